This is an optimization exercise on Yosys and OpenROAD, whose aim is small area and a short achievable clock period, not a production implementation. At most, simulation tests tie the RTL to the original design; equivalence was not proved. Runs are listed by start time; runs that overlapped did not see each other's results, and the first one shown may already differ from the original design. Not every run is shown, and edits may drop behaviour that the tests do not exercise. Only the layout flow was run in runs 1 to 4; the RTL was not checked for function there. No activity file was given, so power comes from the tool's default toggle rates.

**flow/config.mk**
```make
export PLATFORM = sky130hd
export DESIGN_NAME = tru_top
export DESIGN_NICKNAME = tru_top
export VERILOG_FILES = /design/flow/design.v
export SDC_FILE = /design/flow/constraint.sdc
export NUM_CORES = 4
export LEC_CHECK = 0
export CAP_MARGIN = 20
export CORE_MARGIN = 2
export CORE_UTILIZATION = 40
export SLEW_MARGIN = 20
```
**flow/constraint.sdc**
```tcl
create_clock -name core_clock -period 5.0 [get_ports {clk}]
set_input_delay 1.0000 -clock core_clock [delete_from_list [all_inputs] [get_ports {clk}]]
set_output_delay 1.0000 -clock core_clock [all_outputs]
set_load 0.01 [all_outputs]
```
**flow/design.v**
```verilog
package tru_pkg;
   localparam int NUM_PORTS = 8;
   localparam int PORT_ID_W = 3;
   localparam int FID_W    = 4;
   localparam int FID_NUM  = 16;
   localparam int SUB_NUM  = 4;
   localparam int SUB_ID_W = 2;
   localparam int STABLE_UP_CYCLES = 100;
   localparam int STABLE_CNT_W     = 7;   
   localparam logic [STABLE_CNT_W-1:0] STABLE_CNT_MAX = 7'd100;
   localparam int SUB_W      = 1 + 5 * NUM_PORTS;
   localparam int SUB_VALID  = SUB_W - 1;
   localparam int SUB_PMASK  = 4 * NUM_PORTS;   
   localparam int SUB_PMATCH = 3 * NUM_PORTS;
   localparam int SUB_SEL    = 2 * NUM_PORTS;
   localparam int SUB_EGRESS = 1 * NUM_PORTS;
   localparam int SUB_INGR   = 0;
   localparam int ENTRY_W = SUB_NUM * SUB_W;
endpackage
`timescale 1ns/1ps
module tru_port_state
(
   input  logic                           clk,
   input  logic                           rst_n_i,
   input  logic [tru_pkg::NUM_PORTS-1:0]  ep_status_i,
   output logic [tru_pkg::NUM_PORTS-1:0]  up_o,       
   output logic [tru_pkg::NUM_PORTS-1:0]  stable_o    
);
   logic [tru_pkg::NUM_PORTS-1:0] up_q;
   logic [tru_pkg::NUM_PORTS-1:0] stable_w;
   logic [tru_pkg::STABLE_CNT_W-1:0] cnt_q [tru_pkg::NUM_PORTS];
   always_ff @(posedge clk)
   begin
      if (!rst_n_i)
      begin
         up_q <= '0;
      end
      else
      begin
         up_q <= ep_status_i;   
      end
   end
   always_ff @(posedge clk)
   begin
      if (!rst_n_i)
      begin
         for (int p = 0; p < tru_pkg::NUM_PORTS; p++)
         begin
            cnt_q[p] <= '0;
         end
      end
      else
      begin
         for (int p = 0; p < tru_pkg::NUM_PORTS; p++)
         begin
            if (!up_q[p])
            begin
               cnt_q[p] <= '0;   
            end
            else if (cnt_q[p] != tru_pkg::STABLE_CNT_MAX)
            begin
               cnt_q[p] <= cnt_q[p] + 1'b1;
            end
         end
      end
   end
   always_comb
   begin
      for (int p = 0; p < tru_pkg::NUM_PORTS; p++)
      begin
         stable_w[p] = up_q[p] && (cnt_q[p] == tru_pkg::STABLE_CNT_MAX);
      end
   end
   assign up_o     = up_q;
   assign stable_o = stable_w;
endmodule
`timescale 1ns/1ps
module tru_tab
(
   input  logic                             clk,
   input  logic                             rst_n_i,
   input  logic                             wr_i,      
   input  logic [tru_pkg::FID_W-1:0]        wr_fid_i,
   input  logic [tru_pkg::SUB_ID_W-1:0]     wr_sub_i,
   input  logic [tru_pkg::SUB_W-1:0]        wr_data_i,
   input  logic [tru_pkg::FID_W-1:0]        rd_fid_i,
   output logic [tru_pkg::ENTRY_W-1:0]      rd_entry_o
);
   localparam int SUB_W   = tru_pkg::SUB_W;
   localparam int DATA_W  = SUB_W - 1;   
   localparam int ENT_NUM = tru_pkg::FID_NUM * tru_pkg::SUB_NUM;
   logic [DATA_W-1:0] mem_q [ENT_NUM];
   logic [ENT_NUM-1:0] valid_q;
   logic [tru_pkg::FID_W+tru_pkg::SUB_ID_W-1:0] wr_addr;
   logic [tru_pkg::ENTRY_W-1:0] rd_w;
   logic [tru_pkg::ENTRY_W-1:0] rd_q;
   assign wr_addr = {wr_fid_i, wr_sub_i};
   always_ff @(posedge clk)
   begin
      if (wr_i)
      begin
         mem_q[wr_addr] <= wr_data_i[DATA_W-1:0];
      end
   end
   always_ff @(posedge clk)
   begin
      if (!rst_n_i)
      begin
         valid_q <= '0;
      end
      else if (wr_i)
      begin
         valid_q[wr_addr] <= wr_data_i[tru_pkg::SUB_VALID];
      end
   end
   always_comb
   begin
      for (int s = 0; s < tru_pkg::SUB_NUM; s++)
      begin
         rd_w[s*SUB_W +: SUB_W] = {valid_q[{rd_fid_i, tru_pkg::SUB_ID_W'(s)}],
                                   mem_q[{rd_fid_i, tru_pkg::SUB_ID_W'(s)}]};
      end
   end
   always_ff @(posedge clk)
   begin
      rd_q <= rd_w;
   end
   assign rd_entry_o = rd_q;
endmodule
`timescale 1ns/1ps
module tru_resolve
(
   input  logic                             clk,
   input  logic                             rst_n_i,
   input  logic                             req_valid_i,   
   input  logic [tru_pkg::FID_W-1:0]        req_fid_i,
   input  logic [tru_pkg::PORT_ID_W-1:0]    req_port_i,
   output logic [tru_pkg::FID_W-1:0]        rd_fid_o,
   input  logic [tru_pkg::ENTRY_W-1:0]      entry_i,
   input  logic [tru_pkg::NUM_PORTS-1:0]    stable_i,
   input  logic [tru_pkg::NUM_PORTS-1:0]    pass_all_i,
   output logic                             resp_valid_o,   
   output logic                             resp_drop_o,
   output logic [tru_pkg::PORT_ID_W-1:0]    resp_port_o,
   output logic [tru_pkg::NUM_PORTS-1:0]    resp_port_mask_o
);
   localparam int NP    = tru_pkg::NUM_PORTS;
   localparam int SUB_W = tru_pkg::SUB_W;
   logic                          s1_valid_q;
   logic [tru_pkg::PORT_ID_W-1:0] s1_port_q;
   logic [NP-1:0]                 s1_pass_all_q;
   logic [NP-1:0] down_w;
   logic [NP-1:0] ingress_w;
   logic [NP-1:0] egress_w;
   logic [NP-1:0] enabled_w;
   logic [NP-1:0] req_bit_w;
   logic          drop_w;
   logic [SUB_W-1:0] sub_w;   
   logic                          resp_valid_q;
   logic                          resp_drop_q;
   logic [tru_pkg::PORT_ID_W-1:0] resp_port_q;
   logic [NP-1:0]                 resp_port_mask_q;
   assign rd_fid_o = req_fid_i;   
   always_ff @(posedge clk)
   begin
      if (!rst_n_i)
      begin
         s1_valid_q <= 1'b0;
      end
      else
      begin
         s1_valid_q <= req_valid_i;
      end
   end
   always_ff @(posedge clk)
   begin
      s1_port_q     <= req_port_i;
      s1_pass_all_q <= pass_all_i;
   end
   always_comb
   begin
      down_w = ~stable_i;
      sub_w = entry_i[0 +: SUB_W];
      if (sub_w[tru_pkg::SUB_VALID])
      begin
         ingress_w = sub_w[tru_pkg::SUB_INGR +: NP];
         egress_w  = sub_w[tru_pkg::SUB_EGRESS +: NP];
      end
      else
      begin
         ingress_w = '0;
         egress_w  = '0;
      end
      for (int s = 1; s < tru_pkg::SUB_NUM; s++)
      begin
         sub_w = entry_i[s*SUB_W +: SUB_W];
         if (sub_w[tru_pkg::SUB_VALID] &&
             ((down_w & sub_w[tru_pkg::SUB_PMASK +: NP]) == sub_w[tru_pkg::SUB_PMATCH +: NP]))
         begin
            ingress_w = (ingress_w & ~sub_w[tru_pkg::SUB_SEL +: NP]) |
                        (sub_w[tru_pkg::SUB_INGR +: NP] & sub_w[tru_pkg::SUB_SEL +: NP]);
            egress_w  = (egress_w & ~sub_w[tru_pkg::SUB_SEL +: NP]) |
                        (sub_w[tru_pkg::SUB_EGRESS +: NP] & sub_w[tru_pkg::SUB_SEL +: NP]);
         end
      end
   end
   assign enabled_w = s1_pass_all_q & stable_i;   
   assign req_bit_w = NP'(1) << s1_port_q;
   assign drop_w    = ((ingress_w & enabled_w & req_bit_w) == '0);
   always_ff @(posedge clk)
   begin
      if (!rst_n_i)
      begin
         resp_valid_q     <= 1'b0;
         resp_drop_q      <= 1'b0;
         resp_port_q      <= '0;
         resp_port_mask_q <= '0;
      end
      else
      begin
         resp_valid_q     <= s1_valid_q;
         resp_drop_q      <= drop_w;
         resp_port_q      <= s1_port_q;
         resp_port_mask_q <= drop_w ? '0 : (egress_w & enabled_w & ~req_bit_w);
      end
   end
   assign resp_valid_o     = resp_valid_q;
   assign resp_drop_o      = resp_drop_q;
   assign resp_port_o      = resp_port_q;
   assign resp_port_mask_o = resp_port_mask_q;
endmodule
`timescale 1ns/1ps
module tru_top
(
   input  logic        clk,
   input  logic        rst_n_i,
   input  logic        tab_wr_en_i,
   input  logic [3:0]  tab_wr_fid_i,
   input  logic [1:0]  tab_wr_sub_i,
   input  logic        tab_wr_valid_i,
   input  logic [7:0]  tab_wr_pattern_mask_i,
   input  logic [7:0]  tab_wr_pattern_match_i,
   input  logic [7:0]  tab_wr_ports_mask_i,
   input  logic [7:0]  tab_wr_ports_egress_i,
   input  logic [7:0]  tab_wr_ports_ingress_i,
   input  logic        req_valid_i,
   input  logic [3:0]  req_fid_i,
   input  logic [2:0]  req_port_i,
   input  logic [7:0]  ep_status_i,
   input  logic [7:0]  pass_all_i,
   output logic        resp_valid_o,
   output logic        resp_drop_o,
   output logic [2:0]  resp_port_o,
   output logic [7:0]  resp_port_mask_o
);
   logic [tru_pkg::NUM_PORTS-1:0] port_up;
   logic [tru_pkg::NUM_PORTS-1:0] port_stable;
   logic [tru_pkg::FID_W-1:0]     rd_fid;
   logic [tru_pkg::ENTRY_W-1:0]   rd_entry;
   logic [tru_pkg::SUB_W-1:0]     wr_data;
   assign wr_data = {tab_wr_valid_i, tab_wr_pattern_mask_i, tab_wr_pattern_match_i,
                     tab_wr_ports_mask_i, tab_wr_ports_egress_i, tab_wr_ports_ingress_i};
   tru_port_state u_port_state
   (
      .clk         (clk),
      .rst_n_i     (rst_n_i),
      .ep_status_i (ep_status_i),
      .up_o        (port_up),
      .stable_o    (port_stable)
   );
   tru_tab u_tab
   (
      .clk         (clk),
      .rst_n_i     (rst_n_i),
      .wr_i        (tab_wr_en_i),
      .wr_fid_i    (tab_wr_fid_i),
      .wr_sub_i    (tab_wr_sub_i),
      .wr_data_i   (wr_data),
      .rd_fid_i    (rd_fid),
      .rd_entry_o  (rd_entry)
   );
   tru_resolve u_resolve
   (
      .clk              (clk),
      .rst_n_i          (rst_n_i),
      .req_valid_i      (req_valid_i),
      .req_fid_i        (req_fid_i),
      .req_port_i       (req_port_i),
      .rd_fid_o         (rd_fid),
      .entry_i          (rd_entry),
      .stable_i         (port_stable),
      .pass_all_i       (pass_all_i),
      .resp_valid_o     (resp_valid_o),
      .resp_drop_o      (resp_drop_o),
      .resp_port_o      (resp_port_o),
      .resp_port_mask_o (resp_port_mask_o)
   );
endmodule
```
**flow/run.sh**
```bash
#!/bin/bash
# synth_recipe.tcl (not shown) runs the flow's synth.tcl, then flattens the netlist and writes it again
# the make line also repeats each setting of config.mk as NAME=value (left out here)
make -C /OpenROAD-flow-scripts/flow DESIGN_CONFIG=/design/flow/config.mk WORK_HOME=/design/flow/orfs CLKGATE_MAP_FILE= SYNTH_SCRIPT=/design/flow/synth_recipe.tcl finish
```
==> impl_metrics.env, run 1 <==
export IMPL_run_status="no timing/DRC/antenna violations"
export IMPL_required_ps=5780
export IMPL_cts_buffers=238
export IMPL_antenna_found_initial=19
export IMPL_yosysWarningCount=4
export IMPL_worst_pin_slew_ps=1100
export IMPL_p_sw_frac=0.212
export IMPL_cts_buffer_depth=3
export IMPL_r2r_cells=12
export IMPL_hold_end="u_resolve.resp_valid_q$_SDFF_PN0_"
export IMPL_syn_area_per_cell_um2=21.6
export IMPL_grt_overflow=0
export IMPL_grt_max_degree=75
export IMPL_gp_congestion=0.833
export IMPL_fmax_mhz=235
export IMPL_intPower_w=0.0342
export IMPL_end_kind="flip-flop"
export IMPL_dp_hpwl_um=133000
export IMPL_worst_slack_ps=750
export IMPL_synthesis_nets=4406
export IMPL_crit_fanout=9
export IMPL_worstSetupPathType="flip-flop to flip-flop"
export IMPL_final_cell_area_mm2=0.107
export IMPL_p_sw_w=0.00918
export IMPL_pwr_share_comb=0.044
export IMPL_dr_total_vias=44500
export IMPL_setup_violations=0
export IMPL_cts_tree="built"
export IMPL_grt_pass1_wl_um=332000
export IMPL_port_buffers=86
export IMPL_core_area_mm2=0.231
export IMPL_clk_pin_slew_ps=70
export IMPL_slew_limit_headroom=0.265
export IMPL_yosys_area_top_type="edfxtp_1"
export IMPL_htree_levels=4
export IMPL_synth_top_area_frac=0.703
export IMPL_fillers=18700
export IMPL_start_util=0.403
export IMPL_fin_crit_sh=0.850
export IMPL_peakVddDrop_v=0.000316
export IMPL_start_kind="flip-flop"
export IMPL_reg2reg_from="u_port_state.cnt_q[6][0]$_SDFFE_PN0P_"
export IMPL_synth_area_mm2=0.0929
export IMPL_final_max_slew_viol_count=0
export IMPL_grt_util_all_layers=0.196
export IMPL_ant_nets=0
export IMPL_postPlaceCellArea_mm2=0.0991
export IMPL_worst_hold_path_num_cells=1
export IMPL_p_clk_frac=0.429
export IMPL_power_frac_seq=0.528
export IMPL_grt_setup_unrepaired="no"
export IMPL_area_growth_pct=15.6
export IMPL_power_density_mw_per_mm2=404
export IMPL_pre_cts_ws_ps=723
export IMPL_tns_ps=0
export IMPL_hold_viol_final=0
export IMPL_cp_slowest_stage_delay_ps=580
export IMPL_clock_tree_root_cell="clkbuf_16"
export IMPL_drtIter0Drc=5026
export IMPL_min_from="u_resolve.s1_valid_q$_SDFF_PN0_"
export IMPL_synth_edf_count=2176
export IMPL_crit_path_top_delay_cell="mux2i_1"
export IMPL_grt_pass1_vias=45100
export IMPL_wl_per_cell_um=29.6
export IMPL_synth_cell_type_count=71
export IMPL_finalClockSkew_ps=84.1
export IMPL_drcViolationCount=0
export IMPL_drive_gt1_frac=0.278
export IMPL_routed_wl_um=233000
export IMPL_crit_chain="inv_1 > ha_1 > and3_1 > and2_1 > a22o_1 > nor4_4 > nand4_1 > mux2i_1 > a21oi_1 > a41oi_2 > nand4_4 > nor3b_1"
export IMPL_r2r_end="u_resolve.resp_port_mask_q[3]$_SDFF_PP0_"
export IMPL_clk_latency_ps=910
export IMPL_max_cap_violations=0
export IMPL_worstHoldPathType="flip-flop to flip-flop"
export IMPL_reg2reg_slack_ps=750
export IMPL_die_y_um=486
export IMPL_holdBufCountCts=0
export IMPL_cts_setup_buffers=0
export IMPL_arrival_ps=5030
export IMPL_period_minus_slack_ps=4250
export IMPL_ios=87
export IMPL_clock_sinks=2469
export IMPL_viasPerCell=5.67
export IMPL_dieArea_mm2=0.236
export IMPL_synthCells=4312
export IMPL_p_leak_nw=33.7
export IMPL_die_w_um=486
export IMPL_synth_seq_cells=2469
export IMPL_async_reset_ff_frac=0
export IMPL_ys_seq_area_frac=0.766
export IMPL_fp_row_count=176
export IMPL_firstDrtPassIters=6
export IMPL_cts_repair_resized=0
export IMPL_synth_ff_type="edfxtp_1"
export IMPL_nets=4701
export IMPL_synth_area_leaders="edfxtp_1 (70%), mux4_2 (16%), dfxtp_1 (6.3%), nor2_1 (0.86%), clkbuf_1 (0.60%)"
-- critical path: cells and delay by family, from the launching register on --
| kind | cells | cell delay, ps |
|---|---|---|
| DFF | 1 | 390 |
| and+or+nand+nor | 6 | 2080 |
| adders and majority gates | 1 | 210 |
| AOI/OAI and AO/OA | 3 | 740 |
| muxes | 1 | 580 |
| buffers and inverters | 1 | 100 |
-- worst max path at each step --
stage               slack, ps  depth (start not counted)                                  endpoint                                   from
floorplan                 960                          4              u_tab.mem_q[10][0]$_DFFE_PP_                        tab_wr_fid_i[1]
global placement          520                         12  u_resolve.resp_port_mask_q[3]$_SDFF_PP0_  u_port_state.cnt_q[0][0]$_SDFFE_PN0P_
detailed placement        720                         11             u_tab.valid_q[3]$_SDFFE_PN0P_                        tab_wr_sub_i[1]
CTS                       710                         12  u_resolve.resp_port_mask_q[3]$_SDFF_PP0_  u_port_state.cnt_q[6][0]$_SDFFE_PN0P_
global route              650                         12  u_resolve.resp_port_mask_q[3]$_SDFF_PP0_  u_port_state.cnt_q[6][0]$_SDFFE_PN0P_
finish                    750                         12  u_resolve.resp_port_mask_q[3]$_SDFF_PP0_  u_port_state.cnt_q[6][0]$_SDFFE_PN0P_
-- registers in the layout, summed over array words and instances, names as in the netlist --
register                    flops
u_tab.mem_q                  2176
u_resolve.resp_port_mask_q      8
u_port_state.cnt_q             56
u_resolve.s1_port_q             3
u_resolve.s1_valid_q            1
u_tab.valid_q                  64
u_resolve.s1_pass_all_q         8
u_resolve.resp_valid_q          1
u_resolve.resp_drop_q           1
u_port_state.up_q               8
u_tab.rd_q                    140
u_resolve.resp_port_q           3
-- per-layer routing --
| metal | up-vias | track usage | part of all wire |
|---|---|---|---|
| met5 | - | 0 | 0.000095 |
| met4 | 4 | 0.0585 | 0.027 |
| li1 | 18500 | - | - |
| met2 | 1547 | 0.323 | 0.49 |
| met3 | 320 | 0.0306 | 0.062 |
| met1 | 24200 | 0.270 | 0.42 |
-- layout make-up --
| class | count | area [um2] | share of cell area |
|---|---|---|---|
| sequential | 2469 | 71200 | 0.663 |
| multi-input combinational | 1591 | 21100 | 0.197 |
| clock buffer | 311 | 6550 | 0.0610 |
| tap | 3026 | 3790 | 0.0353 |
| timing repair buffer | 257 | 2810 | 0.0262 |
| clock inverter | 141 | 1700 | 0.0159 |
| inverter | 50 | 188 | 0.00175 |
| antenna | 6 | 15.0 | 0.000140 |
-- metrics by stage --
step / std cells / utilization / hold slack [ps] / total power (W)
2_1_floorplan: 4312 / - / 412 / 0.0243
3_3_place_gp: 7393 / 0.430 / 423 / 0.0252
3_5_place_dp: 7393 / 0.430 / 431 / 0.0252
4_1_cts: 7845 / 0.466 / 447 / 0.0437
5_1_grt: 7848 / 0.466 / 469 / 0.0447
6_report: 7851 / 0.466 / 442 / 0.0434
-- logic make-up (layout without fill, tap and decap cells) --
logic type                 count (synthesis)  in the layout  synth area share
muxes                                    736            736             0.171
other                                      0              6                 0
buffers and inverters                    252            759            0.0104
adders and majority gates                 20             20           0.00269
DFF                                     2469           2469             0.766
AOI/OAI and AO/OA                        211            211            0.0144
xor gates and xnor gates                  60             60           0.00565
and+or+nand+nor                          564            564            0.0299
-- placed cells by master, fill, tap and decap left out, drive strengths merged, types with 3 or more instances in the layout --
cell	Yosys	routed
edfxtp	2176	2176
mux4	680	680
clkbuf	148	311
dfxtp	293	293
nor2	214	214
buf	54	205
nand2	114	114
clkinv	1	98
nand3	70	70
a21oi	63	63
inv	49	58
mux2i	55	55
o21ai	55	55
clkdlybuf4s50	0	52
xor2	44	44
a22oi	34	34
nor2b	30	30
bufinv	0	28
nor3	27	27
a211oi	21	21
and2	20	20
ha	20	20
nand4	19	19
xnor2	16	16
and3	16	16
nor3b	13	13
nand2b	9	9
a31oi	8	8
nand4b	7	7
clkinvlp	0	7
diode	0	6
nand4bb	6	6
o211ai	6	6
or3b	4	4
and4	3	3
o2111ai	3	3
o22ai	3	3
nor4	3	3
-- Yosys cell counts, types with 2 or more instances --
| cell | number |
|---|---|
| nand4bb_1 | 6 |
| a31oi_1 | 7 |
| inv_1 | 49 |
| edfxtp_1 | 2176 |
| nand2_1 | 113 |
| clkbuf_1 | 148 |
| nor4_4 | 2 |
| mux2i_1 | 55 |
| nor2b_1 | 30 |
| buf_1 | 46 |
| a22oi_1 | 33 |
| and3_1 | 15 |
| and2_1 | 20 |
| nand4b_1 | 7 |
| xnor2_1 | 16 |
| nor2_1 | 212 |
| nor3_1 | 25 |
| o22ai_1 | 3 |
| o32ai_1 | 2 |
| dfxtp_1 | 293 |
| o2111ai_1 | 3 |
| xor2_1 | 44 |
| nand3_1 | 70 |
| o221ai_1 | 2 |
| o211ai_1 | 6 |
| nand3b_1 | 2 |
| or3b_2 | 3 |
| a22o_1 | 2 |
| mux4_2 | 680 |
| o21ai_0 | 55 |
| and4_1 | 3 |
| a21oi_1 | 62 |
| a211oi_1 | 21 |
| ha_1 | 20 |
| buf_2 | 7 |
| a311oi_1 | 2 |
| nand2b_1 | 9 |
| nand4_1 | 18 |
| nor3b_1 | 13 |
-- power groups by stage --
stage	registers, W	logic (W)	clock network [W]
after CTS	0.0229	0.00193	0.0189
final	0.0229	0.00190	0.0186
after global placement	0.0233	0.00190	0
after global routing	0.0229	0.00203	0.0197
after detailed placement	0.0233	0.00192	0
after floorplan	0.0232	0.00108	0
==> run 2, diff against run 1 <==
==> flow/design.v (replaced) <==
package tru_pkg;
   localparam int NUM_PORTS = 8;
   localparam int PORT_ID_W = 3;
   localparam int FID_W    = 4;
   localparam int FID_NUM  = 16;
   localparam int SUB_NUM  = 4;
   localparam int SUB_ID_W = 2;
   localparam int STABLE_CNT_W = 7;
   localparam logic [STABLE_CNT_W-1:0] STABLE_CNT_MAX = 7'd101;
   localparam int PAT_W  = 2 * NUM_PORTS;
   localparam int PAIR_W = 5;
   localparam int PORT_W = PAIR_W * NUM_PORTS / 2;
endpackage
`timescale 1ns/1ps
module tru_port_state
(
   input  logic                           clk,
   input  logic                           rst_n_i,
   input  logic [tru_pkg::NUM_PORTS-1:0]  ep_status_i,
   output logic [tru_pkg::NUM_PORTS-1:0]  stable_o    
);
   logic [tru_pkg::STABLE_CNT_W-1:0] cnt_q [tru_pkg::NUM_PORTS];
   always_ff @(posedge clk)
   begin
      for (int p = 0; p < tru_pkg::NUM_PORTS; p++)
      begin
         if (!rst_n_i || !ep_status_i[p])
         begin
            cnt_q[p] <= '0;
         end
         else if (!stable_o[p])
         begin
            cnt_q[p] <= cnt_q[p] + 1'b1;
         end
      end
   end
   always_comb
   begin
      for (int p = 0; p < tru_pkg::NUM_PORTS; p++)
      begin
         stable_o[p] = cnt_q[p][6] & cnt_q[p][5] & cnt_q[p][2] & cnt_q[p][0];
      end
   end
endmodule
`timescale 1ns/1ps
module tru_tab
(
   input  logic                                      clk,
   input  logic                                      rst_n_i,
   input  logic                                      wr_i,
   input  logic [tru_pkg::FID_W-1:0]                 wr_fid_i,
   input  logic [tru_pkg::SUB_ID_W-1:0]              wr_sub_i,
   input  logic [tru_pkg::PAT_W-1:0]                 wr_pat_i,
   input  logic [tru_pkg::PORT_W-1:0]                wr_port_i,
   input  logic [tru_pkg::FID_NUM-1:0]               rd_sel_i,
   output logic [tru_pkg::SUB_NUM*tru_pkg::PAT_W-1:0] rd_pat_o,    
   output logic [3*tru_pkg::PORT_W-1:0]              rd_port_o    
);
   localparam int NF    = tru_pkg::FID_NUM;
   localparam int NS    = tru_pkg::SUB_NUM;
   localparam int PAT_W = tru_pkg::PAT_W;
   localparam int POR_W = tru_pkg::PORT_W;
   logic [PAT_W-1:0] pat_q [NF*NS];
   logic [POR_W-1:0] port_q [NF*(NS-1)];
   always_ff @(posedge clk)
   begin
      for (int f = 0; f < NF; f++)
      begin
         for (int s = 0; s < NS; s++)
         begin
            if (!rst_n_i)
            begin
               pat_q[f*NS+s] <= '0;
            end
            else if (wr_i && wr_fid_i == f && wr_sub_i == s)
            begin
               pat_q[f*NS+s] <= wr_pat_i;
            end
         end
      end
   end
   always_ff @(posedge clk)
   begin
      for (int f = 0; f < NF; f++)
      begin
         for (int s = 1; s < NS; s++)
         begin
            if (wr_i && wr_fid_i == f && wr_sub_i == s)
            begin
               port_q[f*(NS-1)+s-1] <= wr_port_i;
            end
         end
      end
   end
   logic [NS*PAT_W-1:0]     pat_acc;
   logic [(NS-1)*POR_W-1:0] port_acc;
   always_comb
   begin
      pat_acc  = '0;
      port_acc = '0;
      for (int f = 0; f < NF; f++)
      begin
         for (int s = 0; s < NS; s++)
         begin
            pat_acc[s*PAT_W +: PAT_W] = pat_acc[s*PAT_W +: PAT_W] |
                                        (pat_q[f*NS+s] & {PAT_W{rd_sel_i[f]}});
         end
         for (int s = 1; s < NS; s++)
         begin
            port_acc[(s-1)*POR_W +: POR_W] = port_acc[(s-1)*POR_W +: POR_W] |
                                             (port_q[f*(NS-1)+s-1] & {POR_W{rd_sel_i[f]}});
         end
      end
   end
   assign rd_pat_o  = pat_acc;
   assign rd_port_o = port_acc;
endmodule
`timescale 1ns/1ps
module tru_resolve
(
   input  logic                                       clk,
   input  logic                                       rst_n_i,
   input  logic                                       req_valid_i,   
   input  logic [tru_pkg::FID_W-1:0]                  req_fid_i,
   input  logic [tru_pkg::PORT_ID_W-1:0]              req_port_i,
   input  logic [tru_pkg::NUM_PORTS-1:0]              pass_all_i,
   output logic [tru_pkg::FID_NUM-1:0]                rd_sel_o,      
   input  logic [tru_pkg::SUB_NUM*tru_pkg::PAT_W-1:0] rd_pat_i,
   input  logic [3*tru_pkg::PORT_W-1:0]               rd_port_i,
   input  logic [tru_pkg::NUM_PORTS-1:0]              stable_i,      
   output logic                                       resp_valid_o,  
   output logic                                       resp_drop_o,
   output logic [tru_pkg::PORT_ID_W-1:0]              resp_port_o,
   output logic [tru_pkg::NUM_PORTS-1:0]              resp_port_mask_o
);
   localparam int NP    = tru_pkg::NUM_PORTS;
   localparam int PAT_W = tru_pkg::PAT_W;
   localparam int POR_W = tru_pkg::PORT_W;
   localparam int PR_W  = tru_pkg::PAIR_W;
   logic                          s1_valid_q;
   logic [tru_pkg::FID_NUM-1:0]   s1_sel_q;
   logic [tru_pkg::PORT_ID_W-1:0] s1_port_q;
   logic [NP-1:0]                 s1_pass_all_q;
   logic [NP-1:0] down_w;
   logic [NP-1:0] enabled_w;
   logic [NP-1:0] egress_w;
   logic [3*NP-1:0] sel_w;    
   logic [3*NP-1:0] egr_w;
   logic [3*NP-1:0] ingr_w;
   logic [3:1]      match_w;
   logic          ingr_r;
   logic          drop_w;
   logic                          resp_valid_q;
   logic                          resp_drop_q;
   logic [tru_pkg::PORT_ID_W-1:0] resp_port_q;
   logic [NP-1:0]                 resp_port_mask_q;
   always_ff @(posedge clk)
   begin
      if (!rst_n_i)
      begin
         s1_valid_q <= 1'b0;
      end
      else
      begin
         s1_valid_q <= req_valid_i;
      end
   end
   always_ff @(posedge clk)
   begin
      for (int f = 0; f < tru_pkg::FID_NUM; f++)
      begin
         s1_sel_q[f] <= (req_fid_i == f);
      end
      s1_port_q     <= req_port_i;
      s1_pass_all_q <= pass_all_i;
   end
   assign rd_sel_o = s1_sel_q;
   assign down_w = ~stable_i;
   for (genvar s = 1; s < 4; s++)
   begin : g_sub
      logic [NP-1:0] pat_x, pat_y;
      assign {pat_x, pat_y} = rd_pat_i[s*PAT_W +: PAT_W];
      assign match_w[s] = &((down_w & pat_x) | (~down_w & pat_y));
      for (genvar q = 0; q < NP/2; q++)
      begin : g_pair
         logic [PR_W-1:0] pc;
         assign pc = rd_port_i[(s-1)*POR_W + q*PR_W +: PR_W];
         assign sel_w[(s-1)*NP+2*q]    = ~(pc[4] & pc[3]);
         assign sel_w[(s-1)*NP+2*q+1]  = ~pc[4] | (pc[3] & ~pc[2]);
         assign egr_w[(s-1)*NP+2*q]    = pc[1];
         assign ingr_w[(s-1)*NP+2*q]   = pc[0];
         assign egr_w[(s-1)*NP+2*q+1]  = pc[4] ? pc[1] : pc[3];
         assign ingr_w[(s-1)*NP+2*q+1] = pc[4] ? pc[0] : pc[2];
      end
   end
   always_comb
   begin
      egress_w = rd_pat_i[NP +: NP];
      ingr_r   = rd_pat_i[s1_port_q];
      for (int s = 1; s < 4; s++)
      begin
         if (match_w[s])
         begin
            egress_w = (egress_w & ~sel_w[(s-1)*NP +: NP]) |
                       (egr_w[(s-1)*NP +: NP] & sel_w[(s-1)*NP +: NP]);
            if (sel_w[(s-1)*NP + s1_port_q])
            begin
               ingr_r = ingr_w[(s-1)*NP + s1_port_q];
            end
         end
      end
   end
   assign enabled_w = s1_pass_all_q & stable_i;   
   assign drop_w    = !(ingr_r && enabled_w[s1_port_q]);
   always_ff @(posedge clk)
   begin
      if (!rst_n_i)
      begin
         resp_valid_q     <= 1'b0;
         resp_drop_q      <= 1'b0;
         resp_port_q      <= '0;
         resp_port_mask_q <= '0;
      end
      else
      begin
         resp_valid_q     <= s1_valid_q;
         resp_drop_q      <= drop_w;
         resp_port_q      <= s1_port_q;
         resp_port_mask_q <= drop_w ? '0 : (egress_w & enabled_w & ~(NP'(1) << s1_port_q));
      end
   end
   assign resp_valid_o     = resp_valid_q;
   assign resp_drop_o      = resp_drop_q;
   assign resp_port_o      = resp_port_q;
   assign resp_port_mask_o = resp_port_mask_q;
endmodule
`timescale 1ns/1ps
module tru_top
(
   input  logic        clk,
   input  logic        rst_n_i,
   input  logic        tab_wr_en_i,
   input  logic [3:0]  tab_wr_fid_i,
   input  logic [1:0]  tab_wr_sub_i,
   input  logic        tab_wr_valid_i,
   input  logic [7:0]  tab_wr_pattern_mask_i,
   input  logic [7:0]  tab_wr_pattern_match_i,
   input  logic [7:0]  tab_wr_ports_mask_i,
   input  logic [7:0]  tab_wr_ports_egress_i,
   input  logic [7:0]  tab_wr_ports_ingress_i,
   input  logic        req_valid_i,
   input  logic [3:0]  req_fid_i,
   input  logic [2:0]  req_port_i,
   input  logic [7:0]  ep_status_i,
   input  logic [7:0]  pass_all_i,
   output logic        resp_valid_o,
   output logic        resp_drop_o,
   output logic [2:0]  resp_port_o,
   output logic [7:0]  resp_port_mask_o
);
   localparam int NP    = tru_pkg::NUM_PORTS;
   localparam int PAT_W = tru_pkg::PAT_W;
   localparam int POR_W = tru_pkg::PORT_W;
   localparam int PR_W  = tru_pkg::PAIR_W;
   logic [NP-1:0]                             port_stable;
   logic [tru_pkg::FID_NUM-1:0]               rd_sel;
   logic [tru_pkg::SUB_NUM*PAT_W-1:0]         rd_pat;
   logic [3*POR_W-1:0]                        rd_port;
   logic          never_w;
   logic [NP-1:0] pat_x, pat_y;
   logic [PAT_W-1:0] wr_pat;
   logic [POR_W-1:0] wr_port;
   logic                        wq_en;
   logic [tru_pkg::FID_W-1:0]   wq_fid;
   logic [tru_pkg::SUB_ID_W-1:0] wq_sub;
   logic [PAT_W-1:0]            wq_pat;
   logic [POR_W-1:0]            wq_port;
   assign never_w = !tab_wr_valid_i ||
                    ((tab_wr_pattern_match_i & ~tab_wr_pattern_mask_i) != '0);
   assign pat_x   = {NP{!never_w}} & (~tab_wr_pattern_mask_i | tab_wr_pattern_match_i);
   assign pat_y   = {NP{!never_w}} & (~tab_wr_pattern_mask_i | ~tab_wr_pattern_match_i);
   assign wr_pat  = (tab_wr_sub_i == '0) ?
                    ({PAT_W{tab_wr_valid_i}} & {tab_wr_ports_egress_i, tab_wr_ports_ingress_i}) :
                    {pat_x, pat_y};
   for (genvar q = 0; q < NP/2; q++)
   begin : g_pair
      logic [1:0] ps, pe, pi;
      assign ps = tab_wr_ports_mask_i[2*q +: 2];
      assign pe = tab_wr_ports_egress_i[2*q +: 2];
      assign pi = tab_wr_ports_ingress_i[2*q +: 2];
      assign wr_port[q*PR_W +: PR_W] =
         (ps == 2'b11) ? {1'b0, pe[1], pi[1], pe[0], pi[0]} :
         (ps == 2'b01) ? {3'b100, pe[0], pi[0]} :
         (ps == 2'b10) ? {3'b110, pe[1], pi[1]} :
                         5'b11100;
   end
   always_ff @(posedge clk)
   begin
      if (!rst_n_i)
      begin
         wq_en <= 1'b0;
      end
      else
      begin
         wq_en <= tab_wr_en_i;
      end
   end
   always_ff @(posedge clk)
   begin
      wq_fid  <= tab_wr_fid_i;
      wq_sub  <= tab_wr_sub_i;
      wq_pat  <= wr_pat;
      wq_port <= wr_port;
   end
   tru_port_state u_port_state
   (
      .clk         (clk),
      .rst_n_i     (rst_n_i),
      .ep_status_i (ep_status_i),
      .stable_o    (port_stable)
   );
   tru_tab u_tab
   (
      .clk         (clk),
      .rst_n_i     (rst_n_i),
      .wr_i        (wq_en),
      .wr_fid_i    (wq_fid),
      .wr_sub_i    (wq_sub),
      .wr_pat_i    (wq_pat),
      .wr_port_i   (wq_port),
      .rd_sel_i    (rd_sel),
      .rd_pat_o    (rd_pat),
      .rd_port_o   (rd_port)
   );
   tru_resolve u_resolve
   (
      .clk              (clk),
      .rst_n_i          (rst_n_i),
      .req_valid_i      (req_valid_i),
      .req_fid_i        (req_fid_i),
      .req_port_i       (req_port_i),
      .pass_all_i       (pass_all_i),
      .rd_sel_o         (rd_sel),
      .rd_pat_i         (rd_pat),
      .rd_port_i        (rd_port),
      .stable_i         (port_stable),
      .resp_valid_o     (resp_valid_o),
      .resp_drop_o      (resp_drop_o),
      .resp_port_o      (resp_port_o),
      .resp_port_mask_o (resp_port_mask_o)
   );
endmodule
==> run 2 against run 1 <==
  * Still clean
  * Global-route usage grew 8.3 points
  * Routed wire length grew 30%
  * Register-to-register slack lost 80 ps
  * Core utilization shrank 1.1 points
  * Worst hold slack lost 4.1 ps
  * Via count grew 47%
  * Sequential power shrank about 20%
  * Area after synthesis shrank 12%
  * Clock power shrank 14%
  * Maximum frequency shrank 1.8%
  * Final cell count grew 35%
  * Critical path type unchanged
  * Largest cell class unchanged
==> impl_metrics.env, run 2 <==
export IMPL_start_kind="flip-flop"
export IMPL_ys_seq_area_frac=0.635
export IMPL_layoutNonFillerInstCount=10600
export IMPL_clk_latency_ps=910
export IMPL_cts_buffers=211
export IMPL_yosysWarningCount=7
export IMPL_firstDrtPassIters=9
export IMPL_synth_area_mm2=0.0820
export IMPL_final_cell_mix="nand2_1 (2,226), dfxtp_1 (1,131), a21oi_1 (1,088)"
export IMPL_fp_row_count=166
export IMPL_syn_area_per_cell_um2=10.5
export IMPL_synth_xor_area_frac=0.00363
export IMPL_regMostFlops="u_tab.pat_q"
export IMPL_nets=7835
export IMPL_p_leak_nw=29.6
export IMPL_drtIter0Drc=10000
export IMPL_postPlaceCellArea_mm2=0.0858
export IMPL_grt_max_degree=137
export IMPL_max_cap_violations=0
export IMPL_area_growth_pct=13.2
export IMPL_cp_slowest_stage_delay_ps=1100
export IMPL_start_util=0.402
export IMPL_setup_violations=0
export IMPL_end_kind="flip-flop"
export IMPL_final_common_cell="nand2_1"
export IMPL_final_cell_area_mm2=0.0928
export IMPL_synth_area_leaders="edfxtp_1 (35%), dfxtp_1 (28%), nand2_1 (10%), a21oi_1 (6.6%), a22o_1 (4.0%)"
export IMPL_synth_most_common_cell="nand2_1"
export IMPL_peakVddDrop_v=0.000358
export IMPL_port_buffers=86
export IMPL_grt_setup_unrepaired="no"
export IMPL_synth_edf_count=960
export IMPL_run_status="no timing/DRC/antenna violations"
export IMPL_final_max_slew_viol_count=0
export IMPL_fillers=18500
export IMPL_ios=87
export IMPL_cts_buffer_depth=3
export IMPL_synth_fa_ha_area_frac=0.00305
export IMPL_synth_comb_area_leader="compound AO/OA/AOI/OAI gates"
export IMPL_worst_pin_slew_ps=1200
export IMPL_die_y_um=457
export IMPL_worst_hold_slack_ps=438
export IMPL_muxShareOfSynthArea=0.00233
export IMPL_gp_congestion=0.947
export IMPL_holdBufCountCts=0
export IMPL_largest_reg_flops=1024
export IMPL_grt_pass1_wl_um=430000
export IMPL_grt_util_all_layers=0.279
export IMPL_clock_tree_root_cell="clkbuf_16"
export IMPL_antenna_found_initial=13
export IMPL_placed_cells=10200
export IMPL_worstSetupPathType="flip-flop to flip-flop"
export IMPL_ys_top_cells_by_count="nand2_1 (2,226), dfxtp_1 (1,164), a21oi_1 (1,088)"
export IMPL_synthesis_nets=7879
export IMPL_synth_compound_gate_area_share=0.182
export IMPL_die_w_um=457
export IMPL_dp_hpwl_um=175000
export IMPL_top_regs="u_tab.pat_q x1024, u_tab.port_q x960, u_port_state.cnt_q x56"
export IMPL_synth_ff_type="dfxtp_1"
export IMPL_required_ps=5760
export IMPL_crit_path_top_delay_cell="dfxtp_4"
export IMPL_crit_chain="buf_4 > a22oi_1 > and3_1 > nand4_1 > o2111ai_1 > nor4_4 > buf_4 > and3_1 > a211oi_2 > o211ai_4 > a2111oi_2"
export IMPL_routed_wl_um=303000
export IMPL_ant_nets=0
export IMPL_tns_ps=0
export IMPL_crit_fanout=49
export IMPL_htree_levels=4
export IMPL_synth_seq_cells=2124
export IMPL_synth_top_area_frac=0.351
export IMPL_dieArea_mm2=0.209
export IMPL_grt_pass1_vias=60900
export IMPL_cts_tree="built"
export IMPL_total_power_w=0.0358
export IMPL_grt_overflow=0
export IMPL_clk_pin_slew_ps=60
export IMPL_period_minus_slack_ps=4330
export IMPL_drcViolationCount=0
export IMPL_synth_simple_gate_area_share=0.134
export IMPL_arrival_ps=5080
export IMPL_core_area_mm2=0.204
export IMPL_dr_total_vias=65600
export IMPL_yosys_area_top_type="edfxtp_1"
export IMPL_cts_repair_resized=0
export IMPL_hold_viol_final=0
export IMPL_fin_crit_sh=0.865
export IMPL_power_density_mw_per_mm2=386
export IMPL_worstHoldPathType="flip-flop to flip-flop"
export IMPL_wl_per_cell_um=28.5
export IMPL_drive_gt1_frac=0.0926
export IMPL_async_reset_ff_frac=0
export IMPL_viasPerCell=6.18
export IMPL_cts_setup_buffers=0
export IMPL_clock_sinks=2124
export IMPL_slew_limit_headroom=0.196
export IMPL_fmax_mhz=231
export IMPL_synthCells=7785
export IMPL_synth_cell_type_count=79
export IMPL_finalClockSkew_ps=69.8
## run 2: cell count changes after synthesis, moves of 363 or more
| cell | delta |
|---|---|
| nand2_1 | +2113 |
| dfxtp_1 | +871 |
| a22o_1 | +372 |
| edfxtp_1 | -1216 |
| mux4_2 | -678 |
| a221oi_1 | +363 |
| a21oi_1 | +1026 |
## run 2: routing by layer
layer / part of all wire / global-route usage / wire, um / vias up
met2: 0.45 / 0.429 / 135000 / 4292
met5: 0.00022 / 0 / 67 / -
met1: 0.39 / 0.380 / 119000 / 32400
li1: - / - / - / 28100
met3: 0.12 / 0.0567 / 35100 / 745
met4: 0.046 / 0.122 / 13900 / 10
## run 2: per-stage QoR
stage           util  worst slack [ps]
4_1_cts        0.454               894
2_1_floorplan      -              2210
3_5_place_dp   0.420               878
6_report       0.455               673
3_3_place_gp   0.420               887
5_1_grt        0.455               707
## run 2: worst paths after layout
check / startpoint / to / slack, ps / cells after the start
hold reg to reg: u_resolve.s1_valid_q$_SDFF_PN0_ / u_resolve.resp_valid_q$_SDFF_PN0_ / 440 / 1
hold / removal: u_resolve.s1_valid_q$_SDFF_PN0_ / u_resolve.resp_valid_q$_SDFF_PN0_ / 440 / 1
setup reg to reg: u_resolve.s1_sel_q[2]$_DFF_P_ / u_resolve.resp_port_mask_q[5]$_SDFF_PN0_ / 670 / 11
setup / recovery: u_resolve.s1_sel_q[2]$_DFF_P_ / u_resolve.resp_port_mask_q[5]$_SDFF_PN0_ / 670 / 11
## run 2: critical path, delay by kind of cell, from the launching register on
kind	cells	cell delay, ps
compound gates	5	950
simple gates	4	1410
flops	1	1100
buf+inv	2	680
## run 2: kinds of logic after synthesis
| logic type | Yosys count |
|---|---|
| compound gates | 2203 |
| xor+xnor | 34 |
| mux | 16 |
| simple gates | 2696 |
| fa+ha+maj | 20 |
| flops | 2124 |
| buf+inv | 692 |
## run 2: layout make-up
| type | count | area, um2 | area share |
|---|---|---|---|
| Antenna cell | 9 | 22.5 | 0.000243 |
| Inverter | 81 | 319 | 0.00344 |
| Sequential cell | 2124 | 52200 | 0.562 |
| Timing Repair Buffer | 354 | 3280 | 0.0354 |
| Multi-Input combinational cell | 4969 | 26700 | 0.287 |
| Tap cell | 2688 | 3360 | 0.0362 |
| Clock inverter | 79 | 871 | 0.00938 |
| Clock buffer | 310 | 6120 | 0.0659 |
## run 2: where the power goes
part / switching, W / leakage (nW) / internal, W
Combinational: 0.00108 / 8.04 / 0.000333
Sequential: 0.000157 / 18.1 / 0.0183
Clock: 0.00704 / 3.44 / 0.00895
==> run 3, diff against run 2 <==
--- a/flow/config.mk
+++ b/flow/config.mk
@@ -8,4 +8,5 @@
 export CAP_MARGIN = 20
 export CORE_MARGIN = 2
 export CORE_UTILIZATION = 40
+export SETUP_SLACK_MARGIN = 2.5
 export SLEW_MARGIN = 20
==> run 3 against run 2 <==
  * Still clean on timing, DRC and antenna
  * Combinational power rose by 23%
  * Sequential power barely moved
  * Register-to-register slack better by 1000 ps
  * First-iteration DRC count rose by 13%
  * Design area grew 4.9%
  * Flip-flop and latch count unchanged
  * Global-route usage is 1.9 points higher
  * Final cell count up 1.8%
  * Largest cell class unchanged
==> impl_metrics.env, run 3 <==
export IMPL_run_status="no timing/DRC/antenna violations"
export IMPL_routed_wl_um=327000
export IMPL_yosysWarningCount=7
export IMPL_setup_violations=0
export IMPL_die_w_um=457
export IMPL_pre_cts_ws_ps=888
export IMPL_max_cap_violations=0
export IMPL_cts_buffers=211
export IMPL_finalClockSkew_ps=50.4
export IMPL_cts_tree="built"
export IMPL_final_cell_mix="nand2_1 (2,220), dfxtp_1 (1,109), a21oi_1 (1,084)"
export IMPL_start_util=0.402
export IMPL_seq_area_mm2=0.0523
export IMPL_dr_total_vias=67700
export IMPL_reg2reg_slack_ps=1700
export IMPL_hold_viol_final=0
export IMPL_power_density_mw_per_mm2=376
export IMPL_reg2reg_from="u_resolve.s1_sel_q[7]$_DFF_P_"
export IMPL_ios=87
export IMPL_crit_end="u_resolve.resp_port_mask_q[5]$_SDFF_PN0_"
export IMPL_required_ps=5750
export IMPL_synth_area_mm2=0.0820
export IMPL_drive_gt1_frac=0.137
export IMPL_synth_ff_type="dfxtp_1"
export IMPL_wl_per_cell_um=30.3
export IMPL_fmax_mhz=303
export IMPL_start_kind="flip-flop"
export IMPL_r2r_cells=13
export IMPL_peakVddDrop_v=0.000370
export IMPL_worst_pin_slew_ps=1220
export IMPL_drcViolationCount=0
export IMPL_ys_top_cells_by_count="nand2_1 (2,226), dfxtp_1 (1,164), a21oi_1 (1,088)"
export IMPL_gp_congestion=0.891
export IMPL_synthesis_nets=7879
export IMPL_tns_ps=0
export IMPL_synth_top_area_frac=0.351
export IMPL_viasPerCell=6.27
export IMPL_synthCells=7785
export IMPL_worst_slack_ps=1700
export IMPL_worstHoldPathType="flip-flop to flip-flop"
export IMPL_grt_pass1_wl_um=454000
export IMPL_synth_edf_count=960
export IMPL_critPathLaunch="u_resolve.s1_sel_q[7]$_DFF_P_"
export IMPL_dieArea_mm2=0.209
export IMPL_multi_input_area_mm2=0.0276
export IMPL_cts_buffer_depth=3
export IMPL_syn_area_per_cell_um2=10.5
export IMPL_fp_row_count=166
export IMPL_synth_seq_cells=2124
export IMPL_ys_seq_area_frac=0.635
export IMPL_port_buffers=86
export IMPL_synth_most_common_cell="nand2_1"
export IMPL_dp_hpwl_um=173000
export IMPL_final_max_slew_viol_count=0
export IMPL_clk_latency_ps=900
export IMPL_synth_area_leaders="edfxtp_1 (35%), dfxtp_1 (28%), nand2_1 (10%), a21oi_1 (6.6%), a22o_1 (4.0%)"
export IMPL_die_y_um=457
export IMPL_postPlaceCellArea_mm2=0.0856
export IMPL_placed_cells=10200
export IMPL_nets=8017
export IMPL_grt_pass1_vias=62600
export IMPL_area_growth_pct=18.7
export IMPL_clock_tree_root_cell="clkbuf_16"
export IMPL_arrival_ps=4050
export IMPL_period_minus_slack_ps=3300
export IMPL_final_common_cell="nand2_1"
export IMPL_ant_nets=0
export IMPL_largest_reg_flops=1024
export IMPL_synth_cell_type_count=79
export IMPL_firstDrtPassIters=8
export IMPL_yosys_area_top_type="edfxtp_1"
export IMPL_antenna_found_initial=14
export IMPL_crit_fanout=6
export IMPL_regMostFlops="u_tab.pat_q"
export IMPL_grt_overflow=0
export IMPL_p_leak_nw=31.5
export IMPL_fillers=18100
export IMPL_clock_sinks=2124
export IMPL_fin_crit_sh=0.660
export IMPL_drtIter0Drc=11400
export IMPL_final_cell_area_mm2=0.0974
export IMPL_grt_util_all_layers=0.298
export IMPL_clk_pin_slew_ps=60
export IMPL_worstSetupPathType="flip-flop to flip-flop"
export IMPL_async_reset_ff_frac=0
export IMPL_grt_max_degree=137
export IMPL_end_kind="flip-flop"
export IMPL_r2r_end="u_resolve.resp_port_mask_q[5]$_SDFF_PN0_"
export IMPL_grt_setup_unrepaired="yes"
export IMPL_slew_limit_headroom=0.183
export IMPL_htree_levels=4
export IMPL_layoutNonFillerInstCount=10800
export IMPL_top_regs="u_tab.pat_q x1024, u_tab.port_q x960, u_port_state.cnt_q x56"
export IMPL_core_area_mm2=0.204
## run 3: kinds of logic after synthesis
logic type      share of synthesized area
simple gates                        0.134
compound gates                      0.182
flops                               0.635
buf+inv                            0.0403
fa+ha+maj                         0.00305
xor+xnor                          0.00363
mux                               0.00233
## run 3: final cells by class
type	instances	area share
Multi-Input combinational cell	4969	0.284
Clock buffer	302	0.0625
Tap cell	2688	0.0345
Inverter	81	0.00588
Timing Repair Buffer	536	0.0643
Antenna cell	7	0.000180
Sequential cell	2124	0.537
Clock inverter	95	0.0123
## run 3: where the power goes
part / switching, W / total, W / internal (W)
clock: 0.00713 / 0.0166 / 0.00945
combinational: 0.00125 / 0.00173 / 0.000475
sequential: 0.0000879 / 0.0184 / 0.0183
total: 0.00847 / 0.0367 / 0.0282
## run 3: worst max-delay path, cell delays in order (launching register included)
cell and delay (ps):
dfxtp_4 560, buf_12 200, buf_4 140, a22o_1 150, a221oi_2 50, nand4_1 110, o22ai_2 100, or3_4 410
nor4_4 320, buf_12 200, o21ai_0 90, a222oi_1 470, a2bb2oi_2 260, a2111oi_4 70
## run 3: how the worst min path moves through the flow
stage	from	cells after the start	endpoint	slack, ps
floorplan	u_resolve.s1_valid_q$_SDFF_PN0_	1	u_resolve.resp_valid_q$_SDFF_PN0_	410
global placement	u_resolve.s1_valid_q$_SDFF_PN0_	1	u_resolve.resp_valid_q$_SDFF_PN0_	420
detailed placement	u_resolve.s1_valid_q$_SDFF_PN0_	1	u_resolve.resp_valid_q$_SDFF_PN0_	420
CTS	u_resolve.s1_valid_q$_SDFF_PN0_	1	u_resolve.resp_valid_q$_SDFF_PN0_	440
global route	u_tab.pat_q[49][15]$_SDFFE_PN0P_	2	u_tab.pat_q[49][15]$_SDFFE_PN0P_	460
finish	u_resolve.s1_valid_q$_SDFF_PN0_	1	u_resolve.resp_valid_q$_SDFF_PN0_	430
## run 3: timing repair
action	in CTS	in global routing
hold buffers	0	0
gates resized for setup	387	118
pin swaps	42	32
setup endpoints to repair	1856	752
gates cloned	17	7
setup buffers	152	28
endpoints found under the hold margin	0	0
## run 3: per-stage QoR
stage,utilization,power [W],hold slack [ps]
after CTS,0.473,0.0366,438
after global placement,0.419,0.0201,416
after detailed placement,0.419,0.0201,420
after global routing,0.477,0.0374,464
final,0.477,0.0367,434
after floorplan,-,0.0195,412
## run 3: layer usage
layer | GRT usage | routed length (um)
met5 | 0 | 53
met4 | 0.166 | 20400
met3 | 0.0727 | 42200
met2 | 0.448 | 142000
met1 | 0.394 | 122000
==> run 4, diff against run 3 <==
--- a/flow/design.v
+++ b/flow/design.v
@@ -6,7 +6,7 @@
    localparam int SUB_NUM  = 4;
    localparam int SUB_ID_W = 2;
    localparam int STABLE_CNT_W = 7;
-   localparam logic [STABLE_CNT_W-1:0] STABLE_CNT_MAX = 7'd101;
+   localparam logic [STABLE_CNT_W-1:0] STABLE_CNT_MAX = 7'd100;
    localparam int PAT_W  = 2 * NUM_PORTS;
    localparam int PAIR_W = 5;
    localparam int PORT_W = PAIR_W * NUM_PORTS / 2;
@@ -20,6 +20,14 @@
    output logic [tru_pkg::NUM_PORTS-1:0]  stable_o    
 );
    logic [tru_pkg::STABLE_CNT_W-1:0] cnt_q [tru_pkg::NUM_PORTS];
+   logic [tru_pkg::NUM_PORTS-1:0]    sat_w;
+   always_comb
+   begin
+      for (int p = 0; p < tru_pkg::NUM_PORTS; p++)
+      begin
+         sat_w[p] = cnt_q[p][6] & cnt_q[p][5] & cnt_q[p][2];
+      end
+   end
    always_ff @(posedge clk)
    begin
       for (int p = 0; p < tru_pkg::NUM_PORTS; p++)
@@ -28,19 +36,13 @@
          begin
             cnt_q[p] <= '0;
          end
-         else if (!stable_o[p])
+         else if (!sat_w[p])
          begin
             cnt_q[p] <= cnt_q[p] + 1'b1;
          end
       end
    end
-   always_comb
-   begin
-      for (int p = 0; p < tru_pkg::NUM_PORTS; p++)
-      begin
-         stable_o[p] = cnt_q[p][6] & cnt_q[p][5] & cnt_q[p][2] & cnt_q[p][0];
-      end
-   end
+   assign stable_o = {tru_pkg::NUM_PORTS{rst_n_i}} & ep_status_i & sat_w;
 endmodule
 `timescale 1ns/1ps
 module tru_tab
@@ -52,7 +54,7 @@
    input  logic [tru_pkg::SUB_ID_W-1:0]              wr_sub_i,
    input  logic [tru_pkg::PAT_W-1:0]                 wr_pat_i,
    input  logic [tru_pkg::PORT_W-1:0]                wr_port_i,
-   input  logic [tru_pkg::FID_NUM-1:0]               rd_sel_i,
+   input  logic [tru_pkg::FID_NUM-1:0]               rd_sel_i,    
    output logic [tru_pkg::SUB_NUM*tru_pkg::PAT_W-1:0] rd_pat_o,    
    output logic [3*tru_pkg::PORT_W-1:0]              rd_port_o    
 );
@@ -62,19 +64,17 @@
    localparam int POR_W = tru_pkg::PORT_W;
    logic [PAT_W-1:0] pat_q [NF*NS];
    logic [POR_W-1:0] port_q [NF*(NS-1)];
+   logic [PAT_W-1:0] pat_wdata;
+   assign pat_wdata = wr_pat_i & {PAT_W{rst_n_i}};
    always_ff @(posedge clk)
    begin
       for (int f = 0; f < NF; f++)
       begin
          for (int s = 0; s < NS; s++)
          begin
-            if (!rst_n_i)
+            if (!rst_n_i || (wr_i && wr_fid_i == f && wr_sub_i == s))
             begin
-               pat_q[f*NS+s] <= '0;
-            end
-            else if (wr_i && wr_fid_i == f && wr_sub_i == s)
-            begin
-               pat_q[f*NS+s] <= wr_pat_i;
+               pat_q[f*NS+s] <= pat_wdata;
             end
          end
       end
@@ -121,12 +121,10 @@
    input  logic                                       clk,
    input  logic                                       rst_n_i,
    input  logic                                       req_valid_i,   
-   input  logic [tru_pkg::FID_W-1:0]                  req_fid_i,
    input  logic [tru_pkg::PORT_ID_W-1:0]              req_port_i,
    input  logic [tru_pkg::NUM_PORTS-1:0]              pass_all_i,
-   output logic [tru_pkg::FID_NUM-1:0]                rd_sel_o,      
-   input  logic [tru_pkg::SUB_NUM*tru_pkg::PAT_W-1:0] rd_pat_i,
-   input  logic [3*tru_pkg::PORT_W-1:0]               rd_port_i,
+   input  logic [tru_pkg::SUB_NUM*tru_pkg::PAT_W-1:0] entry_pat_i,   
+   input  logic [3*tru_pkg::PORT_W-1:0]               entry_port_i,
    input  logic [tru_pkg::NUM_PORTS-1:0]              stable_i,      
    output logic                                       resp_valid_o,  
    output logic                                       resp_drop_o,
@@ -137,54 +135,34 @@
    localparam int PAT_W = tru_pkg::PAT_W;
    localparam int POR_W = tru_pkg::PORT_W;
    localparam int PR_W  = tru_pkg::PAIR_W;
-   logic                          s1_valid_q;
-   logic [tru_pkg::FID_NUM-1:0]   s1_sel_q;
-   logic [tru_pkg::PORT_ID_W-1:0] s1_port_q;
-   logic [NP-1:0]                 s1_pass_all_q;
-   logic [NP-1:0] down_w;
-   logic [NP-1:0] enabled_w;
-   logic [NP-1:0] egress_w;
+   logic [NP-1:0]   down_w;
+   logic [NP-1:0]   enabled_w;
+   logic [NP-1:0]   egress_w;
    logic [3*NP-1:0] sel_w;    
    logic [3*NP-1:0] egr_w;
    logic [3*NP-1:0] ingr_w;
    logic [3:1]      match_w;
-   logic          ingr_r;
-   logic          drop_w;
+   logic            ingr_r;
+   logic            drop_w;
+   logic [NP-1:0]   mask_w;
+   logic                          s1_valid_q;
+   logic                          s1_drop_q;
+   logic [tru_pkg::PORT_ID_W-1:0] s1_port_q;
+   logic [NP-1:0]                 s1_port_mask_q;
    logic                          resp_valid_q;
    logic                          resp_drop_q;
    logic [tru_pkg::PORT_ID_W-1:0] resp_port_q;
    logic [NP-1:0]                 resp_port_mask_q;
-   always_ff @(posedge clk)
-   begin
-      if (!rst_n_i)
-      begin
-         s1_valid_q <= 1'b0;
-      end
-      else
-      begin
-         s1_valid_q <= req_valid_i;
-      end
-   end
-   always_ff @(posedge clk)
-   begin
-      for (int f = 0; f < tru_pkg::FID_NUM; f++)
-      begin
-         s1_sel_q[f] <= (req_fid_i == f);
-      end
-      s1_port_q     <= req_port_i;
-      s1_pass_all_q <= pass_all_i;
-   end
-   assign rd_sel_o = s1_sel_q;
    assign down_w = ~stable_i;
    for (genvar s = 1; s < 4; s++)
    begin : g_sub
       logic [NP-1:0] pat_x, pat_y;
-      assign {pat_x, pat_y} = rd_pat_i[s*PAT_W +: PAT_W];
+      assign {pat_x, pat_y} = entry_pat_i[s*PAT_W +: PAT_W];
       assign match_w[s] = &((down_w & pat_x) | (~down_w & pat_y));
       for (genvar q = 0; q < NP/2; q++)
       begin : g_pair
          logic [PR_W-1:0] pc;
-         assign pc = rd_port_i[(s-1)*POR_W + q*PR_W +: PR_W];
+         assign pc = entry_port_i[(s-1)*POR_W + q*PR_W +: PR_W];
          assign sel_w[(s-1)*NP+2*q]    = ~(pc[4] & pc[3]);
          assign sel_w[(s-1)*NP+2*q+1]  = ~pc[4] | (pc[3] & ~pc[2]);
          assign egr_w[(s-1)*NP+2*q]    = pc[1];
@@ -195,23 +173,41 @@
    end
    always_comb
    begin
-      egress_w = rd_pat_i[NP +: NP];
-      ingr_r   = rd_pat_i[s1_port_q];
+      egress_w = entry_pat_i[NP +: NP];
+      ingr_r   = entry_pat_i[req_port_i];
       for (int s = 1; s < 4; s++)
       begin
          if (match_w[s])
          begin
             egress_w = (egress_w & ~sel_w[(s-1)*NP +: NP]) |
                        (egr_w[(s-1)*NP +: NP] & sel_w[(s-1)*NP +: NP]);
-            if (sel_w[(s-1)*NP + s1_port_q])
+            if (sel_w[(s-1)*NP + req_port_i])
             begin
-               ingr_r = ingr_w[(s-1)*NP + s1_port_q];
+               ingr_r = ingr_w[(s-1)*NP + req_port_i];
             end
          end
       end
    end
-   assign enabled_w = s1_pass_all_q & stable_i;   
-   assign drop_w    = !(ingr_r && enabled_w[s1_port_q]);
+   assign enabled_w = pass_all_i & stable_i;   
+   assign drop_w    = !(ingr_r && enabled_w[req_port_i]);
+   assign mask_w    = drop_w ? '0 : (egress_w & enabled_w & ~(NP'(1) << req_port_i));
+   always_ff @(posedge clk)
+   begin
+      if (!rst_n_i)
+      begin
+         s1_valid_q <= 1'b0;
+      end
+      else
+      begin
+         s1_valid_q <= req_valid_i;
+      end
+   end
+   always_ff @(posedge clk)
+   begin
+      s1_drop_q      <= drop_w;
+      s1_port_q      <= req_port_i;
+      s1_port_mask_q <= mask_w;
+   end
    always_ff @(posedge clk)
    begin
       if (!rst_n_i)
@@ -224,9 +220,9 @@
       else
       begin
          resp_valid_q     <= s1_valid_q;
-         resp_drop_q      <= drop_w;
+         resp_drop_q      <= s1_drop_q;
          resp_port_q      <= s1_port_q;
-         resp_port_mask_q <= drop_w ? '0 : (egress_w & enabled_w & ~(NP'(1) << s1_port_q));
+         resp_port_mask_q <= s1_port_mask_q;
       end
    end
    assign resp_valid_o     = resp_valid_q;
@@ -263,18 +259,17 @@
    localparam int POR_W = tru_pkg::PORT_W;
    localparam int PR_W  = tru_pkg::PAIR_W;
    logic [NP-1:0]                             port_stable;
-   logic [tru_pkg::FID_NUM-1:0]               rd_sel;
    logic [tru_pkg::SUB_NUM*PAT_W-1:0]         rd_pat;
    logic [3*POR_W-1:0]                        rd_port;
+   logic [tru_pkg::FID_NUM-1:0]               rd_sel;
+   for (genvar f = 0; f < tru_pkg::FID_NUM; f++)
+   begin : g_sel
+      assign rd_sel[f] = (req_fid_i == f);
+   end
    logic          never_w;
    logic [NP-1:0] pat_x, pat_y;
    logic [PAT_W-1:0] wr_pat;
    logic [POR_W-1:0] wr_port;
-   logic                        wq_en;
-   logic [tru_pkg::FID_W-1:0]   wq_fid;
-   logic [tru_pkg::SUB_ID_W-1:0] wq_sub;
-   logic [PAT_W-1:0]            wq_pat;
-   logic [POR_W-1:0]            wq_port;
    assign never_w = !tab_wr_valid_i ||
                     ((tab_wr_pattern_match_i & ~tab_wr_pattern_mask_i) != '0);
    assign pat_x   = {NP{!never_w}} & (~tab_wr_pattern_mask_i | tab_wr_pattern_match_i);
@@ -294,24 +289,6 @@
          (ps == 2'b10) ? {3'b110, pe[1], pi[1]} :
                          5'b11100;
    end
-   always_ff @(posedge clk)
-   begin
-      if (!rst_n_i)
-      begin
-         wq_en <= 1'b0;
-      end
-      else
-      begin
-         wq_en <= tab_wr_en_i;
-      end
-   end
-   always_ff @(posedge clk)
-   begin
-      wq_fid  <= tab_wr_fid_i;
-      wq_sub  <= tab_wr_sub_i;
-      wq_pat  <= wr_pat;
-      wq_port <= wr_port;
-   end
    tru_port_state u_port_state
    (
       .clk         (clk),
@@ -323,11 +300,11 @@
    (
       .clk         (clk),
       .rst_n_i     (rst_n_i),
-      .wr_i        (wq_en),
-      .wr_fid_i    (wq_fid),
-      .wr_sub_i    (wq_sub),
-      .wr_pat_i    (wq_pat),
-      .wr_port_i   (wq_port),
+      .wr_i        (tab_wr_en_i),
+      .wr_fid_i    (tab_wr_fid_i),
+      .wr_sub_i    (tab_wr_sub_i),
+      .wr_pat_i    (wr_pat),
+      .wr_port_i   (wr_port),
       .rd_sel_i    (rd_sel),
       .rd_pat_o    (rd_pat),
       .rd_port_o   (rd_port)
@@ -337,12 +314,10 @@
       .clk              (clk),
       .rst_n_i          (rst_n_i),
       .req_valid_i      (req_valid_i),
-      .req_fid_i        (req_fid_i),
       .req_port_i       (req_port_i),
       .pass_all_i       (pass_all_i),
-      .rd_sel_o         (rd_sel),
-      .rd_pat_i         (rd_pat),
-      .rd_port_i        (rd_port),
+      .entry_pat_i      (rd_pat),
+      .entry_port_i     (rd_port),
       .stable_i         (port_stable),
       .resp_valid_o     (resp_valid_o),
       .resp_drop_o      (resp_drop_o),
--- a/flow/config.mk
+++ b/flow/config.mk
@@ -8,5 +8,6 @@
 export CAP_MARGIN = 20
 export CORE_MARGIN = 2
 export CORE_UTILIZATION = 40
-export SETUP_SLACK_MARGIN = 2.5
+export SETUP_SLACK_MARGIN = 2.0
 export SLEW_MARGIN = 20
+export SYNTH_HIERARCHICAL = 1
==> run 4 against run 3 <==
  * Critical path depth rose by 5
  * Count of clock-buffer cells in the layout decreased by 50
  * Worst setup slack worse by 290 ps
  * Total power is 1.7% higher
  * Clock skew up 11 ps
  * Critical endpoint is now u_resolve.s1_port_mask_q[6]$_SDFF_PN0_
  * Synthesized cell count shrank 46%
  * Highest routed layer is now met4
==> impl_metrics.env, run 4 <==
export IMPL_power_density_mw_per_mm2=397
export IMPL_cts_tree="built"
export IMPL_fp_row_count=160
export IMPL_regMostFlops="u_tab.pat_q"
export IMPL_ys_seq_area_frac=0.796
export IMPL_final_cell_mix="edfxtp_1 (1,984), a22o_1 (512), buf_4 (406)"
export IMPL_dp_hpwl_um=132000
export IMPL_nets=4883
export IMPL_synth_most_common_cell="edfxtp_1"
export IMPL_clock_sinks=2066
export IMPL_synth_area_leaders="edfxtp_1 (77%), a22o_1 (5.8%), a221oi_1 (5.7%), dfxtp_1 (2.1%), nand4_1 (1.1%)"
export IMPL_dieArea_mm2=0.196
export IMPL_hold_viol_final=0
export IMPL_dr_total_vias=45000
export IMPL_final_util=0.493
export IMPL_syn_area_per_cell_um2=18.3
export IMPL_arrival_ps=4280
export IMPL_synthesis_nets=4306
export IMPL_ant_nets=0
export IMPL_viasPerCell=6.02
export IMPL_grt_setup_unrepaired="yes"
export IMPL_worst_pin_slew_ps=1100
export IMPL_worstHoldPathType="flip-flop to flip-flop"
export IMPL_clk_pin_slew_ps=60
export IMPL_area_growth_pct=22.0
export IMPL_die_w_um=443
export IMPL_final_max_slew_viol_count=0
export IMPL_port_buffers=86
export IMPL_yosys_area_top_type="edfxtp_1"
export IMPL_period_minus_slack_ps=3590
export IMPL_ios=87
export IMPL_start_util=0.404
export IMPL_grt_pass1_wl_um=313000
export IMPL_end_kind="flip-flop"
export IMPL_peakVddDrop_v=0.000309
export IMPL_layoutNonFillerInstCount=7468
export IMPL_p_leak_nw=30.8
export IMPL_setup_violations=0
export IMPL_synth_ff_type="edfxtp_1"
export IMPL_routed_wl_um=219000
export IMPL_grt_util_all_layers=0.218
export IMPL_drcViolationCount=0
export IMPL_synth_area_mm2=0.0769
export IMPL_core_area_mm2=0.191
export IMPL_clock_tree_root_cell="clkbuf_16"
export IMPL_start_kind="input pin"
export IMPL_synthCells=4212
export IMPL_top_regs="u_tab.pat_q x1024, u_tab.port_q x960, u_port_state.cnt_q x56"
export IMPL_required_ps=5690
export IMPL_clk_latency_ps=840
export IMPL_grt_max_degree=65
export IMPL_grt_pass1_vias=43300
export IMPL_run_status="no timing/DRC/antenna violations"
export IMPL_ys_top_cells_by_count="edfxtp_1 (1,984), a22o_1 (513), a221oi_1 (497)"
export IMPL_synth_edf_count=1984
export IMPL_async_reset_ff_frac=0
export IMPL_finalClockSkew_ps=61.1
export IMPL_firstDrtPassIters=5
export IMPL_worstSetupPathType="input pin to flip-flop"
export IMPL_drtIter0Drc=5374
export IMPL_final_common_cell="edfxtp_1"
export IMPL_fin_crit_sh=0.719
export IMPL_die_y_um=443
export IMPL_fmax_mhz=278
export IMPL_fillers=15400
export IMPL_cts_buffer_depth=3
export IMPL_htree_levels=4
export IMPL_synth_cell_type_count=69
export IMPL_synth_seq_cells=2066
export IMPL_synth_top_area_frac=0.775
export IMPL_gp_congestion=0.908
export IMPL_total_power_w=0.0373
export IMPL_grt_overflow=0
export IMPL_drive_gt1_frac=0.242
export IMPL_holdBufCountCts=0
export IMPL_cts_buffers=199
export IMPL_yosysWarningCount=12
export IMPL_slew_limit_headroom=0.268
export IMPL_wl_per_cell_um=29.3
export IMPL_placed_cells=6966
export IMPL_crit_fanout=12
export IMPL_max_cap_violations=0
export IMPL_largest_reg_flops=1024
export IMPL_antenna_found_initial=11
==> run 4: cell count changes in the layout (fill, tap and decap cells not counted), moves of 34 or more <==
cell	previous run	this run
a21oi_1	1084	35
a221oi_1	306	354
a221oi_2	62	132
a22o_1	373	512
a22oi_1	229	1
buf_4	285	406
clkbuf_8	42	8
dfxtp_1	1109	82
edfxtp_1	960	1984
nand2_1	2220	84
nand3_1	96	45
nor2_1	98	51
o21ai_2	1	35
==> run 4: final cells by class <==
type,count,area (um2),share of cell area
Antenna cell,2,5.00,0.0000533
Timing Repair Buffer,636,6870,0.0731
Clock inverter,115,1260,0.0134
Sequential cell,2066,61200,0.652
Clock buffer,252,5270,0.0562
Multi-Input combinational cell,1856,16000,0.170
Tap cell,2511,3140,0.0335
Inverter,30,113,0.00120
==> run 4: modules after synthesis, one instance, submodules excluded <==
module / area, um2 / flops+latches
tru_resolve: 2560 / 26
tru_port_state: 2380 / 56
tru_top: 840 / 0
tru_tab: 71100 / 1984
==> run 4: kinds of logic after synthesis <==
| kind of cell | share of synthesized area |
|---|---|
| XOR/XNOR | 0.00137 |
| AND/OR/NAND/NOR | 0.0369 |
| multiplexers | 0.00917 |
| adder cells (fa/ha/maj) | 0.00325 |
| flip-flops | 0.796 |
| buffers and inverters | 0.0203 |
| AO/OA/AOI/OAI | 0.133 |
==> run 4: per-stage QoR <==
step | worst slack (ps) | area (um2) | TNS, ps | hold WS [ps]
finish | 1410 | 93900 | 0 | 435
global route | 1370 | 93900 | 0 | 450
CTS | 1570 | 93400 | 0 | 436
global placement | -175 | 84200 | -1360 | 416
detailed placement | -208 | 84200 | -1720 | 421
floorplan | 1250 | 77200 | 0 | 406
==> run 4: power by group <==
group	switching (W)	total [W]	internal [W]	leakage (nW)
logic	0.00148	0.00226	0.000787	8.56
registers	0.000205	0.0199	0.0197	19.1
clock network	0.00645	0.0151	0.00866	3.19
==> run 4: critical path: stages <==
cell and delay [ps]:
buf_6 120, buf_8 130, nor4_4 330, buf_12 210, buf_12 120, buf_16 160
a22o_1 220, a221oi_4 60, nand4_1 150, mux2i_4 100, nor4_4 360, buf_12 180
nand3_2 80, mux2_4 340, mux2_4 290, mux2i_2 190, buf_4 170, a2111oi_4 40
==> run 4: routing by layer <==
metal	track usage	part of all wire	vias up
li1	-	-	19200
met4	0.0591	0.027	0
met1	0.300	0.40	23500
met5	0	0	-
met3	0.0383	0.081	321
met2	0.358	0.49	1997
==> run 4: final timing paths <==
path | start | to | slack (ps) | cells after the start
setup / recovery | req_fid_i[3] | u_resolve.s1_port_mask_q[6]$_SDFF_PN0_ | 1410 | 18
hold / removal | u_resolve.s1_port_q[0]$_DFF_P_ | u_resolve.resp_port_q[0]$_SDFF_PN0_ | 440 | 1
setup reg to reg | u_tab.pat_q[1][2]$_DFFE_PP_ | u_resolve.s1_port_mask_q[5]$_SDFF_PN0_ | 1890 | 12
hold reg to reg | u_resolve.s1_port_q[0]$_DFF_P_ | u_resolve.resp_port_q[0]$_SDFF_PN0_ | 440 | 1
==> run 4: repair_timing <==
action                     4_1_cts  5_1_grt
resized for setup              232       58
setup endpoints to repair      182      212
setup buffers                   99        9
gates cloned                    23        2
hold endpoints to repair         0        0
pin swaps                       67       14
==> run 5, diff against run 4 <==
==> flow/design.v (replaced) <==
package tru_pkg;
   localparam int NUM_PORTS = 8;
   localparam int PORT_ID_W = 3;
   localparam int FID_W    = 4;
   localparam int FID_NUM  = 16;
   localparam int SUB_NUM  = 4;
   localparam int SUB_ID_W = 2;
   localparam int STABLE_CNT_W = 7;
   localparam logic [STABLE_CNT_W-1:0] STABLE_CNT_MAX = 7'd100;
   localparam int W0_W   = 2 * NUM_PORTS;
   localparam int PAT_W  = 14;
   localparam int PORT_W = 19;
endpackage
`timescale 1ns/1ps
module tru_port_state
(
   input  logic                           clk,
   input  logic                           rst_n_i,
   input  logic [tru_pkg::NUM_PORTS-1:0]  ep_status_i,
   output logic [tru_pkg::NUM_PORTS-1:0]  stable_o    
);
   logic [tru_pkg::STABLE_CNT_W-1:0] cnt_q [tru_pkg::NUM_PORTS];
   logic [tru_pkg::NUM_PORTS-1:0]    sat_w;
   always_comb
   begin
      for (int p = 0; p < tru_pkg::NUM_PORTS; p++)
      begin
         sat_w[p] = cnt_q[p][6] & cnt_q[p][5] & cnt_q[p][2];
      end
   end
   always_ff @(posedge clk)
   begin
      for (int p = 0; p < tru_pkg::NUM_PORTS; p++)
      begin
         if (!rst_n_i || !ep_status_i[p])
         begin
            cnt_q[p] <= '0;
         end
         else if (!sat_w[p])
         begin
            cnt_q[p] <= cnt_q[p] + 1'b1;
         end
      end
   end
   assign stable_o = {tru_pkg::NUM_PORTS{rst_n_i}} & ep_status_i & sat_w;
endmodule
`timescale 1ns/1ps
module tru_tab
(
   input  logic                             clk,
   input  logic                             rst_n_i,
   input  logic                             wr_i,
   input  logic [tru_pkg::FID_W-1:0]        wr_fid_i,
   input  logic [tru_pkg::SUB_ID_W-1:0]     wr_sub_i,
   input  logic [tru_pkg::W0_W-1:0]         wr_w0_i,     
   input  logic [tru_pkg::PAT_W-1:0]        wr_pat_i,    
   input  logic [tru_pkg::PORT_W-1:0]       wr_port_i,
   input  logic [tru_pkg::FID_NUM-1:0]      rd_sel_i,    
   output logic [tru_pkg::W0_W-1:0]         rd_w0_o,
   output logic [3*tru_pkg::PAT_W-1:0]      rd_pat_o,    
   output logic [3*tru_pkg::PORT_W-1:0]     rd_port_o    
);
   localparam int NF    = tru_pkg::FID_NUM;
   localparam int W0_W  = tru_pkg::W0_W;
   localparam int PAT_W = tru_pkg::PAT_W;
   localparam int POR_W = tru_pkg::PORT_W;
   logic [W0_W-1:0]  w0_q   [NF];
   logic [PAT_W-1:0] pat_q  [NF*3];    
   logic [POR_W-1:0] port_q [NF*3];
   logic [W0_W-1:0]  w0_wdata;
   logic [PAT_W-1:0] pat_wdata;
   assign w0_wdata  = wr_w0_i & {W0_W{rst_n_i}};
   assign pat_wdata = wr_pat_i & {PAT_W{rst_n_i}};
   always_ff @(posedge clk)
   begin
      for (int f = 0; f < NF; f++)
      begin
         if (!rst_n_i || (wr_i && wr_fid_i == f && wr_sub_i == 0))
         begin
            w0_q[f] <= w0_wdata;
         end
         for (int s = 1; s < 4; s++)
         begin
            if (!rst_n_i || (wr_i && wr_fid_i == f && wr_sub_i == s))
            begin
               pat_q[f*3+s-1] <= pat_wdata;
            end
         end
      end
   end
   always_ff @(posedge clk)
   begin
      for (int f = 0; f < NF; f++)
      begin
         for (int s = 1; s < 4; s++)
         begin
            if (wr_i && wr_fid_i == f && wr_sub_i == s)
            begin
               port_q[f*3+s-1] <= wr_port_i;
            end
         end
      end
   end
   logic [W0_W-1:0]    w0_acc;
   logic [3*PAT_W-1:0] pat_acc;
   logic [3*POR_W-1:0] port_acc;
   always_comb
   begin
      w0_acc   = '0;
      pat_acc  = '0;
      port_acc = '0;
      for (int f = 0; f < NF; f++)
      begin
         w0_acc = w0_acc | (w0_q[f] & {W0_W{rd_sel_i[f]}});
         for (int s = 0; s < 3; s++)
         begin
            pat_acc[s*PAT_W +: PAT_W]  = pat_acc[s*PAT_W +: PAT_W] |
                                         (pat_q[f*3+s] & {PAT_W{rd_sel_i[f]}});
            port_acc[s*POR_W +: POR_W] = port_acc[s*POR_W +: POR_W] |
                                         (port_q[f*3+s] & {POR_W{rd_sel_i[f]}});
         end
      end
   end
   assign rd_w0_o   = w0_acc;
   assign rd_pat_o  = pat_acc;
   assign rd_port_o = port_acc;
endmodule
`timescale 1ns/1ps
module tru_resolve
(
   input  logic                                clk,
   input  logic                                rst_n_i,
   input  logic                                req_valid_i,   
   input  logic [tru_pkg::PORT_ID_W-1:0]       req_port_i,
   input  logic [tru_pkg::NUM_PORTS-1:0]       pass_all_i,
   input  logic [tru_pkg::W0_W-1:0]            entry_w0_i,    
   input  logic [3*tru_pkg::PAT_W-1:0]         entry_pat_i,
   input  logic [3*tru_pkg::PORT_W-1:0]        entry_port_i,
   input  logic [tru_pkg::NUM_PORTS-1:0]       stable_i,      
   output logic                                resp_valid_o,  
   output logic                                resp_drop_o,
   output logic [tru_pkg::PORT_ID_W-1:0]       resp_port_o,
   output logic [tru_pkg::NUM_PORTS-1:0]       resp_port_mask_o
);
   localparam int NP    = tru_pkg::NUM_PORTS;
   localparam int PAT_W = tru_pkg::PAT_W;
   localparam int POR_W = tru_pkg::PORT_W;
   function automatic logic [5:0] pat_dec(input logic [4:0] c);
      case (c)
         5'd1: pat_dec = 6'b111111;
         5'd2: pat_dec = 6'b111101;
         5'd3: pat_dec = 6'b111110;
         5'd4: pat_dec = 6'b110111;
         5'd5: pat_dec = 6'b110101;
         5'd6: pat_dec = 6'b110110;
         5'd7: pat_dec = 6'b111011;
         5'd8: pat_dec = 6'b111001;
         5'd9: pat_dec = 6'b111010;
         5'd10: pat_dec = 6'b011111;
         5'd11: pat_dec = 6'b011101;
         5'd12: pat_dec = 6'b011110;
         5'd13: pat_dec = 6'b010111;
         5'd14: pat_dec = 6'b010101;
         5'd15: pat_dec = 6'b010110;
         5'd16: pat_dec = 6'b011011;
         5'd17: pat_dec = 6'b011001;
         5'd18: pat_dec = 6'b011010;
         5'd19: pat_dec = 6'b101111;
         5'd20: pat_dec = 6'b101101;
         5'd21: pat_dec = 6'b101110;
         5'd22: pat_dec = 6'b100111;
         5'd23: pat_dec = 6'b100101;
         5'd24: pat_dec = 6'b100110;
         5'd25: pat_dec = 6'b101011;
         5'd26: pat_dec = 6'b101001;
         5'd27: pat_dec = 6'b101010;
         default: pat_dec = 6'b000000;
      endcase
   endfunction
   function automatic logic [8:0] port_dec(input logic [6:0] c);
      case (c)
         7'd0: port_dec = 9'b100100100;
         7'd1: port_dec = 9'b100100101;
         7'd2: port_dec = 9'b100100110;
         7'd3: port_dec = 9'b100100111;
         7'd4: port_dec = 9'b100101100;
         7'd5: port_dec = 9'b100101101;
         7'd6: port_dec = 9'b100101110;
         7'd7: port_dec = 9'b100101111;
         7'd8: port_dec = 9'b100110100;
         7'd9: port_dec = 9'b100110101;
         7'd10: port_dec = 9'b100110110;
         7'd11: port_dec = 9'b100110111;
         7'd12: port_dec = 9'b100111100;
         7'd13: port_dec = 9'b100111101;
         7'd14: port_dec = 9'b100111110;
         7'd15: port_dec = 9'b100111111;
         7'd16: port_dec = 9'b101100100;
         7'd17: port_dec = 9'b101100101;
         7'd18: port_dec = 9'b101100110;
         7'd19: port_dec = 9'b101100111;
         7'd20: port_dec = 9'b101101100;
         7'd21: port_dec = 9'b101101101;
         7'd22: port_dec = 9'b101101110;
         7'd23: port_dec = 9'b101101111;
         7'd24: port_dec = 9'b101110100;
         7'd25: port_dec = 9'b101110101;
         7'd26: port_dec = 9'b101110110;
         7'd27: port_dec = 9'b101110111;
         7'd28: port_dec = 9'b101111100;
         7'd29: port_dec = 9'b101111101;
         7'd30: port_dec = 9'b101111110;
         7'd31: port_dec = 9'b101111111;
         7'd32: port_dec = 9'b110100100;
         7'd33: port_dec = 9'b110100101;
         7'd34: port_dec = 9'b110100110;
         7'd35: port_dec = 9'b110100111;
         7'd36: port_dec = 9'b110101100;
         7'd37: port_dec = 9'b110101101;
         7'd38: port_dec = 9'b110101110;
         7'd39: port_dec = 9'b110101111;
         7'd40: port_dec = 9'b110110100;
         7'd41: port_dec = 9'b110110101;
         7'd42: port_dec = 9'b110110110;
         7'd43: port_dec = 9'b110110111;
         7'd44: port_dec = 9'b110111100;
         7'd45: port_dec = 9'b110111101;
         7'd46: port_dec = 9'b110111110;
         7'd47: port_dec = 9'b110111111;
         7'd48: port_dec = 9'b111100100;
         7'd49: port_dec = 9'b111100101;
         7'd50: port_dec = 9'b111100110;
         7'd51: port_dec = 9'b111100111;
         7'd52: port_dec = 9'b111101100;
         7'd53: port_dec = 9'b111101101;
         7'd54: port_dec = 9'b111101110;
         7'd55: port_dec = 9'b111101111;
         7'd56: port_dec = 9'b111110100;
         7'd57: port_dec = 9'b111110101;
         7'd58: port_dec = 9'b111110110;
         7'd59: port_dec = 9'b111110111;
         7'd60: port_dec = 9'b111111100;
         7'd61: port_dec = 9'b111111101;
         7'd62: port_dec = 9'b111111110;
         7'd63: port_dec = 9'b111111111;
         7'd64: port_dec = 9'b100100000;
         7'd65: port_dec = 9'b100101000;
         7'd66: port_dec = 9'b100110000;
         7'd67: port_dec = 9'b100111000;
         7'd68: port_dec = 9'b101100000;
         7'd69: port_dec = 9'b101101000;
         7'd70: port_dec = 9'b101110000;
         7'd71: port_dec = 9'b101111000;
         7'd72: port_dec = 9'b110100000;
         7'd73: port_dec = 9'b110101000;
         7'd74: port_dec = 9'b110110000;
         7'd75: port_dec = 9'b110111000;
         7'd76: port_dec = 9'b111100000;
         7'd77: port_dec = 9'b111101000;
         7'd78: port_dec = 9'b111110000;
         7'd79: port_dec = 9'b111111000;
         7'd80: port_dec = 9'b100000100;
         7'd81: port_dec = 9'b100000101;
         7'd82: port_dec = 9'b100000110;
         7'd83: port_dec = 9'b100000111;
         7'd84: port_dec = 9'b101000100;
         7'd85: port_dec = 9'b101000101;
         7'd86: port_dec = 9'b101000110;
         7'd87: port_dec = 9'b101000111;
         7'd88: port_dec = 9'b110000100;
         7'd89: port_dec = 9'b110000101;
         7'd90: port_dec = 9'b110000110;
         7'd91: port_dec = 9'b110000111;
         7'd92: port_dec = 9'b111000100;
         7'd93: port_dec = 9'b111000101;
         7'd94: port_dec = 9'b111000110;
         7'd95: port_dec = 9'b111000111;
         7'd96: port_dec = 9'b000100100;
         7'd97: port_dec = 9'b000100101;
         7'd98: port_dec = 9'b000100110;
         7'd99: port_dec = 9'b000100111;
         7'd100: port_dec = 9'b000101100;
         7'd101: port_dec = 9'b000101101;
         7'd102: port_dec = 9'b000101110;
         7'd103: port_dec = 9'b000101111;
         7'd104: port_dec = 9'b000110100;
         7'd105: port_dec = 9'b000110101;
         7'd106: port_dec = 9'b000110110;
         7'd107: port_dec = 9'b000110111;
         7'd108: port_dec = 9'b000111100;
         7'd109: port_dec = 9'b000111101;
         7'd110: port_dec = 9'b000111110;
         7'd111: port_dec = 9'b000111111;
         7'd112: port_dec = 9'b000000100;
         7'd113: port_dec = 9'b000000101;
         7'd114: port_dec = 9'b000000110;
         7'd115: port_dec = 9'b000000111;
         7'd116: port_dec = 9'b000100000;
         7'd117: port_dec = 9'b000101000;
         7'd118: port_dec = 9'b000110000;
         7'd119: port_dec = 9'b000111000;
         7'd120: port_dec = 9'b100000000;
         7'd121: port_dec = 9'b101000000;
         7'd122: port_dec = 9'b110000000;
         7'd123: port_dec = 9'b111000000;
         7'd124: port_dec = 9'b000000000;
         default: port_dec = 9'b000000000;
      endcase
   endfunction
   logic [NP-1:0]   down_w;
   logic [3:1]      match_w;
   logic                          s1_valid_q;
   logic [3:1]                    s1_match_q;
   logic [3*POR_W-1:0]            s1_code_q;       
   logic [NP-1:0]                 s1_egress_q;     
   logic                          s1_ingr_q;       
   logic [NP-1:0]                 s1_enabled_q;    
   logic [tru_pkg::PORT_ID_W-1:0] s1_port_q;
   logic [NP-1:0]   egress_w;
   logic [3*NP-1:0] sel_w;    
   logic [3*NP-1:0] egr_w;
   logic [3*NP-1:0] ingr_w;
   logic            ingr_r;
   logic            drop_w;
   logic [NP-1:0]   mask_w;
   logic                          resp_valid_q;
   logic                          resp_drop_q;
   logic [tru_pkg::PORT_ID_W-1:0] resp_port_q;
   logic [NP-1:0]                 resp_port_mask_q;
   assign down_w = ~stable_i;
   for (genvar s = 1; s < 4; s++)
   begin : g_pat
      logic [PAT_W-1:0] pw;
      logic [5:0]       pa, pb;
      logic [NP-1:0]    pat_x, pat_y;
      assign pw = entry_pat_i[(s-1)*PAT_W +: PAT_W];
      assign pa = pat_dec(pw[4:0]);
      assign pb = pat_dec(pw[9:5]);
      for (genvar p = 0; p < 3; p++)
      begin : g_port
         assign pat_x[p]   = pa[2*p+1];
         assign pat_y[p]   = pa[2*p];
         assign pat_x[p+3] = pb[2*p+1];
         assign pat_y[p+3] = pb[2*p];
      end
      assign {pat_x[7], pat_y[7], pat_x[6], pat_y[6]} = pw[13:10];
      assign match_w[s] = &((down_w & pat_x) | (~down_w & pat_y));
   end
   always_ff @(posedge clk)
   begin
      if (!rst_n_i)
      begin
         s1_valid_q <= 1'b0;
      end
      else
      begin
         s1_valid_q <= req_valid_i;
      end
   end
   always_ff @(posedge clk)
   begin
      s1_match_q   <= match_w;
      s1_code_q    <= entry_port_i;
      s1_egress_q  <= entry_w0_i[NP +: NP];
      s1_ingr_q    <= entry_w0_i[req_port_i];
      s1_enabled_q <= pass_all_i & stable_i;
      s1_port_q    <= req_port_i;
   end
   for (genvar s = 1; s < 4; s++)
   begin : g_sub
      logic [POR_W-1:0] cw;
      logic [8:0]       ta, tb;
      logic [4:0]       pc;
      assign cw = s1_code_q[(s-1)*POR_W +: POR_W];
      assign ta = port_dec(cw[6:0]);
      assign tb = port_dec(cw[13:7]);
      for (genvar p = 0; p < 3; p++)
      begin : g_port
         assign {sel_w[(s-1)*NP+p], egr_w[(s-1)*NP+p], ingr_w[(s-1)*NP+p]} = ta[3*p +: 3];
         assign {sel_w[(s-1)*NP+p+3], egr_w[(s-1)*NP+p+3], ingr_w[(s-1)*NP+p+3]} = tb[3*p +: 3];
      end
      assign pc = cw[18:14];
      assign sel_w[(s-1)*NP+6]  = ~(pc[4] & pc[3]);
      assign sel_w[(s-1)*NP+7]  = ~pc[4] | (pc[3] & ~pc[2]);
      assign egr_w[(s-1)*NP+6]  = pc[1];
      assign ingr_w[(s-1)*NP+6] = pc[0];
      assign egr_w[(s-1)*NP+7]  = pc[4] ? pc[1] : pc[3];
      assign ingr_w[(s-1)*NP+7] = pc[4] ? pc[0] : pc[2];
   end
   always_comb
   begin
      egress_w = s1_egress_q;
      ingr_r   = s1_ingr_q;
      for (int s = 1; s < 4; s++)
      begin
         if (s1_match_q[s])
         begin
            egress_w = (egress_w & ~sel_w[(s-1)*NP +: NP]) |
                       (egr_w[(s-1)*NP +: NP] & sel_w[(s-1)*NP +: NP]);
            if (sel_w[(s-1)*NP + s1_port_q])
            begin
               ingr_r = ingr_w[(s-1)*NP + s1_port_q];
            end
         end
      end
   end
   assign drop_w = !(ingr_r && s1_enabled_q[s1_port_q]);
   assign mask_w = drop_w ? '0 : (egress_w & s1_enabled_q & ~(NP'(1) << s1_port_q));
   always_ff @(posedge clk)
   begin
      if (!rst_n_i)
      begin
         resp_valid_q     <= 1'b0;
         resp_drop_q      <= 1'b0;
         resp_port_q      <= '0;
         resp_port_mask_q <= '0;
      end
      else
      begin
         resp_valid_q     <= s1_valid_q;
         resp_drop_q      <= drop_w;
         resp_port_q      <= s1_port_q;
         resp_port_mask_q <= mask_w;
      end
   end
   assign resp_valid_o     = resp_valid_q;
   assign resp_drop_o      = resp_drop_q;
   assign resp_port_o      = resp_port_q;
   assign resp_port_mask_o = resp_port_mask_q;
endmodule
`timescale 1ns/1ps
module tru_top
(
   input  logic        clk,
   input  logic        rst_n_i,
   input  logic        tab_wr_en_i,
   input  logic [3:0]  tab_wr_fid_i,
   input  logic [1:0]  tab_wr_sub_i,
   input  logic        tab_wr_valid_i,
   input  logic [7:0]  tab_wr_pattern_mask_i,
   input  logic [7:0]  tab_wr_pattern_match_i,
   input  logic [7:0]  tab_wr_ports_mask_i,
   input  logic [7:0]  tab_wr_ports_egress_i,
   input  logic [7:0]  tab_wr_ports_ingress_i,
   input  logic        req_valid_i,
   input  logic [3:0]  req_fid_i,
   input  logic [2:0]  req_port_i,
   input  logic [7:0]  ep_status_i,
   input  logic [7:0]  pass_all_i,
   output logic        resp_valid_o,
   output logic        resp_drop_o,
   output logic [2:0]  resp_port_o,
   output logic [7:0]  resp_port_mask_o
);
   localparam int NP    = tru_pkg::NUM_PORTS;
   localparam int W0_W  = tru_pkg::W0_W;
   localparam int PAT_W = tru_pkg::PAT_W;
   localparam int POR_W = tru_pkg::PORT_W;
   function automatic logic [4:0] pat_enc(input logic [2:0] m, input logic [2:0] v);
      logic [4:0] t [3];
      for (int p = 0; p < 3; p++)
      begin
         t[p] = m[p] ? (v[p] ? 5'd2 : 5'd1) : 5'd0;
      end
      pat_enc = 5'd1 + t[0] + 5'd3 * t[1] + 5'd9 * t[2];
   endfunction
   function automatic logic [6:0] port_enc(input logic [2:0] s, input logic [2:0] e,
                                           input logic [2:0] i);
      case (s)
         3'b111:  port_enc = {1'b0, e[2], i[2], e[1], i[1], e[0], i[0]};
         3'b110:  port_enc = {3'b100, e[2], i[2], e[1], i[1]};
         3'b101:  port_enc = {3'b101, e[2], i[2], e[0], i[0]};
         3'b011:  port_enc = {3'b110, e[1], i[1], e[0], i[0]};
         3'b001:  port_enc = {5'b11100, e[0], i[0]};
         3'b010:  port_enc = {5'b11101, e[1], i[1]};
         3'b100:  port_enc = {5'b11110, e[2], i[2]};
         default: port_enc = 7'b1111100;
      endcase
   endfunction
   logic [NP-1:0]                port_stable;
   logic [tru_pkg::FID_NUM-1:0]  rd_sel;
   logic [W0_W-1:0]              rd_w0;
   logic [3*PAT_W-1:0]           rd_pat;
   logic [3*POR_W-1:0]           rd_port;
   for (genvar f = 0; f < tru_pkg::FID_NUM; f++)
   begin : g_sel
      assign rd_sel[f] = (req_fid_i == f);
   end
   logic             never_w;
   logic [NP-1:0]    wm, wv, ws, we, wi;
   logic [W0_W-1:0]  wr_w0;
   logic [PAT_W-1:0] wr_pat;
   logic [POR_W-1:0] wr_port;
   logic [1:0]       ps, pe, pi;
   assign wm = tab_wr_pattern_mask_i;
   assign wv = tab_wr_pattern_match_i;
   assign ws = tab_wr_ports_mask_i;
   assign we = tab_wr_ports_egress_i;
   assign wi = tab_wr_ports_ingress_i;
   assign never_w = !tab_wr_valid_i || ((wv & ~wm) != '0);
   assign wr_w0  = {W0_W{tab_wr_valid_i}} & {we, wi};
   assign wr_pat = never_w ? '0 :
                   {~wm[7] | wv[7], ~wm[7] | ~wv[7], ~wm[6] | wv[6], ~wm[6] | ~wv[6],
                    pat_enc(wm[5:3], wv[5:3]), pat_enc(wm[2:0], wv[2:0])};
   assign ps = ws[7:6];
   assign pe = we[7:6];
   assign pi = wi[7:6];
   assign wr_port[18:14] = (ps == 2'b11) ? {1'b0, pe[1], pi[1], pe[0], pi[0]} :
                           (ps == 2'b01) ? {3'b100, pe[0], pi[0]} :
                           (ps == 2'b10) ? {3'b110, pe[1], pi[1]} :
                                           5'b11100;
   assign wr_port[13:7]  = port_enc(ws[5:3], we[5:3], wi[5:3]);
   assign wr_port[6:0]   = port_enc(ws[2:0], we[2:0], wi[2:0]);
   tru_port_state u_port_state
   (
      .clk         (clk),
      .rst_n_i     (rst_n_i),
      .ep_status_i (ep_status_i),
      .stable_o    (port_stable)
   );
   tru_tab u_tab
   (
      .clk         (clk),
      .rst_n_i     (rst_n_i),
      .wr_i        (tab_wr_en_i),
      .wr_fid_i    (tab_wr_fid_i),
      .wr_sub_i    (tab_wr_sub_i),
      .wr_w0_i     (wr_w0),
      .wr_pat_i    (wr_pat),
      .wr_port_i   (wr_port),
      .rd_sel_i    (rd_sel),
      .rd_w0_o     (rd_w0),
      .rd_pat_o    (rd_pat),
      .rd_port_o   (rd_port)
   );
   tru_resolve u_resolve
   (
      .clk              (clk),
      .rst_n_i          (rst_n_i),
      .req_valid_i      (req_valid_i),
      .req_port_i       (req_port_i),
      .pass_all_i       (pass_all_i),
      .entry_w0_i       (rd_w0),
      .entry_pat_i      (rd_pat),
      .entry_port_i     (rd_port),
      .stable_i         (port_stable),
      .resp_valid_o     (resp_valid_o),
      .resp_drop_o      (resp_drop_o),
      .resp_port_o      (resp_port_o),
      .resp_port_mask_o (resp_port_mask_o)
   );
endmodule
--- a/flow/config.mk
+++ b/flow/config.mk
@@ -8,6 +8,6 @@
 export CAP_MARGIN = 20
 export CORE_MARGIN = 2
 export CORE_UTILIZATION = 40
-export SETUP_SLACK_MARGIN = 2.0
+export SETUP_SLACK_MARGIN = 2.5
 export SLEW_MARGIN = 20
 export SYNTH_HIERARCHICAL = 1
==> run 5 against run 4 <==
  * Synthesized cell count increased by 7.2%
  * Routed wire length increased by 12%
  * Critical path type unchanged
  * Worst hold slack got worse by 4.7 ps
  * Largest cell class unchanged
  * Design area increased by 1.2%
  * Count of clock-buffer cells in the layout increased by 14
  * Final cell count increased by 5.0%
  * Core utilization increased by 0.84 points
  * Largest power group unchanged
  * First-iteration DRC count increased by 21%
==> impl_metrics.env, run 5 <==
export IMPL_gp_congestion=0.853
export IMPL_hold_viol_final=0
export IMPL_grt_overflow=0
export IMPL_syn_area_per_cell_um2=16.9
export IMPL_synth_comb_area_leader="compound AO/OA/AOI/OAI gates"
export IMPL_antenna_found_initial=13
export IMPL_routed_wl_um=245000
export IMPL_synthCells=4514
export IMPL_die_y_um=440
export IMPL_ys_seq_area_frac=0.768
export IMPL_dp_hpwl_um=131000
export IMPL_cp_common_cell="buf_4"
export IMPL_synth_compound_gate_area_share=0.138
export IMPL_worst_hold_slack_ps=431
export IMPL_required_ps=5770
export IMPL_cts_buffers=193
export IMPL_final_cell_mix="edfxtp_1 (1,840), a22o_1 (464), buf_4 (411)"
export IMPL_worst_pin_slew_ps=953
export IMPL_clk_latency_ps=870
export IMPL_power_density_mw_per_mm2=389
export IMPL_fmax_mhz=302
export IMPL_yosysWarningCount=16
export IMPL_synth_area_leaders="edfxtp_1 (73%), a22o_1 (5.3%), a221oi_1 (5.3%), dfxtp_1 (4.3%), o21ai_0 (1.0%)"
export IMPL_regMostFlops="u_tab.port_q"
export IMPL_synth_cell_type_count=84
export IMPL_pwr_share_comb=0.082
export IMPL_drive_gt1_frac=0.269
export IMPL_holdBufCountCts=0
export IMPL_max_cap_violations=0
export IMPL_worstSetupPathType="input pin to flip-flop"
export IMPL_grt_max_degree=74
export IMPL_finalClockSkew_ps=59.2
export IMPL_ios=87
export IMPL_synth_most_common_cell="edfxtp_1"
export IMPL_end_kind="flip-flop"
export IMPL_synth_fa_ha_area_frac=0.00897
export IMPL_clock_sinks=2002
export IMPL_async_reset_ff_frac=0
export IMPL_synth_simple_gate_area_share=0.0503
export IMPL_tns_ps=0
export IMPL_die_w_um=440
export IMPL_synth_seq_cells=2002
export IMPL_drtIter0Drc=6502
export IMPL_nets=5284
export IMPL_crit_chain="buf_6 > buf_12 > nand2_8 > buf_4 > nor3_4 > buf_12 > buf_6 > a221oi_1 > nand4_1 > buf_4 > buf_4 > nor3_2 > or4_1 > or4_4 > nor4_4"
export IMPL_worstHoldPathType="flip-flop to flip-flop"
export IMPL_crit_fanout=10
export IMPL_htree_levels=4
export IMPL_largest_reg_flops=912
export IMPL_peakVddDrop_v=0.000352
export IMPL_fillers=15300
export IMPL_muxShareOfSynthArea=0.00782
export IMPL_total_power_w=0.0370
export IMPL_viasPerCell=6.11
export IMPL_firstDrtPassIters=6
export IMPL_start_util=0.402
export IMPL_p_sw_frac=0.231
export IMPL_final_max_slew_viol_count=0
export IMPL_yosys_area_top_type="edfxtp_1"
export IMPL_final_util=0.501
export IMPL_area_growth_pct=24.8
export IMPL_final_common_cell="edfxtp_1"
export IMPL_run_status="no timing/DRC/antenna violations"
export IMPL_start_kind="input pin"
export IMPL_port_buffers=86
export IMPL_ant_nets=0
export IMPL_fp_row_count=160
export IMPL_wl_per_cell_um=31.2
export IMPL_p_leak_nw=31.9
export IMPL_cp_slowest_stage_delay_ps=540
export IMPL_cts_tree="built"
export IMPL_power_frac_seq=0.520
export IMPL_grt_util_all_layers=0.240
export IMPL_clk_pin_slew_ps=60
export IMPL_cpLargestDelayFamily="simple AND/OR/NAND/NOR gates"
export IMPL_slew_limit_headroom=0.365
export IMPL_arrival_ps=4080
export IMPL_critPathBufInv=7
export IMPL_cts_buffer_depth=3
export IMPL_fin_crit_sh=0.661
export IMPL_setup_violations=0
export IMPL_synth_top_area_frac=0.726
export IMPL_grt_pass1_vias=45500
export IMPL_synth_ff_type="edfxtp_1"
export IMPL_dieArea_mm2=0.194
export IMPL_ys_top_cells_by_count="edfxtp_1 (1,840), a22o_1 (465), a221oi_1 (462)"
export IMPL_top_regs="u_tab.port_q x912, u_tab.pat_q x672, u_tab.w0_q x256"
export IMPL_period_minus_slack_ps=3310
export IMPL_synth_xor_area_frac=0.00242
export IMPL_crit_path_top_delay_cell="or4_4"
export IMPL_dr_total_vias=47900
export IMPL_intPower_w=0.0284
export IMPL_synth_edf_count=1840
export IMPL_synthesis_nets=4639
export IMPL_p_sw_w=0.00855
export IMPL_grt_setup_unrepaired="yes"
export IMPL_clock_tree_root_cell="clkbuf_16"
export IMPL_synth_area_mm2=0.0761
export IMPL_grt_pass1_wl_um=333000
export IMPL_drcViolationCount=0
export IMPL_p_clk_frac=0.397
export IMPL_core_area_mm2=0.190
==> run 5: logic make-up (layout without fill, tap and decap cells) <==
family                     count (synthesis)  after routing
AOI/OAI and AO/OA                       1312           1314
xor gates and xnor gates                  21             21
adders and majority gates                 51             51
buffers and inverters                    353           1125
DFF                                     2002           2002
muxes                                     45             45
other                                      0              7
and+or+nand+nor                          730            768
==> run 5: layout make-up <==
cell class / count / area (um2) / area share
multi-input cells: 2199 / 18900 / 0.199
well taps: 2511 / 3140 / 0.0331
clock inverters: 96 / 1120 / 0.0118
repair buffers: 703 / 7750 / 0.0816
inverters: 60 / 236 / 0.00249
clock buffers: 266 / 5300 / 0.0558
flip-flops and latches: 2002 / 58500 / 0.616
diodes: 7 / 17.5 / 0.000184
==> run 5: path summary, 6_finish.rpt <==
path                                         from                                 to  slack [ps]  cells after the start
hold / removal    u_resolve.s1_valid_q$_SDFF_PN0_  u_resolve.resp_valid_q$_SDFF_PN0_         430                      1
hold reg to reg   u_resolve.s1_valid_q$_SDFF_PN0_  u_resolve.resp_valid_q$_SDFF_PN0_         430                      1
setup reg to reg      u_tab.pat_q[1][5]$_DFFE_PP_    u_resolve.s1_match_q[2]$_DFF_P_        2120                     11
setup / recovery                     req_fid_i[3]    u_resolve.s1_match_q[2]$_DFF_P_        1690                     15
==> run 5: metrics by stage <==
stage / instance area (um2) / setup WS [ps] / cells
floorplan: 77500 / 1190 / 4514
finish: 95000 / 1690 / 7844
detailed placement: 82800 / 162 / 7150
global placement: 82800 / 181 / 7150
global route: 95000 / 1610 / 7838
CTS: 93400 / 1790 / 7761
==> run 5: modules after synthesis (local to each module, per instance) <==
module / area [um2] / times used
tru_top: 1210 / 1
tru_resolve: 6410 / 1
tru_port_state: 2380 / 1
tru_tab: 66100 / 1
==> run 5: metal layers <==
metal | track usage | vias to the layer above | wire (um) | part of all wire
met5 | 0 | - | 0 | 0
li1 | - | 20100 | - | -
met4 | 0.0880 | 0 | 9290 | 0.038
met2 | 0.377 | 2628 | 112000 | 0.46
met1 | 0.325 | 24700 | 97100 | 0.40
met3 | 0.0570 | 424 | 26200 | 0.11
==> run 5: worst register-to-register path, cell delays in order (launching register included) <==
cell	delay (ps)
edfxtp_1	400
a22o_1	260
a221oi_2	270
nand4_1	200
buf_4	190
ha_4	160
nor2b_2	150
a211oi_2	140
a21oi_1	80
o221a_2	310
or4_4	540
nor4_4	130
==> run 5: timing repair <==
| action | CTS | global route |
|---|---|---|
| pin swaps | 136 | 116 |
| setup endpoints to repair | 2098 | 814 |
| resized for setup | 415 | 180 |
| gates cloned | 57 | 16 |
| setup buffers | 192 | 60 |
==> run 5: power groups by stage <==
stage | combinational [W] | sequential [W] | clock, W
finish | 0.00304 | 0.0192 | 0.0147
global route | 0.00322 | 0.0193 | 0.0155
CTS | 0.00279 | 0.0192 | 0.0148
detailed placement | 0.00242 | 0.0196 | 0
global placement | 0.00238 | 0.0196 | 0
floorplan | 0.00145 | 0.0195 | 0
==> run 6, diff against run 5 <==
--- a/flow/config.mk
+++ b/flow/config.mk
@@ -7,7 +7,7 @@
 export LEC_CHECK = 0
 export CAP_MARGIN = 20
 export CORE_MARGIN = 2
-export CORE_UTILIZATION = 40
+export CORE_UTILIZATION = 60
 export SETUP_SLACK_MARGIN = 2.5
 export SLEW_MARGIN = 20
 export SYNTH_HIERARCHICAL = 1
==> run 6 against run 5 <==
  * Still clean
  * Design area down 0.46%
  * Die area down 33%
  * Register-to-register slack better by 80 ps
  * Largest cell class unchanged
==> impl_metrics.env, run 6 <==
export IMPL_run_status="no timing/DRC/antenna violations"
export IMPL_dieArea_mm2=0.130
export IMPL_clk_latency_ps=830
export IMPL_grt_pass1_wl_um=326000
export IMPL_grt_setup_unrepaired="yes"
export IMPL_layoutNonFillerInstCount=7017
export IMPL_clock_tree_root_cell="clkbuf_16"
export IMPL_grt_pass1_vias=45600
export IMPL_holdBufCountCts=0
export IMPL_finalClockSkew_ps=19.4
export IMPL_fin_crit_sh=0.649
export IMPL_dr_total_vias=48600
export IMPL_routed_wl_um=237000
export IMPL_worstSetupPathType="input pin to flip-flop"
export IMPL_ios=87
export IMPL_top_regs="u_tab.port_q x912, u_tab.pat_q x672, u_tab.w0_q x256"
export IMPL_final_cell_mix="edfxtp_1 (1,840), a22o_1 (460), buf_4 (397)"
export IMPL_crit_fanout=11
export IMPL_synth_compound_gate_area_share=0.138
export IMPL_max_cap_violations=0
export IMPL_tns_ps=0
export IMPL_reg2reg_from="u_tab.pat_q[4][5]$_DFFE_PP_"
export IMPL_drive_gt1_frac=0.277
export IMPL_core_area_mm2=0.126
export IMPL_fmax_mhz=308
export IMPL_final_common_cell="edfxtp_1"
export IMPL_synth_top_area_frac=0.726
export IMPL_cts_tree="built"
export IMPL_synth_simple_gate_area_share=0.0503
export IMPL_synth_ff_type="edfxtp_1"
export IMPL_min_from="u_resolve.s1_valid_q$_SDFF_PN0_"
export IMPL_largest_reg_flops=912
export IMPL_drtIter0Drc=7011
export IMPL_die_w_um=360
export IMPL_synthCells=4514
export IMPL_muxShareOfSynthArea=0.00782
export IMPL_yosys_area_top_type="edfxtp_1"
export IMPL_cts_buffer_depth=3
export IMPL_arrival_ps=3980
export IMPL_hold_viol_final=0
export IMPL_worst_pin_slew_ps=1190
export IMPL_power_density_mw_per_mm2=388
export IMPL_port_buffers=86
export IMPL_ys_top_cells_by_count="edfxtp_1 (1,840), a22o_1 (465), a221oi_1 (462)"
export IMPL_wl_per_cell_um=33.8
export IMPL_synth_xor_area_frac=0.00242
export IMPL_syn_area_per_cell_um2=16.9
export IMPL_slew_limit_headroom=0.204
export IMPL_critPathLaunch="req_fid_i[3]"
export IMPL_r2r_end="u_resolve.s1_match_q[2]$_DFF_P_"
export IMPL_area_growth_pct=24.2
export IMPL_period_minus_slack_ps=3250
export IMPL_nets=5319
export IMPL_synth_cell_type_count=84
export IMPL_start_util=0.605
export IMPL_yosysWarningCount=16
export IMPL_synthesis_nets=4639
export IMPL_synth_fa_ha_area_frac=0.00897
export IMPL_dp_hpwl_um=128000
export IMPL_ys_seq_area_frac=0.768
export IMPL_fp_row_count=130
export IMPL_synth_comb_area_leader="compound AO/OA/AOI/OAI gates"
export IMPL_regMostFlops="u_tab.port_q"
export IMPL_ant_nets=0
export IMPL_worst_hold_path_num_cells=1
export IMPL_synth_seq_cells=2002
export IMPL_hold_end="u_resolve.resp_valid_q$_SDFF_PN0_"
export IMPL_synth_edf_count=1840
export IMPL_setup_violations=0
export IMPL_gp_congestion=0.911
export IMPL_grt_overflow=0
export IMPL_final_max_slew_viol_count=0
export IMPL_grt_util_all_layers=0.353
export IMPL_peakVddDrop_v=0.000365
export IMPL_end_kind="flip-flop"
export IMPL_required_ps=5740
export IMPL_placed_cells=6232
export IMPL_r2r_cells=10
export IMPL_cts_buffers=194
export IMPL_async_reset_ff_frac=0
export IMPL_clock_sinks=2002
export IMPL_fillers=7379
export IMPL_antenna_found_initial=6
export IMPL_synth_area_leaders="edfxtp_1 (73%), a22o_1 (5.3%), a221oi_1 (5.3%), dfxtp_1 (4.3%), o21ai_0 (1.0%)"
export IMPL_htree_levels=4
export IMPL_die_y_um=360
export IMPL_worstHoldPathType="flip-flop to flip-flop"
export IMPL_p_leak_nw=32.2
export IMPL_synth_most_common_cell="edfxtp_1"
export IMPL_firstDrtPassIters=6
export IMPL_viasPerCell=6.92
export IMPL_grt_max_degree=67
export IMPL_start_kind="input pin"
export IMPL_clk_pin_slew_ps=60
export IMPL_reg2reg_slack_ps=2200
export IMPL_drcViolationCount=0
export IMPL_synth_area_mm2=0.0761
==> run 6: cell types whose count changed in the layout (fill, tap and decap cells not counted), moves of 13 or more <==
cell	delta
clkinv_2	+13
buf_12	+13
buf_4	-14
a221oi_2	+17
buf_8	+14
o21ai_2	-14
o21ai_4	+13
a221oi_1	-17
==> run 6: per-stage QoR <==
stage / setup slack, ps / hold WS (ps) / util / total power (W) / cell area, um2
after floorplan: 1190 / 412 / - / 0.0209 / 77500
after global placement: 124 / 413 / 0.646 / 0.0219 / 81200
after detailed placement: 65.1 / 434 / 0.646 / 0.0219 / 81200
after CTS: 1760 / 449 / 0.733 / 0.0364 / 92100
after global routing: 1670 / 456 / 0.752 / 0.0376 / 94500
final: 1750 / 444 / 0.752 / 0.0366 / 94500
==> run 6: timing repair <==
action	4_1_cts	5_1_grt
setup buffers	232	105
pin swaps	172	129
endpoints found under the setup margin	1992	1290
gates resized for setup	411	258
cloned	45	34
==> run 6: area by class of cell <==
cell class,count,area [um2],area share
Sequential cell,2002,58500,0.619
Multi-Input combinational cell,2200,19100,0.202
Timing Repair Buffer,736,8480,0.0897
Clock buffer,267,5300,0.0560
Tap cell,1650,2060,0.0218
Clock inverter,98,852,0.00901
Inverter,60,236,0.00250
Antenna cell,4,10.0,0.000106
==> run 6: Yosys stat by module (local to each module, per instance) <==
module | flops+latches | cells inside | cell area, um2 | copies in the design
tru_tab | 1840 | 3273 | 66100 | 1
tru_resolve | 106 | 781 | 6410 | 1
tru_port_state | 56 | 269 | 2380 | 1
tru_top | 0 | 191 | 1210 | 1
==> run 6: report_power, final <==
group	internal, W	switching [W]	total, W
clock network	0.00804	0.00624	0.0143
logic	0.00122	0.00188	0.00311
registers	0.0190	0.000266	0.0193
==> run 6: kinds of logic (layout without fill, tap and decap cells) <==
family | after synthesis | count (layout)
adder cells (fa/ha/maj) | 51 | 51
buffers and inverters | 353 | 1161
AND/OR/NAND/NOR | 730 | 768
flip-flops | 2002 | 2002
multiplexers | 45 | 45
other | 0 | 4
XOR/XNOR | 21 | 21
AO/OA/AOI/OAI | 1312 | 1315
==> run 6: worst max-delay path, stage by stage <==
cell and delay (ps):
buf_12 120, nand2b_4 190, nor3_4 60, buf_12 130
buf_12 150, a22o_1 250, a221oi_4 220, nand4_1 230
ha_4 230, nor2b_1 150, a211oi_2 230, a21oi_2 60
o221a_2 280, or4_4 530, nor4_2 130
==> run 6: layer usage <==
metal | wire length (um) | global-route usage
met5 | 38 | 0
met4 | 8800 | 0.116
met3 | 27200 | 0.0710
met2 | 109000 | 0.545
met1 | 92100 | 0.510
==> run 6: worst max path at each step <==
stage               slack (ps)                         endpoint
CTS                       1760  u_resolve.s1_match_q[2]$_DFF_P_
global placement           120  u_resolve.s1_match_q[1]$_DFF_P_
detailed placement          70  u_resolve.s1_match_q[2]$_DFF_P_
floorplan                 1190  u_resolve.s1_match_q[2]$_DFF_P_
finish                    1750  u_resolve.s1_match_q[2]$_DFF_P_
global route              1670  u_resolve.s1_match_q[1]$_DFF_P_
==> run 7, diff against run 6 <==
--- a/flow/design.v
+++ b/flow/design.v
@@ -145,38 +145,6 @@
    localparam int NP    = tru_pkg::NUM_PORTS;
    localparam int PAT_W = tru_pkg::PAT_W;
    localparam int POR_W = tru_pkg::PORT_W;
-   function automatic logic [5:0] pat_dec(input logic [4:0] c);
-      case (c)
-         5'd1: pat_dec = 6'b111111;
-         5'd2: pat_dec = 6'b111101;
-         5'd3: pat_dec = 6'b111110;
-         5'd4: pat_dec = 6'b110111;
-         5'd5: pat_dec = 6'b110101;
-         5'd6: pat_dec = 6'b110110;
-         5'd7: pat_dec = 6'b111011;
-         5'd8: pat_dec = 6'b111001;
-         5'd9: pat_dec = 6'b111010;
-         5'd10: pat_dec = 6'b011111;
-         5'd11: pat_dec = 6'b011101;
-         5'd12: pat_dec = 6'b011110;
-         5'd13: pat_dec = 6'b010111;
-         5'd14: pat_dec = 6'b010101;
-         5'd15: pat_dec = 6'b010110;
-         5'd16: pat_dec = 6'b011011;
-         5'd17: pat_dec = 6'b011001;
-         5'd18: pat_dec = 6'b011010;
-         5'd19: pat_dec = 6'b101111;
-         5'd20: pat_dec = 6'b101101;
-         5'd21: pat_dec = 6'b101110;
-         5'd22: pat_dec = 6'b100111;
-         5'd23: pat_dec = 6'b100101;
-         5'd24: pat_dec = 6'b100110;
-         5'd25: pat_dec = 6'b101011;
-         5'd26: pat_dec = 6'b101001;
-         5'd27: pat_dec = 6'b101010;
-         default: pat_dec = 6'b000000;
-      endcase
-   endfunction
    function automatic logic [8:0] port_dec(input logic [6:0] c);
       case (c)
          7'd0: port_dec = 9'b100100100;
@@ -327,24 +295,25 @@
    logic                          resp_drop_q;
    logic [tru_pkg::PORT_ID_W-1:0] resp_port_q;
    logic [NP-1:0]                 resp_port_mask_q;
+   function automatic logic grp_match(input logic [4:0] c, input logic [2:0] d);
+      grp_match = ( c[4] &  c[3] & (c[2] ~^ d[2]) & (c[1] ~^ d[1]) & (c[0] ~^ d[0])) |
+                  ( c[4] & ~c[3] & ~c[2] & (c[1] ~^ d[1]) & (c[0] ~^ d[2])) |
+                  ( c[4] & ~c[3] &  c[2] & (c[1] ~^ d[0]) & (c[0] ~^ d[2])) |
+                  (~c[4] &  c[3] & ~c[2] & (c[1] ~^ d[0]) & (c[0] ~^ d[1])) |
+                  (~c[4] &  c[3] &  c[2] & ~c[1] & (c[0] ~^ d[0])) |
+                  (~c[4] &  c[3] &  c[2] &  c[1] & (c[0] ~^ d[1])) |
+                  (~c[4] & ~c[3] &  c[2] & ~c[1] & (c[0] ~^ d[2])) |
+                  (~c[4] & ~c[3] &  c[2] &  c[1] & ~c[0]);
+   endfunction
    assign down_w = ~stable_i;
    for (genvar s = 1; s < 4; s++)
    begin : g_pat
       logic [PAT_W-1:0] pw;
-      logic [5:0]       pa, pb;
-      logic [NP-1:0]    pat_x, pat_y;
       assign pw = entry_pat_i[(s-1)*PAT_W +: PAT_W];
-      assign pa = pat_dec(pw[4:0]);
-      assign pb = pat_dec(pw[9:5]);
-      for (genvar p = 0; p < 3; p++)
-      begin : g_port
-         assign pat_x[p]   = pa[2*p+1];
-         assign pat_y[p]   = pa[2*p];
-         assign pat_x[p+3] = pb[2*p+1];
-         assign pat_y[p+3] = pb[2*p];
-      end
-      assign {pat_x[7], pat_y[7], pat_x[6], pat_y[6]} = pw[13:10];
-      assign match_w[s] = &((down_w & pat_x) | (~down_w & pat_y));
+      assign match_w[s] = grp_match(pw[4:0], down_w[2:0]) &
+                          grp_match(pw[9:5], down_w[5:3]) &
+                          (down_w[7] ? pw[13] : pw[12]) &
+                          (down_w[6] ? pw[11] : pw[10]);
    end
    always_ff @(posedge clk)
    begin
@@ -457,12 +426,16 @@
    localparam int PAT_W = tru_pkg::PAT_W;
    localparam int POR_W = tru_pkg::PORT_W;
    function automatic logic [4:0] pat_enc(input logic [2:0] m, input logic [2:0] v);
-      logic [4:0] t [3];
-      for (int p = 0; p < 3; p++)
-      begin
-         t[p] = m[p] ? (v[p] ? 5'd2 : 5'd1) : 5'd0;
-      end
-      pat_enc = 5'd1 + t[0] + 5'd3 * t[1] + 5'd9 * t[2];
+      case (m)
+         3'b111:  pat_enc = {2'b11, v[2], v[1], v[0]};
+         3'b110:  pat_enc = {3'b100, v[1], v[2]};
+         3'b101:  pat_enc = {3'b101, v[0], v[2]};
+         3'b011:  pat_enc = {3'b010, v[0], v[1]};
+         3'b001:  pat_enc = {4'b0110, v[0]};
+         3'b010:  pat_enc = {4'b0111, v[1]};
+         3'b100:  pat_enc = {4'b0010, v[2]};
+         default: pat_enc = 5'b00110;
+      endcase
    endfunction
    function automatic logic [6:0] port_enc(input logic [2:0] s, input logic [2:0] e,
                                            input logic [2:0] i);
--- a/flow/config.mk
+++ b/flow/config.mk
@@ -8,6 +8,8 @@
 export CAP_MARGIN = 20
 export CORE_MARGIN = 2
 export CORE_UTILIZATION = 60
+export CTS_CLUSTER_DIAMETER = 100
+export CTS_CLUSTER_SIZE = 30
 export SETUP_SLACK_MARGIN = 2.5
 export SLEW_MARGIN = 20
 export SYNTH_HIERARCHICAL = 1
==> run 7 against run 6 <==
  * Largest cell class unchanged
  * Largest power group unchanged
  * Still clean
  * Die area down 1.4%
  * Combinational power down 17%
  * Sequential power about the same
  * Sequential share of layout area grew 5.2 points
  * Final cell count fell by 7.1%
  * Worst setup slack better by 160 ps
  * Count of clock-buffer cells in the layout shrank 140
  * Flip-flop and latch count did not move
==> impl_metrics.env, run 7 <==
export IMPL_run_status="no timing/DRC/antenna violations"
export IMPL_cts_buffer_depth=3
export IMPL_ant_nets=0
export IMPL_fp_row_count=129
export IMPL_grt_util_all_layers=0.349
export IMPL_peakVddDrop_v=0.000299
export IMPL_final_common_cell="edfxtp_1"
export IMPL_clk_pin_slew_ps=110
export IMPL_yosys_area_top_type="edfxtp_1"
export IMPL_nets=4900
export IMPL_largest_reg_flops=912
export IMPL_critPathBufInv=6
export IMPL_ios=87
export IMPL_grt_max_degree=66
export IMPL_synth_compound_gate_area_share=0.136
export IMPL_synth_comb_area_leader="compound AO/OA/AOI/OAI gates"
export IMPL_layoutNonFillerInstCount=6516
export IMPL_cpLargestDelayFamily="simple AND/OR/NAND/NOR gates"
export IMPL_top_regs="u_tab.port_q x912, u_tab.pat_q x672, u_tab.w0_q x256"
export IMPL_pre_cts_ws_ps=441
export IMPL_synth_top_area_frac=0.736
export IMPL_crit_chain="buf_12 > buf_6 > nand2b_4 > nor3_4 > buf_4 > buf_6 > buf_16 > buf_12 > a22o_1 > a221oi_4 > nand4_1 > nor3_2 > a21oi_1 > nor3_2 > a311oi_2 > nor4b_2"
export IMPL_power_frac_seq=0.647
export IMPL_grt_pass1_wl_um=315000
export IMPL_clk_latency_ps=730
export IMPL_area_growth_pct=16.1
export IMPL_worst_hold_slack_ps=455
export IMPL_synthCells=4342
export IMPL_synth_xor_area_frac=0.00432
export IMPL_syn_area_per_cell_um2=17.3
export IMPL_grt_setup_unrepaired="yes"
export IMPL_arrival_ps=3730
export IMPL_port_buffers=86
export IMPL_start_util=0.606
export IMPL_required_ps=5640
export IMPL_end_kind="flip-flop"
export IMPL_tns_ps=0
export IMPL_fmax_mhz=324
export IMPL_drtIter0Drc=7751
export IMPL_period_minus_slack_ps=3080
export IMPL_synth_simple_gate_area_share=0.0483
export IMPL_antenna_found_initial=9
export IMPL_setup_violations=0
export IMPL_crit_fanout=5
export IMPL_yosysWarningCount=14
export IMPL_hold_viol_final=0
export IMPL_wl_per_cell_um=35.1
export IMPL_p_leak_nw=29.0
export IMPL_drcViolationCount=0
export IMPL_final_cell_mix="edfxtp_1 (1,840), a22o_1 (465), buf_4 (367)"
export IMPL_max_cap_violations=0
export IMPL_synth_ff_type="edfxtp_1"
export IMPL_placed_cells=6032
export IMPL_core_area_mm2=0.124
export IMPL_synth_fa_ha_area_frac=0.00183
export IMPL_dr_total_vias=46100
export IMPL_die_w_um=358
export IMPL_final_util=0.703
export IMPL_power_density_mw_per_mm2=340
export IMPL_muxShareOfSynthArea=0.00790
export IMPL_drive_gt1_frac=0.225
export IMPL_die_y_um=358
export IMPL_firstDrtPassIters=7
export IMPL_ys_top_cells_by_count="edfxtp_1 (1,840), a221oi_1 (467), a22o_1 (465)"
export IMPL_cp_slowest_stage_delay_ps=280
export IMPL_gp_congestion=0.843
export IMPL_worst_slack_ps=1920
export IMPL_worst_pin_slew_ps=998
export IMPL_routed_wl_um=229000
export IMPL_viasPerCell=7.07
export IMPL_crit_path_top_delay_cell="a221oi_4"
export IMPL_synth_most_common_cell="edfxtp_1"
export IMPL_cts_buffers=76
export IMPL_synth_area_mm2=0.0751
export IMPL_final_max_slew_viol_count=0
export IMPL_async_reset_ff_frac=0
export IMPL_synth_cell_type_count=91
export IMPL_synth_seq_cells=2002
export IMPL_ys_seq_area_frac=0.779
export IMPL_intPower_w=0.0229
export IMPL_p_clk_frac=0.266
export IMPL_p_sw_w=0.00677
export IMPL_slew_limit_headroom=0.335
export IMPL_grt_pass1_vias=42400
export IMPL_clock_sinks=2002
export IMPL_dieArea_mm2=0.128
export IMPL_pwr_share_comb=0.087
export IMPL_start_kind="input pin"
export IMPL_synth_area_leaders="edfxtp_1 (74%), a221oi_1 (5.4%), a22o_1 (5.4%), dfxtp_1 (4.3%), nand4_1 (0.98%)"
export IMPL_htree_levels=3
export IMPL_finalClockSkew_ps=29.5
export IMPL_p_sw_frac=0.228
export IMPL_synthesis_nets=4427
export IMPL_grt_overflow=0
export IMPL_dp_hpwl_um=124000
export IMPL_worstSetupPathType="input pin to flip-flop"
export IMPL_clock_tree_root_cell="clkbuf_16"
export IMPL_fin_crit_sh=0.617
export IMPL_cts_tree="built"
export IMPL_regMostFlops="u_tab.port_q"
export IMPL_synth_edf_count=1840
export IMPL_worstHoldPathType="flip-flop to flip-flop"
[run 7: changes by cell type after synthesis, moves of 9 or more]
cell / change
o21ai_0: -17
a21oi_1: -23
nor2b_1: -12
nand2_1: -31
nand2b_1: -9
a31oi_1: +11
xnor2_1: +11
inv_1: -27
a211oi_1: -20
ha_1: -34
[run 7: final cells by class]
type / instances / area, um2
diodes: 7 / 17.5
clock buffers: 127 / 2110
clock inverters: 8 / 65.1
fillers: 7932 / 36800
inverters: 32 / 125
multi-input cells: 2057 / 17400
flip-flops and latches: 2002 / 58500
well taps: 1637 / 2050
repair buffers: 646 / 6940
[run 7: metal layers]
layer,wire length (um),GRT usage
met5,33,0
met4,7410,0.106
met3,27500,0.0644
met2,103000,0.525
met1,90600,0.528
[run 7: worst register-to-register path, cell delays in order (launching register included)]
cell,delay (ps)
dfxtp_1,840
or3b_4,490
o221ai_1,240
o21bai_1,200
o311ai_4,230
a21oi_4,300
nor4bb_4,410
[run 7: cell families (layout without fill, tap and decap cells)]
logic type	Yosys count	after routing
fa+ha+maj	11	11
buf+inv	317	813
other cells	0	7
xor+xnor	37	37
simple gates	669	701
mux	46	46
compound gates	1260	1262
flops	2002	2002
[run 7: final timing paths]
kind                                    from                                       end  slack (ps)  cells past startpoint
max                             req_fid_i[1]           u_resolve.s1_match_q[2]$_DFF_P_        1920                     16
min          u_resolve.s1_valid_q$_SDFF_PN0_         u_resolve.resp_valid_q$_SDFF_PN0_         450                      1
max reg2reg  u_resolve.s1_match_q[1]$_DFF_P_  u_resolve.resp_port_mask_q[7]$_SDFF_PN0_        2140                      6
min reg2reg  u_resolve.s1_valid_q$_SDFF_PN0_         u_resolve.resp_valid_q$_SDFF_PN0_         450                      1
[run 7: modules after synthesis (local to each module, per instance)]
module	area, um2	times used
tru_port_state	2380	1
tru_resolve	5660	1
tru_tab	66100	1
tru_top	907	1
[run 7: what timing repair did]
action | CTS | global route
setup endpoints to repair | 2632 | 1640
pin swaps | 92 | 108
hold buffers | 0 | 0
cloned | 50 | 5
setup buffers | 193 | 94
gates resized for setup | 295 | 189
[run 7: power by group through the flow]
stage	registers, W	clock network [W]	logic (W)
3_3_place_gp	0.0195	0	0.00195
5_1_grt	0.0193	0.00847	0.00269
2_1_floorplan	0.0195	0	0.00120
4_1_cts	0.0192	0.00793	0.00233
6_report	0.0192	0.00790	0.00258
3_5_place_dp	0.0196	0	0.00198
[run 7: per-stage QoR]
stage / power [W] / cell area, um2
after CTS: 0.0294 / 85500
final: 0.0297 / 87200
after global placement: 0.0215 / 79800
after floorplan: 0.0207 / 76300
after global routing: 0.0304 / 87100
after detailed placement: 0.0215 / 79800
==> run 8, diff against run 7 <==
--- a/flow/config.mk
+++ b/flow/config.mk
@@ -8,8 +8,6 @@
 export CAP_MARGIN = 20
 export CORE_MARGIN = 2
 export CORE_UTILIZATION = 60
-export CTS_CLUSTER_DIAMETER = 100
-export CTS_CLUSTER_SIZE = 30
-export SETUP_SLACK_MARGIN = 2.5
+export SETUP_SLACK_MARGIN = 3.0
 export SLEW_MARGIN = 20
 export SYNTH_HIERARCHICAL = 1
==> run 8 against run 7 <==
  * Still clean
  * Area after synthesis unchanged
  * Sequential share of layout area shrank 6.3 points
  * Final cell count is 5.9% higher
  * Register-to-register slack improved by 380 ps
==> impl_metrics.env, run 8 <==
export IMPL_grt_pass1_vias=46500
export IMPL_holdBufCountCts=0
export IMPL_drcViolationCount=0
export IMPL_grt_max_degree=51
export IMPL_ios=87
export IMPL_synth_top_area_frac=0.736
export IMPL_fmax_mhz=344
export IMPL_fillers=6686
export IMPL_syn_area_per_cell_um2=17.3
export IMPL_ys_top_cells_by_count="edfxtp_1 (1,840), a221oi_1 (467), a22o_1 (465)"
export IMPL_setup_violations=0
export IMPL_dieArea_mm2=0.128
export IMPL_worst_pin_slew_ps=1070
export IMPL_finalClockSkew_ps=31.8
export IMPL_final_cell_area_mm2=0.0962
export IMPL_synthesis_nets=4427
export IMPL_crit_path_top_delay_cell="nand4_1"
export IMPL_run_status="no timing/DRC/antenna violations"
export IMPL_synth_cell_type_count=91
export IMPL_cpLargestDelayFamily="simple AND/OR/NAND/NOR gates"
export IMPL_clock_sinks=2002
export IMPL_grt_util_all_layers=0.386
export IMPL_die_y_um=358
export IMPL_area_growth_pct=28.1
export IMPL_cts_buffer_depth=3
export IMPL_dr_total_vias=49600
export IMPL_cts_tree="built"
export IMPL_ys_seq_area_frac=0.779
export IMPL_yosys_area_top_type="edfxtp_1"
export IMPL_critPathBufInv=4
export IMPL_yosysWarningCount=14
export IMPL_final_max_slew_viol_count=0
export IMPL_top_regs="u_tab.port_q x912, u_tab.pat_q x672, u_tab.w0_q x256"
export IMPL_async_reset_ff_frac=0
export IMPL_p_leak_nw=32.7
export IMPL_final_cell_mix="edfxtp_1 (1,840), a22o_1 (463), buf_4 (321)"
export IMPL_clk_latency_ps=840
export IMPL_drtIter0Drc=7999
export IMPL_cp_slowest_stage_delay_ps=360
export IMPL_port_buffers=86
export IMPL_tns_ps=0
export IMPL_htree_levels=4
export IMPL_grt_pass1_wl_um=345000
export IMPL_grt_setup_unrepaired="yes"
export IMPL_synthCells=4342
export IMPL_start_kind="input pin"
export IMPL_end_kind="flip-flop"
export IMPL_synth_most_common_cell="edfxtp_1"
export IMPL_peakVddDrop_v=0.000393
export IMPL_worstSetupPathType="input pin to flip-flop"
export IMPL_hold_viol_final=0
export IMPL_slew_limit_headroom=0.286
export IMPL_crit_fanout=6
export IMPL_clk_pin_slew_ps=60
export IMPL_synth_ff_type="edfxtp_1"
export IMPL_largest_reg_flops=912
export IMPL_synth_seq_cells=2002
export IMPL_fp_row_count=129
export IMPL_cts_buffers=192
export IMPL_grt_overflow=0
export IMPL_postPlaceCellArea_mm2=0.0805
export IMPL_synth_area_leaders="edfxtp_1 (74%), a221oi_1 (5.4%), a22o_1 (5.4%), dfxtp_1 (4.3%), nand4_1 (0.98%)"
export IMPL_synth_area_mm2=0.0751
export IMPL_wl_per_cell_um=37.5
export IMPL_power_density_mw_per_mm2=382
export IMPL_synth_edf_count=1840
export IMPL_arrival_ps=3670
export IMPL_gp_congestion=0.846
export IMPL_final_common_cell="edfxtp_1"
export IMPL_ant_nets=0
export IMPL_routed_wl_um=259000
export IMPL_worstHoldPathType="flip-flop to flip-flop"
export IMPL_regMostFlops="u_tab.port_q"
export IMPL_drive_gt1_frac=0.312
export IMPL_max_cap_violations=0
export IMPL_viasPerCell=7.19
export IMPL_crit_chain="buf_16 > nand2b_4 > nor2_4 > buf_12 > buf_8 > buf_4 > a22o_1 > a221oi_2 > nand4_1 > nor2b_2 > a211oi_2 > a21oi_1 > nand3_1 > o211ai_1 > and3_1"
export IMPL_fin_crit_sh=0.582
export IMPL_die_w_um=358
export IMPL_nets=5177
export IMPL_start_util=0.606
export IMPL_required_ps=5760
export IMPL_antenna_found_initial=16
export IMPL_core_area_mm2=0.124
export IMPL_dp_hpwl_um=125000
export IMPL_clock_tree_root_cell="clkbuf_16"
export IMPL_period_minus_slack_ps=2910
export IMPL_firstDrtPassIters=8
## run 8: cell counts after synthesis
Identical to the previous run, type by type.
## run 8: per-stage QoR
step                total power [W]   util  hold slack [ps]  std cells  worst slack, ps
detailed placement           0.0216  0.649              440       5929              214
CTS                          0.0364  0.760              456       6777             2280
global placement             0.0216  0.649              425       5929              311
finish                       0.0368  0.776              447       6899             2090
global route                 0.0376  0.776              482       6896             2020
floorplan                    0.0208      -              412       4342             1770
## run 8: final timing paths
| path | startpoint | cells past startpoint | endpoint | slack [ps] |
|---|---|---|---|---|
| hold / removal | u_resolve.s1_valid_q$_SDFF_PN0_ | 1 | u_resolve.resp_valid_q$_SDFF_PN0_ | 450 |
| setup reg to reg | u_tab.pat_q[0][9]$_DFFE_PP_ | 8 | u_resolve.s1_match_q[1]$_DFF_P_ | 2520 |
| setup / recovery | req_fid_i[0] | 15 | u_resolve.s1_match_q[3]$_DFF_P_ | 2090 |
| hold reg to reg | u_resolve.s1_valid_q$_SDFF_PN0_ | 1 | u_resolve.resp_valid_q$_SDFF_PN0_ | 450 |
## run 8: per-layer routing
layer  global-route usage  share of wire
met2                0.573           0.44
met3               0.0973           0.13
met4                0.199          0.064
met1                0.536           0.36
met5                    0        0.00026
## run 8: worst register-to-register path: stages, from the launching register on
cell and delay, ps:
edfxtp_1 380, a22o_1 270, a221oi_1 390, nand4_1 310, buf_4 260, nor2_1 140
nor4b_1 240, o21ai_0 140, a311oi_1 260
## run 8: final cells by class
cell class	instances	area (um2)	share of cell area
clock buffer	262	5360	0.0557
tap	1637	2050	0.0213
timing repair buffer	745	9600	0.0997
antenna	4	10.0	0.000104
clock inverter	98	877	0.00912
sequential	2002	58500	0.608
inverter	32	129	0.00134
multi-input combinational	2116	19700	0.204
timing repair inverter	3	22.5	0.000234
## run 8: Yosys stat by module, one instance, submodules excluded
module,times used,cells inside,cell area [um2],flip-flops and latches
tru_tab,1,3273,66100,1840
tru_resolve,1,638,5660,106
tru_port_state,1,269,2380,56
tru_top,1,162,907,0
## run 8: cells by family after synthesis
kind of cell,after synthesis,synth area share
simple gates,669,0.0483
xor+xnor,37,0.00432
buf+inv,317,0.0222
flops,2002,0.779
fa+ha+maj,11,0.00183
mux,46,0.00790
compound gates,1260,0.136
## run 8: report_power, final
part           leakage, nW  total, W  internal [W]  switching (W)
clock network         3.08    0.0145       0.00818        0.00630
registers             18.7    0.0192        0.0190       0.000257
logic                 10.9   0.00305       0.00117        0.00188
## run 8: timing repair
item,in CTS,in global routing
setup buffers,406,80
cloned,82,38
pin swaps,228,106
gates resized for setup,526,194
setup endpoints to repair,3528,1843
hold endpoints to repair,0,0
==> run 9, diff against run 8 <==
--- a/flow/design.v
+++ b/flow/design.v
@@ -278,11 +278,13 @@
    logic [NP-1:0]   down_w;
    logic [3:1]      match_w;
    logic                          s1_valid_q;
-   logic [3:1]                    s1_match_q;
+   logic [3*PAT_W-1:0]            s1_pat_q;        
+   logic [NP-1:0]                 s1_down_q;
    logic [3*POR_W-1:0]            s1_code_q;       
    logic [NP-1:0]                 s1_egress_q;     
    logic                          s1_ingr_q;       
-   logic [NP-1:0]                 s1_enabled_q;    
+   logic                          s1_en_req_q;     
+   logic [NP-1:0]                 s1_fwd_q;        
    logic [tru_pkg::PORT_ID_W-1:0] s1_port_q;
    logic [NP-1:0]   egress_w;
    logic [3*NP-1:0] sel_w;    
@@ -305,11 +307,11 @@
                   (~c[4] & ~c[3] &  c[2] & ~c[1] & (c[0] ~^ d[2])) |
                   (~c[4] & ~c[3] &  c[2] &  c[1] & ~c[0]);
    endfunction
-   assign down_w = ~stable_i;
+   assign down_w = s1_down_q;
    for (genvar s = 1; s < 4; s++)
    begin : g_pat
       logic [PAT_W-1:0] pw;
-      assign pw = entry_pat_i[(s-1)*PAT_W +: PAT_W];
+      assign pw = s1_pat_q[(s-1)*PAT_W +: PAT_W];
       assign match_w[s] = grp_match(pw[4:0], down_w[2:0]) &
                           grp_match(pw[9:5], down_w[5:3]) &
                           (down_w[7] ? pw[13] : pw[12]) &
@@ -328,11 +330,13 @@
    end
    always_ff @(posedge clk)
    begin
-      s1_match_q   <= match_w;
+      s1_pat_q     <= entry_pat_i;
+      s1_down_q    <= ~stable_i;
       s1_code_q    <= entry_port_i;
       s1_egress_q  <= entry_w0_i[NP +: NP];
       s1_ingr_q    <= entry_w0_i[req_port_i];
-      s1_enabled_q <= pass_all_i & stable_i;
+      s1_en_req_q  <= pass_all_i[req_port_i] & stable_i[req_port_i];
+      s1_fwd_q     <= pass_all_i & stable_i & ~(NP'(1) << req_port_i);
       s1_port_q    <= req_port_i;
    end
    for (genvar s = 1; s < 4; s++)
@@ -362,7 +366,7 @@
       ingr_r   = s1_ingr_q;
       for (int s = 1; s < 4; s++)
       begin
-         if (s1_match_q[s])
+         if (match_w[s])
          begin
             egress_w = (egress_w & ~sel_w[(s-1)*NP +: NP]) |
                        (egr_w[(s-1)*NP +: NP] & sel_w[(s-1)*NP +: NP]);
@@ -373,8 +377,8 @@
          end
       end
    end
-   assign drop_w = !(ingr_r && s1_enabled_q[s1_port_q]);
-   assign mask_w = drop_w ? '0 : (egress_w & s1_enabled_q & ~(NP'(1) << s1_port_q));
+   assign drop_w = !(ingr_r && s1_en_req_q);
+   assign mask_w = drop_w ? '0 : (egress_w & s1_fwd_q);
    always_ff @(posedge clk)
    begin
       if (!rst_n_i)
--- a/flow/config.mk
+++ b/flow/config.mk
@@ -8,6 +8,8 @@
 export CAP_MARGIN = 20
 export CORE_MARGIN = 2
 export CORE_UTILIZATION = 60
-export SETUP_SLACK_MARGIN = 3.0
+export CTS_CLUSTER_DIAMETER = 100
+export CTS_CLUSTER_SIZE = 30
+export SETUP_SLACK_MARGIN = 2.4
 export SLEW_MARGIN = 20
 export SYNTH_HIERARCHICAL = 1
==> run 9 against run 8 <==
  * Final cell count is 6.8% lower
  * Clock power down 44%
  * Clock skew fell by 10 ps
  * Count of clock-buffer cells in the layout is 123 lower
  * Highest routed layer unchanged
  * Combinational power decreased by 27%
==> impl_metrics.env, run 9 <==
export IMPL_synthesis_nets=4487
export IMPL_drcViolationCount=0
export IMPL_worstHoldPathType="flip-flop to flip-flop"
export IMPL_power_density_mw_per_mm2=351
export IMPL_regMostFlops="u_tab.port_q"
export IMPL_dieArea_mm2=0.129
export IMPL_ant_nets=0
export IMPL_wl_per_cell_um=34.9
export IMPL_synth_area_leaders="edfxtp_1 (73%), dfxtp_1 (5.5%), a22o_1 (5.4%), a221oi_1 (5.3%), nand4_1 (0.97%)"
export IMPL_cts_buffers=78
export IMPL_run_status="no timing/DRC/antenna violations"
export IMPL_worstSetupPathType="flip-flop to flip-flop"
export IMPL_synth_ff_type="edfxtp_1"
export IMPL_final_max_slew_viol_count=0
export IMPL_fin_crit_sh=0.563
export IMPL_arrival_ps=3420
export IMPL_clk_latency_ps=730
export IMPL_synth_top_area_frac=0.727
export IMPL_fillers=8297
export IMPL_gp_congestion=0.888
export IMPL_pwr_share_comb=0.074
export IMPL_synth_edf_count=1840
export IMPL_holdBufCountCts=0
export IMPL_die_y_um=360
export IMPL_final_common_cell="edfxtp_1"
export IMPL_drive_gt1_frac=0.186
export IMPL_p_sw_w=0.00683
export IMPL_r2r_end="u_resolve.resp_port_mask_q[0]$_SDFF_PN0_"
export IMPL_period_minus_slack_ps=2810
export IMPL_finalClockSkew_ps=21.6
export IMPL_die_w_um=360
export IMPL_grt_util_all_layers=0.330
export IMPL_synth_seq_cells=2050
export IMPL_reg2reg_from="u_resolve.s1_pat_q[8]$_DFF_P_"
export IMPL_start_util=0.605
export IMPL_synth_most_common_cell="edfxtp_1"
export IMPL_dr_total_vias=45000
export IMPL_fmax_mhz=355
export IMPL_worst_pin_slew_ps=1100
export IMPL_worst_hold_path_num_cells=1
export IMPL_drtIter0Drc=6515
export IMPL_slew_limit_headroom=0.265
export IMPL_cts_buffer_depth=3
export IMPL_yosysWarningCount=14
export IMPL_htree_levels=3
export IMPL_port_buffers=86
export IMPL_nets=4801
export IMPL_clock_tree_root_cell="clkbuf_16"
export IMPL_r2r_cells=11
export IMPL_ys_seq_area_frac=0.783
export IMPL_synthCells=4402
export IMPL_grt_max_degree=66
export IMPL_syn_area_per_cell_um2=17.3
export IMPL_top_regs="u_tab.port_q x912, u_tab.pat_q x672, u_tab.w0_q x256"
export IMPL_cts_tree="built"
export IMPL_yosys_area_top_type="edfxtp_1"
export IMPL_dp_hpwl_um=124000
export IMPL_peakVddDrop_v=0.000399
export IMPL_required_ps=5610
export IMPL_p_sw_frac=0.226
export IMPL_tns_ps=0
export IMPL_area_growth_pct=13.1
export IMPL_final_cell_mix="edfxtp_1 (1,840), a22o_1 (465), a221oi_1 (369)"
export IMPL_async_reset_ff_frac=0
export IMPL_min_from="u_resolve.s1_valid_q$_SDFF_PN0_"
export IMPL_core_area_mm2=0.126
export IMPL_viasPerCell=7.00
export IMPL_clk_pin_slew_ps=120
export IMPL_multi_input_area_mm2=0.0170
export IMPL_crit_fanout=5
export IMPL_max_cap_violations=0
export IMPL_firstDrtPassIters=6
export IMPL_ios=87
export IMPL_synth_area_mm2=0.0760
export IMPL_fp_row_count=130
export IMPL_grt_pass1_vias=42200
export IMPL_grt_pass1_wl_um=306000
export IMPL_worst_hold_slack_ps=462
export IMPL_seq_area_mm2=0.0595
export IMPL_hold_viol_final=0
export IMPL_setup_violations=0
export IMPL_start_kind="flip-flop"
export IMPL_largest_reg_flops=912
export IMPL_total_power_w=0.0302
export IMPL_power_frac_seq=0.654
export IMPL_intPower_w=0.0233
export IMPL_end_kind="flip-flop"
export IMPL_hold_end="u_resolve.resp_valid_q$_SDFF_PN0_"
export IMPL_pre_cts_ws_ps=517
export IMPL_reg2reg_slack_ps=2190
export IMPL_clock_sinks=2050
export IMPL_synth_cell_type_count=81
export IMPL_ys_top_cells_by_count="edfxtp_1 (1,840), a22o_1 (466), a221oi_1 (460)"
export IMPL_routed_wl_um=224000
export IMPL_worst_slack_ps=2190
export IMPL_antenna_found_initial=12
export IMPL_grt_overflow=0
export IMPL_p_leak_nw=28.4
export IMPL_p_clk_frac=0.271
export IMPL_grt_setup_unrepaired="yes"
## run 9: cell count changes in the layout (fill, tap and decap cells not counted), sizes merged, moves of 9 or more
cell           previous run  this run
o211a                     0         9
dfxtp                   162       210
and2                    145        96
bufinv                   13         0
dlygate4sd2               9        20
clkinv                   77         2
clkbuf                  272       143
clkdlybuf4s50            35        55
buf                     674       395
inv                      38        59
## run 9: power by group through the flow
stage	registers, W	clock network (W)	logic, W
floorplan	0.0200	0	0.00116
global placement	0.0201	0	0.00187
detailed placement	0.0201	0	0.00190
CTS	0.0197	0.00822	0.00209
global route	0.0198	0.00875	0.00236
finish	0.0197	0.00818	0.00224
## run 9: cell families (layout without fill, tap and decap cells)
logic type | after synthesis | after routing | share of synthesized area
compound gates | 1258 | 1261 | 0.135
xor+xnor | 46 | 46 | 0.00530
fa+ha+maj | 11 | 11 | 0.00181
buf+inv | 338 | 682 | 0.0226
flops | 2050 | 2050 | 0.783
mux | 41 | 41 | 0.00708
other cells | 0 | 3 | 0
simple gates | 658 | 689 | 0.0454
## run 9: final cells by class
class                           count  share of cell area
Tap cell                         1650              0.0240
Timing Repair Buffer              482              0.0548
Sequential cell                  2050               0.693
Inverter                           56             0.00259
Clock buffer                      139              0.0264
Multi-Input combinational cell   2048               0.198
Clock inverter                      5            0.000685
Antenna cell                        3           0.0000874
## run 9: per-module statistics from Yosys, one instance, submodules excluded
module	copies in the design	cell area (um2)	flip-flops and latches	cells
tru_tab	1	66100	1840	3273
tru_resolve	1	6540	154	698
tru_port_state	1	2380	56	269
tru_top	1	907	0	162
## run 9: timing repair
action | 4_1_cts | 5_1_grt
resized for setup | 189 | 145
endpoints found under the setup margin | 2150 | 1380
setup buffers | 112 | 51
pin swaps | 59 | 47
cloned | 12 | 28
## run 9: per-stage QoR
stage / std cells / utilization / cell area [um2]
2_1_floorplan: 4402 / - / 77100
3_3_place_gp: 6082 / 0.640 / 80400
3_5_place_dp: 6082 / 0.640 / 80400
4_1_cts: 6350 / 0.673 / 84500
5_1_grt: 6432 / 0.684 / 85900
6_report: 6433 / 0.684 / 85900
## run 9: worst max-delay path: stages (launching register included)
cell      delay (ps)
dfxtp_4          380
buf_12           100
mux2i_1          200
xnor2_1          110
a311oi_2         380
o221ai_4         150
buf_12           180
buf_8            130
nor3b_4          240
mux2i_4          370
a21oi_2          120
o211a_4          310
## run 9: metal layers
layer / up-vias / global-route usage / routed length, um
li1: 18900 / - / -
met1: 23500 / 0.454 / 86000
met2: 2277 / 0.544 / 109000
met3: 377 / 0.0464 / 18500
met4: 6 / 0.117 / 10300
met5: - / 0 / 35
## run 9: worst max-delay path by stage
| stage | to | cells past startpoint | startpoint |
|---|---|---|---|
| global placement | u_resolve.g_sub[2].tb[7]$_DFF_P_ | 10 | req_fid_i[0] |
| global route | u_resolve.resp_port_mask_q[0]$_SDFF_PN0_ | 11 | u_resolve.s1_pat_q[8]$_DFF_P_ |
| detailed placement | u_resolve.g_sub[2].tb[7]$_DFF_P_ | 10 | req_fid_i[3] |
| CTS | u_resolve.resp_port_mask_q[0]$_SDFF_PN0_ | 10 | u_resolve.s1_down_q[4]$_DFF_P_ |
| floorplan | u_tab.w0_q[5][0]$_DFFE_PP_ | 4 | tab_wr_sub_i[0] |
| finish | u_resolve.resp_port_mask_q[0]$_SDFF_PN0_ | 11 | u_resolve.s1_pat_q[8]$_DFF_P_ |
==> run 10, diff against run 9 <==
--- a/flow/config.mk
+++ b/flow/config.mk
@@ -10,6 +10,6 @@
 export CORE_UTILIZATION = 60
 export CTS_CLUSTER_DIAMETER = 100
 export CTS_CLUSTER_SIZE = 30
-export SETUP_SLACK_MARGIN = 2.4
+export SETUP_SLACK_MARGIN = 2.7
 export SLEW_MARGIN = 20
 export SYNTH_HIERARCHICAL = 1
==> run 10 against run 9 <==
  * Total power is 1.7% higher
  * Still clean
  * Critical path depth is 3 lower
  * Count of clock-buffer cells in the layout is 1 higher
  * Maximum frequency is 2.4% lower
  * Highest routed layer unchanged
  * Core utilization is 5.1 points higher
  * Critical path type unchanged
  * Design area is 7.5% higher
==> impl_metrics.env, run 10 <==
export IMPL_run_status="no timing/DRC/antenna violations"
export IMPL_synth_ff_type="edfxtp_1"
export IMPL_fmax_mhz=347
export IMPL_worstSetupPathType="flip-flop to flip-flop"
export IMPL_peakVddDrop_v=0.000332
export IMPL_synth_top_area_frac=0.727
export IMPL_arrival_ps=3490
export IMPL_yosys_area_top_type="edfxtp_1"
export IMPL_r2r_end="u_resolve.resp_port_mask_q[3]$_SDFF_PN0_"
export IMPL_ant_nets=0
export IMPL_synth_seq_cells=2050
export IMPL_async_reset_ff_frac=0
export IMPL_start_util=0.605
export IMPL_dr_total_vias=47900
export IMPL_synth_edf_count=1840
export IMPL_antenna_found_initial=10
export IMPL_clock_sinks=2050
export IMPL_dp_hpwl_um=125000
export IMPL_final_cell_mix="edfxtp_1 (1,840), a22o_1 (452), buf_4 (324)"
export IMPL_power_density_mw_per_mm2=332
export IMPL_r2r_cells=8
export IMPL_slew_limit_headroom=0.483
export IMPL_synthCells=4402
export IMPL_reg2reg_from="u_resolve.s1_pat_q[5]$_DFF_P_"
export IMPL_die_y_um=360
export IMPL_cts_buffers=78
export IMPL_period_minus_slack_ps=2880
export IMPL_port_buffers=86
export IMPL_grt_pass1_wl_um=322000
export IMPL_dieArea_mm2=0.129
export IMPL_drive_gt1_frac=0.279
export IMPL_min_from="u_resolve.s1_valid_q$_SDFF_PN0_"
export IMPL_final_common_cell="edfxtp_1"
export IMPL_fp_row_count=130
export IMPL_cts_tree="built"
export IMPL_core_area_mm2=0.126
export IMPL_drcViolationCount=0
export IMPL_largest_reg_flops=912
export IMPL_ios=87
export IMPL_tns_ps=0
export IMPL_clk_pin_slew_ps=110
export IMPL_clock_tree_root_cell="clkbuf_16"
export IMPL_top_regs="u_tab.port_q x912, u_tab.pat_q x672, u_tab.w0_q x256"
export IMPL_hold_end="u_resolve.resp_valid_q$_SDFF_PN0_"
export IMPL_worst_hold_slack_ps=454
export IMPL_critPathLaunch="u_resolve.s1_pat_q[5]$_DFF_P_"
export IMPL_worst_hold_path_num_cells=1
export IMPL_grt_max_degree=71
export IMPL_die_w_um=360
export IMPL_syn_area_per_cell_um2=17.3
export IMPL_synth_most_common_cell="edfxtp_1"
export IMPL_viasPerCell=7.15
export IMPL_end_kind="flip-flop"
export IMPL_finalClockSkew_ps=24.8
export IMPL_wl_per_cell_um=37.7
export IMPL_nets=5061
export IMPL_synth_area_leaders="edfxtp_1 (73%), dfxtp_1 (5.5%), a22o_1 (5.4%), a221oi_1 (5.3%), nand4_1 (0.97%)"
export IMPL_yosysWarningCount=14
export IMPL_synth_cell_type_count=81
export IMPL_synth_area_mm2=0.0760
export IMPL_area_growth_pct=21.5
export IMPL_worst_pin_slew_ps=773
export IMPL_grt_setup_unrepaired="yes"
export IMPL_htree_levels=3
export IMPL_gp_congestion=0.862
export IMPL_drtIter0Drc=7732
export IMPL_final_max_slew_viol_count=0
export IMPL_clk_latency_ps=720
export IMPL_regMostFlops="u_tab.port_q"
export IMPL_worstHoldPathType="flip-flop to flip-flop"
export IMPL_start_kind="flip-flop"
export IMPL_grt_overflow=0
export IMPL_reg2reg_slack_ps=2120
export IMPL_pre_cts_ws_ps=554
export IMPL_grt_pass1_vias=43400
export IMPL_crit_fanout=7
export IMPL_cts_buffer_depth=3
export IMPL_worst_slack_ps=2120
export IMPL_synthesis_nets=4487
export IMPL_setup_violations=0
export IMPL_ys_top_cells_by_count="edfxtp_1 (1,840), a22o_1 (466), a221oi_1 (460)"
export IMPL_p_leak_nw=31.0
export IMPL_hold_viol_final=0
export IMPL_routed_wl_um=252000
export IMPL_holdBufCountCts=0
export IMPL_max_cap_violations=0
export IMPL_fillers=7497
export IMPL_grt_util_all_layers=0.350
export IMPL_fin_crit_sh=0.577
export IMPL_firstDrtPassIters=6
export IMPL_ys_seq_area_frac=0.783
export IMPL_required_ps=5610
[run 10: cell counts after synthesis]
No cell type changed its count.
[run 10: per-module statistics from Yosys (local to each module, per instance)]
module          cells  flip-flops and latches
tru_resolve       698                     154
tru_tab          3273                    1840
tru_top           162                       0
tru_port_state    269                      56
[run 10: power breakdown]
| group | internal (W) | switching (W) |
|---|---|---|
| Clock | 0.00312 | 0.00503 |
| Combinational | 0.00107 | 0.00170 |
| Sequential | 0.0194 | 0.000353 |
[run 10: worst max path at each step]
stage	end	slack (ps)
detailed placement	u_resolve.g_sub[1].tb[6]$_DFF_P_	550
global placement	u_resolve.g_sub[1].tb[6]$_DFF_P_	590
global route	u_resolve.resp_port_mask_q[3]$_SDFF_PN0_	2090
CTS	u_resolve.resp_port_mask_q[7]$_SDFF_PN0_	2270
floorplan	u_tab.port_q[0][12]$_DFFE_PP_	2050
finish	u_resolve.resp_port_mask_q[3]$_SDFF_PN0_	2120
[run 10: metal layers]
layer	up-vias	track usage	wire length (um)
met2	3096	0.556	118000
met5	-	0	75
met4	10	0.155	15400
met1	24700	0.486	91800
met3	546	0.0533	27400
li1	19500	-	-
[run 10: final cells by class]
class,instances,area [um2],share of cell area
flip-flops and latches,2050,59500,0.645
clock inverters,2,25.0,0.000271
inverters,56,229,0.00248
well taps,1650,2060,0.0224
multi-input cells,2073,19400,0.210
repair buffers,717,8810,0.0954
clock buffers,140,2250,0.0244
diodes,5,12.5,0.000136
[run 10: cells by family (layout without fill, tap and decap cells)]
logic type      count (synthesis)  count (layout)  synth area share
xor+xnor                       46              46           0.00530
fa+ha+maj                      11              11           0.00181
mux                            41              42           0.00708
compound gates               1258            1259             0.135
flops                        2050            2050             0.783
buf+inv                       338             915            0.0226
other cells                     0               5                 0
simple gates                  658             715            0.0454
[run 10: critical path: stages, from the launching register on]
cell	delay, ps
dfxtp_4	390
and2_1	160
a211o_1	290
a311oi_2	290
o221ai_4	270
or2_4	330
o21ai_1	510
a31oi_2	230
o211a_4	310
[run 10: through the flow]
stage / power [W] / instance area, um2 / utilization / std cells
3_5_place_dp: 0.0220 / 80700 / 0.643 / 6021
2_1_floorplan: 0.0212 / 78100 / - / 4402
3_3_place_gp: 0.0220 / 80700 / 0.643 / 6021
4_1_cts: 0.0303 / 88500 / 0.705 / 6487
5_1_grt: 0.0313 / 92300 / 0.735 / 6688
6_report: 0.0307 / 92300 / 0.735 / 6693
[run 10: timing repair]
item                        CTS  global route
setup buffers               273           138
cloned                       51            63
resized for setup           485           341
pin swaps                   197           163
setup endpoints to repair  3245          1434
==> run 11, diff against run 10 <==
--- a/flow/design.v
+++ b/flow/design.v
@@ -277,9 +277,9 @@
    endfunction
    logic [NP-1:0]   down_w;
    logic [3:1]      match_w;
+   logic [3*11-1:0] terms_w;
    logic                          s1_valid_q;
-   logic [3*PAT_W-1:0]            s1_pat_q;        
-   logic [NP-1:0]                 s1_down_q;
+   logic [3*11-1:0]               s1_terms_q;      
    logic [3*POR_W-1:0]            s1_code_q;       
    logic [NP-1:0]                 s1_egress_q;     
    logic                          s1_ingr_q;       
@@ -297,25 +297,23 @@
    logic                          resp_drop_q;
    logic [tru_pkg::PORT_ID_W-1:0] resp_port_q;
    logic [NP-1:0]                 resp_port_mask_q;
-   function automatic logic grp_match(input logic [4:0] c, input logic [2:0] d);
-      grp_match = ( c[4] &  c[3] & (c[2] ~^ d[2]) & (c[1] ~^ d[1]) & (c[0] ~^ d[0])) |
-                  ( c[4] & ~c[3] & ~c[2] & (c[1] ~^ d[1]) & (c[0] ~^ d[2])) |
-                  ( c[4] & ~c[3] &  c[2] & (c[1] ~^ d[0]) & (c[0] ~^ d[2])) |
-                  (~c[4] &  c[3] & ~c[2] & (c[1] ~^ d[0]) & (c[0] ~^ d[1])) |
-                  (~c[4] &  c[3] &  c[2] & ~c[1] & (c[0] ~^ d[0])) |
-                  (~c[4] &  c[3] &  c[2] &  c[1] & (c[0] ~^ d[1])) |
-                  (~c[4] & ~c[3] &  c[2] & ~c[1] & (c[0] ~^ d[2])) |
-                  (~c[4] & ~c[3] &  c[2] &  c[1] & ~c[0]);
+   function automatic logic [4:0] grp_terms(input logic [4:0] c, input logic [2:0] d);
+      grp_terms[0] = c[4] & c[3] & (c[2] ~^ d[2]) & (c[1] ~^ d[1]) & (c[0] ~^ d[0]);
+      grp_terms[1] = c[4] & ~c[3] & (c[0] ~^ d[2]) & (c[2] ? (c[1] ~^ d[0]) : (c[1] ~^ d[1]));
+      grp_terms[2] = ~c[4] & c[3] & ~c[2] & (c[1] ~^ d[0]) & (c[0] ~^ d[1]);
+      grp_terms[3] = ~c[4] & c[3] & c[2] & (c[1] ? (c[0] ~^ d[1]) : (c[0] ~^ d[0]));
+      grp_terms[4] = ~c[4] & ~c[3] & c[2] & (c[1] ? ~c[0] : (c[0] ~^ d[2]));
    endfunction
-   assign down_w = s1_down_q;
+   assign down_w = ~stable_i;
    for (genvar s = 1; s < 4; s++)
    begin : g_pat
       logic [PAT_W-1:0] pw;
-      assign pw = s1_pat_q[(s-1)*PAT_W +: PAT_W];
-      assign match_w[s] = grp_match(pw[4:0], down_w[2:0]) &
-                          grp_match(pw[9:5], down_w[5:3]) &
-                          (down_w[7] ? pw[13] : pw[12]) &
-                          (down_w[6] ? pw[11] : pw[10]);
+      assign pw = entry_pat_i[(s-1)*PAT_W +: PAT_W];
+      assign terms_w[(s-1)*11 +: 11] = {(down_w[7] ? pw[13] : pw[12]) & (down_w[6] ? pw[11] : pw[10]),
+                                        grp_terms(pw[9:5], down_w[5:3]),
+                                        grp_terms(pw[4:0], down_w[2:0])};
+      assign match_w[s] = (|s1_terms_q[(s-1)*11 +: 5]) & (|s1_terms_q[(s-1)*11+5 +: 5]) &
+                          s1_terms_q[(s-1)*11+10];
    end
    always_ff @(posedge clk)
    begin
@@ -330,8 +328,7 @@
    end
    always_ff @(posedge clk)
    begin
-      s1_pat_q     <= entry_pat_i;
-      s1_down_q    <= ~stable_i;
+      s1_terms_q   <= terms_w;
       s1_code_q    <= entry_port_i;
       s1_egress_q  <= entry_w0_i[NP +: NP];
       s1_ingr_q    <= entry_w0_i[req_port_i];
--- a/flow/config.mk
+++ b/flow/config.mk
@@ -10,6 +10,6 @@
 export CORE_UTILIZATION = 60
 export CTS_CLUSTER_DIAMETER = 100
 export CTS_CLUSTER_SIZE = 30
-export SETUP_SLACK_MARGIN = 2.7
+export SETUP_SLACK_MARGIN = 2.6
 export SLEW_MARGIN = 20
 export SYNTH_HIERARCHICAL = 1
==> run 11 against run 10 <==
  * Synthesized cell count shrank 0.59%
  * Count of clock-buffer cells in the layout decreased by 10
  * Routed wire length down 2.9%
  * Global-route usage up 0.11 points
  * Final cell count shrank 1.6%
  * Critical path type is now input pin to flip-flop
  * Critical endpoint is now u_resolve.g_sub[1].tb[4]$_DFF_P_
  * Largest power group unchanged
  * Highest routed layer unchanged
==> impl_metrics.env, run 11 <==
export IMPL_run_status="no timing/DRC/antenna violations"
export IMPL_final_util=0.729
export IMPL_routed_wl_um=245000
export IMPL_cpLargestDelayFamily="compound AO/OA/AOI/OAI gates"
export IMPL_die_y_um=359
export IMPL_dieArea_mm2=0.129
export IMPL_synthCells=4376
export IMPL_firstDrtPassIters=5
export IMPL_worst_pin_slew_ps=905
export IMPL_grt_setup_unrepaired="yes"
export IMPL_worst_hold_slack_ps=450
export IMPL_synthesis_nets=4461
export IMPL_syn_area_per_cell_um2=17.3
export IMPL_cts_tree="built"
export IMPL_start_kind="input pin"
export IMPL_async_reset_ff_frac=0
export IMPL_htree_levels=3
export IMPL_yosys_area_top_type="edfxtp_1"
export IMPL_hold_viol_final=0
export IMPL_port_buffers=86
export IMPL_worstHoldPathType="flip-flop to flip-flop"
export IMPL_setup_violations=0
export IMPL_wl_per_cell_um=37.2
export IMPL_grt_max_degree=77
export IMPL_ios=87
export IMPL_viasPerCell=7.18
export IMPL_p_sw_frac=0.230
export IMPL_synth_edf_count=1840
export IMPL_intPower_w=0.0234
export IMPL_max_cap_violations=0
export IMPL_synth_area_mm2=0.0756
export IMPL_total_power_w=0.0304
export IMPL_drcViolationCount=0
export IMPL_drtIter0Drc=7940
export IMPL_ant_nets=0
export IMPL_p_sw_w=0.00699
export IMPL_antenna_found_initial=11
export IMPL_fin_crit_sh=0.527
export IMPL_p_leak_nw=30.3
export IMPL_core_area_mm2=0.125
export IMPL_synth_cell_type_count=71
export IMPL_grt_util_all_layers=0.351
export IMPL_cts_buffer_depth=3
export IMPL_area_growth_pct=20.9
export IMPL_synth_ff_type="edfxtp_1"
export IMPL_power_density_mw_per_mm2=332
export IMPL_final_cell_mix="edfxtp_1 (1,840), a22o_1 (459), buf_4 (316)"
export IMPL_holdBufCountCts=0
export IMPL_period_minus_slack_ps=2630
export IMPL_start_util=0.603
export IMPL_crit_fanout=14
export IMPL_die_w_um=359
export IMPL_power_frac_seq=0.642
export IMPL_dr_total_vias=47300
export IMPL_cp_slowest_stage_delay_ps=360
export IMPL_crit_path_top_delay_cell="a221o_1"
export IMPL_fillers=7530
export IMPL_final_max_slew_viol_count=0
export IMPL_clock_tree_root_cell="clkbuf_16"
export IMPL_finalClockSkew_ps=28.9
export IMPL_synth_area_leaders="edfxtp_1 (73%), a22o_1 (5.4%), a221oi_1 (5.3%), dfxtp_1 (5.1%), nand4_1 (1.0%)"
export IMPL_largest_reg_flops=912
export IMPL_dp_hpwl_um=123000
export IMPL_final_cell_area_mm2=0.0914
export IMPL_tns_ps=0
export IMPL_slew_limit_headroom=0.395
export IMPL_pwr_share_comb=0.093
export IMPL_end_kind="flip-flop"
export IMPL_synth_top_area_frac=0.731
export IMPL_gp_congestion=0.847
export IMPL_clk_latency_ps=720
export IMPL_clock_sinks=2033
export IMPL_critPathBufInv=4
export IMPL_grt_overflow=0
export IMPL_p_clk_frac=0.265
export IMPL_top_regs="u_tab.port_q x912, u_tab.pat_q x672, u_tab.w0_q x256"
export IMPL_clk_pin_slew_ps=110
export IMPL_postPlaceCellArea_mm2=0.0809
export IMPL_nets=4964
export IMPL_grt_pass1_vias=43800
export IMPL_regMostFlops="u_tab.port_q"
export IMPL_drive_gt1_frac=0.262
export IMPL_grt_pass1_wl_um=322000
export IMPL_arrival_ps=3230
export IMPL_crit_chain="buf_12 > buf_12 > nand2_8 > nor2_4 > buf_6 > buf_12 > a22o_1 > a221oi_2 > nand4_1 > nand4_1 > o21ai_1 > a221o_1"
export IMPL_cts_buffers=77
export IMPL_synth_seq_cells=2033
export IMPL_peakVddDrop_v=0.000335
export IMPL_ys_seq_area_frac=0.782
export IMPL_synth_most_common_cell="edfxtp_1"
export IMPL_fmax_mhz=380
export IMPL_final_common_cell="edfxtp_1"
export IMPL_required_ps=5590
export IMPL_cp_common_cell="buf_12"
export IMPL_yosysWarningCount=14
export IMPL_ys_top_cells_by_count="edfxtp_1 (1,840), a22o_1 (466), a221oi_1 (459)"
export IMPL_fp_row_count=130
export IMPL_worstSetupPathType="input pin to flip-flop"
## run 11: cell types whose count changed in the layout (fill, tap and decap cells not counted), sizes merged, moves of 14 or more
cell | previous run | this run
inv | 56 | 36
a21oi | 62 | 46
buf | 610 | 570
clkbuf | 169 | 150
and2 | 118 | 104
dfxtp | 210 | 193
## run 11: cell type report
class | count | area (um2) | area share
diodes | 7 | 17.5 | 0.000192
clock buffers | 130 | 2210 | 0.0242
clock inverters | 1 | 8.76 | 0.0000958
inverters | 36 | 154 | 0.00168
multi-input cells | 2055 | 19200 | 0.210
flip-flops and latches | 2033 | 59100 | 0.647
well taps | 1650 | 2060 | 0.0226
repair buffers | 676 | 8580 | 0.0939
## run 11: metal layers
layer  global-route usage  up-vias  part of all wire
met5                    0        -          0.000082
met4                0.137        4             0.050
met3               0.0574      483              0.11
met2                0.548     3028              0.46
met1                0.503    24600              0.37
li1                     -    19300                 -
## run 11: per-stage QoR
step	std cells	setup WS, ps
detailed placement	5998	672
global route	6582	2370
global placement	5998	706
finish	6588	2370
floorplan	4376	2050
CTS	6469	2490
## run 11: worst paths after layout
check,start,end,slack (ps),cells after the start
setup / recovery,req_fid_i[1],u_resolve.g_sub[1].tb[4]$_DFF_P_,2370,12
hold reg to reg,u_resolve.s1_fwd_q[7]$_DFF_P_,u_resolve.resp_port_mask_q[7]$_SDFF_PN0_,450,2
setup reg to reg,u_resolve.s1_port_q[2]$_DFF_P_,u_resolve.resp_port_mask_q[4]$_SDFF_PN0_,2520,7
hold / removal,u_resolve.s1_fwd_q[7]$_DFF_P_,u_resolve.resp_port_mask_q[7]$_SDFF_PN0_,450,2
## run 11: logic make-up (layout without fill, tap and decap cells)
family | after synthesis | count (layout) | share of synthesized area
flip-flops | 2033 | 2033 | 0.782
AND/OR/NAND/NOR | 672 | 710 | 0.0474
buffers and inverters | 328 | 843 | 0.0221
adder cells (fa/ha/maj) | 11 | 11 | 0.00182
XOR/XNOR | 68 | 68 | 0.00788
multiplexers | 42 | 42 | 0.00713
AO/OA/AOI/OAI | 1222 | 1224 | 0.132
other | 0 | 7 | 0
## run 11: repair_timing
action | CTS | global route
setup buffers | 291 | 68
resized for setup | 335 | 290
hold endpoints to repair | 0 | 0
pin swaps | 175 | 133
setup endpoints to repair | 2814 | 1011
cloned | 49 | 44
## run 11: worst min-delay path, delay by kind of cell, from the launching register on
kind,cells,cell delay [ps]
flops,1,320
simple gates,2,100
## run 11: power by group through the flow
stage / registers [W] / logic, W / clock network, W
floorplan: 0.0198 / 0.00129 / 0
global placement: 0.0198 / 0.00198 / 0
detailed placement: 0.0199 / 0.00201 / 0
CTS: 0.0195 / 0.00251 / 0.00806
global route: 0.0196 / 0.00293 / 0.00859
finish: 0.0195 / 0.00282 / 0.00804
## run 11: modules after synthesis, one instance, submodules excluded
module	flops+latches	copies in the design	area, um2	cells
tru_port_state	56	1	2380	269
tru_resolve	137	1	6210	672
tru_tab	1840	1	66100	3273
tru_top	0	1	907	162
==> run 12, diff against run 11 <==
--- a/flow/config.mk
+++ b/flow/config.mk
@@ -8,8 +8,8 @@
 export CAP_MARGIN = 20
 export CORE_MARGIN = 2
 export CORE_UTILIZATION = 60
-export CTS_CLUSTER_DIAMETER = 100
-export CTS_CLUSTER_SIZE = 30
-export SETUP_SLACK_MARGIN = 2.6
+export CTS_CLUSTER_DIAMETER = 90
+export CTS_CLUSTER_SIZE = 25
+export SETUP_SLACK_MARGIN = 2.3
 export SLEW_MARGIN = 20
 export SYNTH_HIERARCHICAL = 1
==> run 12 against run 11 <==
  * Still clean
  * Routed wire length is 13% lower
  * Combinational power shrank 21%
  * Non-clock buffer count fell by 182
  * Worst hold slack worse by 7.5 ps
  * Global-route usage down 3.1 points
  * Count of clock-buffer cells in the layout rose by 37
  * Core utilization is 5.1 points lower
  * Flip-flop and latch count is the same
  * Sequential power barely moved
  * Maximum frequency is 6.9% lower
  * Largest power group unchanged
  * Highest routed layer unchanged
==> impl_metrics.env, run 12 <==
export IMPL_cts_buffer_depth=3
export IMPL_p_sw_w=0.00677
export IMPL_run_status="no timing/DRC/antenna violations"
export IMPL_p_clk_frac=0.285
export IMPL_drcViolationCount=0
export IMPL_tns_ps=0
export IMPL_setup_violations=0
export IMPL_worstSetupPathType="input pin to flip-flop"
export IMPL_synth_fa_ha_area_frac=0.00182
export IMPL_synth_comb_area_leader="compound AO/OA/AOI/OAI gates"
export IMPL_grt_overflow=0
export IMPL_p_sw_frac=0.223
export IMPL_syn_area_per_cell_um2=17.3
export IMPL_dieArea_mm2=0.129
export IMPL_fp_row_count=130
export IMPL_muxShareOfSynthArea=0.00713
export IMPL_crit_chain="clkdlybuf4s50_1 > and3_1 > nand2_1 > buf_4 > nor2_2 > buf_6"
export IMPL_final_common_cell="edfxtp_1"
export IMPL_regMostFlops="u_tab.port_q"
export IMPL_start_kind="input pin"
export IMPL_dr_total_vias=44800
export IMPL_async_reset_ff_frac=0
export IMPL_core_area_mm2=0.125
export IMPL_synthesis_nets=4461
export IMPL_synthCells=4376
export IMPL_cp_slowest_stage_delay_ps=700
export IMPL_synth_compound_gate_area_share=0.132
export IMPL_intPower_w=0.0236
export IMPL_synth_area_mm2=0.0756
export IMPL_worst_hold_slack_ps=443
export IMPL_synth_xor_area_frac=0.00788
export IMPL_arrival_ps=3240
export IMPL_synth_area_leaders="edfxtp_1 (73%), a22o_1 (5.4%), a221oi_1 (5.3%), dfxtp_1 (5.1%), nand4_1 (1.0%)"
export IMPL_yosysWarningCount=14
export IMPL_clock_tree_root_cell="clkbuf_16"
export IMPL_power_density_mw_per_mm2=357
export IMPL_gp_congestion=0.852
export IMPL_largest_reg_flops=912
export IMPL_period_minus_slack_ps=2830
export IMPL_firstDrtPassIters=6
export IMPL_crit_fanout=17
export IMPL_clk_pin_slew_ps=90
export IMPL_routed_wl_um=213000
export IMPL_top_regs="u_tab.port_q x912, u_tab.pat_q x672, u_tab.w0_q x256"
export IMPL_fmax_mhz=353
export IMPL_synth_seq_cells=2033
export IMPL_pwr_share_comb=0.074
export IMPL_crit_path_top_delay_cell="clkdlybuf4s50_1"
export IMPL_end_kind="flip-flop"
export IMPL_max_cap_violations=0
export IMPL_total_power_w=0.0304
export IMPL_fillers=8503
export IMPL_clk_latency_ps=740
export IMPL_synth_edf_count=1840
export IMPL_viasPerCell=6.98
export IMPL_cts_buffers=91
export IMPL_grt_setup_unrepaired="yes"
export IMPL_nets=4771
export IMPL_grt_pass1_wl_um=299000
export IMPL_power_frac_seq=0.641
export IMPL_synth_most_common_cell="edfxtp_1"
export IMPL_ios=87
export IMPL_drive_gt1_frac=0.172
export IMPL_ys_seq_area_frac=0.782
export IMPL_slew_limit_headroom=0.220
export IMPL_grt_pass1_vias=41800
export IMPL_grt_max_degree=97
export IMPL_die_y_um=359
export IMPL_wl_per_cell_um=33.2
export IMPL_cpLargestDelayFamily="buffers and inverters"
export IMPL_antenna_found_initial=7
export IMPL_p_leak_nw=27.8
export IMPL_synth_top_area_frac=0.731
export IMPL_synth_ff_type="edfxtp_1"
export IMPL_clock_sinks=2033
export IMPL_yosys_area_top_type="edfxtp_1"
export IMPL_grt_util_all_layers=0.321
export IMPL_peakVddDrop_v=0.000285
export IMPL_ant_nets=0
export IMPL_final_max_slew_viol_count=0
export IMPL_worst_pin_slew_ps=1170
export IMPL_area_growth_pct=12.5
export IMPL_finalClockSkew_ps=23.4
export IMPL_die_w_um=359
export IMPL_synth_cell_type_count=71
export IMPL_dp_hpwl_um=126000
export IMPL_htree_levels=3
export IMPL_start_util=0.603
export IMPL_worstHoldPathType="flip-flop to flip-flop"
export IMPL_port_buffers=86
export IMPL_fin_crit_sh=0.566
export IMPL_hold_viol_final=0
export IMPL_cts_tree="built"
export IMPL_synth_simple_gate_area_share=0.0474
export IMPL_critPathBufInv=3
export IMPL_final_cell_mix="edfxtp_1 (1,840), a22o_1 (466), a221oi_1 (363)"
export IMPL_required_ps=5400
export IMPL_drtIter0Drc=5964
export IMPL_ys_top_cells_by_count="edfxtp_1 (1,840), a22o_1 (466), a221oi_1 (459)"
[run 12: cell types whose count changed in the layout (fill, tap and decap cells not counted), moves of 39 or more]
cell / before / now
buf_6: 67 / 13
a221oi_1: 223 / 363
a221oi_2: 199 / 95
buf_16: 41 / 2
nor2_4: 70 / 14
buf_12: 133 / 45
nor2_2: 14 / 56
[run 12: layout make-up]
cell class	count	area, um2	area share
flip-flops and latches	2033	59100	0.695
multi-input cells	2030	16400	0.193
repair buffers	494	4660	0.0547
clock buffers	167	2650	0.0311
well taps	1650	2060	0.0243
inverters	36	138	0.00162
clock inverters	2	28.8	0.000338
diodes	2	5.00	0.0000588
[run 12: modules after synthesis, one instance, submodules excluded]
module	flip-flops and latches	cells inside	times used	area [um2]
tru_port_state	56	269	1	2380
tru_tab	1840	3273	1	66100
tru_resolve	137	672	1	6210
tru_top	0	162	1	907
[run 12: power by group through the flow]
stage | clock network (W) | registers, W | logic, W
after global placement | 0 | 0.0198 | 0.00192
after CTS | 0.00877 | 0.0195 | 0.00209
after global routing | 0.00933 | 0.0195 | 0.00237
after floorplan | 0 | 0.0198 | 0.00116
after detailed placement | 0 | 0.0199 | 0.00195
final | 0.00868 | 0.0195 | 0.00224
[run 12: metal layers]
| metal | global-route usage | part of all wire |
|---|---|---|
| met5 | 0 | 0.000061 |
| met3 | 0.0497 | 0.098 |
| met2 | 0.505 | 0.47 |
| met1 | 0.477 | 0.41 |
| met4 | 0.0769 | 0.023 |
[run 12: metrics by stage]
| step | utilization | std cells | setup slack [ps] | instance area [um2] |
|---|---|---|---|---|
| final | 0.678 | 6414 | 2170 | 85100 |
| after global routing | 0.678 | 6412 | 2160 | 85100 |
| after CTS | 0.671 | 6345 | 2000 | 84100 |
| after detailed placement | 0.640 | 6081 | 552 | 80300 |
| after global placement | 0.640 | 6081 | 636 | 80300 |
| after floorplan | - | 4376 | 1750 | 76600 |
[run 12: logic make-up after synthesis]
family | count (synthesis)
flip-flops | 2033
AO/OA/AOI/OAI | 1222
AND/OR/NAND/NOR | 672
buffers and inverters | 328
XOR/XNOR | 68
multiplexers | 42
adder cells (fa/ha/maj) | 11
[run 12: worst paths after layout]
| check | cells past startpoint | endpoint | slack (ps) | from |
|---|---|---|---|---|
| worst max-delay path | 6 | u_tab.port_q[39][13]$_DFFE_PP_ | 2170 | tab_wr_fid_i[3] |
| worst min-delay path | 1 | u_resolve.resp_valid_q$_SDFF_PN0_ | 440 | u_resolve.s1_valid_q$_SDFF_PN0_ |
| worst max register to register | 6 | u_resolve.resp_port_mask_q[2]$_SDFF_PN0_ | 2370 | u_resolve.s1_terms_q[5]$_DFF_P_ |
| worst min register to register | 1 | u_resolve.resp_valid_q$_SDFF_PN0_ | 440 | u_resolve.s1_valid_q$_SDFF_PN0_ |
[run 12: timing repair]
action / 4_1_cts / 5_1_grt
gates resized for setup: 107 / 93
setup buffers: 86 / 56
hold buffers: 0 / 0
setup endpoints to repair: 1950 / 1686
pin swaps: 45 / 34
cloned: 9 / 11
==> run 13, diff against run 12 <==
--- a/flow/config.mk
+++ b/flow/config.mk
@@ -7,7 +7,7 @@
 export LEC_CHECK = 0
 export CAP_MARGIN = 20
 export CORE_MARGIN = 2
-export CORE_UTILIZATION = 60
+export CORE_UTILIZATION = 70
 export CTS_CLUSTER_DIAMETER = 90
 export CTS_CLUSTER_SIZE = 25
 export SETUP_SLACK_MARGIN = 2.3
==> run 13 against run 12 <==
  * Via count rose by 2.1%
  * Non-clock buffer count increased by 3
  * Largest cell class unchanged
  * Total power hardly changed
  * Clock skew hardly changed
  * Largest power group unchanged
  * Flip-flop and latch count unchanged
  * Clock power about the same
  * Design area increased by 0.30%
  * Sequential power hardly changed
  * Still clean on timing, DRC and antenna
==> impl_metrics.env, run 13 <==
export IMPL_routed_wl_um=209000
export IMPL_top_regs="u_tab.port_q x912, u_tab.pat_q x672, u_tab.w0_q x256"
export IMPL_clock_sinks=2033
export IMPL_synth_fa_ha_area_frac=0.00182
export IMPL_grt_busiest_layer="met2"
export IMPL_max_cap_violations=0
export IMPL_muxShareOfSynthArea=0.00713
export IMPL_cts_buffer_depth=3
export IMPL_viasPerCell=7.39
export IMPL_largest_reg_flops=912
export IMPL_synthCells=4376
export IMPL_grt_max_degree=95
export IMPL_final_max_slew_viol_count=0
export IMPL_gp_congestion=0.882
export IMPL_clk_latency_ps=710
export IMPL_port_buffers=86
export IMPL_drive_gt1_frac=0.177
export IMPL_regMostFlops="u_tab.port_q"
export IMPL_p_sw_frac=0.221
export IMPL_synthesis_nets=4461
export IMPL_die_y_um=333
export IMPL_final_cell_mix="edfxtp_1 (1,840), a22o_1 (466), a221oi_1 (358)"
export IMPL_dieArea_mm2=0.111
export IMPL_nets=4788
export IMPL_layoutNonFillerInstCount=6188
export IMPL_drcViolationCount=0
export IMPL_required_ps=5370
export IMPL_final_cell_area_mm2=0.0853
export IMPL_synth_cell_type_count=71
export IMPL_placed_cells=5843
export IMPL_gr_usage_met1=0.538
export IMPL_area_growth_pct=12.8
export IMPL_start_util=0.706
export IMPL_ys_seq_area_frac=0.782
export IMPL_dr_total_vias=45700
export IMPL_synth_xor_area_frac=0.00788
export IMPL_p_clk_frac=0.285
export IMPL_power_frac_seq=0.641
export IMPL_final_common_cell="edfxtp_1"
export IMPL_synth_edf_count=1840
export IMPL_ys_top_cells_by_count="edfxtp_1 (1,840), a22o_1 (466), a221oi_1 (459)"
export IMPL_final_util=0.797
export IMPL_worstHoldPathType="flip-flop to flip-flop"
export IMPL_intPower_w=0.0237
export IMPL_grt_util_all_layers=0.368
export IMPL_total_power_w=0.0304
export IMPL_end_kind="flip-flop"
export IMPL_synth_ff_type="edfxtp_1"
export IMPL_ant_nets=0
export IMPL_postPlaceCellArea_mm2=0.0801
export IMPL_die_w_um=333
export IMPL_grt_setup_unrepaired="yes"
export IMPL_synth_area_leaders="edfxtp_1 (73%), a22o_1 (5.4%), a221oi_1 (5.3%), dfxtp_1 (5.1%), nand4_1 (1.0%)"
export IMPL_synth_area_mm2=0.0756
export IMPL_cts_buffers=91
export IMPL_htree_levels=3
export IMPL_synth_compound_gate_area_share=0.132
export IMPL_yosys_area_top_type="edfxtp_1"
export IMPL_synth_most_common_cell="edfxtp_1"
export IMPL_p_leak_nw=28.1
export IMPL_wl_per_cell_um=33.8
export IMPL_run_status="no timing/DRC/antenna violations"
export IMPL_syn_area_per_cell_um2=17.3
export IMPL_peakVddDrop_v=0.000374
export IMPL_firstDrtPassIters=6
export IMPL_cts_tree="built"
export IMPL_holdBufCountCts=0
export IMPL_grt_overflow=0
export IMPL_met3_usage=0.0681
export IMPL_fp_row_count=120
export IMPL_worstSetupPathType="input pin to flip-flop"
export IMPL_arrival_ps=3210
export IMPL_antenna_found_initial=2
export IMPL_fin_crit_sh=0.569
export IMPL_dp_hpwl_um=124000
export IMPL_async_reset_ff_frac=0
export IMPL_drtIter0Drc=7342
export IMPL_yosysWarningCount=14
export IMPL_ios=87
export IMPL_pwr_share_comb=0.074
export IMPL_fmax_mhz=352
export IMPL_met2_usage=0.567
export IMPL_power_density_mw_per_mm2=357
export IMPL_synth_comb_area_leader="compound AO/OA/AOI/OAI gates"
export IMPL_finalClockSkew_ps=23.8
export IMPL_tns_ps=0
export IMPL_hold_viol_final=0
export IMPL_setup_violations=0
export IMPL_grt_pass1_vias=42800
export IMPL_reg2reg_slack_ps=2300
export IMPL_start_kind="input pin"
export IMPL_clock_tree_root_cell="clkbuf_16"
export IMPL_clk_pin_slew_ps=90
export IMPL_grt_pass1_wl_um=293000
export IMPL_p_sw_w=0.00673
export IMPL_synth_top_area_frac=0.731
export IMPL_core_area_mm2=0.107
export IMPL_slew_limit_headroom=0.201
export IMPL_period_minus_slack_ps=2840
export IMPL_crit_fanout=19
export IMPL_synth_seq_cells=2033
export IMPL_synth_simple_gate_area_share=0.0474
export IMPL_worst_pin_slew_ps=1190
export IMPL_fillers=5707
run 13: modules after synthesis (local to each module, per instance):
module / cells inside / cell area [um2]
tru_resolve: 672 / 6210
tru_top: 162 / 907
tru_port_state: 269 / 2380
tru_tab: 3273 / 66100
run 13: cell type report:
cell class / count / area (um2) / share of cell area
Antenna cell: 6 / 15.0 / 0.000176
Clock buffer: 168 / 2690 / 0.0316
Clock inverter: 1 / 16.3 / 0.000191
Inverter: 36 / 138 / 0.00161
Multi-Input combinational cell: 2044 / 16600 / 0.195
Sequential cell: 2033 / 59100 / 0.693
Tap cell: 1403 / 1760 / 0.0206
Timing Repair Buffer: 497 / 4960 / 0.0581
run 13: power groups by stage:
| stage | clock network, W | logic [W] | registers, W |
|---|---|---|---|
| after floorplan | 0 | 0.00116 | 0.0198 |
| after global placement | 0 | 0.00187 | 0.0198 |
| after detailed placement | 0 | 0.00192 | 0.0199 |
| after CTS | 0.00867 | 0.00209 | 0.0195 |
| after global routing | 0.00922 | 0.00236 | 0.0195 |
| final | 0.00868 | 0.00225 | 0.0195 |
run 13: cells by family (layout without fill, tap and decap cells):
| family | after synthesis | in the layout |
|---|---|---|
| multiplexers | 42 | 42 |
| buffers and inverters | 328 | 702 |
| adder cells (fa/ha/maj) | 11 | 11 |
| AND/OR/NAND/NOR | 672 | 699 |
| other | 0 | 6 |
| AO/OA/AOI/OAI | 1222 | 1224 |
| XOR/XNOR | 68 | 68 |
| flip-flops | 2033 | 2033 |
run 13: metrics by stage:
step / setup slack, ps / hold WS [ps]
6_report: 2160 / 451
5_1_grt: 2180 / 472
4_1_cts: 2150 / 449
3_5_place_dp: 607 / 421
3_3_place_gp: 523 / 423
2_1_floorplan: 1750 / 412
run 13: metal layers:
layer	vias to the layer above	part of all wire
li1	18800	-
met1	23100	0.37
met2	3292	0.47
met3	451	0.13
met4	2	0.037
met5	-	0.000043
run 13: timing repair:
action | in CTS | in global routing
setup buffers | 101 | 31
pin swaps | 52 | 28
cloned | 19 | 19
gates resized for setup | 124 | 119
setup endpoints to repair | 1432 | 1301
run 13: path summary, 6_finish.rpt:
check / from / to / depth (start not counted)
worst max-delay path: tab_wr_fid_i[0] / u_tab.port_q[2][9]$_DFFE_PP_ / 6
worst min-delay path: u_resolve.s1_valid_q$_SDFF_PN0_ / u_resolve.resp_valid_q$_SDFF_PN0_ / 1
worst max register to register: u_resolve.s1_terms_q[11]$_DFF_P_ / u_resolve.resp_port_mask_q[6]$_SDFF_PN0_ / 7
worst min register to register: u_resolve.s1_valid_q$_SDFF_PN0_ / u_resolve.resp_valid_q$_SDFF_PN0_ / 1
run 13: worst max-delay path, cell delays in order:
cell,delay [ps]
clkdlybuf4s50_1,680
nor2_1,400
nand2_1,320
buf_4,290
nor2_2,140
buf_4,350
==> run 14, diff against run 13 <==
--- a/flow/config.mk
+++ b/flow/config.mk
@@ -7,9 +7,9 @@
 export LEC_CHECK = 0
 export CAP_MARGIN = 20
 export CORE_MARGIN = 2
-export CORE_UTILIZATION = 70
+export CORE_UTILIZATION = 60
 export CTS_CLUSTER_DIAMETER = 90
 export CTS_CLUSTER_SIZE = 25
-export SETUP_SLACK_MARGIN = 2.3
+export SETUP_SLACK_MARGIN = 2.45
 export SLEW_MARGIN = 20
 export SYNTH_HIERARCHICAL = 1
==> run 14 against run 13 <==
  * Non-clock buffer count is 135 higher
  * Highest routed layer unchanged
  * Routed wire length rose by 9.7%
  * Combinational power increased by 18%
  * Clock power grew 1%
  * Count of clock-buffer cells in the layout fell by 7
  * Worst setup slack gained 25 ps
  * Core utilization fell by 8.2 points
  * Total power rose by 1.5%
  * Sequential share of layout area is 3.3 points lower
  * Die area is 16% higher
  * Synthesized cell count stayed put
  * Critical path type unchanged
==> impl_metrics.env, run 14 <==
export IMPL_clk_latency_ps=730
export IMPL_worst_pin_slew_ps=1030
export IMPL_period_minus_slack_ps=2820
export IMPL_die_y_um=359
export IMPL_holdBufCountCts=0
export IMPL_synth_comb_area_leader="compound AO/OA/AOI/OAI gates"
export IMPL_synth_ff_type="edfxtp_1"
export IMPL_clk_pin_slew_ps=100
export IMPL_peakVddDrop_v=0.000305
export IMPL_top_regs="u_tab.port_q x912, u_tab.pat_q x672, u_tab.w0_q x256"
export IMPL_drtIter0Drc=6767
export IMPL_grt_max_degree=119
export IMPL_synth_seq_cells=2033
export IMPL_async_reset_ff_frac=0
export IMPL_ant_nets=0
export IMPL_ys_top_cells_by_count="edfxtp_1 (1,840), a22o_1 (466), a221oi_1 (459)"
export IMPL_fin_crit_sh=0.564
export IMPL_syn_area_per_cell_um2=17.3
export IMPL_ys_seq_area_frac=0.782
export IMPL_wl_per_cell_um=34.9
export IMPL_drcViolationCount=0
export IMPL_power_density_mw_per_mm2=345
export IMPL_final_common_cell="edfxtp_1"
export IMPL_muxShareOfSynthArea=0.00713
export IMPL_grt_overflow=0
export IMPL_synth_area_leaders="edfxtp_1 (73%), a22o_1 (5.4%), a221oi_1 (5.3%), dfxtp_1 (5.1%), nand4_1 (1.0%)"
export IMPL_required_ps=5380
export IMPL_tns_ps=0
export IMPL_die_w_um=359
export IMPL_dr_total_vias=45900
export IMPL_grt_pass1_wl_um=310000
export IMPL_crit_fanout=19
export IMPL_yosys_area_top_type="edfxtp_1"
export IMPL_area_growth_pct=18.5
export IMPL_worst_hold_slack_ps=454
export IMPL_dieArea_mm2=0.129
export IMPL_synth_edf_count=1840
export IMPL_viasPerCell=6.98
export IMPL_worstHoldPathType="flip-flop to flip-flop"
export IMPL_setup_violations=0
export IMPL_synth_top_area_frac=0.731
export IMPL_gp_congestion=0.842
export IMPL_start_kind="input pin"
export IMPL_worst_slack_ps=2180
export IMPL_end_kind="flip-flop"
export IMPL_yosysWarningCount=14
export IMPL_firstDrtPassIters=6
export IMPL_synth_fa_ha_area_frac=0.00182
export IMPL_cts_buffer_depth=3
export IMPL_run_status="no timing/DRC/antenna violations"
export IMPL_fp_row_count=130
export IMPL_grt_util_all_layers=0.337
export IMPL_hold_viol_final=0
export IMPL_synth_compound_gate_area_share=0.132
export IMPL_fmax_mhz=355
export IMPL_synth_xor_area_frac=0.00788
export IMPL_cts_buffers=91
export IMPL_grt_pass1_vias=42500
export IMPL_fillers=7912
export IMPL_arrival_ps=3200
export IMPL_htree_levels=3
export IMPL_clock_sinks=2033
export IMPL_synth_most_common_cell="edfxtp_1"
export IMPL_core_area_mm2=0.125
export IMPL_synth_cell_type_count=71
export IMPL_placed_cells=6054
export IMPL_layoutNonFillerInstCount=6573
export IMPL_routed_wl_um=229000
export IMPL_drive_gt1_frac=0.242
export IMPL_nets=4931
export IMPL_start_util=0.603
export IMPL_grt_setup_unrepaired="yes"
export IMPL_synth_simple_gate_area_share=0.0474
export IMPL_p_leak_nw=29.8
export IMPL_regMostFlops="u_tab.port_q"
export IMPL_slew_limit_headroom=0.313
export IMPL_largest_reg_flops=912
export IMPL_ios=87
export IMPL_synthesis_nets=4461
export IMPL_max_cap_violations=0
export IMPL_pre_cts_ws_ps=707
export IMPL_antenna_found_initial=9
export IMPL_synth_area_mm2=0.0756
export IMPL_worstSetupPathType="input pin to flip-flop"
export IMPL_port_buffers=86
export IMPL_final_cell_mix="edfxtp_1 (1,840), a22o_1 (458), buf_4 (345)"
export IMPL_synthCells=4376
export IMPL_clock_tree_root_cell="clkbuf_16"
export IMPL_final_max_slew_viol_count=0
export IMPL_finalClockSkew_ps=22.7
export IMPL_cts_tree="built"
export IMPL_dp_hpwl_um=124000
[run 14: metal layers]
metal / share of wire / vias to the layer above / wire length, um / global-route usage
met5: 0.00012 / - / 27 / 0
met4: 0.033 / 4 / 7550 / 0.0898
met3: 0.11 / 358 / 24200 / 0.0573
met2: 0.48 / 2537 / 109000 / 0.546
met1: 0.39 / 23800 / 88500 / 0.480
li1: - / 19200 / - / -
[run 14: report_power, final]
| group | switching [W] | internal, W | leakage, nW |
|---|---|---|---|
| logic | 0.00165 | 0.000997 | 9.54 |
| clock network | 0.00510 | 0.00367 | 1.28 |
| registers | 0.000253 | 0.0192 | 19.0 |
[run 14: per-stage QoR]
step           instance area, um2   util  power (W)
6_report                    89600  0.715     0.0309
5_1_grt                     89600  0.715     0.0316
4_1_cts                     86900  0.693     0.0306
3_5_place_dp                80800  0.644     0.0219
3_3_place_gp                80800  0.644     0.0218
2_1_floorplan               77700      -     0.0210
[run 14: modules after synthesis (local to each module, per instance)]
module | cell area (um2) | flip-flops and latches | cells
tru_tab | 66100 | 1840 | 3273
tru_resolve | 6210 | 137 | 672
tru_port_state | 2380 | 56 | 269
tru_top | 907 | 0 | 162
[run 14: logic make-up after synthesis]
family          count (synthesis)
fa+ha+maj                      11
mux                            42
buf+inv                       328
simple gates                  672
compound gates               1222
flops                        2033
xor+xnor                       68
[run 14: worst max-delay path: stages]
cell and delay (ps):
clkdlybuf4s50_1 730, nor2b_1 420, nand2_2 430, nor2_2 180, buf_4 390
[run 14: final timing paths]
check                                   startpoint                                  endpoint  slack [ps]  cells past startpoint
hold / removal     u_resolve.s1_valid_q$_SDFF_PN0_         u_resolve.resp_valid_q$_SDFF_PN0_         450                      1
setup / recovery                   tab_wr_fid_i[1]              u_tab.port_q[7][4]$_DFFE_PP_        2180                      5
setup reg to reg  u_resolve.s1_terms_q[27]$_DFF_P_  u_resolve.resp_port_mask_q[3]$_SDFF_PN0_        2490                      7
hold reg to reg    u_resolve.s1_valid_q$_SDFF_PN0_         u_resolve.resp_valid_q$_SDFF_PN0_         450                      1
[run 14: area by class of cell]
cell class | count | area (um2) | area share
Inverter | 36 | 148 | 0.00165
Clock inverter | 1 | 20.0 | 0.000223
Clock buffer | 161 | 2670 | 0.0298
Antenna cell | 8 | 20.0 | 0.000223
Multi-Input combinational cell | 2052 | 18400 | 0.206
Sequential cell | 2033 | 59100 | 0.660
Timing Repair Buffer | 632 | 7140 | 0.0797
Tap cell | 1650 | 2060 | 0.0230
[run 14: timing repair]
action                                   CTS  global route
endpoints found under the hold margin      0             0
pin swaps                                 94           121
setup buffers                            187            90
gates resized for setup                  244           260
endpoints found under the setup margin  2013          2108
gates cloned                              37            35
==> run 15, diff against run 14 <==
--- a/flow/config.mk
+++ b/flow/config.mk
@@ -10,6 +10,7 @@
 export CORE_UTILIZATION = 60
 export CTS_CLUSTER_DIAMETER = 90
 export CTS_CLUSTER_SIZE = 25
-export SETUP_SLACK_MARGIN = 2.45
+export SETUP_SLACK_MARGIN = 2.6
 export SLEW_MARGIN = 20
 export SYNTH_HIERARCHICAL = 1
+export TNS_END_PERCENT = 5
==> run 15 against run 14 <==
  * Via count is 1.3% higher
  * Combinational power hardly changed
  * Sequential share of layout area is 0.54 points higher
  * Maximum frequency is 4.3% higher
==> impl_metrics.env, run 15 <==
export IMPL_run_status="no timing/DRC/antenna violations"
export IMPL_finalClockSkew_ps=20.9
export IMPL_dp_hpwl_um=126000
export IMPL_clock_sinks=2033
export IMPL_hold_viol_final=0
export IMPL_power_density_mw_per_mm2=347
export IMPL_peakVddDrop_v=0.000264
export IMPL_slew_limit_headroom=0.216
export IMPL_synth_top_area_frac=0.731
export IMPL_synth_area_leaders="edfxtp_1 (73%), a22o_1 (5.4%), a221oi_1 (5.3%), dfxtp_1 (5.1%), nand4_1 (1.0%)"
export IMPL_ys_top_cells_by_count="edfxtp_1 (1,840), a22o_1 (466), a221oi_1 (459)"
export IMPL_period_minus_slack_ps=2700
export IMPL_fillers=7991
export IMPL_synth_ff_type="edfxtp_1"
export IMPL_tns_ps=0
export IMPL_area_growth_pct=17.6
export IMPL_grt_pass1_wl_um=323000
export IMPL_drcViolationCount=0
export IMPL_synth_seq_cells=2033
export IMPL_grt_overflow=0
export IMPL_crit_fanout=12
export IMPL_ant_nets=0
export IMPL_drtIter0Drc=7006
export IMPL_start_kind="input pin"
export IMPL_pwr_share_comb=0.085
export IMPL_worstHoldPathType="flip-flop to flip-flop"
export IMPL_grt_max_degree=104
export IMPL_synth_most_common_cell="edfxtp_1"
export IMPL_top_regs="u_tab.port_q x912, u_tab.pat_q x672, u_tab.w0_q x256"
export IMPL_cts_buffers=91
export IMPL_holdBufCountCts=0
export IMPL_viasPerCell=7.07
export IMPL_async_reset_ff_frac=0
export IMPL_synth_edf_count=1840
export IMPL_clock_tree_root_cell="clkbuf_16"
export IMPL_min_from="u_resolve.s1_fwd_q[6]$_DFF_P_"
export IMPL_cts_tree="built"
export IMPL_antenna_found_initial=16
export IMPL_start_util=0.603
export IMPL_placed_cells=6087
export IMPL_fp_row_count=130
export IMPL_dieArea_mm2=0.129
export IMPL_p_clk_frac=0.283
export IMPL_p_sw_frac=0.227
export IMPL_firstDrtPassIters=5
export IMPL_final_cell_mix="edfxtp_1 (1,840), a22o_1 (463), buf_4 (370)"
export IMPL_max_cap_violations=0
export IMPL_final_max_slew_viol_count=0
export IMPL_layoutNonFillerInstCount=6580
export IMPL_worstSetupPathType="input pin to flip-flop"
export IMPL_grt_setup_unrepaired="yes"
export IMPL_worst_slack_ps=2300
export IMPL_die_y_um=359
export IMPL_clk_latency_ps=740
export IMPL_pre_cts_ws_ps=499
export IMPL_dr_total_vias=46500
export IMPL_htree_levels=3
export IMPL_yosysWarningCount=14
export IMPL_worst_pin_slew_ps=1170
export IMPL_end_kind="flip-flop"
export IMPL_power_frac_seq=0.632
export IMPL_cts_buffer_depth=3
export IMPL_yosys_area_top_type="edfxtp_1"
export IMPL_port_buffers=86
export IMPL_final_common_cell="edfxtp_1"
export IMPL_p_sw_w=0.00701
export IMPL_ios=87
export IMPL_largest_reg_flops=912
export IMPL_nets=4932
export IMPL_drive_gt1_frac=0.221
export IMPL_clk_pin_slew_ps=100
export IMPL_setup_violations=0
export IMPL_regMostFlops="u_tab.port_q"
export IMPL_die_w_um=359
export IMPL_wl_per_cell_um=36.0
export IMPL_required_ps=5410
export IMPL_arrival_ps=3110
export IMPL_intPower_w=0.0238
export IMPL_fin_crit_sh=0.540
export IMPL_grt_pass1_vias=43500
export IMPL_synth_area_mm2=0.0756
export IMPL_gp_congestion=0.838
export IMPL_synthCells=4376
export IMPL_routed_wl_um=237000
export IMPL_fmax_mhz=370
export IMPL_synthesis_nets=4461
export IMPL_reg2reg_from="u_resolve.s1_port_q[2]$_DFF_P_"
export IMPL_grt_util_all_layers=0.353
export IMPL_syn_area_per_cell_um2=17.3
export IMPL_ys_seq_area_frac=0.782
export IMPL_synth_cell_type_count=71
export IMPL_p_leak_nw=29.5
export IMPL_core_area_mm2=0.125
export IMPL_critPathLaunch="tab_wr_fid_i[1]"
-- run 15: changes by cell type in the layout (fill, tap and decap cells not counted), sizes merged, moves of 6 or more --
cell           before  now
and2              100   66
clkbuf            177  183
bufbuf              6   12
buf               530  559
clkdlybuf4s50      57   70
dlygate4sd2        16    7
-- run 15: cells by family (layout without fill, tap and decap cells) --
group | count (synthesis) | after routing | synth area share
and+or+nand+nor | 672 | 673 | 0.0474
AOI/OAI and AO/OA | 1222 | 1224 | 0.132
adders and majority gates | 11 | 11 | 0.00182
buffers and inverters | 328 | 873 | 0.0221
xor gates and xnor gates | 68 | 68 | 0.00788
other | 0 | 6 | 0
DFF | 2033 | 2033 | 0.782
muxes | 42 | 42 | 0.00713
-- run 15: Yosys stat by module (local to each module, per instance) --
module          cells  area (um2)  times used  flops+latches
tru_top           162         907           1              0
tru_port_state    269        2380           1             56
tru_tab          3273       66100           1           1840
tru_resolve       672        6210           1            137
-- run 15: power by group through the flow --
stage	Sequential (W)	Clock [W]	Combinational (W)
after detailed placement	0.0198	0	0.00199
final	0.0195	0.00875	0.00262
after floorplan	0.0198	0	0.00110
after CTS	0.0195	0.00879	0.00240
after global routing	0.0195	0.00934	0.00272
after global placement	0.0198	0	0.00196
-- run 15: final cells by class --
type,count,area [um2],share of cell area
inverters,36,138,0.00155
clock inverters,3,27.5,0.000310
well taps,1650,2060,0.0232
diodes,6,15.0,0.000169
repair buffers,667,7720,0.0868
flip-flops and latches,2033,59100,0.665
clock buffers,167,2660,0.0299
multi-input cells,2018,17200,0.193
-- run 15: layer usage --
layer	wire length, um	GRT usage	up-vias
met5	212	0.00851	-
met4	11100	0.151	12
met3	26200	0.0777	483
met2	110000	0.549	2871
met1	89700	0.486	24000
li1	-	-	19200
-- run 15: path summary, 6_finish.rpt --
check	endpoint	slack, ps	cells past startpoint
worst min register to register	u_resolve.resp_port_mask_q[6]$_SDFF_PN0_	450	2
worst max-delay path	u_tab.pat_q[43][9]$_DFFE_PP_	2300	5
worst min-delay path	u_resolve.resp_port_mask_q[6]$_SDFF_PN0_	450	2
worst max register to register	u_resolve.resp_port_mask_q[1]$_SDFF_PN0_	2470	6
-- run 15: metrics by stage --
stage                     power (W)  utilization  hold slack [ps]  instance area, um2
after floorplan              0.0209            -              412               75800
after global placement       0.0218        0.638              418               80100
after detailed placement     0.0218        0.638              433               80100
after CTS                    0.0307        0.695              449               87100
after global routing         0.0316        0.709              460               88900
final                        0.0308        0.709              452               88900
-- run 15: what timing repair did --
item | in CTS | in global routing
cloned | 35 | 16
setup buffers | 194 | 72
setup endpoints to repair | 2793 | 2757
resized for setup | 389 | 159
pin swaps | 105 | 79
-- run 15: critical path, cell delays in order --
cell	delay (ps)
dlygate4sd2_1	600
nor2b_1	440
nand2_2	370
o21ai_1	370
buf_4	310
==> run 16, diff against run 15 <==
==> flow/design.v: back to that of run 9 <==
--- a/flow/config.mk
+++ b/flow/config.mk
@@ -10,7 +10,7 @@
 export CORE_UTILIZATION = 60
 export CTS_CLUSTER_DIAMETER = 90
 export CTS_CLUSTER_SIZE = 25
-export SETUP_SLACK_MARGIN = 2.6
+export SETUP_SLACK_MARGIN = 2.4
 export SLEW_MARGIN = 20
 export SYNTH_HIERARCHICAL = 1
 export TNS_END_PERCENT = 5
==> run 16 against run 15 <==
  * Critical path depth grew 7
  * Critical endpoint is now u_resolve.g_sub[1].tb[4]$_DFF_P_
  * Core utilization fell by 3.4 points
  * Clock skew increased by 3.7 ps
  * Via count shrank 4.4%
  * Design area shrank 4.7%
  * Register-to-register slack worse by 220 ps
  * Largest power group unchanged
  * Largest cell class unchanged
  * Still clean
  * Die area is 0.44% higher
  * Worst hold slack improved by 5.7 ps
  * Sequential power hardly changed
  * Synthesized cell count increased by 0.59%
==> impl_metrics.env, run 16 <==
export IMPL_routed_wl_um=216000
export IMPL_drcViolationCount=0
export IMPL_worst_pin_slew_ps=1050
export IMPL_top_regs="u_tab.port_q x912, u_tab.pat_q x672, u_tab.w0_q x256"
export IMPL_finalClockSkew_ps=24.6
export IMPL_synth_area_leaders="edfxtp_1 (73%), dfxtp_1 (5.5%), a22o_1 (5.4%), a221oi_1 (5.3%), nand4_1 (0.97%)"
export IMPL_largest_reg_flops=912
export IMPL_die_y_um=360
export IMPL_ant_nets=0
export IMPL_cts_tree="built"
export IMPL_p_leak_nw=27.9
export IMPL_nets=4770
export IMPL_yosys_area_top_type="edfxtp_1"
export IMPL_start_util=0.605
export IMPL_worstHoldPathType="flip-flop to flip-flop"
export IMPL_tns_ps=0
export IMPL_max_cap_violations=0
export IMPL_port_buffers=86
export IMPL_synth_most_common_cell="edfxtp_1"
export IMPL_core_area_mm2=0.126
export IMPL_crit_fanout=10
export IMPL_area_growth_pct=11.5
export IMPL_critPathLaunch="req_fid_i[2]"
export IMPL_final_common_cell="edfxtp_1"
export IMPL_ys_top_cells_by_count="edfxtp_1 (1,840), a22o_1 (466), a221oi_1 (460)"
export IMPL_synth_cell_type_count=81
export IMPL_grt_util_all_layers=0.326
export IMPL_power_density_mw_per_mm2=361
export IMPL_synth_edf_count=1840
export IMPL_clk_latency_ps=730
export IMPL_clock_sinks=2050
export IMPL_htree_levels=3
export IMPL_async_reset_ff_frac=0
export IMPL_synth_top_area_frac=0.727
export IMPL_synthCells=4402
export IMPL_drive_gt1_frac=0.155
export IMPL_fmax_mhz=359
export IMPL_grt_overflow=0
export IMPL_dieArea_mm2=0.129
export IMPL_antenna_found_initial=9
export IMPL_required_ps=5600
export IMPL_holdBufCountCts=0
export IMPL_fin_crit_sh=0.556
export IMPL_insertedDiodeCount=0
export IMPL_fillers=8443
export IMPL_clock_tree_root_cell="clkbuf_16"
export IMPL_grt_setup_unrepaired="yes"
export IMPL_wl_per_cell_um=33.7
export IMPL_min_from="u_resolve.s1_valid_q$_SDFF_PN0_"
export IMPL_total_power_w=0.0306
export IMPL_die_w_um=360
export IMPL_start_kind="input pin"
export IMPL_period_minus_slack_ps=2780
export IMPL_gp_congestion=0.851
export IMPL_synth_seq_cells=2050
export IMPL_reg2reg_from="u_resolve.s1_down_q[5]$_DFF_P_"
export IMPL_synth_ff_type="edfxtp_1"
export IMPL_final_cell_mix="edfxtp_1 (1,840), a22o_1 (466), a221oi_1 (433)"
export IMPL_run_status="no timing/DRC/antenna violations"
export IMPL_firstDrtPassIters=7
export IMPL_hold_viol_final=0
export IMPL_cts_buffers=92
export IMPL_fp_row_count=130
export IMPL_viasPerCell=6.93
export IMPL_dr_total_vias=44500
export IMPL_grt_pass1_wl_um=303000
export IMPL_final_max_slew_viol_count=0
export IMPL_grt_max_degree=89
export IMPL_end_kind="flip-flop"
export IMPL_dp_hpwl_um=128000
export IMPL_syn_area_per_cell_um2=17.3
export IMPL_setup_violations=0
export IMPL_peakVddDrop_v=0.000345
export IMPL_synthesis_nets=4487
export IMPL_arrival_ps=3380
export IMPL_regMostFlops="u_tab.port_q"
export IMPL_cts_buffer_depth=3
export IMPL_ios=87
export IMPL_worstSetupPathType="input pin to flip-flop"
export IMPL_grt_pass1_vias=42400
export IMPL_clk_pin_slew_ps=100
export IMPL_synth_area_mm2=0.0760
export IMPL_ys_seq_area_frac=0.783
export IMPL_yosysWarningCount=14
export IMPL_slew_limit_headroom=0.299
export IMPL_drtIter0Drc=6419
==> run 16: cell types whose count changed after synthesis, moves of 10 or more <==
cell      delta
nand3_1     -12
dfxtp_1     +17
inv_1       +20
xnor2_1     -10
xor2_1      -12
clkbuf_1    -15
a21oi_1     +16
==> run 16: worst paths after layout <==
check | to | slack (ps) | cells after the start
max | u_resolve.g_sub[1].tb[4]$_DFF_P_ | 2220 | 12
min | u_resolve.resp_valid_q$_SDFF_PN0_ | 460 | 1
max reg2reg | u_resolve.resp_port_mask_q[0]$_SDFF_PN0_ | 2250 | 9
min reg2reg | u_resolve.resp_valid_q$_SDFF_PN0_ | 460 | 1
==> run 16: cells by family (layout without fill, tap and decap cells) <==
kind of cell	Yosys count	in the layout	synth area share
fa+ha+maj	11	11	0.00181
compound gates	1258	1261	0.135
simple gates	658	664	0.0454
xor+xnor	46	46	0.00530
flops	2050	2050	0.783
mux	41	41	0.00708
buf+inv	338	690	0.0226
==> run 16: layout make-up <==
cell class              count  area (um2)  share of cell area
flip-flops and latches   2050       59500               0.702
multi-input cells        2023       15900               0.188
repair buffers            462        4330              0.0511
clock buffers             163        2590              0.0306
well taps                1650        2060              0.0244
inverters                  56         210             0.00248
clock inverters             9         115             0.00136
==> run 16: repair_timing <==
| action | 4_1_cts | 5_1_grt |
|---|---|---|
| gates cloned | 3 | 10 |
| setup buffers | 97 | 17 |
| pin swaps | 47 | 21 |
| gates resized for setup | 141 | 72 |
| setup endpoints to repair | 2211 | 2446 |
==> run 16: power breakdown <==
part | internal, W | switching [W] | leakage, nW | total, W
combinational | 0.000714 | 0.00140 | 7.48 | 0.00211
clock | 0.00363 | 0.00510 | 1.28 | 0.00874
sequential | 0.0194 | 0.000311 | 19.1 | 0.0197
total | 0.0237 | 0.00681 | 27.9 | 0.0306
==> run 16: routing by layer <==
metal	global-route usage	vias to the layer above	routed length, um
met1	0.459	22900	84200
met3	0.0419	397	18300
met5	0	-	13
li1	-	18800	-
met4	0.111	2	8160
met2	0.532	2344	105000
==> run 16: modules after synthesis (local to each module, per instance) <==
module	copies in the design	cells inside
tru_tab	1	3273
tru_resolve	1	698
tru_port_state	1	269
tru_top	1	162
==> run 16: metrics by stage <==
step            util  hold slack [ps]  cells  setup slack [ps]  area, um2
6_report       0.675              458   6413              2220      84700
4_1_cts        0.670              463   6386              2080      84100
3_3_place_gp   0.638              416   6114               685      80100
5_1_grt        0.675              481   6413              2190      84700
3_5_place_dp   0.638              440   6114               611      80100
2_1_floorplan      -              412   4402              1750      76000
==> run 16: worst max-delay path: stages <==
cell and delay (ps):
buf_2 230, nand2_4 100, buf_12 170, nor2_4 480
buf_6 250, a22o_1 150, a221oi_1 50, nand4_1 250
nor2b_1 100, nand4_1 100, o21ai_0 120, a221o_1 370
==> run 17, diff against run 16 <==
--- a/flow/config.mk
+++ b/flow/config.mk
@@ -8,9 +8,9 @@
 export CAP_MARGIN = 20
 export CORE_MARGIN = 2
 export CORE_UTILIZATION = 60
-export CTS_CLUSTER_DIAMETER = 90
-export CTS_CLUSTER_SIZE = 25
-export SETUP_SLACK_MARGIN = 2.4
+export CTS_CLUSTER_DIAMETER = 100
+export CTS_CLUSTER_SIZE = 30
+export SETUP_SLACK_MARGIN = 2.5
 export SLEW_MARGIN = 20
 export SYNTH_HIERARCHICAL = 1
 export TNS_END_PERCENT = 5
==> run 17 against run 16 <==
  * Largest power group unchanged
  * First-iteration DRC count shrank 4.7%
  * Global-route usage shrank 0.25 points
  * Clock power shrank 6.9%
  * Worst setup slack gained 8.9 ps
  * Sequential share of layout area shrank 0.19 points
  * Design area grew 0.29%
  * Maximum frequency grew 0.32%
  * Worst hold slack lost 2.6 ps
  * Clock skew grew 9.3 ps
  * Final cell count is essentially flat
==> impl_metrics.env, run 17 <==
export IMPL_synthCells=4402
export IMPL_regMostFlops="u_tab.port_q"
export IMPL_gp_congestion=0.871
export IMPL_final_util=0.677
export IMPL_final_max_slew_viol_count=0
export IMPL_reg2reg_from="u_resolve.s1_pat_q[6]$_DFF_P_"
export IMPL_yosys_area_top_type="edfxtp_1"
export IMPL_cp_num_cells=8
export IMPL_holdBufCountCts=0
export IMPL_grt_setup_unrepaired="yes"
export IMPL_critPathLaunch="u_resolve.s1_pat_q[6]$_DFF_P_"
export IMPL_hold_viol_final=0
export IMPL_cts_tree="built"
export IMPL_max_cap_violations=0
export IMPL_synth_cell_type_count=81
export IMPL_crit_path_top_delay_cell="a311oi_4"
export IMPL_crit_fanout=6
export IMPL_start_util=0.605
export IMPL_viasPerCell=6.90
export IMPL_largest_reg_flops=912
export IMPL_worstSetupPathType="flip-flop to flip-flop"
export IMPL_synthesis_nets=4487
export IMPL_antenna_found_initial=10
export IMPL_grt_util_all_layers=0.323
export IMPL_run_status="no timing/DRC/antenna violations"
export IMPL_reg2reg_slack_ps=2230
export IMPL_port_buffers=86
export IMPL_required_ps=5610
export IMPL_synth_area_mm2=0.0760
export IMPL_final_cell_mix="edfxtp_1 (1,840), a22o_1 (466), a221oi_1 (410)"
export IMPL_top_regs="u_tab.port_q x912, u_tab.pat_q x672, u_tab.w0_q x256"
export IMPL_synth_area_leaders="edfxtp_1 (73%), dfxtp_1 (5.5%), a22o_1 (5.4%), a221oi_1 (5.3%), nand4_1 (0.97%)"
export IMPL_syn_area_per_cell_um2=17.3
export IMPL_cts_buffers=78
export IMPL_area_growth_pct=11.9
export IMPL_tns_ps=0
export IMPL_cpLargestDelayFamily="compound AO/OA/AOI/OAI gates"
export IMPL_ys_top_cells_by_count="edfxtp_1 (1,840), a22o_1 (466), a221oi_1 (460)"
export IMPL_slew_limit_headroom=0.306
export IMPL_final_common_cell="edfxtp_1"
export IMPL_fmax_mhz=361
export IMPL_r2r_cells=8
export IMPL_worstHoldPathType="flip-flop to flip-flop"
export IMPL_power_frac_seq=0.657
export IMPL_fp_row_count=130
export IMPL_clk_pin_slew_ps=110
export IMPL_pre_cts_ws_ps=415
export IMPL_routed_wl_um=217000
export IMPL_p_sw_frac=0.225
export IMPL_clock_tree_root_cell="clkbuf_16"
export IMPL_dieArea_mm2=0.129
export IMPL_fin_crit_sh=0.555
export IMPL_end_kind="flip-flop"
export IMPL_synth_ff_type="edfxtp_1"
export IMPL_cp_slowest_stage_delay_ps=400
export IMPL_drtIter0Drc=6118
export IMPL_p_clk_frac=0.271
export IMPL_grt_max_degree=78
export IMPL_dp_hpwl_um=126000
export IMPL_nets=4772
export IMPL_wl_per_cell_um=33.8
export IMPL_ios=87
export IMPL_peakVddDrop_v=0.000371
export IMPL_period_minus_slack_ps=2770
export IMPL_synth_top_area_frac=0.727
export IMPL_setup_violations=0
export IMPL_ant_nets=0
export IMPL_clk_latency_ps=720
export IMPL_firstDrtPassIters=5
export IMPL_drcViolationCount=0
export IMPL_crit_end="u_resolve.resp_port_mask_q[7]$_SDFF_PN0_"
export IMPL_r2r_end="u_resolve.resp_port_mask_q[7]$_SDFF_PN0_"
export IMPL_htree_levels=3
export IMPL_cp_common_cell="a211o_1"
export IMPL_start_kind="flip-flop"
export IMPL_async_reset_ff_frac=0
export IMPL_arrival_ps=3380
export IMPL_power_density_mw_per_mm2=354
export IMPL_yosysWarningCount=14
export IMPL_crit_chain="and2_4 > a211o_1 > a311oi_4 > o221ai_4 > or2_4 > a211o_1 > o2111a_1 > o211a_4"
export IMPL_intPower_w=0.0233
export IMPL_grt_pass1_vias=41700
export IMPL_die_w_um=360
export IMPL_synth_edf_count=1840
export IMPL_die_y_um=360
export IMPL_dr_total_vias=44200
export IMPL_synth_seq_cells=2050
export IMPL_grt_overflow=0
export IMPL_p_sw_w=0.00677
export IMPL_pwr_share_comb=0.073
export IMPL_finalClockSkew_ps=33.8
export IMPL_p_leak_nw=27.9
export IMPL_core_area_mm2=0.126
export IMPL_worst_slack_ps=2230
export IMPL_critPathBufInv=0
export IMPL_clock_sinks=2050
export IMPL_drive_gt1_frac=0.161
export IMPL_ys_seq_area_frac=0.783
export IMPL_grt_pass1_wl_um=300000
export IMPL_cts_buffer_depth=3
export IMPL_synth_most_common_cell="edfxtp_1"
export IMPL_worst_pin_slew_ps=1040
==> run 17: what timing repair did <==
item / in CTS / in global routing
gates cloned: 14 / 18
pin swaps: 53 / 16
endpoints found under the setup margin: 2197 / 2724
setup buffers: 103 / 12
resized for setup: 226 / 68
==> run 17: area by class of cell <==
class	instances	area (um2)
inverter	56	210
timing repair buffer	466	4530
clock buffer	141	2250
antenna	8	20.0
tap	1650	2060
clock inverter	5	55.1
multi-input combinational	2035	16300
fill	8507	40600
sequential	2050	59500
==> run 17: worst min-delay path by stage <==
stage                                          from                           endpoint  cells after the start
CTS                 u_resolve.s1_valid_q$_SDFF_PN0_  u_resolve.resp_valid_q$_SDFF_PN0_                      1
detailed placement  u_resolve.s1_valid_q$_SDFF_PN0_  u_resolve.resp_valid_q$_SDFF_PN0_                      1
floorplan           u_resolve.s1_valid_q$_SDFF_PN0_  u_resolve.resp_valid_q$_SDFF_PN0_                      1
global route        u_resolve.s1_valid_q$_SDFF_PN0_  u_resolve.resp_valid_q$_SDFF_PN0_                      1
finish              u_resolve.s1_valid_q$_SDFF_PN0_  u_resolve.resp_valid_q$_SDFF_PN0_                      1
global placement    u_resolve.s1_valid_q$_SDFF_PN0_  u_resolve.resp_valid_q$_SDFF_PN0_                      1
==> run 17: per-stage QoR <==
| step | cell area, um2 | cells | total power (W) | hold WS [ps] |
|---|---|---|---|---|
| 5_1_grt | 84900 | 6403 | 0.0308 | 468 |
| 3_3_place_gp | 80000 | 6110 | 0.0220 | 418 |
| 2_1_floorplan | 76000 | 4402 | 0.0210 | 412 |
| 3_5_place_dp | 80000 | 6110 | 0.0220 | 428 |
| 6_report | 85000 | 6411 | 0.0301 | 455 |
| 4_1_cts | 84400 | 6373 | 0.0300 | 456 |
==> run 17: power by group through the flow <==
stage	registers, W	logic [W]	clock network, W
floorplan	0.0200	0.00108	0
global placement	0.0201	0.00188	0
detailed placement	0.0201	0.00190	0
CTS	0.0197	0.00211	0.00821
global route	0.0198	0.00230	0.00870
finish	0.0197	0.00218	0.00814
==> run 17: per-module statistics from Yosys (local to each module, per instance) <==
module / area [um2] / copies in the design
tru_tab: 66100 / 1
tru_resolve: 6540 / 1
tru_port_state: 2380 / 1
tru_top: 907 / 1
==> run 17: cells by family after synthesis <==
kind of cell | synth area share
simple gates | 0.0454
mux | 0.00708
buf+inv | 0.0226
compound gates | 0.135
fa+ha+maj | 0.00181
xor+xnor | 0.00530
flops | 0.783
==> run 17: metal layers <==
layer	vias to the layer above	wire length, um	track usage
met5	-	61	0
met4	8	10100	0.129
met3	381	18400	0.0530
li1	18800	-	-
met1	23000	84600	0.450
met2	2058	103000	0.516
==> run 17: worst reg2reg max path, cell delays in order, from the launching register on <==
cell      delay (ps)
dfxtp_4          360
and2_4           150
a211o_1          320
a311oi_4         400
o221ai_4         300
or2_4            330
a211o_1          300
o2111a_1         260
o211a_4          260
==> run 18, diff against run 17 <==
--- a/flow/config.mk
+++ b/flow/config.mk
@@ -8,9 +8,9 @@
 export CAP_MARGIN = 20
 export CORE_MARGIN = 2
 export CORE_UTILIZATION = 60
-export CTS_CLUSTER_DIAMETER = 100
-export CTS_CLUSTER_SIZE = 30
-export SETUP_SLACK_MARGIN = 2.5
+export CTS_CLUSTER_DIAMETER = 90
+export CTS_CLUSTER_SIZE = 25
+export SETUP_SLACK_MARGIN = 2.3
 export SLEW_MARGIN = 20
 export SYNTH_HIERARCHICAL = 1
 export TNS_END_PERCENT = 5
==> run 18 against run 17 <==
  * Design area down 1.1%
  * Register-to-register slack worse by 140 ps
  * Area after synthesis unchanged
  * Highest routed layer unchanged
  * Synthesized cell count unchanged
  * Global-route usage up 0.27 points
  * Die area unchanged
==> impl_metrics.env, run 18 <==
export IMPL_area_growth_pct=10.6
export IMPL_hold_viol_final=0
export IMPL_setup_violations=0
export IMPL_p_clk_frac=0.287
export IMPL_synth_edf_count=1840
export IMPL_grt_max_degree=89
export IMPL_fin_crit_sh=0.616
export IMPL_fillers=8521
export IMPL_viasPerCell=6.94
export IMPL_fp_row_count=130
export IMPL_firstDrtPassIters=5
export IMPL_synth_ff_type="edfxtp_1"
export IMPL_p_sw_frac=0.222
export IMPL_drcViolationCount=0
export IMPL_critPathBufInv=2
export IMPL_synth_most_common_cell="edfxtp_1"
export IMPL_placed_cells=6114
export IMPL_clock_sinks=2050
export IMPL_max_cap_violations=0
export IMPL_clock_tree_root_cell="clkbuf_16"
export IMPL_regMostFlops="u_tab.port_q"
export IMPL_ys_top_cells_by_count="edfxtp_1 (1,840), a22o_1 (466), a221oi_1 (460)"
export IMPL_yosysWarningCount=14
export IMPL_peakVddDrop_v=0.000346
export IMPL_insertedDiodeCount=0
export IMPL_p_sw_w=0.00677
export IMPL_routed_wl_um=212000
export IMPL_gr_usage_met1=0.459
export IMPL_ios=87
export IMPL_cp_slowest_stage_delay_ps=770
export IMPL_crit_path_top_delay_cell="nand3_1"
export IMPL_worst_pin_slew_ps=1050
export IMPL_port_buffers=86
export IMPL_crit_chain="clkdlybuf4s50_1 > and3_1 > nand3_1 > o21ai_1 > buf_4"
export IMPL_drtIter0Drc=6306
export IMPL_grt_overflow=0
export IMPL_synth_top_area_frac=0.727
export IMPL_final_common_cell="edfxtp_1"
export IMPL_fmax_mhz=325
export IMPL_period_minus_slack_ps=3080
export IMPL_final_cell_mix="edfxtp_1 (1,840), a22o_1 (466), a221oi_1 (443)"
export IMPL_synth_area_leaders="edfxtp_1 (73%), dfxtp_1 (5.5%), a22o_1 (5.4%), a221oi_1 (5.3%), nand4_1 (0.97%)"
export IMPL_finalClockSkew_ps=26.8
export IMPL_cts_tree="built"
export IMPL_grt_util_all_layers=0.326
export IMPL_required_ps=5390
export IMPL_arrival_ps=3470
export IMPL_power_frac_seq=0.646
export IMPL_layoutNonFillerInstCount=6383
export IMPL_largest_reg_flops=912
export IMPL_antenna_found_initial=7
export IMPL_yosys_area_top_type="edfxtp_1"
export IMPL_p_leak_nw=27.5
export IMPL_pwr_share_comb=0.067
export IMPL_tns_ps=0
export IMPL_dp_hpwl_um=128000
export IMPL_crit_fanout=14
export IMPL_met2_usage=0.531
export IMPL_cts_buffer_depth=3
export IMPL_nets=4740
export IMPL_final_util=0.669
export IMPL_grt_pass1_wl_um=303000
export IMPL_top_regs="u_tab.port_q x912, u_tab.pat_q x672, u_tab.w0_q x256"
export IMPL_cts_buffers=92
export IMPL_met3_usage=0.0427
export IMPL_start_util=0.605
export IMPL_worst_slack_ps=1920
export IMPL_synth_seq_cells=2050
export IMPL_dr_total_vias=44300
export IMPL_die_y_um=360
export IMPL_drive_gt1_frac=0.141
export IMPL_clk_pin_slew_ps=100
export IMPL_end_kind="flip-flop"
export IMPL_reg2reg_slack_ps=2090
export IMPL_start_kind="input pin"
export IMPL_dieArea_mm2=0.129
export IMPL_worstSetupPathType="input pin to flip-flop"
export IMPL_intPower_w=0.0237
export IMPL_pre_cts_ws_ps=611
export IMPL_synth_cell_type_count=81
export IMPL_worstHoldPathType="flip-flop to flip-flop"
export IMPL_die_w_um=360
export IMPL_grt_busiest_layer="met2"
export IMPL_slew_limit_headroom=0.303
export IMPL_ant_nets=0
export IMPL_power_density_mw_per_mm2=363
export IMPL_clk_latency_ps=730
export IMPL_htree_levels=3
export IMPL_run_status="no timing/DRC/antenna violations"
export IMPL_core_area_mm2=0.126
export IMPL_grt_pass1_vias=42400
export IMPL_cpLargestDelayFamily="simple AND/OR/NAND/NOR gates"
export IMPL_synthesis_nets=4487
export IMPL_async_reset_ff_frac=0
export IMPL_wl_per_cell_um=33.3
export IMPL_gp_congestion=0.851
export IMPL_final_max_slew_viol_count=0
export IMPL_ys_seq_area_frac=0.783
export IMPL_synth_area_mm2=0.0760
export IMPL_synthCells=4402
export IMPL_syn_area_per_cell_um2=17.3
export IMPL_grt_setup_unrepaired="yes"
==> run 18: cell counts after synthesis <==
No cell type changed its count.
==> run 18: metal layers <==
metal	vias up	part of all wire
li1	18700	-
met1	23000	0.40
met2	2243	0.49
met3	373	0.080
met4	2	0.038
met5	-	0.000061
==> run 18: per-module statistics from Yosys, one instance, submodules excluded <==
module          flip-flops and latches  area, um2  cells inside  times used
tru_tab                           1840      66100          3273           1
tru_resolve                        154       6540           698           1
tru_port_state                      56       2380           269           1
tru_top                              0        907           162           1
==> run 18: final timing paths <==
kind / start / end / cells past startpoint
min: u_resolve.s1_valid_q$_SDFF_PN0_ / u_resolve.resp_valid_q$_SDFF_PN0_ / 1
min reg2reg: u_resolve.s1_valid_q$_SDFF_PN0_ / u_resolve.resp_valid_q$_SDFF_PN0_ / 1
max: tab_wr_fid_i[2] / u_tab.pat_q[46][4]$_DFFE_PP_ / 5
max reg2reg: u_resolve.s1_pat_q[6]$_DFF_P_ / u_resolve.resp_port_mask_q[6]$_SDFF_PN0_ / 9
==> run 18: layout make-up <==
cell class	instances	area [um2]	share of cell area
Inverter	56	210	0.00250
Sequential cell	2050	59500	0.708
Clock buffer	163	2590	0.0308
Tap cell	1650	2060	0.0246
Clock inverter	9	115	0.00137
Timing Repair Buffer	437	3960	0.0471
Multi-Input combinational cell	2018	15600	0.186
==> run 18: power by group through the flow <==
stage	combinational (W)	clock, W	sequential [W]
floorplan	0.00107	0	0.0200
global placement	0.00185	0	0.0201
detailed placement	0.00188	0	0.0201
CTS	0.00201	0.00882	0.0197
global route	0.00217	0.00939	0.0198
finish	0.00204	0.00874	0.0197
==> run 18: logic make-up after synthesis <==
group	Yosys count	share of synthesized area
XOR/XNOR	46	0.00530
flip-flops	2050	0.783
AO/OA/AOI/OAI	1258	0.135
AND/OR/NAND/NOR	658	0.0454
multiplexers	41	0.00708
adder cells (fa/ha/maj)	11	0.00181
buffers and inverters	338	0.0226
==> run 18: through the flow <==
step	power, W	hold WS, ps	area [um2]
CTS	0.0305	463	84000
detailed placement	0.0220	440	80100
finish	0.0305	459	84000
global placement	0.0219	416	80100
global route	0.0313	481	84000
floorplan	0.0210	412	76000
==> run 18: what timing repair did <==
action,4_1_cts,5_1_grt
gates resized for setup,126,9
gates cloned,4,0
endpoints found under the setup margin,1855,1975
hold buffers,0,0
pin swaps,43,1
setup buffers,92,1
==> run 18: worst register-to-register path, delay by kind of cell, from the launching register on <==
| family | cells | cell delay, ps |
|---|---|---|
| compound gates | 6 | 1610 |
| simple gates | 2 | 550 |
| flops | 1 | 380 |
| buf+inv | 1 | 240 |
==> run 19, diff against run 18 <==
--- a/flow/config.mk
+++ b/flow/config.mk
@@ -10,7 +10,7 @@
 export CORE_UTILIZATION = 60
 export CTS_CLUSTER_DIAMETER = 90
 export CTS_CLUSTER_SIZE = 25
-export SETUP_SLACK_MARGIN = 2.3
+export SETUP_SLACK_MARGIN = 2.5
 export SLEW_MARGIN = 20
 export SYNTH_HIERARCHICAL = 1
 export TNS_END_PERCENT = 5
==> run 19 against run 18 <==
  * Flip-flop and latch count stayed put
  * Synthesized cell count did not move
  * Sequential power hardly changed
  * Combinational power is 7% higher
  * Largest power group unchanged
  * Sequential share of layout area fell by 1.1 points
  * Critical path depth grew 3
  * Critical endpoint is now u_resolve.resp_port_mask_q[7]$_SDFF_PN0_
  * Global-route usage is 0.11 points lower
  * First-iteration DRC count down 13%
  * Maximum frequency up 11%
  * Total power grew 0.34%
==> impl_metrics.env, run 19 <==
export IMPL_run_status="no timing/DRC/antenna violations"
export IMPL_viasPerCell=6.91
export IMPL_synth_ff_type="edfxtp_1"
export IMPL_fp_row_count=130
export IMPL_nets=4782
export IMPL_fin_crit_sh=0.556
export IMPL_die_w_um=360
export IMPL_ys_top_cells_by_count="edfxtp_1 (1,840), a22o_1 (466), a221oi_1 (460)"
export IMPL_dr_total_vias=44500
export IMPL_synth_seq_cells=2050
export IMPL_antenna_found_initial=9
export IMPL_cts_tree="built"
export IMPL_finalClockSkew_ps=31.6
export IMPL_min_from="u_resolve.s1_valid_q$_SDFF_PN0_"
export IMPL_p_clk_frac=0.284
export IMPL_grt_max_degree=80
export IMPL_fmax_mhz=360
export IMPL_dp_hpwl_um=126000
export IMPL_grt_util_all_layers=0.325
export IMPL_clk_pin_slew_ps=90
export IMPL_required_ps=5610
export IMPL_p_leak_nw=28.1
export IMPL_synth_most_common_cell="edfxtp_1"
export IMPL_yosysWarningCount=14
export IMPL_hold_end="u_resolve.resp_valid_q$_SDFF_PN0_"
export IMPL_firstDrtPassIters=8
export IMPL_syn_area_per_cell_um2=17.3
export IMPL_hold_viol_final=0
export IMPL_end_kind="flip-flop"
export IMPL_core_area_mm2=0.126
export IMPL_p_sw_frac=0.224
export IMPL_routed_wl_um=217000
export IMPL_final_cell_mix="edfxtp_1 (1,840), a22o_1 (466), a221oi_1 (397)"
export IMPL_r2r_end="u_resolve.resp_port_mask_q[7]$_SDFF_PN0_"
export IMPL_tns_ps=0
export IMPL_final_max_slew_viol_count=0
export IMPL_reg2reg_from="u_resolve.s1_pat_q[5]$_DFF_P_"
export IMPL_synthesis_nets=4487
export IMPL_grt_pass1_vias=42000
export IMPL_final_cell_area_mm2=0.0854
export IMPL_ios=87
export IMPL_worst_pin_slew_ps=932
export IMPL_synth_area_leaders="edfxtp_1 (73%), dfxtp_1 (5.5%), a22o_1 (5.4%), a221oi_1 (5.3%), nand4_1 (0.97%)"
export IMPL_synthCells=4402
export IMPL_port_buffers=86
export IMPL_area_growth_pct=12.5
export IMPL_wl_per_cell_um=33.8
export IMPL_htree_levels=3
export IMPL_worst_hold_path_num_cells=1
export IMPL_clock_tree_root_cell="clkbuf_16"
export IMPL_p_sw_w=0.00684
export IMPL_power_density_mw_per_mm2=358
export IMPL_largest_reg_flops=912
export IMPL_intPower_w=0.0238
export IMPL_reg2reg_slack_ps=2220
export IMPL_top_regs="u_tab.port_q x912, u_tab.pat_q x672, u_tab.w0_q x256"
export IMPL_synth_edf_count=1840
export IMPL_power_frac_seq=0.645
export IMPL_pre_cts_ws_ps=415
export IMPL_met3_usage=0.0538
export IMPL_synth_cell_type_count=81
export IMPL_crit_fanout=6
export IMPL_worstHoldPathType="flip-flop to flip-flop"
export IMPL_grt_pass1_wl_um=302000
export IMPL_ant_nets=0
export IMPL_drtIter0Drc=5471
export IMPL_die_y_um=360
export IMPL_grt_overflow=0
export IMPL_synth_top_area_frac=0.727
export IMPL_drcViolationCount=0
export IMPL_peakVddDrop_v=0.000305
export IMPL_cts_buffers=91
export IMPL_max_cap_violations=0
export IMPL_clk_latency_ps=730
export IMPL_synth_area_mm2=0.0760
export IMPL_r2r_cells=8
export IMPL_worstSetupPathType="flip-flop to flip-flop"
export IMPL_regMostFlops="u_tab.port_q"
export IMPL_postPlaceCellArea_mm2=0.0800
export IMPL_arrival_ps=3390
export IMPL_start_util=0.605
export IMPL_slew_limit_headroom=0.377
export IMPL_gr_usage_met1=0.452
export IMPL_pwr_share_comb=0.071
export IMPL_drive_gt1_frac=0.166
export IMPL_met2_usage=0.519
export IMPL_worst_slack_ps=2220
export IMPL_start_kind="flip-flop"
export IMPL_total_power_w=0.0306
export IMPL_setup_violations=0
export IMPL_dieArea_mm2=0.129
export IMPL_fillers=8465
export IMPL_yosys_area_top_type="edfxtp_1"
export IMPL_gp_congestion=0.871
export IMPL_clock_sinks=2050
export IMPL_cts_buffer_depth=3
export IMPL_period_minus_slack_ps=2780
export IMPL_grt_setup_unrepaired="yes"
export IMPL_ys_seq_area_frac=0.783
export IMPL_async_reset_ff_frac=0
export IMPL_final_common_cell="edfxtp_1"
export IMPL_grt_busiest_layer="met2"
-- run 19: power by group through the flow --
| stage | clock (W) | sequential (W) | combinational (W) |
|---|---|---|---|
| final | 0.00867 | 0.0197 | 0.00219 |
| after global routing | 0.00930 | 0.0198 | 0.00231 |
| after floorplan | 0 | 0.0200 | 0.00108 |
| after CTS | 0.00880 | 0.0197 | 0.00211 |
| after global placement | 0 | 0.0201 | 0.00188 |
| after detailed placement | 0 | 0.0201 | 0.00190 |
-- run 19: final cells by class --
cell class | instances | area (um2) | share of cell area
flip-flops and latches | 2050 | 59500 | 0.697
multi-input cells | 2033 | 16400 | 0.192
repair buffers | 465 | 4510 | 0.0528
clock buffers | 168 | 2630 | 0.0308
well taps | 1650 | 2060 | 0.0242
inverters | 56 | 210 | 0.00246
clock inverters | 4 | 57.6 | 0.000674
diodes | 5 | 12.5 | 0.000146
-- run 19: kinds of logic after synthesis --
family	count (synthesis)	synth area share
compound gates	1258	0.135
xor+xnor	46	0.00530
fa+ha+maj	11	0.00181
buf+inv	338	0.0226
flops	2050	0.783
mux	41	0.00708
simple gates	658	0.0454
-- run 19: how the worst max path moves through the flow --
stage / slack, ps / start / cells past startpoint / end
global route: 2230 / rst_n_i / 6 / u_resolve.s1_en_req_q$_DFF_P_
finish: 2220 / u_resolve.s1_pat_q[5]$_DFF_P_ / 8 / u_resolve.resp_port_mask_q[7]$_SDFF_PN0_
floorplan: 1950 / tab_wr_ports_mask_i[4] / 3 / u_tab.port_q[0][8]$_DFFE_PP_
CTS: 2200 / tab_wr_fid_i[0] / 5 / u_tab.port_q[17][9]$_DFFE_PP_
detailed placement: 420 / req_fid_i[2] / 10 / u_resolve.s1_ingr_q$_DFF_P_
global placement: 460 / req_fid_i[3] / 10 / u_resolve.s1_ingr_q$_DFF_P_
-- run 19: worst max-delay path, stage by stage, from the launching register on --
cell and delay [ps]:
dfxtp_4 370, and4b_1 190, a211o_1 270, a311oi_4 410, o221ai_4 300, or2_4 320
a211o_1 300, o2111a_1 260, o211a_4 260
-- run 19: layer usage --
layer,wire length (um),vias to the layer above
li1,-,18800
met1,85000,23100
met2,104000,2088
met3,18000,376
met4,9940,12
met5,80,-
-- run 19: stage by stage --
| step | hold WS (ps) | instances | utilization |
|---|---|---|---|
| 4_1_cts | 454 | 6396 | 0.676 |
| 5_1_grt | 465 | 6426 | 0.680 |
| 6_report | 451 | 6431 | 0.680 |
| 2_1_floorplan | 412 | 4402 | - |
| 3_3_place_gp | 418 | 6110 | 0.637 |
| 3_5_place_dp | 428 | 6110 | 0.637 |
-- run 19: what timing repair did --
action,in CTS,in global routing
cloned,15,14
setup buffers,99,16
pin swaps,52,15
endpoints found under the hold margin,0,0
hold buffers,0,0
setup endpoints to repair,2152,2664
gates resized for setup,243,77
-- run 19: modules after synthesis, one instance, submodules excluded --
module	flip-flops and latches	times used	cells inside
tru_tab	1840	1	3273
tru_resolve	154	1	698
tru_port_state	56	1	269
tru_top	0	1	162

[port drivers added, routing unchanged]
Ports are ideal in the flow. The routed layouts listed here were re-timed in OpenROAD.
Step 1, drivers: a clkbuf_16 drives clk and a buf_2 each remaining input, both assumed.
Step 2 also shifts input and output timing later by t, the mid clock arrival at the registers, as if the neighbouring blocks saw the same clock.
a / b / c = ideal / step 1 / step 2; a / b = the first two.
run | t (ns) | setup WS [ns] | worst data-port slew with drivers (ns)
run 1 | 0.969 | 0.750 / 0.750 / 0.361 | 0.32
run 2 | 0.962 | 0.673 / 0.673 / 0.673 | 0.06
run 3 | 0.959 | 1.699 / 1.699 / 1.699 | 0.06
run 4 | 0.897 | 1.407 / 1.453 / 0.556 | 0.17
run 5 | 0.922 | 1.693 / 1.706 / 0.783 | 0.17
run 6 | 0.905 | 1.753 / 1.640 / 0.736 | 0.20
run 7 | 0.790 | 1.916 / 1.921 / 1.131 | 0.14
run 8 | 0.897 | 2.090 / 1.978 / 1.081 | 0.29
run 9 | 0.799 | 2.186 / 2.186 / 1.621 | 0.12
run 10 | 0.780 | 2.116 / 2.116 / 1.539 | 0.11
run 11 | 0.795 | 2.365 / 2.385 / 1.589 | 0.10
run 12 | 0.807 | 2.169 / 2.222 / 1.414 | 0.11
run 13 | 0.786 | 2.156 / 2.193 / 1.407 | 0.07
run 14 | 0.807 | 2.181 / 2.235 / 1.428 | 0.08
run 15 | 0.805 | 2.298 / 2.315 / 1.509 | 0.08
run 16 | 0.798 | 2.218 / 2.252 / 1.477 | 0.16
run 17 | 0.788 | 2.227 / 2.196 / 1.408 | 0.19
run 18 | 0.798 | 1.920 / 1.972 / 1.174 | 0.15
run 19 | 0.795 | 2.222 / 2.222 / 1.460 | 0.18
After both steps every run listed still meets setup and hold. For run 6, which loses most, drivers alone change the setup slack by -0.113 ns; drivers and shift together by -1.017 ns.
